Source: an optimization exercise on an open RTL-to-GDS flow (aim: small area and a short achievable clock period). Production flows keep margins and buffers that such runs may drop. Where RTL was checked, it was by simulation tests only, not by an equivalence proof against the original. Order is by start time. A run may have started before the one above it ended, and the first run may already hold edits. Some runs may be left out. An edit can pass the tests and still lose a function that they never use. For run 2, only the layout was checked, not whether the RTL still works. The clock port is modelled as an ideal driver, which makes a skipped or thinned clock tree look cheaper than it is; a real chip needs a root buffer or a tree.

--- design/flow/design.v ---
package trace_pkg;
  typedef enum logic [1:0] {
    ST_IDLE  = 2'd0,
    ST_ARMED = 2'd1,
    ST_POST  = 2'd2,
    ST_DUMP  = 2'd3
  } trace_state_e;
  localparam logic [1:0] TRIG_NOW  = 2'd0;
  localparam logic [1:0] TRIG_PC   = 2'd1;
  localparam logic [1:0] TRIG_MEMW = 2'd2;
  localparam logic [1:0] TRIG_EXT  = 2'd3;
  function automatic integer ENTRY_W(input integer state_w, input integer data_w);
    ENTRY_W = state_w + 2 * data_w;
  endfunction
endpackage
module trace_ram #(
  parameter int unsigned DEPTH = 64,
  parameter int unsigned WIDTH = 68
) (
  input  logic                       clk,
  input  logic                       i_we,
  input  logic [$clog2(DEPTH)-1:0]   i_waddr,
  input  logic [WIDTH-1:0]           i_wdata,
  input  logic [$clog2(DEPTH)-1:0]   i_raddr,
  output logic [WIDTH-1:0]           o_rdata
);
  logic [WIDTH-1:0] r_mem [DEPTH];
  always_ff @(posedge clk) begin
    if (i_we) r_mem[i_waddr] <= i_wdata;
  end
  assign o_rdata = r_mem[i_raddr];
endmodule
module cpu_trace_buffer #(
  parameter int unsigned DATA_W  = 32,
  parameter int unsigned STATE_W = 4,
  parameter int unsigned DEPTH   = 64,
  parameter int unsigned CNT_W   = $clog2(DEPTH + 1)
) (
  input  logic                        clk,
  input  logic                        reset,
  input  logic                        arm,
  input  logic                        mode,
  input  logic [1:0]                  trig_sel,
  input  logic [DATA_W-1:0]           trig_val,
  input  logic                        trig_in,
  input  logic [CNT_W-1:0]            post_cnt,
  input  logic [DATA_W-1:0]           PC,
  input  logic [DATA_W-1:0]           Instr,
  input  logic [STATE_W-1:0]          state,
  input  logic                        IRWrite,
  input  logic                        MemWrite,
  input  logic [DATA_W-1:0]           Adr,
  output logic                        out_valid,
  input  logic                        out_ready,
  output logic [STATE_W+2*DATA_W-1:0] out_data,
  output logic                        out_last,
  output logic                        busy,
  output logic                        triggered,
  output logic [CNT_W-1:0]            count
);
  localparam int unsigned AW  = $clog2(DEPTH);
  localparam int unsigned EW  = trace_pkg::ENTRY_W(STATE_W, DATA_W);
  trace_pkg::trace_state_e      r_fsm;
  logic [AW-1:0]     r_wr_ptr;
  logic [AW-1:0]     r_rd_ptr;
  logic [CNT_W-1:0]  r_count;
  logic [CNT_W-1:0]  r_remaining;
  logic [CNT_W-1:0]  r_cnt_left;
  logic              r_triggered;
  logic              r_mode_q;
  logic [1:0]        r_sel_q;
  logic [DATA_W-1:0] r_val_q;
  logic              r_out_valid;
  logic              r_out_last;
  logic              r_busy;
  logic              w_capturing;
  logic              w_sample;
  logic              w_trig_hit;
  logic              w_enter_dump;
  logic              w_arm_ok;
  logic [AW-1:0]     w_wr_ptr_inc;
  logic [CNT_W-1:0]  w_count_inc;
  logic [CNT_W-1:0]  w_post_clamp;
  logic [EW-1:0]     w_rd_data;
  assign w_arm_ok     = arm && (r_fsm != trace_pkg::ST_DUMP);
  assign w_capturing  = (r_fsm == trace_pkg::ST_ARMED) || (r_fsm == trace_pkg::ST_POST);
  assign w_sample     = w_capturing && (r_mode_q ? IRWrite : 1'b1) && !arm;
  assign w_wr_ptr_inc = r_wr_ptr + AW'(1);
  assign w_count_inc  = (r_count == CNT_W'(DEPTH)) ? r_count : r_count + CNT_W'(1);
  assign w_post_clamp = (post_cnt > CNT_W'(DEPTH - 1)) ? CNT_W'(DEPTH - 1) : post_cnt;
  assign w_enter_dump = w_sample &&
                        (((r_fsm == trace_pkg::ST_ARMED) && w_trig_hit && (r_remaining == '0)) ||
                         ((r_fsm == trace_pkg::ST_POST) && (r_remaining == CNT_W'(1))));
  always_comb begin
    w_trig_hit = 1'b0;
    case (r_sel_q)
      trace_pkg::TRIG_NOW:  w_trig_hit = 1'b1;
      trace_pkg::TRIG_PC:   w_trig_hit = (PC == r_val_q);
      trace_pkg::TRIG_MEMW: w_trig_hit = MemWrite && (Adr == r_val_q);
      trace_pkg::TRIG_EXT:  w_trig_hit = trig_in;
      default:   w_trig_hit = 1'b0;
    endcase
  end
  always_ff @(posedge clk or posedge reset) begin
    if (reset) begin
      r_fsm       <= trace_pkg::ST_IDLE;
      r_wr_ptr    <= '0;
      r_rd_ptr    <= '0;
      r_count     <= '0;
      r_remaining <= '0;
      r_cnt_left  <= '0;
      r_triggered <= 1'b0;
      r_mode_q    <= 1'b0;
      r_sel_q     <= '0;
      r_val_q     <= '0;
      r_out_valid <= 1'b0;
      r_out_last  <= 1'b0;
      r_busy      <= 1'b0;
    end else if (w_arm_ok) begin
      r_fsm       <= trace_pkg::ST_ARMED;
      r_wr_ptr    <= '0;
      r_count     <= '0;
      r_triggered <= 1'b0;
      r_mode_q    <= mode;
      r_sel_q     <= trig_sel;
      r_val_q     <= trig_val;
      r_remaining <= w_post_clamp;
      r_busy      <= 1'b1;
      r_out_valid <= 1'b0;
      r_out_last  <= 1'b0;
    end else begin
      if (w_sample) begin
        r_wr_ptr <= w_wr_ptr_inc;
        r_count  <= w_count_inc;
      end
      case (r_fsm)
        trace_pkg::ST_ARMED: begin
          if (w_sample && w_trig_hit) begin
            r_triggered <= 1'b1;
            if (r_remaining != '0) r_fsm <= trace_pkg::ST_POST;
          end
        end
        trace_pkg::ST_POST: begin
          if (w_sample) r_remaining <= r_remaining - CNT_W'(1);
        end
        trace_pkg::ST_DUMP: begin
          if (out_ready) begin
            r_rd_ptr   <= r_rd_ptr + AW'(1);
            r_cnt_left <= r_cnt_left - CNT_W'(1);
            r_out_last <= (r_cnt_left == CNT_W'(2));
            if (r_cnt_left == CNT_W'(1)) begin
              r_fsm       <= trace_pkg::ST_IDLE;
              r_out_valid <= 1'b0;
              r_out_last  <= 1'b0;
            end
          end
        end
        default: ;
      endcase
      if (w_enter_dump) begin
        r_fsm       <= trace_pkg::ST_DUMP;
        r_busy      <= 1'b0;
        r_out_valid <= 1'b1;
        r_out_last  <= (w_count_inc == CNT_W'(1));
        r_cnt_left  <= w_count_inc;
        r_rd_ptr    <= (w_count_inc < CNT_W'(DEPTH)) ? '0 : w_wr_ptr_inc;
      end
    end
  end
  trace_ram #(
    .DEPTH (DEPTH),
    .WIDTH (EW)
  ) u_ram (
    .clk     (clk),
    .i_we    (w_sample),
    .i_waddr (r_wr_ptr),
    .i_wdata ({state, PC, Instr}),
    .i_raddr (r_rd_ptr),
    .o_rdata (w_rd_data)
  );
  assign out_valid = r_out_valid;
  assign out_data  = r_out_valid ? w_rd_data : '0;
  assign out_last  = r_out_last;
  assign busy      = r_busy;
  assign triggered = r_triggered;
  assign count     = r_count;
endmodule
--- design/flow/run.sh ---
#!/bin/bash
# synth_recipe.tcl (not shown) runs the flow's synth.tcl, then flattens the netlist and writes it again
# the make line also repeats each setting of config.mk as NAME=value (left out here)
make -C /OpenROAD-flow-scripts/flow DESIGN_CONFIG=/design/flow/config.mk WORK_HOME=/design/flow/orfs CLKGATE_MAP_FILE= SYNTH_SCRIPT=/design/flow/synth_recipe.tcl finish
--- design/flow/config.mk ---
export PLATFORM = sky130hd
export DESIGN_NAME = cpu_trace_buffer
export DESIGN_NICKNAME = cpu_trace_buffer
export VERILOG_FILES = /design/flow/design.v
export SDC_FILE = /design/flow/constraint.sdc
export NUM_CORES = 4
export LEC_CHECK = 0
export CAP_MARGIN = 20
export CORE_MARGIN = 2
export CORE_UTILIZATION = 55
export PLACE_DENSITY = 0.65
export SLEW_MARGIN = 20
export SYNTH_MEMORY_MAX_BITS = 8192
--- design/flow/constraint.sdc ---
create_clock -name core_clock -period 6.0 [get_ports {clk}]
set_input_delay 1.2000 -clock core_clock [delete_from_list [all_inputs] [get_ports {clk}]]
set_output_delay 1.2000 -clock core_clock [all_outputs]
set_load 0.01 [all_outputs]
==> out/qor.yml, run 1 <==
cts_htree_levels: 5
core_area_mm2: 0.306
fmaxAchievable_ghz: 0.168
outcome: "complete, no violations"
syn_inst: 6766
synth_top_area_share_pct: 77.1
synth_cell_types: 43
clockBufferDepth: 4
drt_iter0_drc: 13200
start_util_pct: 55.3
async_flop_share_pct: 1.67
syn_area_mm2: 0.169
cts_tree: "done"
maxCapViolations: 0
crit_type: "reg2out"
die_width_um: 559
vias: 81400
firstDrtPassIters: 5
via_per_inst: 6.83
cp-endpoint: "out_data[54]"
wirelength_mm: 465
timing.rr.end: "u_ram.r_mem[12][27]"
worst_r2r_path_depth: 8
synth-seq-area-share_pct: 78.2
cts_buffers: 432
rsz0062_at_grt: "false"
synth_area_leaders: "edfxtp_1 (77%), mux4_2 (19%), dfrtp_1 (1.1%)"
clk_pin_slew_ns: 0.06
crit_path_end_kind: "primary output"
yosysMostFrequentCell: "edfxtp_1"
finalCritPeriodShare_pct: 99.0
synth_seq_cells: 4426
post-cts-setup-buffer-count: 5
cts_sinks: 4426
cts_root_buf: "clkbuf_16"
io_pins: 228
num_rows: 203
synth_nets: 6928
relSlewSlack_pct: 25.4
drc: 0
synth-edff-count: 4352
ys_warn_count: 2
insertion_delay_ns: 0.99
final_core_util_pct: 63.4
track_usage_pct: 29.7
gp_congestion: 0.799
post_drt_wl_per_cell_um: 39.1
cp_max_fo: 22
avgSynthCellArea_um2: 25.0
clock_skew_ns: 0.0494
drv_slew: 0
hold_path_class: "reg2reg"
tns_ns: 0
overflow: 0
dp.cells: 11100
r2r_slack_ns: 2.09
portBuffers: 227
synth_top_cells_by_count: "edfxtp_1 (4352), mux4_2 (1428), clkbuf_1 (213)"
hpwl_mm: 230
setup_viol: 0
worst_pin_slew_ns: 1.12
grt_pass1_vias: 80300
layout.nets: 7615
worst_setup_path_start_kind: "flip-flop"
reg2reg_from: "r_fsm[0]"
instances_no_fill: 11900
area_growth_pct: 14.6
die_area_mm2: 0.313
post_cts_resized: 0
timing.final.hold_violations: 0
timing.critical_path.from: "r_rd_ptr[1]"
grt_pass1_wl_mm: 641
dieHeight_um: 559
hold_buffers: 0
worst_ep_required_time_ns: 4.80
drive_gt1_share_pct: 32.3
synth_top_area_cell: "edfxtp_1"
grt_start_max_net_pins: 89
postRouteAntennaNets: 0
synth_ff_type: "edfxtp_1"
antenna_found_initial: 31
arrival_ns: 4.74
finalCriticalPeriod_ns: 5.94
n_fill_cell: 20000
## per-stage QoR
step                hold slack [ns]  area [um^2]  setup slack, ns
floorplan                     0.468       169000            0.592
global placement              0.472       180000             1.00
detailed placement            0.477       180000            0.983
CTS                           0.502       194000           0.0429
global route                  0.528       194000           0.0230
finish                        0.501       194000           0.0605
## layer usage
layer	global-route usage, %	vias up	part of all wire (%)
met3	5.74	671	11
met5	0	-	0.013
met1	44.2	44800	39
met2	46.2	5095	48
met4	7.32	10	2.6
li1	-	30800	-
## layout make-up
cell class / instances / area, um^2 / area share (%)
Clock inverter: 241 / 2380 / 1.23
Antenna cell: 5 / 12.5 / 0.00644
Clock buffer: 546 / 11300 / 5.84
Multi-Input combinational cell: 1973 / 35800 / 18.4
Timing Repair Buffer: 609 / 6950 / 3.58
Inverter: 11 / 42.5 / 0.0219
Sequential cell: 4426 / 133000 / 68.2
Tap cell: 4100 / 5130 / 2.64
## logic make-up (layout without fill, tap and decap cells)
group / after synthesis / count (layout) / synth area share, %
buffers and inverters: 367 / 1407 / 0.938
AO/OA/AOI/OAI: 53 / 53 / 0.186
other: 0 / 5 / 0
AND/OR/NAND/NOR: 376 / 376 / 1.05
XOR/XNOR: 86 / 86 / 0.444
adder cells (fa/ha/maj): 13 / 13 / 0.0960
flip-flops: 4426 / 4426 / 78.2
multiplexers: 1445 / 1445 / 19.1
## layout by cell type, fill, tap and decap left out, types with 7 or more instances in the layout
cell type | synthesis | routed
edfxtp_1 | 4352 | 4352
mux4_2 | 1428 | 1428
clkbuf_16 | 0 | 434
buf_4 | 0 | 219
clkdlybuf4s50_1 | 0 | 179
buf_12 | 0 | 164
nand2_1 | 142 | 142
clkbuf_1 | 213 | 106
clkinv_1 | 0 | 102
and2_1 | 69 | 69
clkinv_2 | 0 | 69
xor2_1 | 67 | 67
dfrtp_1 | 74 | 67
nor2_4 | 0 | 64
buf_2 | 103 | 47
bufinv_16 | 0 | 40
o21ai_0 | 24 | 23
xnor2_1 | 19 | 19
nand3_1 | 19 | 19
nor2_1 | 82 | 18
nor4_1 | 17 | 17
mux2i_1 | 14 | 14
ha_1 | 13 | 13
inv_1 | 11 | 10
nor3_1 | 10 | 10
a21oi_1 | 10 | 10
inv_6 | 0 | 10
nand4_1 | 9 | 9
dfrtp_4 | 0 | 7
## worst max-delay path, stage by stage, from the launching register on
cell and delay (ns):
dfrtp_4 0.91, buf_4 0.47, mux4_2 0.36, mux4_2 0.52, mux4_2 0.49, and2_1 0.37
clkdlybuf4s50_1 0.57
## worst min-delay path by stage
stage	cells after the start	from	slack, ns	to
2_1_floorplan	2	r_sel_q[1]	0.47	r_sel_q[1]
3_3_place_gp	1	r_busy	0.47	r_busy
3_5_place_dp	1	r_busy	0.48	r_busy
4_1_cts	1	r_busy	0.50	r_busy
5_1_grt	1	r_busy	0.53	r_busy
6_report	1	r_busy	0.50	r_busy
## state kept, by name, indices dropped and copies added (netlist names)
name	cells
r_sel_q	2
r_remaining	7
r_wr_ptr	6
r_busy	1
r_out_last	1
r_count	7
r_cnt_left	7
r_fsm	2
u_ram.r_mem	4352
r_rd_ptr	6
r_mode_q	1
r_out_valid	1
r_val_q	32
r_triggered	1
Power of run 1 is not shown: the default activity estimate is doubtful for this run.
==> run 2: changes to the inputs <==
==> design/flow/design.v (replaced) <==
package trace_pkg;
  localparam logic [1:0] TRIG_NOW  = 2'd0;
  localparam logic [1:0] TRIG_PC   = 2'd1;
  localparam logic [1:0] TRIG_MEMW = 2'd2;
  localparam logic [1:0] TRIG_EXT  = 2'd3;
  function automatic integer ENTRY_W(input integer state_w, input integer data_w);
    ENTRY_W = state_w + 2 * data_w;
  endfunction
endpackage
module trace_ram #(
  parameter int unsigned DEPTH = 63,
  parameter int unsigned WIDTH = 68
) (
  input  logic                       clk,
  input  logic                       i_we,
  input  logic [$clog2(DEPTH)-1:0]   i_waddr,
  input  logic [WIDTH-1:0]           i_wdata,
  input  logic [DEPTH-1:0]           i_rsel,
  output logic [WIDTH-1:0]           o_rdata
);
  logic [WIDTH-1:0] r_mem [DEPTH];
  always_ff @(posedge clk) begin
    for (int i = 0; i < DEPTH; i++)
      if (i_we && (i_waddr == i)) r_mem[i] <= i_wdata;
  end
  always_comb begin
    o_rdata = '0;
    for (int i = 0; i < DEPTH; i++)
      o_rdata = o_rdata | (r_mem[i] & {WIDTH{i_rsel[i]}});
  end
endmodule
module cpu_trace_buffer #(
  parameter int unsigned DATA_W  = 32,
  parameter int unsigned STATE_W = 4,
  parameter int unsigned DEPTH   = 64,
  parameter int unsigned CNT_W   = $clog2(DEPTH + 1)
) (
  input  logic                        clk,
  input  logic                        reset,
  input  logic                        arm,
  input  logic                        mode,
  input  logic [1:0]                  trig_sel,
  input  logic [DATA_W-1:0]           trig_val,
  input  logic                        trig_in,
  input  logic [CNT_W-1:0]            post_cnt,
  input  logic [DATA_W-1:0]           PC,
  input  logic [DATA_W-1:0]           Instr,
  input  logic [STATE_W-1:0]          state,
  input  logic                        IRWrite,
  input  logic                        MemWrite,
  input  logic [DATA_W-1:0]           Adr,
  output logic                        out_valid,
  input  logic                        out_ready,
  output logic [STATE_W+2*DATA_W-1:0] out_data,
  output logic                        out_last,
  output logic                        busy,
  output logic                        triggered,
  output logic [CNT_W-1:0]            count
);
  localparam int unsigned SD = DEPTH - 1;           
  localparam int unsigned SW = $clog2(SD);
  localparam int unsigned EW = trace_pkg::ENTRY_W(STATE_W, DATA_W);
  logic              r_busy;
  logic              r_valid;
  logic              r_post;
  logic              r_triggered;
  logic              r_last;
  logic [CNT_W-1:0]  r_count;
  logic [SW-1:0]     r_wr_ptr;     
  logic [SD-1:0]     r_rd_oh;      
  logic [EW-1:0]     r_head;       
  logic [CNT_W-1:0]  r_remaining;
  logic [CNT_W-1:0]  r_cnt_left;
  logic              r_mode_q;
  logic [3:0]        r_sel_oh;
  logic [DATA_W-1:0] r_val_q;
  logic              w_arm_ok;
  logic              w_sample;
  logic              w_trig_hit;
  logic              w_fire;
  logic              w_enter_dump;
  logic              w_full;
  logic              w_cnt0;
  logic              w_store;
  logic              w_pop;
  logic [CNT_W-1:0]  w_count_inc;
  logic [CNT_W-1:0]  w_post_clamp;
  logic [EW-1:0]     w_live;
  logic [EW-1:0]     w_rd_data;
  assign w_live       = {state, PC, Instr};
  assign w_arm_ok     = arm && !r_valid;
  assign w_sample     = r_busy && !arm && (!r_mode_q || IRWrite);
  assign w_full       = r_count[CNT_W-1];
  assign w_cnt0       = (r_count == '0);
  assign w_count_inc  = w_full ? r_count : r_count + CNT_W'(1);
  assign w_post_clamp = post_cnt[CNT_W-1] ? CNT_W'(DEPTH - 1) : post_cnt;
  assign w_trig_hit = r_sel_oh[0] ||
                      (r_sel_oh[1] && (PC == r_val_q)) ||
                      (r_sel_oh[2] && MemWrite && (Adr == r_val_q)) ||
                      (r_sel_oh[3] && trig_in);
  assign w_fire       = w_sample && !r_post && w_trig_hit;
  assign w_enter_dump = w_sample && (r_post ? (r_remaining == CNT_W'(1))
                                            : (w_trig_hit && (r_remaining == '0)));
  assign w_store = w_sample && !w_cnt0;
  assign w_pop   = r_valid ? out_ready : (w_sample && w_full);
  always_ff @(posedge clk or posedge reset) begin
    if (reset) begin
      r_busy      <= 1'b0;
      r_valid     <= 1'b0;
      r_post      <= 1'b0;
      r_triggered <= 1'b0;
      r_last      <= 1'b0;
      r_count     <= '0;
    end else if (w_arm_ok) begin
      r_busy      <= 1'b1;
      r_valid     <= 1'b0;
      r_post      <= 1'b0;
      r_triggered <= 1'b0;
      r_last      <= 1'b0;
      r_count     <= '0;
    end else begin
      if (w_sample) r_count <= w_count_inc;
      if (w_fire) begin
        r_triggered <= 1'b1;
        if (r_remaining != '0) r_post <= 1'b1;
      end
      if (w_enter_dump) begin
        r_busy  <= 1'b0;
        r_valid <= 1'b1;
        r_last  <= w_cnt0;
      end
      if (r_valid && out_ready) begin
        r_last <= (r_cnt_left == CNT_W'(2));
        if (r_cnt_left == CNT_W'(1)) r_valid <= 1'b0;
      end
    end
  end
  always_ff @(posedge clk) begin
    if (w_arm_ok) begin
      r_wr_ptr    <= '0;
      r_rd_oh     <= SD'(1);
      r_mode_q    <= mode;
      r_sel_oh    <= 4'b0001 << trig_sel;
      r_val_q     <= trig_val;
      r_remaining <= w_post_clamp;
    end else begin
      if (w_store) r_wr_ptr <= (r_wr_ptr == SW'(SD - 1)) ? '0 : r_wr_ptr + SW'(1);
      if (w_pop)   r_rd_oh  <= {r_rd_oh[SD-2:0], r_rd_oh[SD-1]};
      if (w_sample && r_post) r_remaining <= r_remaining - CNT_W'(1);
    end
    if (!r_valid) r_cnt_left <= w_count_inc;
    else if (out_ready) r_cnt_left <= r_cnt_left - CNT_W'(1);
    if (w_pop || (w_sample && w_cnt0))
      r_head <= w_cnt0 ? w_live : w_rd_data;
  end
  trace_ram #(
    .DEPTH (SD),
    .WIDTH (EW)
  ) u_ram (
    .clk     (clk),
    .i_we    (w_store),
    .i_waddr (r_wr_ptr),
    .i_wdata (w_live),
    .i_rsel  (r_rd_oh),
    .o_rdata (w_rd_data)
  );
  assign out_valid = r_valid;
  assign out_data  = r_head;
  assign out_last  = r_last;
  assign busy      = r_busy;
  assign triggered = r_triggered;
  assign count     = r_count;
endmodule
--- a/design/flow/config.mk
+++ b/design/flow/config.mk
@@ -8,6 +8,8 @@
 export CAP_MARGIN = 20
 export CORE_MARGIN = 2
 export CORE_UTILIZATION = 55
+export CTS_CLUSTER_DIAMETER = 100
+export CTS_CLUSTER_SIZE = 30
 export PLACE_DENSITY = 0.65
 export SLEW_MARGIN = 20
 export SYNTH_MEMORY_MAX_BITS = 8192
==> out/qor.yml, run 2 <==
firstDrtPassIters: 12
ys_warn_count: 3
muxShareOfSynthArea_pct: 0.0195
synth_seq_cells: 4484
setup_ws_ns: 2.08
clockBufferDepth: 4
die_area_mm2: 0.296
crit_type: "reg2reg"
synth_compound_area_share_pct: 12.1
via_per_inst: 8.43
antenna_found_initial: 67
dp_worst_setup_slack_ns: 1.29
hold_buffers: 0
mostFrequentLayoutCell: "edfxtp_1"
clk_pin_slew_ns: 0.12
largest_reg_flops: 4284
synth_xor_area_share_pct: 0.442
synth_top_cells_by_count: "edfxtp_1 (4403), a22o_1 (1022), a221oi_1 (1020)"
overflow: 0
synth_top_area_share_pct: 82.5
yosysMostFrequentCell: "edfxtp_1"
synth-adder-area-share_pct: 0.0858
post-cts-setup-buffer-count: 0
syn_area_mm2: 0.160
synth_comb_area_leader: "compound AO/OA/AOI/OAI gates"
rsz0062_at_grt: "false"
relSlewSlack_pct: 5.52
cts_htree_levels: 4
area_growth_pct: 9.57
arrival_ns: 4.58
track_usage_pct: 46.6
avgSynthCellArea_um2: 19.7
worst_pin_slew_ns: 1.42
postRouteAntennaNets: 0
start_util_pct: 55.2
n_fill_cell: 20400
cts_root_buf: "clkbuf_16"
clock_skew_ns: 0.0610
hpwl_mm: 378
finalCritPeriodShare_pct: 65.3
insertion_delay_ns: 0.96
async_flop_share_pct: 0.268
drive_gt1_share_pct: 10.0
vias: 105000
finalCriticalPeriod_ns: 3.92
cts_buffers: 174
outcome: "complete, no violations"
synth-edff-count: 4403
maxCapViolations: 0
drv_slew: 0
num_rows: 198
core_area_mm2: 0.291
post_cts_resized: 0
drc: 0
synth_ff_type: "edfxtp_1"
yosys.area_share.simple_pct: 2.37
portBuffers: 227
cts_tree: "done"
worst_ep_required_time_ns: 6.66
crit_path_end_kind: "flip-flop"
wirelength_mm: 700
cts_sinks: 4484
io_pins: 228
timing.final.hold_violations: 0
cp_max_fo: 18
die_width_um: 544
tns_ns: 0
synth_area_leaders: "edfxtp_1 (82%), a22o_1 (5.6%), a221oi_1 (5.6%)"
regMostFlops: "u_ram.r_mem"
synth_nets: 8320
gp_congestion: 0.940
largest_registers: "u_ram.r_mem: 4284 flops, r_head: 68 flops, r_rd_oh: 63 flops"
worst_setup_path_start_kind: "flip-flop"
dieHeight_um: 544
drt_iter0_drc: 28500
fmaxAchievable_ghz: 0.255
post_drt_wl_per_cell_um: 56.2
setup_viol: 0
synth-seq-area-share_pct: 83.5
layout.nets: 8610
hold_path_class: "in2reg"
synth_top_area_cell: "edfxtp_1"
final_cell_mix: "edfxtp_1 (4403), a22o_1 (1022), a221oi_1 (1020), buf_4 (311), nand4_1 (293)"
synth_cell_types: 45
syn_inst: 8160
grt_pass1_vias: 94300
grt_pass1_wl_mm: 899
grt_start_max_net_pins: 107
-- run 2: cell types whose count changed after synthesis, moves of 129 or more --
cell / delta
mux4_2: -1428
a22o_1: +1022
a221oi_1: +1020
nand4_1: +284
a21oi_1: +130
clkbuf_1: +129
-- run 2: cells by family after synthesis --
family	count (synthesis)
compound gates	2281
buf+inv	569
xor+xnor	81
fa+ha+maj	11
mux	3
simple gates	731
flops	4484
-- run 2: cell type report --
class | instances | area, um^2 | share of cell area [%]
Multi-Input combinational cell | 3107 | 24700 | 14.0
Tap cell | 3900 | 4880 | 2.78
Sequential cell | 4484 | 134000 | 76.3
Timing Repair Buffer | 671 | 7010 | 3.99
Antenna cell | 64 | 160 | 0.0911
Clock inverter | 18 | 256 | 0.146
Inverter | 12 | 47.5 | 0.0271
Clock buffer | 202 | 4540 | 2.59
-- run 2: path summary, 6_finish.rpt --
path,to,startpoint,slack (ns),cells past startpoint
worst max register to register,r_head[63],r_rd_oh[47],2.08,6
max in group asynchronous,r_count[4],reset,5.08,2
worst min-delay path,u_ram.r_mem[45][4],Instr[4],0.51,1
worst max-delay path,r_head[63],r_rd_oh[47],2.08,6
min in group asynchronous,r_triggered,reset,0.58,2
worst min register to register,r_triggered,r_triggered,0.55,1
-- run 2: metal layers --
| metal | wire [um] | vias up | global-route usage [%] | share of wire (%) |
|---|---|---|---|---|
| met1 | 215000 | 52400 | 60.5 | 31 |
| li1 | - | 35500 | - | - |
| met5 | 444 | - | 0.114 | 0.063 |
| met4 | 65000 | 42 | 34.9 | 9.3 |
| met2 | 288000 | 14000 | 64.7 | 41 |
| met3 | 132000 | 3134 | 16.9 | 19 |
-- run 2: critical path: stages (launching register included) --
cell,delay [ns]
dfxtp_4,0.61
buf_4,0.44
a22o_1,0.27
a221oi_1,0.94
nand4_1,0.16
nor4_1,0.98
a21oi_1,0.18
-- run 2: metrics by stage --
stage          hold slack (ns)  utilization, %  instances  area [um^2]
2_1_floorplan            0.503               -       8160       160000
3_3_place_gp             0.503            58.7      12200       171000
3_5_place_dp             0.519            58.7      12200       171000
4_1_cts                  0.487            60.4      12400       175000
5_1_grt                  0.522            60.4      12400       176000
6_report                 0.512            60.5      12500       176000
Power of run 2 is not shown: the default activity estimate is doubtful for this run.
==> run 3: changes to the inputs <==
--- a/design/flow/design.v
+++ b/design/flow/design.v
@@ -12,16 +12,17 @@
   parameter int unsigned WIDTH = 68
 ) (
   input  logic                       clk,
-  input  logic                       i_we,
-  input  logic [$clog2(DEPTH)-1:0]   i_waddr,
+  input  logic                       i_shift,
   input  logic [WIDTH-1:0]           i_wdata,
   input  logic [DEPTH-1:0]           i_rsel,
   output logic [WIDTH-1:0]           o_rdata
 );
   logic [WIDTH-1:0] r_mem [DEPTH];
   always_ff @(posedge clk) begin
-    for (int i = 0; i < DEPTH; i++)
-      if (i_we && (i_waddr == i)) r_mem[i] <= i_wdata;
+    if (i_shift) begin
+      r_mem[0] <= i_wdata;
+      for (int i = 1; i < DEPTH; i++) r_mem[i] <= r_mem[i-1];
+    end
   end
   always_comb begin
     o_rdata = '0;
@@ -58,7 +59,6 @@
   output logic [CNT_W-1:0]            count
 );
   localparam int unsigned SD = DEPTH - 1;           
-  localparam int unsigned SW = $clog2(SD);
   localparam int unsigned EW = trace_pkg::ENTRY_W(STATE_W, DATA_W);
   logic              r_busy;
   logic              r_valid;
@@ -66,7 +66,6 @@
   logic              r_triggered;
   logic              r_last;
   logic [CNT_W-1:0]  r_count;
-  logic [SW-1:0]     r_wr_ptr;     
   logic [SD-1:0]     r_rd_oh;      
   logic [EW-1:0]     r_head;       
   logic [CNT_W-1:0]  r_remaining;
@@ -81,7 +80,7 @@
   logic              w_enter_dump;
   logic              w_full;
   logic              w_cnt0;
-  logic              w_store;
+  logic              w_cnt1;
   logic              w_pop;
   logic [CNT_W-1:0]  w_count_inc;
   logic [CNT_W-1:0]  w_post_clamp;
@@ -91,7 +90,8 @@
   assign w_arm_ok     = arm && !r_valid;
   assign w_sample     = r_busy && !arm && (!r_mode_q || IRWrite);
   assign w_full       = r_count[CNT_W-1];
-  assign w_cnt0       = (r_count == '0);
+  assign w_cnt0       = (r_count == CNT_W'(0));
+  assign w_cnt1       = (r_count == CNT_W'(1));
   assign w_count_inc  = w_full ? r_count : r_count + CNT_W'(1);
   assign w_post_clamp = post_cnt[CNT_W-1] ? CNT_W'(DEPTH - 1) : post_cnt;
   assign w_trig_hit = r_sel_oh[0] ||
@@ -101,8 +101,7 @@
   assign w_fire       = w_sample && !r_post && w_trig_hit;
   assign w_enter_dump = w_sample && (r_post ? (r_remaining == CNT_W'(1))
                                             : (w_trig_hit && (r_remaining == '0)));
-  assign w_store = w_sample && !w_cnt0;
-  assign w_pop   = r_valid ? out_ready : (w_sample && w_full);
+  assign w_pop = r_valid ? out_ready : (w_sample && w_full);
   always_ff @(posedge clk or posedge reset) begin
     if (reset) begin
       r_busy      <= 1'b0;
@@ -137,17 +136,15 @@
   end
   always_ff @(posedge clk) begin
     if (w_arm_ok) begin
-      r_wr_ptr    <= '0;
-      r_rd_oh     <= SD'(1);
       r_mode_q    <= mode;
       r_sel_oh    <= 4'b0001 << trig_sel;
       r_val_q     <= trig_val;
       r_remaining <= w_post_clamp;
-    end else begin
-      if (w_store) r_wr_ptr <= (r_wr_ptr == SW'(SD - 1)) ? '0 : r_wr_ptr + SW'(1);
-      if (w_pop)   r_rd_oh  <= {r_rd_oh[SD-2:0], r_rd_oh[SD-1]};
-      if (w_sample && r_post) r_remaining <= r_remaining - CNT_W'(1);
+    end else if (w_sample && r_post) begin
+      r_remaining <= r_remaining - CNT_W'(1);
     end
+    if (w_sample && !w_full)
+      r_rd_oh <= {r_rd_oh[SD-2:0] & {(SD-1){!w_cnt1}}, w_cnt1};
     if (!r_valid) r_cnt_left <= w_count_inc;
     else if (out_ready) r_cnt_left <= r_cnt_left - CNT_W'(1);
     if (w_pop || (w_sample && w_cnt0))
@@ -158,8 +155,7 @@
     .WIDTH (EW)
   ) u_ram (
     .clk     (clk),
-    .i_we    (w_store),
-    .i_waddr (r_wr_ptr),
+    .i_shift (w_sample || (r_valid && out_ready)),
     .i_wdata (w_live),
     .i_rsel  (r_rd_oh),
     .o_rdata (w_rd_data)
--- a/design/flow/config.mk
+++ b/design/flow/config.mk
@@ -11,5 +11,6 @@
 export CTS_CLUSTER_DIAMETER = 100
 export CTS_CLUSTER_SIZE = 30
 export PLACE_DENSITY = 0.65
+export SETUP_SLACK_MARGIN = 3.2
 export SLEW_MARGIN = 20
 export SYNTH_MEMORY_MAX_BITS = 8192
==> out/qor.yml, run 3 <==
post_drt_wl_per_cell_um: 43.7
synth_nets: 8048
area_growth_pct: 8.57
synth_cell_types: 46
tns_ns: 0
avgSynthCellArea_um2: 20.3
drive_gt1_share_pct: 8.67
drt_iter0_drc: 20400
outcome: "complete, no violations"
cts_buffers: 176
cts_htree_levels: 4
path_buf_inv: 1
rsz0062_at_grt: "true"
synth_top_area_share_pct: 83.6
antenna_found_initial: 23
r2r_slack_ns: 3.13
die_width_um: 544
synth_seq_cells: 4478
largest_reg_flops: 4284
clock_skew_ns: 0.0726
synth_top_cells_by_count: "edfxtp_1 (4466), a22o_1 (1021), a221oi_1 (1020)"
postRouteAntennaNets: 0
cp-endpoint: "out_data[33]"
cts_root_buf: "clkbuf_16"
reg2reg_from: "r_rd_oh[22]"
hold_path_class: "reg2reg"
start_util_pct: 55.2
drc: 0
grt_pass1_wl_mm: 706
crit_path_end_kind: "primary output"
track_usage_pct: 34.8
worst_r2r_path_depth: 7
syn_area_mm2: 0.160
core_area_mm2: 0.291
synth-edff-count: 4466
worst_setup_path_start_kind: "flip-flop"
crit_type: "reg2out"
setup_viol: 0
vias: 93800
timing.critical_path.from: "r_head[33]"
clk_pin_slew_ns: 0.11
drv_slew: 0
hpwl_mm: 280
syn_inst: 7891
regMostFlops: "u_ram.r_mem"
mostFrequentLayoutCell: "edfxtp_1"
gp_congestion: 0.882
finalCritPeriodShare_pct: 48.0
maxCapViolations: 0
die_area_mm2: 0.296
place_area_mm2: 0.169
largest_registers: "u_ram.r_mem: 4284 flops, r_head: 68 flops, r_rd_oh: 63 flops"
via_per_inst: 7.77
synth_top_area_cell: "edfxtp_1"
wirelength_mm: 527
synth-seq-area-share_pct: 83.8
arrival_ns: 1.68
relSlewSlack_pct: 23.1
grt_pass1_vias: 86500
synth_ff_type: "edfxtp_1"
timing.rr.end: "r_head[48]"
insertion_delay_ns: 0.92
final_cell_mix: "edfxtp_1 (4466), a22o_1 (1021), a221oi_1 (1017), nand4_1 (290), buf_4 (235)"
final_area_mm2: 0.174
timing.final.hold_violations: 0
critical_path.slowest_cell: "edfxtp_1"
synth_area_leaders: "edfxtp_1 (84%), a22o_1 (5.6%), a221oi_1 (5.6%)"
cts_tree: "done"
cp_max_fo: 1
path_depth: 1
firstDrtPassIters: 9
final_core_util_pct: 59.9
overflow: 0
io_pins: 228
async_flop_share_pct: 0.268
layout.nets: 8308
cpLargestDelayFamily: "flip-flops"
dp.cells: 11800
yosysMostFrequentCell: "edfxtp_1"
portBuffers: 227
slowest_delay_ns: 0.55
dieHeight_um: 544
instances_no_fill: 12100
grt_start_max_net_pins: 128
worst_ep_required_time_ns: 4.80
fmaxAchievable_ghz: 0.347
worst_pin_slew_ns: 1.15
ys_warn_count: 3
finalCriticalPeriod_ns: 2.88
cts_sinks: 4478
num_rows: 198
crit_chain: "buf_2"
clockBufferDepth: 4
-- run 3: area by class of cell --
cell class                      instances  area, um^2
Clock buffer                          188        4510
Inverter                               10        37.5
Tap cell                             3900        4880
Multi-Input combinational cell       2874       23800
Clock inverter                          8         125
Sequential cell                      4478      134000
Antenna cell                            4        10.0
Timing Repair Buffer                  611        6330
Fill cell                           20400      116000
-- run 3: how the worst min path moves through the flow --
| stage | from | to | cells after the start | slack [ns] |
|---|---|---|---|---|
| 4_1_cts | u_ram.r_mem[51][0] | u_ram.r_mem[52][0] | 0 | 0.41 |
| 3_5_place_dp | u_ram.r_mem[35][0] | u_ram.r_mem[36][0] | 0 | 0.43 |
| 5_1_grt | u_ram.r_mem[51][0] | u_ram.r_mem[52][0] | 0 | 0.43 |
| 2_1_floorplan | u_ram.r_mem[9][22] | u_ram.r_mem[10][22] | 0 | 0.43 |
| 3_3_place_gp | u_ram.r_mem[33][20] | u_ram.r_mem[34][20] | 0 | 0.43 |
| 6_report | u_ram.r_mem[51][0] | u_ram.r_mem[52][0] | 0 | 0.42 |
-- run 3: cells by family (layout without fill, tap and decap cells) --
| kind of cell | Yosys count | after routing | synth area share, % |
|---|---|---|---|
| and+or+nand+nor | 573 | 575 | 2.07 |
| muxes | 2 | 2 | 0.0133 |
| xor gates and xnor gates | 78 | 78 | 0.426 |
| buffers and inverters | 541 | 817 | 1.69 |
| other | 0 | 4 | 0 |
| adders and majority gates | 8 | 8 | 0.0624 |
| AOI/OAI and AO/OA | 2211 | 2211 | 11.9 |
| DFF | 4478 | 4478 | 83.8 |
-- run 3: metal layers --
metal | part of all wire, % | vias up | track usage (%)
met5 | 0.030 | - | 0
met4 | 5.4 | 18 | 15.1
met3 | 16 | 1498 | 9.58
met2 | 44 | 9817 | 50.8
met1 | 35 | 47800 | 49.5
li1 | - | 34600 | -
-- run 3: worst reg2reg max path: cells and delay by family, from the launching register on --
kind	cells	cell delay (ns)
buf+inv	2	0.71
compound gates	3	0.81
flops	1	0.41
simple gates	2	0.68
-- run 3: what timing repair did --
| action | CTS | global route |
|---|---|---|
| setup buffers | 25 | 0 |
| cloned | 2 | 0 |
| hold endpoints to repair | 0 | 0 |
| pin swaps | 3 | 5 |
| resized for setup | 314 | 67 |
| endpoints found under the setup margin | 4470 | 63 |
| hold buffers | 0 | 0 |
-- run 3: stage by stage --
| stage | hold WS, ns | setup WS, ns |
|---|---|---|
| after CTS | 0.413 | 3.07 |
| after detailed placement | 0.432 | 1.51 |
| after global placement | 0.429 | 1.60 |
| after floorplan | 0.426 | -13.13 |
| final | 0.415 | 3.12 |
| after global routing | 0.425 | 3.11 |
Power of run 3 is not shown: the default activity estimate is doubtful for this run.
==> run 4: changes to the inputs <==
--- a/design/flow/design.v
+++ b/design/flow/design.v
@@ -82,6 +82,7 @@
   logic              w_cnt0;
   logic              w_cnt1;
   logic              w_pop;
+  logic              w_head_ld;
   logic [CNT_W-1:0]  w_count_inc;
   logic [CNT_W-1:0]  w_post_clamp;
   logic [EW-1:0]     w_live;
@@ -102,6 +103,7 @@
   assign w_enter_dump = w_sample && (r_post ? (r_remaining == CNT_W'(1))
                                             : (w_trig_hit && (r_remaining == '0)));
   assign w_pop = r_valid ? out_ready : (w_sample && w_full);
+  assign w_head_ld = w_pop || (w_sample && w_cnt0);
   always_ff @(posedge clk or posedge reset) begin
     if (reset) begin
       r_busy      <= 1'b0;
@@ -147,8 +149,9 @@
       r_rd_oh <= {r_rd_oh[SD-2:0] & {(SD-1){!w_cnt1}}, w_cnt1};
     if (!r_valid) r_cnt_left <= w_count_inc;
     else if (out_ready) r_cnt_left <= r_cnt_left - CNT_W'(1);
-    if (w_pop || (w_sample && w_cnt0))
-      r_head <= w_cnt0 ? w_live : w_rd_data;
+    r_head <= ({EW{w_head_ld && w_cnt0}}  & w_live) |
+              ({EW{w_head_ld && !w_cnt0}} & w_rd_data) |
+              ({EW{!w_head_ld}}           & r_head);
   end
   trace_ram #(
     .DEPTH (SD),
--- a/design/flow/config.mk
+++ b/design/flow/config.mk
@@ -8,9 +8,9 @@
 export CAP_MARGIN = 20
 export CORE_MARGIN = 2
 export CORE_UTILIZATION = 55
-export CTS_CLUSTER_DIAMETER = 100
-export CTS_CLUSTER_SIZE = 30
+export CTS_CLUSTER_DIAMETER = 80
+export CTS_CLUSTER_SIZE = 25
 export PLACE_DENSITY = 0.65
-export SETUP_SLACK_MARGIN = 3.2
+export SETUP_SLACK_MARGIN = 3.4
 export SLEW_MARGIN = 20
 export SYNTH_MEMORY_MAX_BITS = 8192
==> out/qor.yml, run 4 <==
synth_nets: 8245
yosysMostFrequentCell: "edfxtp_1"
ys_warn_count: 3
relSlewSlack_pct: 29.2
drt_iter0_drc: 22500
die_area_mm2: 0.295
grt_start_max_net_pins: 125
crit_path_end_kind: "primary output"
synth_area_leaders: "edfxtp_1 (83%), a22o_1 (4.0%), a221oi_1 (3.9%)"
final_area_mm2: 0.179
grt_pass1_vias: 88600
seq_area_mm2: 0.134
hold_path_class: "reg2reg"
num_rows: 197
cts_tree: "done"
portBuffers: 227
postRouteAntennaNets: 0
worst_setup_path_start_kind: "flip-flop"
synth-seq-area-share_pct: 83.7
syn_area_mm2: 0.160
arrival_ns: 1.53
cts_root_buf: "clkbuf_16"
drc: 0
maxCapViolations: 0
cts_sinks: 4478
finalCritPeriodShare_pct: 45.5
path_buf_inv: 1
die_width_um: 543
io_pins: 228
vias: 98000
crit_chain: "buf_6"
post_drt_wl_per_cell_um: 44.5
synth_top_cells_by_count: "edfxtp_1 (4398), a22o_1 (722), a221oi_1 (719)"
cp_max_fo: 2
firstDrtPassIters: 13
worst_pin_slew_ns: 1.06
largest_registers: "u_ram.r_mem: 4284 flops, r_head: 68 flops, r_rd_oh: 63 flops"
async_flop_share_pct: 0.268
regMostFlops: "u_ram.r_mem"
synth_ff_type: "edfxtp_1"
crit_type: "reg2out"
largest_reg_flops: 4284
gp_congestion: 0.911
fmaxAchievable_ghz: 0.366
cts_htree_levels: 4
setup_viol: 0
worst_ep_required_time_ns: 4.80
tns_ns: 0
syn_inst: 8088
mostFrequentLayoutCell: "edfxtp_1"
insertion_delay_ns: 0.95
synth_cell_types: 54
track_usage_pct: 36.0
wirelength_mm: 561
clockBufferDepth: 4
start_util_pct: 55.4
via_per_inst: 7.78
finalCriticalPeriod_ns: 2.73
rsz0062_at_grt: "true"
core_area_mm2: 0.289
synth_top_area_share_pct: 82.6
avgSynthCellArea_um2: 19.8
drive_gt1_share_pct: 13.2
critical_path.slowest_cell: "dfxtp_4"
synth-edff-count: 4398
cts_buffers: 207
cpLargestDelayFamily: "flip-flops"
slowest_delay_ns: 0.46
layout.nets: 8689
hpwl_mm: 294
dieHeight_um: 543
final_cell_mix: "edfxtp_1 (4398), a22o_1 (722), a221oi_1 (669), a22oi_1 (602), nand4_1 (324)"
synth_seq_cells: 4478
synth_top_area_cell: "edfxtp_1"
clk_pin_slew_ns: 0.10
area_growth_pct: 12.2
drv_slew: 0
grt_pass1_wl_mm: 728
antenna_found_initial: 19
place_area_mm2: 0.168
clock_skew_ns: 0.0689
outcome: "complete, no violations"
timing.final.hold_violations: 0
overflow: 0
multi_input_area_mm2: 0.0251
n_fill_cell: 19900
[run 4: path summary, 6_finish.rpt]
check,to,cells after the start,slack (ns),from
min in group asynchronous,r_triggered,2,0.61,reset
max,out_data[48],1,3.27,r_head[48]
min,u_ram.r_mem[23][58],0,0.43,u_ram.r_mem[22][58]
max reg2reg,r_head[60],7,3.27,r_rd_oh[53]
max in group asynchronous,r_count[4],2,5.00,reset
min reg2reg,u_ram.r_mem[23][58],0,0.43,u_ram.r_mem[22][58]
[run 4: cells by family after synthesis]
group	after synthesis	share of synthesized area [%]
fa+ha+maj	8	0.0626
compound gates	2216	11.6
flops	4478	83.7
buf+inv	547	1.34
simple gates	692	2.46
mux	70	0.516
xor+xnor	77	0.422
[run 4: layout make-up]
cell class | count | area share, %
inverters | 11 | 0.0230
well taps | 3880 | 2.71
multi-input cells | 3066 | 14.0
repair buffers | 768 | 5.25
flip-flops and latches | 4478 | 74.6
diodes | 37 | 0.0516
clock inverters | 15 | 0.0921
clock buffers | 340 | 3.21
[run 4: timing repair]
item	4_1_cts	5_1_grt
hold buffers	0	0
setup buffers	77	87
gates cloned	14	26
setup endpoints to repair	4082	1326
pin swaps	23	62
gates resized for setup	788	259
[run 4: routing by layer]
layer | global-route usage [%] | wire length, um | vias up
met5 | 0 | 53 | -
met4 | 14.9 | 31200 | 8
met3 | 8.73 | 92300 | 1649
met2 | 54.1 | 249000 | 10800
met1 | 51.0 | 189000 | 49900
li1 | - | - | 35600
[run 4: metrics by stage]
stage	worst slack [ns]	utilization (%)	hold WS [ns]	cells
2_1_floorplan	-12.85	-	0.426	8088
6_report	3.27	62.1	0.434	12600
3_3_place_gp	1.93	58.4	0.428	12000
5_1_grt	3.24	62.1	0.453	12600
4_1_cts	3.25	61.3	0.435	12400
3_5_place_dp	1.91	58.4	0.433	12000
Power of run 4 is not shown: the default activity estimate is doubtful for this run.
==> run 5: changes to the inputs <==
==> design/flow/flow/run.sh (new file) <==
#!/bin/bash
# Standard layout, except that after clock tree synthesis the tree's root
# buffer is split into four, one per quadrant (flow/split_root.tcl).
set -e
cd "$(dirname "$0")/.."
export RES_DIR=$PWD/orfs/results/$FLOW_PLATFORM/cpu_trace_buffer/base
export FLOW_CLOCK_PORT=clk
OPENROAD=$(command -v openroad || echo "$FLOW_HOME/../tools/install/OpenROAD/bin/openroad")
bash standard.sh cts > std_cts.log 2>&1
"$OPENROAD" -exit -no_init flow/split_root.tcl > split_root.log 2>&1
bash standard.sh finish > std_finish.log 2>&1
==> design/flow/flow/split_root.tcl (new file) <==
# Split the clock tree's root buffer into one copy per quadrant of its loads,
# so the clock port drives four buffers that each carry a quarter of the
# root's load. Reads and rewrites the CTS result in place.
set plat $::env(FLOW_HOME)/platforms/$::env(FLOW_PLATFORM)
set res $::env(RES_DIR)
read_lef $plat/lef/sky130_fd_sc_hd.tlef
read_lef $plat/lef/sky130_fd_sc_hd_merged.lef
read_liberty $plat/lib/sky130_fd_sc_hd__tt_025C_1v80.lib
read_db $res/4_cts.odb
read_sdc $res/4_cts.sdc
source $plat/setRC.tcl
set_propagated_clock [all_clocks]

proc split_root {nparts} {
  set block [ord::get_db_block]
  # the root is the one buffer the clock port drives
  set port_net [$block findNet $::env(FLOW_CLOCK_PORT)]
  set root ""
  foreach it [$port_net getITerms] {
    if {[$it isInputSignal]} { set root [$it getInst] }
  }
  if {$root eq "" || [llength [$port_net getITerms]] != 1} {
    puts "split_root: clock port does not drive a single buffer; nothing to do"
    return
  }
  set master [$root getMaster]
  set out_net [[$root findITerm X] getNet]
  set loads {}
  foreach it [$out_net getITerms] {
    if {[$it isInputSignal]} { lappend loads $it }
  }
  set rb [$root getBBox]
  set cx [expr {([$rb xMin] + [$rb xMax]) / 2}]
  set cy [expr {([$rb yMin] + [$rb yMax]) / 2}]
  set sx 0; set sy 0
  foreach it $loads {
    set b [[$it getInst] getBBox]
    set sx [expr {$sx + [$b xMin]}]; set sy [expr {$sy + [$b yMin]}]
  }
  set n [llength $loads]
  set mx [expr {$sx / $n}]; set my [expr {$sy / $n}]
  array set G {}
  foreach it $loads {
    set b [[$it getInst] getBBox]
    set q [expr {([$b xMin] >= $mx ? 1 : 0) + ([$b yMin] >= $my ? 2 : 0)}]
    lappend G($q) $it
  }
  set rname [$root getName]
  set k 0
  foreach q [lsort [array names G]] {
    # nets and instances get distinct names (as CTS names them) so that
    # parasitics read back by name land on the net
    set name "${rname}_q$k"
    set nn [odb::dbNet_create $block "clknet_split_q$k"]
    $nn setSigType CLOCK
    set inst [odb::dbInst_create $block $master $name]
    set sx 0; set sy 0
    foreach it $G($q) {
      set b [[$it getInst] getBBox]
      set sx [expr {$sx + [$b xMin]}]; set sy [expr {$sy + [$b yMin]}]
    }
    set gx [expr {$sx / [llength $G($q)]}]; set gy [expr {$sy / [llength $G($q)]}]
    $inst setLocation [expr {($gx + $cx) / 2}] [expr {($gy + $cy) / 2}]
    $inst setPlacementStatus PLACED
    $inst setSourceType TIMING
    [$inst findITerm A] connect $port_net
    [$inst findITerm X] connect $nn
    foreach it $G($q) { $it disconnect; $it connect $nn }
    puts "split_root: $name drives [llength $G($q)] loads"
    incr k
  }
  odb::dbInst_destroy $root
  odb::dbNet_destroy $out_net
}

puts "before:"
report_clock_latency
split_root 4
detailed_placement
check_placement -verbose
estimate_parasitics -placement
puts "after:"
report_clock_latency
report_worst_slack -max
report_worst_slack -min
write_db $res/4_1_cts.odb
write_db $res/4_cts.odb
==> design/flow/standard.sh (new file) <==
#!/bin/bash
# synth_recipe.tcl (not shown) runs the flow's synth.tcl, then flattens the netlist and writes it again
# the make line also repeats each setting of config.mk as NAME=value (left out here)
make -C /OpenROAD-flow-scripts/flow DESIGN_CONFIG=/design/flow/config.mk WORK_HOME=/design/flow/orfs CLKGATE_MAP_FILE= SYNTH_SCRIPT=/design/flow/synth_recipe.tcl "${@:-finish}"
--- a/design/flow/config.mk
+++ b/design/flow/config.mk
@@ -11,6 +11,6 @@
 export CTS_CLUSTER_DIAMETER = 80
 export CTS_CLUSTER_SIZE = 25
 export PLACE_DENSITY = 0.65
-export SETUP_SLACK_MARGIN = 3.4
+export SETUP_SLACK_MARGIN = 3.5
 export SLEW_MARGIN = 20
 export SYNTH_MEMORY_MAX_BITS = 8192
removed: design/flow/run.sh
==> out/qor.yml, run 5 <==
clock_skew_ns: 0.0729
hold_path_class: "reg2reg"
grt_start_max_net_pins: 125
slowest_delay_ns: 0.48
drc: 0
cts_htree_levels: 4
cp_max_fo: 28
grt.met3_usage_pct: 10.3
grt_pass1_wl_mm: 746
synth_nets: 8245
synth_ff_type: "edfxtp_1"
use_met1_pct: 51.1
worst_setup_path_start_kind: "flip-flop"
cts_sinks: 4478
synth_top_area_share_pct: 82.6
die_area_mm2: 0.295
num_rows: 197
setup_viol: 0
worst_pin_slew_ns: 0.887
synth_cell_types: 54
timing.final.hold_violations: 0
avgSynthCellArea_um2: 19.8
die_width_um: 543
synth_top_area_cell: "edfxtp_1"
busiest_layer: "met2"
gp_congestion: 0.911
area_growth_pct: 14.7
ys_warn_count: 3
synth-seq-area-share_pct: 83.7
grt_util_met2_pct: 54.6
drv_slew: 0
insertion_delay_ns: 0.78
crit_type: "reg2reg"
hpwl_mm: 294
syn_inst: 8088
clockBufferDepth: 4
final_cell_mix: "edfxtp_1 (4398), a22o_1 (721), a22oi_1 (602), a221oi_1 (601), nand4_1 (324)"
rsz0062_at_grt: "true"
finalCritPeriodShare_pct: 44.2
crit_chain: "buf_8, a22o_1, a221oi_1, nand4_1, nor4_4, a21oi_1, mux2_2"
wirelength_mm: 581
arrival_ns: 3.29
portBuffers: 227
synth_top_cells_by_count: "edfxtp_1 (4398), a22o_1 (722), a221oi_1 (719)"
largest_reg_flops: 4284
outcome: "complete, no violations"
hold_buffers: 0
via_per_inst: 7.82
drive_gt1_share_pct: 16.0
yosysMostFrequentCell: "edfxtp_1"
cts_root_buf: "clkbuf_16"
worst_ep_required_time_ns: 6.64
relSlewSlack_pct: 40.9
dieHeight_um: 543
fmaxAchievable_ghz: 0.377
cpLargestDelayFamily: "compound AO/OA/AOI/OAI gates"
core_area_mm2: 0.289
antenna_found_initial: 35
cts_tree: "done"
overflow: 0
path_buf_inv: 1
postRouteAntennaNets: 0
synth-edff-count: 4398
firstDrtPassIters: 9
layout.nets: 8818
synth_area_leaders: "edfxtp_1 (83%), a22o_1 (4.0%), a221oi_1 (3.9%)"
synth_seq_cells: 4478
start_util_pct: 55.4
cts_buffers: 207
vias: 99500
drt_iter0_drc: 22600
n_fill_cell: 19400
grt_pass1_vias: 89800
syn_area_mm2: 0.160
clk_pin_slew_ns: 0.11
track_usage_pct: 37.0
async_flop_share_pct: 0.268
largest_registers: "u_ram.r_mem: 4284 flops, r_head: 68 flops, r_rd_oh: 63 flops"
maxCapViolations: 0
mostFrequentLayoutCell: "edfxtp_1"
io_pins: 228
tns_ns: 0
finalCriticalPeriod_ns: 2.65
crit_path_end_kind: "flip-flop"
critical_path.slowest_cell: "edfxtp_1"
post_drt_wl_per_cell_um: 45.6
regMostFlops: "u_ram.r_mem"
==> run 5: cell counts after synthesis <==
Identical to the previous run, type by type.
==> run 5: per-layer routing <==
metal	vias to the layer above	part of all wire, %
met4	18	6.1
met3	1840	17
met2	11300	44
met5	-	0.048
met1	50400	33
li1	36000	-
==> run 5: final timing paths <==
kind                       cells past startpoint                  end           startpoint  slack, ns
max in group asynchronous                      2           r_count[2]                reset       4.79
min in group asynchronous                      2          r_triggered                reset       0.81
min reg2reg                                    0  u_ram.r_mem[23][58]  u_ram.r_mem[22][58]       0.43
max reg2reg                                    7           r_head[40]          r_rd_oh[21]       3.35
max                                            7           r_head[40]          r_rd_oh[21]       3.35
min                                            0  u_ram.r_mem[23][58]  u_ram.r_mem[22][58]       0.43
==> run 5: logic make-up (layout without fill, tap and decap cells) <==
| kind of cell | count (synthesis) | count (layout) | synth area share [%] |
|---|---|---|---|
| flip-flops | 4478 | 4478 | 83.7 |
| AO/OA/AOI/OAI | 2216 | 2216 | 11.6 |
| AND/OR/NAND/NOR | 692 | 695 | 2.46 |
| buffers and inverters | 547 | 1263 | 1.34 |
| XOR/XNOR | 77 | 77 | 0.422 |
| multiplexers | 70 | 70 | 0.516 |
| adder cells (fa/ha/maj) | 8 | 8 | 0.0626 |
| other | 0 | 39 | 0 |
==> run 5: metrics by stage <==
step / instances / hold WS [ns] / area, um^2 / utilization, % / setup slack [ns]
after floorplan: 8088 / 0.426 / 160000 / - / -12.85
after global placement: 12000 / 0.428 / 168000 / 58.4 / 1.93
after detailed placement: 12000 / 0.433 / 168000 / 58.4 / 1.91
after CTS: 12500 / 0.435 / 179000 / 62.1 / 3.25
after global routing: 12700 / 0.448 / 183000 / 63.5 / 3.36
final: 12700 / 0.428 / 183000 / 63.5 / 3.35
==> run 5: what timing repair did <==
action | in CTS | in global routing
gates cloned | 37 | 65
gates resized for setup | 1017 | 457
setup buffers | 132 | 96
endpoints found under the setup margin | 4374 | 3545
pin swaps | 68 | 104
==> run 5: cell type report <==
class,count,area [um^2],share of cell area [%]
diodes,39,97.6,0.0532
repair buffers,894,12600,6.85
clock buffers,343,5840,3.18
well taps,3880,4850,2.65
flip-flops and latches,4478,134000,73.0
multi-input cells,3066,26000,14.2
inverters,11,41.3,0.0225
clock inverters,15,165,0.0900
Power of run 5 is not shown: the default activity estimate is doubtful for this run.
==> run 6: changes to the inputs <==
--- a/design/flow/design.v
+++ b/design/flow/design.v
@@ -83,6 +83,7 @@
   logic              w_cnt1;
   logic              w_pop;
   logic              w_head_ld;
+  logic              w_rd_mv;
   logic [CNT_W-1:0]  w_count_inc;
   logic [CNT_W-1:0]  w_post_clamp;
   logic [EW-1:0]     w_live;
@@ -104,6 +105,7 @@
                                             : (w_trig_hit && (r_remaining == '0)));
   assign w_pop = r_valid ? out_ready : (w_sample && w_full);
   assign w_head_ld = w_pop || (w_sample && w_cnt0);
+  assign w_rd_mv   = w_sample && !w_full;
   always_ff @(posedge clk or posedge reset) begin
     if (reset) begin
       r_busy      <= 1'b0;
@@ -145,12 +147,12 @@
     end else if (w_sample && r_post) begin
       r_remaining <= r_remaining - CNT_W'(1);
     end
-    if (w_sample && !w_full)
-      r_rd_oh <= {r_rd_oh[SD-2:0] & {(SD-1){!w_cnt1}}, w_cnt1};
+    r_rd_oh <= ({SD{!w_arm_ok && w_rd_mv}}  & {r_rd_oh[SD-2:0] & {(SD-1){!w_cnt1}}, w_cnt1}) |
+               ({SD{!w_arm_ok && !w_rd_mv}} & r_rd_oh);
     if (!r_valid) r_cnt_left <= w_count_inc;
     else if (out_ready) r_cnt_left <= r_cnt_left - CNT_W'(1);
-    r_head <= ({EW{w_head_ld && w_cnt0}}  & w_live) |
-              ({EW{w_head_ld && !w_cnt0}} & w_rd_data) |
+    r_head <= ({EW{w_head_ld}}            & w_rd_data) |
+              ({EW{w_head_ld && w_cnt0}}  & w_live) |
               ({EW{!w_head_ld}}           & r_head);
   end
   trace_ram #(
==> out/qor.yml, run 6 <==
outcome: "complete, no violations"
synth-adder-area-share_pct: 0.0630
synth_nets: 8069
synth_comb_area_leader: "compound AO/OA/AOI/OAI gates"
multi_input_area_mm2: 0.0247
antenna_found_initial: 49
instances_no_fill: 12300
syn_area_mm2: 0.159
dieHeight_um: 542
grt_start_max_net_pins: 101
slowest_delay_ns: 0.53
insertion_delay_ns: 0.79
worst_setup_path_start_kind: "flip-flop"
largest_reg_flops: 4284
clock_skew_ns: 0.0636
overflow: 0
num_rows: 197
worst_ep_required_time_ns: 6.64
synth_cell_types: 52
drv_slew: 0
seq_area_mm2: 0.133
cts_tree: "done"
crit_type: "reg2reg"
postRouteAntennaNets: 0
muxShareOfSynthArea_pct: 0.0134
cts_htree_levels: 4
grt_pass1_vias: 88600
finalCriticalPeriod_ns: 2.58
post_drt_wl_per_cell_um: 47.7
via_per_inst: 8.09
n_fill_cell: 19400
hold_buffers: 0
crit_path_end_kind: "flip-flop"
vias: 99700
hold_path_class: "reg2reg"
track_usage_pct: 37.9
relSlewSlack_pct: 28.1
crit_top_cell: "buf_4"
wirelength_mm: 588
clockBufferDepth: 4
largest_registers: "u_ram.r_mem: 4284 flops, r_head: 68 flops, r_rd_oh: 63 flops"
die_width_um: 542
grt_pass1_wl_mm: 756
dp_worst_setup_slack_ns: 1.52
fmaxAchievable_ghz: 0.387
arrival_ns: 3.22
drive_gt1_share_pct: 12.9
critical_path.slowest_cell: "dfxtp_4"
timing.final.hold_violations: 0
syn_inst: 7912
start_util_pct: 55.2
yosys.area_share.simple_pct: 1.72
portBuffers: 227
cts_sinks: 4478
io_pins: 228
setup_ws_ns: 3.42
dp.cells: 11600
synth_top_area_cell: "edfxtp_1"
drt_iter0_drc: 23600
regMostFlops: "u_ram.r_mem"
cts_buffers: 209
finalCritPeriodShare_pct: 43.0
layout.nets: 8489
tns_ns: 0
crit_chain: "buf_4, a22o_1, a221oi_1, nand4_1, nor4_2, buf_4, o21ai_1"
synth_top_cells_by_count: "edfxtp_1 (4335), a22o_1 (1082), a221oi_1 (1020)"
gp_congestion: 0.893
setup_viol: 0
synth_ff_type: "edfxtp_1"
drc: 0
synth_seq_cells: 4478
synth-seq-area-share_pct: 83.7
maxCapViolations: 0
core_area_mm2: 0.288
synth_top_area_share_pct: 81.9
worst_pin_slew_ns: 1.08
synth-edff-count: 4335
synth_xor_area_share_pct: 0.430
final_cell_mix: "edfxtp_1 (4335), a22o_1 (1082), a221oi_1 (1013), nand4_1 (277), clkbuf_16 (248)"
area_growth_pct: 12.8
ys_warn_count: 3
cp_max_fo: 21
synth_compound_area_share_pct: 12.7
hpwl_mm: 278
yosysMostFrequentCell: "edfxtp_1"
rsz0062_at_grt: "true"
mostFrequentLayoutCell: "edfxtp_1"
avgSynthCellArea_um2: 20.1
firstDrtPassIters: 8
async_flop_share_pct: 0.268
synth_area_leaders: "edfxtp_1 (82%), a22o_1 (6.0%), a221oi_1 (5.6%)"
clk_pin_slew_ns: 0.10
cts_root_buf: "clkbuf_16"
die_area_mm2: 0.293
-- run 6: cell types whose count changed after synthesis, moves of 47 or more --
cell,previous run,this run
nor2_1,84,9
edfxtp_1,4398,4335
clkbuf_1,395,489
a22oi_1,602,68
a22o_1,722,1082
a221oi_1,719,1020
dfxtp_1,68,131
nand4_1,324,277
and2_1,65,1
buf_1,92,43
o21ai_1,0,70
nor4_1,33,81
mux2_2,59,1
nor3_1,96,11
-- run 6: per-layer routing --
| metal | global-route usage [%] | wire (um) |
|---|---|---|
| met1 | 52.3 | 193000 |
| met2 | 53.4 | 248000 |
| met3 | 13.7 | 112000 |
| met4 | 18.7 | 34900 |
| met5 | 0.345 | 325 |
-- run 6: cell families (layout without fill, tap and decap cells) --
logic type	count (synthesis)	in the layout
AOI/OAI and AO/OA	2344	2344
xor gates and xnor gates	78	78
adders and majority gates	8	8
buffers and inverters	559	1131
DFF	4478	4478
muxes	2	2
other	0	49
and+or+nand+nor	443	446
-- run 6: area by class of cell --
class | instances | area share, %
Inverter | 14 | 0.0293
Tap cell | 3781 | 2.64
Sequential cell | 4478 | 74.5
Multi-Input combinational cell | 2878 | 13.8
Timing Repair Buffer | 748 | 5.60
Clock inverter | 19 | 0.0977
Antenna cell | 49 | 0.0684
Clock buffer | 350 | 3.32
-- run 6: critical path, delay by kind of cell, from the launching register on --
kind	cells	cell delay, ns
AOI/OAI and AO/OA	3	0.59
DFF	1	0.53
buffers and inverters	2	0.64
and+or+nand+nor	2	0.55
-- run 6: path summary, 6_finish.rpt --
check                               startpoint                   to  slack (ns)  cells after the start
hold reg to reg            u_ram.r_mem[32][11]  u_ram.r_mem[33][11]        0.43                      0
setup reg to reg                   r_rd_oh[50]           r_head[61]        3.42                      7
setup / recovery                   r_rd_oh[50]           r_head[61]        3.42                      7
max in group asynchronous                reset           r_count[4]        4.86                      2
hold / removal             u_ram.r_mem[32][11]  u_ram.r_mem[33][11]        0.43                      0
min in group asynchronous                reset               r_last        0.76                      2
-- run 6: timing repair --
item                       4_1_cts  5_1_grt
pin swaps                       17       31
setup buffers                   92      120
gates resized for setup        692      190
cloned                          24       36
setup endpoints to repair     4499     3869
-- run 6: per-stage QoR --
| step | area [um^2] | util (%) | hold slack, ns |
|---|---|---|---|
| floorplan | 159000 | - | 0.426 |
| global route | 179000 | 62.3 | 0.439 |
| detailed placement | 167000 | 58.0 | 0.433 |
| global placement | 167000 | 58.0 | 0.427 |
| CTS | 176000 | 61.3 | 0.430 |
| finish | 179000 | 62.3 | 0.433 |
Power of run 6 is not shown: the default activity estimate is doubtful for this run.
==> run 7: changes to the inputs <==
--- a/design/flow/flow/run.sh
+++ b/design/flow/flow/run.sh
@@ -1,6 +1,7 @@
 #!/bin/bash
 # Standard layout, except that after clock tree synthesis the tree's root
-# buffer is split into four, one per quadrant (flow/split_root.tcl).
+# buffer is split into four, one per quadrant, which then drive the
+# third level directly (flow/split_root.tcl).
 set -e
 cd "$(dirname "$0")/.."
 export RES_DIR=$PWD/orfs/results/$FLOW_PLATFORM/cpu_trace_buffer/base
--- a/design/flow/flow/split_root.tcl
+++ b/design/flow/flow/split_root.tcl
@@ -1,6 +1,7 @@
 # Split the clock tree's root buffer into one copy per quadrant of its loads,
 # so the clock port drives four buffers that each carry a quarter of the
-# root's load. Reads and rewrites the CTS result in place.
+# root's load, and let those drive the level below the next one directly.
+# Reads and rewrites the CTS result in place.
 set plat $::env(FLOW_HOME)/platforms/$::env(FLOW_PLATFORM)
 set res $::env(RES_DIR)
 read_lef $plat/lef/sky130_fd_sc_hd.tlef
@@ -73,9 +74,48 @@
   odb::dbNet_destroy $out_net
 }
 
+# Remove the buffers the given net drives: their loads move onto the net,
+# and the net's driver moves to the middle of those loads.
+proc collapse_children {net} {
+  set block [ord::get_db_block]
+  set drv ""
+  set kids {}
+  foreach it [$net getITerms] {
+    if {[$it isInputSignal]} { lappend kids [$it getInst] } elseif {[$it isOutputSignal]} { set drv [$it getInst] }
+  }
+  set moved {}
+  foreach kid $kids {
+    if {![string match "*clkbuf*" [[$kid getMaster] getName]]} continue
+    set onet [[$kid findITerm X] getNet]
+    set loads {}
+    foreach it [$onet getITerms] { if {[$it isInputSignal]} { lappend loads $it } }
+    [$kid findITerm A] disconnect
+    foreach it $loads { $it disconnect; $it connect $net; lappend moved $it }
+    [$kid findITerm X] disconnect
+    odb::dbInst_destroy $kid
+    odb::dbNet_destroy $onet
+  }
+  set sx 0; set sy 0
+  foreach it $moved {
+    set b [[$it getInst] getBBox]
+    set sx [expr {$sx + [$b xMin]}]; set sy [expr {$sy + [$b yMin]}]
+  }
+  if {[llength $moved]} {
+    $drv setLocation [expr {$sx / [llength $moved]}] [expr {$sy / [llength $moved]}]
+  }
+  puts "collapse_children: [$drv getName] now drives [llength $moved] loads"
+}
+
 puts "before:"
 report_clock_latency
 split_root 4
+# The level below the root only fans out by two; each quarter buffer drives
+# the level under it directly instead
+set block [ord::get_db_block]
+foreach q {0 1 2 3} {
+  set n [$block findNet "clknet_split_q$q"]
+  if {$n ne "NULL"} { collapse_children $n }
+}
 detailed_placement
 check_placement -verbose
 estimate_parasitics -placement
==> out/qor.yml, run 7 <==
path_depth: 6
timing.rr.end: "r_head[10]"
cp-endpoint: "r_head[10]"
synth_nets: 8069
clockBufferDepth: 4
grt_pass1_wl_mm: 756
die_area_mm2: 0.293
post_drt_wl_per_cell_um: 48.0
synth-edff-count: 4335
crit_chain: "buf_12, a22o_1, a221oi_1, nand4_1, nor4_2, o21ai_1"
via_per_inst: 8.11
timing.critical_path.from: "r_rd_oh[27]"
finalCriticalPeriod_ns: 2.60
layout.nets: 8484
mostFrequentLayoutCell: "edfxtp_1"
outcome: "complete, no violations"
slowest_delay_ns: 0.59
gp_congestion: 0.893
reg2reg_from: "r_rd_oh[27]"
vias: 99900
synth_top_area_cell: "edfxtp_1"
synth_area_leaders: "edfxtp_1 (82%), a22o_1 (6.0%), a221oi_1 (5.6%)"
cts_buffers: 209
drive_gt1_share_pct: 13.0
worst_setup_path_start_kind: "flip-flop"
largest_registers: "u_ram.r_mem: 4284 flops, r_head: 68 flops, r_rd_oh: 63 flops"
tns_ns: 0
synth-seq-area-share_pct: 83.7
drt_iter0_drc: 22600
setup_viol: 0
rsz0062_at_grt: "false"
yosysMostFrequentCell: "edfxtp_1"
min-delay-start: "u_ram.r_mem[61][62]"
relSlewSlack_pct: 29.2
insertion_delay_ns: 0.68
largest_reg_flops: 4284
clock_skew_ns: 0.0512
antenna_found_initial: 46
ys_warn_count: 3
cts_htree_levels: 4
critical_path.slowest_cell: "nor4_2"
worst_r2r_path_depth: 6
cts_sinks: 4478
synth_top_area_share_pct: 81.9
regMostFlops: "u_ram.r_mem"
postRouteAntennaNets: 0
maxCapViolations: 0
synth_ff_type: "edfxtp_1"
final_cell_mix: "edfxtp_1 (4335), a22o_1 (1082), a221oi_1 (1014), nand4_1 (277), clkbuf_16 (244)"
portBuffers: 227
cts_root_buf: "clkbuf_16"
start_util_pct: 55.2
synth_top_cells_by_count: "edfxtp_1 (4335), a22o_1 (1082), a221oi_1 (1020)"
cpLargestDelayFamily: "simple AND/OR/NAND/NOR gates"
timing.final.hold_violations: 0
crit_path_end_kind: "flip-flop"
finalCritPeriodShare_pct: 43.3
r2r_slack_ns: 3.40
area_growth_pct: 12.8
core_area_mm2: 0.288
overflow: 0
drv_slew: 0
fmaxAchievable_ghz: 0.385
grt_pass1_vias: 88600
worst_pin_slew_ns: 1.06
worst_ep_required_time_ns: 6.54
hpwl_mm: 278
io_pins: 228
clk_pin_slew_ns: 0.10
drc: 0
cp_max_fo: 43
grt_start_max_net_pins: 101
syn_area_mm2: 0.159
die_width_um: 542
arrival_ns: 3.14
synth_cell_types: 52
crit_type: "reg2reg"
cts_tree: "done"
track_usage_pct: 37.9
dieHeight_um: 542
avgSynthCellArea_um2: 20.1
async_flop_share_pct: 0.268
synth_seq_cells: 4478
syn_inst: 7912
hold_path_class: "reg2reg"
firstDrtPassIters: 9
final_core_util_pct: 62.3
wirelength_mm: 591
path_buf_inv: 1
num_rows: 197
hold_buffers: 0
[run 7: cell counts after synthesis]
Identical to the previous run, type by type.
[run 7: worst min path at each step]
stage                     depth (start not counted)  slack, ns             endpoint
after floorplan                                   0       0.43  u_ram.r_mem[10][19]
after global placement                            0       0.43  u_ram.r_mem[24][12]
after detailed placement                          0       0.43  u_ram.r_mem[31][21]
after CTS                                         0       0.43   u_ram.r_mem[9][63]
after global routing                              0       0.44  u_ram.r_mem[44][34]
final                                             0       0.44  u_ram.r_mem[62][62]
[run 7: cell type report]
type,instances,area [um^2]
antenna,51,128
clock buffer,342,5760
clock inverter,19,175
fill,19400,108000
inverter,14,52.6
multi-input combinational,2878,24700
sequential,4478,133000
tap,3781,4730
timing repair buffer,751,10200
[run 7: repair_timing]
| item | in CTS | in global routing |
|---|---|---|
| gates resized for setup | 692 | 230 |
| pin swaps | 17 | 41 |
| setup buffers | 92 | 118 |
| endpoints found under the setup margin | 4499 | 4124 |
| cloned | 24 | 41 |
[run 7: logic make-up after synthesis]
| group | Yosys count | share of synthesized area (%) |
|---|---|---|
| buf+inv | 559 | 1.33 |
| xor+xnor | 78 | 0.430 |
| fa+ha+maj | 8 | 0.0630 |
| compound gates | 2344 | 12.7 |
| simple gates | 443 | 1.72 |
| flops | 4478 | 83.7 |
| mux | 2 | 0.0134 |
[run 7: through the flow]
stage | cell area [um^2] | hold slack [ns] | setup WS (ns) | cells
4_1_cts | 176000 | 0.430 | 3.24 | 12100
3_5_place_dp | 167000 | 0.433 | 1.52 | 11600
3_3_place_gp | 167000 | 0.427 | 1.59 | 11600
6_report | 179000 | 0.442 | 3.40 | 12300
2_1_floorplan | 159000 | 0.426 | -12.99 | 7912
5_1_grt | 179000 | 0.444 | 3.42 | 12300
[run 7: per-layer routing]
metal	part of all wire (%)	global-route usage, %	vias up	wire, um
met3	19	13.7	2095	113000
met4	6.1	18.6	35	35800
met2	42	53.5	12000	248000
met5	0.074	0.345	-	436
li1	-	-	35400	-
met1	33	52.3	50400	193000
Power of run 7 is not shown: the default activity estimate is doubtful for this run.
==> run 8: changes to the inputs <==
--- a/design/flow/config.mk
+++ b/design/flow/config.mk
@@ -11,6 +11,6 @@
 export CTS_CLUSTER_DIAMETER = 80
 export CTS_CLUSTER_SIZE = 25
 export PLACE_DENSITY = 0.65
-export SETUP_SLACK_MARGIN = 3.5
+export SETUP_SLACK_MARGIN = 3.65
 export SLEW_MARGIN = 20
 export SYNTH_MEMORY_MAX_BITS = 8192
==> out/qor.yml, run 8 <==
critical_path.slowest_cell: "dfxtp_4"
wirelength_mm: 611
largest_reg_flops: 4284
worst_r2r_path_depth: 7
avgSynthCellArea_um2: 20.1
insertion_delay_ns: 0.70
die_width_um: 542
hpwl_mm: 278
tns_ns: 0
min-delay-start: "u_ram.r_mem[32][11]"
vias: 102000
grt_pass1_vias: 90100
drt_iter0_drc: 24600
cts_root_buf: "clkbuf_16"
synth_nets: 8069
overflow: 0
synth-seq-area-share_pct: 83.7
synth_top_area_share_pct: 81.9
layout.nets: 8631
drv_slew: 0
gp_congestion: 0.893
path_buf_inv: 2
clockBufferDepth: 4
r2r_slack_ns: 3.27
post_drt_wl_per_cell_um: 48.9
seq_area_mm2: 0.133
largest_registers: "u_ram.r_mem: 4284 flops, r_head: 68 flops, r_rd_oh: 63 flops"
antenna_found_initial: 64
firstDrtPassIters: 10
track_usage_pct: 39.9
arrival_ns: 3.26
maxCapViolations: 0
final_cell_mix: "edfxtp_1 (4335), a22o_1 (1082), a221oi_1 (992), nand4_1 (277), buf_4 (269)"
worst_setup_path_start_kind: "flip-flop"
crit_chain: "buf_12, a22o_1, a221oi_1, nand4_1, nor4_2, buf_4, o21ai_1"
synth_top_area_cell: "edfxtp_1"
crit_path_end_kind: "flip-flop"
synth_ff_type: "edfxtp_1"
cts_sinks: 4478
setup_viol: 0
cp_max_fo: 41
dieHeight_um: 542
yosysMostFrequentCell: "edfxtp_1"
async_flop_share_pct: 0.268
start_util_pct: 55.2
worst_pin_slew_ns: 0.825
via_per_inst: 8.17
setup_ws_ns: 3.27
instances_no_fill: 12500
postRouteAntennaNets: 0
clock_skew_ns: 0.0701
worstHoldPathCells: 0
drive_gt1_share_pct: 14.9
die_area_mm2: 0.293
io_pins: 228
final_area_mm2: 0.183
synth-edff-count: 4335
timing.rr.end: "r_head[46]"
timing.final.hold_violations: 0
cts_tree: "done"
num_rows: 197
multi_input_area_mm2: 0.0250
slowest_delay_ns: 0.43
place_area_mm2: 0.167
regMostFlops: "u_ram.r_mem"
syn_area_mm2: 0.159
cts_buffers: 209
outcome: "complete, no violations"
area_growth_pct: 14.9
fmaxAchievable_ghz: 0.366
cts_htree_levels: 4
mostFrequentLayoutCell: "edfxtp_1"
synth_top_cells_by_count: "edfxtp_1 (4335), a22o_1 (1082), a221oi_1 (1020)"
finalCriticalPeriod_ns: 2.73
synth_seq_cells: 4478
worst_ep_required_time_ns: 6.53
crit_type: "reg2reg"
clk_pin_slew_ns: 0.10
rsz0062_at_grt: "true"
cpLargestDelayFamily: "compound AO/OA/AOI/OAI gates"
dp_worst_setup_slack_ns: 1.52
synth_area_leaders: "edfxtp_1 (82%), a22o_1 (6.0%), a221oi_1 (5.6%)"
worstHoldEndpoint: "u_ram.r_mem[33][11]"
grt_start_max_net_pins: 86
reg2reg_from: "r_rd_oh[41]"
finalCritPeriodShare_pct: 45.5
relSlewSlack_pct: 45.0
hold_path_class: "reg2reg"
n_fill_cell: 18900
core_area_mm2: 0.288
syn_inst: 7912
ys_warn_count: 3
synth_cell_types: 52
portBuffers: 227
drc: 0
grt_pass1_wl_mm: 789
dp.cells: 11600
run 8: cell counts after synthesis:
Identical to the previous run, type by type.
run 8: how the worst max path moves through the flow:
| stage | slack (ns) | startpoint | cells after the start | to |
|---|---|---|---|---|
| finish | 3.27 | r_rd_oh[41] | 7 | r_head[46] |
| global route | 3.42 | r_rd_oh[41] | 7 | r_head[46] |
| detailed placement | 1.52 | IRWrite | 6 | u_ram.r_mem[51][60] |
| CTS | 3.24 | r_head[54] | 1 | out_data[54] |
| floorplan | -12.99 | IRWrite | 4 | u_ram.r_mem[0][0] |
| global placement | 1.59 | IRWrite | 6 | u_ram.r_mem[42][60] |
run 8: kinds of logic (layout without fill, tap and decap cells):
logic type,count (synthesis),after routing,synth area share [%]
flip-flops,4478,4478,83.7
other,0,79,0
buffers and inverters,559,1273,1.33
adder cells (fa/ha/maj),8,8,0.0630
AND/OR/NAND/NOR,443,446,1.72
multiplexers,2,2,0.0134
AO/OA/AOI/OAI,2344,2344,12.7
XOR/XNOR,78,78,0.430
run 8: metrics by stage:
step | hold slack, ns | utilization, %
after global routing | 0.443 | 63.4
after CTS | 0.430 | 62.4
after floorplan | 0.426 | -
after global placement | 0.427 | 58.0
after detailed placement | 0.433 | 58.0
final | 0.426 | 63.5
run 8: metal layers:
metal / vias up / track usage (%) / wire length [um]
met3: 2481 / 16.2 / 119000
met5: - / 0.789 / 739
met4: 49 / 22.9 / 43500
met1: 50800 / 53.7 / 196000
li1: 35800 / - / -
met2: 13000 / 55.0 / 252000
run 8: final cells by class:
class | count | share of cell area, %
Sequential cell | 4478 | 73.1
Multi-Input combinational cell | 2878 | 13.7
Timing Repair Buffer | 898 | 7.26
Clock buffer | 342 | 3.15
Tap cell | 3781 | 2.59
Antenna cell | 79 | 0.108
Clock inverter | 19 | 0.0959
Inverter | 14 | 0.0288
run 8: timing repair:
item / 4_1_cts / 5_1_grt
pin swaps: 25 / 75
resized for setup: 851 / 278
cloned: 66 / 44
hold buffers: 0 / 0
setup endpoints to repair: 4499 / 4380
hold endpoints to repair: 0 / 0
setup buffers: 213 / 99
Power of run 8 is not shown: the default activity estimate is doubtful for this run.
==> run 9: changes to the inputs <==
==> design/flow/flow/run.sh (replaced) <==
#!/bin/bash
# Standard layout, except that clock tree synthesis inserts no dummy loads,
# and after it the tree's root buffer is split into four, one per quadrant,
# which then drive the third level directly (flow/split_root.tcl).
set -e
cd "$(dirname "$0")/.."
export RES_DIR=$PWD/orfs/results/$FLOW_PLATFORM/cpu_trace_buffer/base
export FLOW_CLOCK_PORT=clk
OPENROAD=$(command -v openroad || echo "$FLOW_HOME/../tools/install/OpenROAD/bin/openroad")
CTS="-sink_clustering_enable -repair_clock_nets -sink_clustering_size 25 -sink_clustering_max_diameter 80 -dont_use_dummy_load"
bash standard.sh "CTS_ARGS=$CTS" cts > std_cts.log 2>&1
"$OPENROAD" -exit -no_init flow/split_root.tcl > split_root.log 2>&1
bash standard.sh finish > std_finish.log 2>&1
--- a/design/flow/config.mk
+++ b/design/flow/config.mk
@@ -11,6 +11,6 @@
 export CTS_CLUSTER_DIAMETER = 80
 export CTS_CLUSTER_SIZE = 25
 export PLACE_DENSITY = 0.65
-export SETUP_SLACK_MARGIN = 3.65
+export SETUP_SLACK_MARGIN = 3.5
 export SLEW_MARGIN = 20
 export SYNTH_MEMORY_MAX_BITS = 8192
==> out/qor.yml, run 9 <==
track_usage_pct: 37.7
crit_path_end_kind: "flip-flop"
synth-seq-area-share_pct: 83.7
dieHeight_um: 542
gp_congestion: 0.893
regMostFlops: "u_ram.r_mem"
avgSynthCellArea_um2: 20.1
overflow: 0
cp_max_fo: 45
io_pins: 228
grt_pass1_vias: 88300
drt_iter0_drc: 23700
drv_slew: 0
fmaxAchievable_ghz: 0.374
insertion_delay_ns: 0.68
slowest_delay_ns: 0.53
drc: 0
syn_area_mm2: 0.159
n_fill_cell: 19300
synth-edff-count: 4335
wirelength_mm: 590
finalCritPeriodShare_pct: 44.5
worst_setup_path_start_kind: "flip-flop"
async_flop_share_pct: 0.268
post_drt_wl_per_cell_um: 48.4
die_area_mm2: 0.293
grt_pass1_wl_mm: 753
firstDrtPassIters: 9
path_buf_inv: 1
synth_nets: 8069
portBuffers: 227
antenna_found_initial: 52
clk_pin_slew_ns: 0.10
clock_skew_ns: 0.0795
worst_ep_required_time_ns: 6.51
timing.final.hold_violations: 0
start_util_pct: 55.2
via_per_inst: 8.20
crit_chain: "buf_12, a22o_1, a221oi_1, nand4_1, nor4_4, o21ai_1"
largest_registers: "u_ram.r_mem: 4284 flops, r_head: 68 flops, r_rd_oh: 63 flops"
synth_seq_cells: 4478
critical_path.slowest_cell: "dfxtp_4"
synth_area_leaders: "edfxtp_1 (82%), a22o_1 (6.0%), a221oi_1 (5.6%)"
rsz0062_at_grt: "true"
synth_comb_area_leader: "compound AO/OA/AOI/OAI gates"
hold_path_class: "reg2reg"
vias: 99900
arrival_ns: 3.18
maxCapViolations: 0
muxShareOfSynthArea_pct: 0.0134
finalCriticalPeriod_ns: 2.67
die_width_um: 542
synth_xor_area_share_pct: 0.430
num_rows: 197
synth_compound_area_share_pct: 12.7
tns_ns: 0
area_growth_pct: 12.9
ys_warn_count: 3
worst_pin_slew_ns: 0.975
mostFrequentLayoutCell: "edfxtp_1"
synth_top_area_share_pct: 81.9
hold_buffers: 0
core_area_mm2: 0.288
syn_inst: 7912
setup_viol: 0
synth_top_area_cell: "edfxtp_1"
postRouteAntennaNets: 0
synth_top_cells_by_count: "edfxtp_1 (4335), a22o_1 (1082), a221oi_1 (1020)"
yosysMostFrequentCell: "edfxtp_1"
synth_cell_types: 52
drive_gt1_share_pct: 13.0
cts_sinks: 4478
crit_type: "reg2reg"
yosys.area_share.simple_pct: 1.72
outcome: "complete, no violations"
final_cell_mix: "edfxtp_1 (4335), a22o_1 (1082), a221oi_1 (1015), nand4_1 (277), clkbuf_16 (275)"
relSlewSlack_pct: 35.0
grt_start_max_net_pins: 101
hpwl_mm: 278
layout.nets: 8495
cpLargestDelayFamily: "compound AO/OA/AOI/OAI gates"
largest_reg_flops: 4284
synth-adder-area-share_pct: 0.0630
synth_ff_type: "edfxtp_1"
run 9: cell counts after synthesis:
Identical to the previous run, type by type.
run 9: timing repair:
action                      CTS  global route
cloned                       22            86
setup buffers                85            93
pin swaps                    12            43
setup endpoints to repair  4499          4131
resized for setup           692           325
run 9: final timing paths:
kind,from,end,slack (ns),cells after the start
max,r_rd_oh[21],r_head[59],3.33,6
min,u_ram.r_mem[32][11],u_ram.r_mem[33][11],0.42,0
max reg2reg,r_rd_oh[21],r_head[59],3.33,6
min reg2reg,u_ram.r_mem[32][11],u_ram.r_mem[33][11],0.42,0
max in group asynchronous,reset,r_count[4],4.73,2
min in group asynchronous,reset,r_last,0.87,2
run 9: cell families after synthesis:
| kind of cell | after synthesis |
|---|---|
| flip-flops | 4478 |
| AND/OR/NAND/NOR | 443 |
| adder cells (fa/ha/maj) | 8 |
| multiplexers | 2 |
| buffers and inverters | 559 |
| AO/OA/AOI/OAI | 2344 |
| XOR/XNOR | 78 |
run 9: metal layers:
layer	up-vias	wire (um)	part of all wire [%]	track usage, %
met1	50200	194000	33	52.0
met2	12300	249000	42	53.4
met4	40	35400	6.0	18.7
li1	35300	-	-	-
met3	2166	112000	19	13.5
met5	-	444	0.075	0.279
run 9: final cells by class:
cell class	count	area [um^2]	area share [%]
clock buffer	204	5100	2.84
sequential	4478	133000	74.4
tap	3781	4730	2.64
multi-input combinational	2878	24700	13.8
timing repair buffer	762	11200	6.25
inverter	14	52.6	0.0293
antenna	69	173	0.0962
run 9: stage by stage:
step	hold slack, ns	instances	cell area, um^2	util, %	setup WS, ns
after detailed placement	0.433	11600	167000	58.0	1.52
after CTS	0.421	11900	175000	61.0	3.24
after global routing	0.439	12100	179000	62.3	3.40
after global placement	0.427	11600	167000	58.0	1.59
final	0.416	12200	179000	62.4	3.33
after floorplan	0.426	7912	159000	-	-12.99
Power of run 9 is not shown: the default activity estimate is doubtful for this run.
==> run 10: changes to the inputs <==
--- a/design/flow/design.v
+++ b/design/flow/design.v
@@ -14,7 +14,8 @@
   input  logic                       clk,
   input  logic                       i_shift,
   input  logic [WIDTH-1:0]           i_wdata,
-  input  logic [DEPTH-1:0]           i_rsel,
+  input  logic [DEPTH-1:0]           i_rsel,       
+  input  logic [DEPTH-1:0]           i_rsel_hi,    
   output logic [WIDTH-1:0]           o_rdata
 );
   logic [WIDTH-1:0] r_mem [DEPTH];
@@ -27,7 +28,7 @@
   always_comb begin
     o_rdata = '0;
     for (int i = 0; i < DEPTH; i++)
-      o_rdata = o_rdata | (r_mem[i] & {WIDTH{i_rsel[i]}});
+      o_rdata = o_rdata | (r_mem[i] & {{(WIDTH-WIDTH/2){i_rsel_hi[i]}}, {(WIDTH/2){i_rsel[i]}}});
   end
 endmodule
 module cpu_trace_buffer #(
@@ -66,7 +67,10 @@
   logic              r_triggered;
   logic              r_last;
   logic [CNT_W-1:0]  r_count;
+  logic              r_cnt_nz;     
+  logic              r_cnt_one;    
   logic [SD-1:0]     r_rd_oh;      
+  logic [SD-1:0]     r_rd_oh_hi;   
   logic [EW-1:0]     r_head;       
   logic [CNT_W-1:0]  r_remaining;
   logic [CNT_W-1:0]  r_cnt_left;
@@ -92,8 +96,8 @@
   assign w_arm_ok     = arm && !r_valid;
   assign w_sample     = r_busy && !arm && (!r_mode_q || IRWrite);
   assign w_full       = r_count[CNT_W-1];
-  assign w_cnt0       = (r_count == CNT_W'(0));
-  assign w_cnt1       = (r_count == CNT_W'(1));
+  assign w_cnt0       = !r_cnt_nz;
+  assign w_cnt1       = r_cnt_one;
   assign w_count_inc  = w_full ? r_count : r_count + CNT_W'(1);
   assign w_post_clamp = post_cnt[CNT_W-1] ? CNT_W'(DEPTH - 1) : post_cnt;
   assign w_trig_hit = r_sel_oh[0] ||
@@ -114,6 +118,8 @@
       r_triggered <= 1'b0;
       r_last      <= 1'b0;
       r_count     <= '0;
+      r_cnt_nz    <= 1'b0;
+      r_cnt_one   <= 1'b0;
     end else if (w_arm_ok) begin
       r_busy      <= 1'b1;
       r_valid     <= 1'b0;
@@ -121,8 +127,14 @@
       r_triggered <= 1'b0;
       r_last      <= 1'b0;
       r_count     <= '0;
+      r_cnt_nz    <= 1'b0;
+      r_cnt_one   <= 1'b0;
     end else begin
-      if (w_sample) r_count <= w_count_inc;
+      if (w_sample) begin
+        r_count   <= w_count_inc;
+        r_cnt_nz  <= 1'b1;
+        r_cnt_one <= !r_cnt_nz;
+      end
       if (w_fire) begin
         r_triggered <= 1'b1;
         if (r_remaining != '0) r_post <= 1'b1;
@@ -149,6 +161,8 @@
     end
     r_rd_oh <= ({SD{!w_arm_ok && w_rd_mv}}  & {r_rd_oh[SD-2:0] & {(SD-1){!w_cnt1}}, w_cnt1}) |
                ({SD{!w_arm_ok && !w_rd_mv}} & r_rd_oh);
+    r_rd_oh_hi <= ({SD{!w_arm_ok && w_rd_mv}}  & {r_rd_oh_hi[SD-2:0] & {(SD-1){!w_cnt1}}, w_cnt1}) |
+                  ({SD{!w_arm_ok && !w_rd_mv}} & r_rd_oh_hi);
     if (!r_valid) r_cnt_left <= w_count_inc;
     else if (out_ready) r_cnt_left <= r_cnt_left - CNT_W'(1);
     r_head <= ({EW{w_head_ld}}            & w_rd_data) |
@@ -163,6 +177,7 @@
     .i_shift (w_sample || (r_valid && out_ready)),
     .i_wdata (w_live),
     .i_rsel  (r_rd_oh),
+    .i_rsel_hi (r_rd_oh_hi),
     .o_rdata (w_rd_data)
   );
   assign out_valid = r_valid;
==> design/flow/flow/run.sh (replaced) <==
#!/bin/bash
# Standard layout, except that after clock tree synthesis the tree's root
# buffer is split into four, one per quadrant, which then drive the
# third level directly (flow/split_root.tcl).
set -e
cd "$(dirname "$0")/.."
export RES_DIR=$PWD/orfs/results/$FLOW_PLATFORM/cpu_trace_buffer/base
export FLOW_CLOCK_PORT=clk
OPENROAD=$(command -v openroad || echo "$FLOW_HOME/../tools/install/OpenROAD/bin/openroad")
bash standard.sh cts > std_cts.log 2>&1
"$OPENROAD" -exit -no_init flow/split_root.tcl > split_root.log 2>&1
bash standard.sh finish > std_finish.log 2>&1
--- a/design/flow/config.mk
+++ b/design/flow/config.mk
@@ -11,6 +11,6 @@
 export CTS_CLUSTER_DIAMETER = 80
 export CTS_CLUSTER_SIZE = 25
 export PLACE_DENSITY = 0.65
-export SETUP_SLACK_MARGIN = 3.5
+export SETUP_SLACK_MARGIN = 3.6
 export SLEW_MARGIN = 20
 export SYNTH_MEMORY_MAX_BITS = 8192
==> out/qor.yml, run 10 <==
finalCriticalPeriod_ns: 2.51
synth_seq_cells: 4543
setup_ws_ns: 3.49
insertion_delay_ns: 0.69
final_cell_mix: "edfxtp_1 (4335), a22oi_1 (1251), a22o_1 (590), a221oi_1 (463), nand4_1 (288)"
track_usage_pct: 36.1
synth_top_area_share_pct: 80.9
fmaxAchievable_ghz: 0.398
synth_nets: 8540
yosysMostFrequentCell: "edfxtp_1"
regMostFlops: "u_ram.r_mem"
firstDrtPassIters: 8
drive_gt1_share_pct: 10.5
syn_area_mm2: 0.161
gp_congestion: 0.904
die_area_mm2: 0.297
rsz0062_at_grt: "true"
synth_area_leaders: "edfxtp_1 (81%), a22oi_1 (5.8%), a22o_1 (3.2%)"
wirelength_mm: 552
timing.final.hold_violations: 0
ys_warn_count: 3
drc: 0
synth_ff_type: "edfxtp_1"
largest_registers: "u_ram.r_mem: 4284 flops, r_head: 68 flops"
timing.critical_path.from: "PC[23]"
synth-edff-count: 4335
maxCapViolations: 0
async_flop_share_pct: 0.308
core_area_mm2: 0.291
drt_iter0_drc: 20000
cp_max_fo: 4
start_util_pct: 55.3
holdWs_ns: 0.431
finalCritPeriodShare_pct: 41.8
syn_inst: 8385
worst_pin_slew_ns: 1.26
grt_start_max_net_pins: 92
r2r_slack_ns: 3.54
layout.nets: 8759
via_per_inst: 7.71
cts_sinks: 4543
largest_reg_flops: 4284
overflow: 0
dp_worst_setup_slack_ns: 1.57
cts_root_buf: "clkbuf_16"
hpwl_mm: 299
antenna_found_initial: 20
die_width_um: 545
outcome: "complete, no violations"
grt_pass1_wl_mm: 737
cp-endpoint: "r_last"
drv_slew: 0
timing.rr.end: "r_last"
clk_pin_slew_ns: 0.10
cts_htree_levels: 4
synth-seq-area-share_pct: 83.5
cts_tree: "done"
cts_buffers: 208
tns_ns: 0
vias: 97700
area_growth_pct: 10.6
relSlewSlack_pct: 15.9
final_core_util_pct: 61.2
dieHeight_um: 545
crit_type: "in2reg"
io_pins: 228
arrival_ns: 3.07
clock_skew_ns: 0.0370
grt_pass1_vias: 90600
worst_r2r_path_depth: 7
mostFrequentLayoutCell: "edfxtp_1"
avgSynthCellArea_um2: 19.2
portBuffers: 227
synth_top_cells_by_count: "edfxtp_1 (4335), a22oi_1 (1251), a22o_1 (590)"
reg2reg_from: "r_val_q[13]"
postRouteAntennaNets: 0
worst_setup_path_start_kind: "input pin"
synth_top_area_cell: "edfxtp_1"
clockBufferDepth: 4
worst_ep_required_time_ns: 6.56
post_drt_wl_per_cell_um: 43.5
crit_path_end_kind: "flip-flop"
num_rows: 198
synth_cell_types: 49
hold_path_class: "reg2reg"
setup_viol: 0
run 10: changes by cell type in the layout (fill, tap and decap cells not counted), sizes merged, moves of 78 or more:
cell    change
nand3     +199
buf       -124
a22o      -492
a22oi    +1183
clkbuf     +82
a221oi    -557
nor2       +78
run 10: how the worst min path moves through the flow:
stage,depth (start not counted),start,to,slack (ns)
2_1_floorplan,0,u_ram.r_mem[9][12],u_ram.r_mem[10][12],0.43
3_3_place_gp,0,u_ram.r_mem[44][31],u_ram.r_mem[45][31],0.43
3_5_place_dp,0,u_ram.r_mem[37][59],u_ram.r_mem[38][59],0.43
4_1_cts,0,u_ram.r_mem[13][18],u_ram.r_mem[14][18],0.43
5_1_grt,0,u_ram.r_mem[15][0],u_ram.r_mem[16][0],0.44
6_report,0,u_ram.r_mem[55][45],u_ram.r_mem[56][45],0.43
run 10: area by class of cell:
| class | instances | area, um^2 |
|---|---|---|
| Clock buffer | 343 | 5840 |
| Multi-Input combinational cell | 3276 | 24600 |
| Antenna cell | 15 | 37.5 |
| Sequential cell | 4543 | 135000 |
| Tap cell | 3900 | 4880 |
| Timing Repair Buffer | 565 | 7280 |
| Clock inverter | 20 | 228 |
| Inverter | 11 | 61.3 |
| Fill cell | 20400 | 113000 |
run 10: metal layers:
| layer | share of wire [%] | global-route usage [%] |
|---|---|---|
| met1 | 34 | 48.4 |
| met2 | 45 | 54.4 |
| met3 | 15 | 8.77 |
| met4 | 7.0 | 20.9 |
| met5 | 0.024 | 0 |
run 10: stage by stage:
step | cell area [um^2] | instances
after detailed placement | 169000 | 12200
after CTS | 177000 | 12600
after floorplan | 161000 | 8385
final | 178000 | 12700
after global placement | 169000 | 12200
after global routing | 178000 | 12700
run 10: critical path, stage by stage:
cell and delay [ns]:
buf_4 0.20, xor2_1 0.19, nor4_1 0.27, nand4_1 0.20, o31a_1 0.38, and2b_2 0.27
nor3_2 0.05, mux2_4 0.29
run 10: kinds of logic (layout without fill, tap and decap cells):
| kind of cell | count (synthesis) | in the layout | synth area share, % |
|---|---|---|---|
| and+or+nand+nor | 779 | 781 | 2.67 |
| AOI/OAI and AO/OA | 2411 | 2411 | 12.0 |
| xor gates and xnor gates | 75 | 75 | 0.408 |
| other | 0 | 15 | 0 |
| buffers and inverters | 568 | 939 | 1.40 |
| adders and majority gates | 6 | 6 | 0.0466 |
| DFF | 4543 | 4543 | 83.5 |
| muxes | 3 | 3 | 0.0225 |
run 10: timing repair:
action | in CTS | in global routing
gates cloned | 36 | 25
pin swaps | 10 | 22
setup buffers | 51 | 7
setup endpoints to repair | 4520 | 4318
resized for setup | 711 | 181
hold buffers | 0 | 0
Power of run 10 is not shown: the default activity estimate is doubtful for this run.
==> run 11: changes to the inputs <==
--- a/design/flow/design.v
+++ b/design/flow/design.v
@@ -14,8 +14,7 @@
   input  logic                       clk,
   input  logic                       i_shift,
   input  logic [WIDTH-1:0]           i_wdata,
-  input  logic [DEPTH-1:0]           i_rsel,       
-  input  logic [DEPTH-1:0]           i_rsel_hi,    
+  input  logic [DEPTH-1:0]           i_rsel,
   output logic [WIDTH-1:0]           o_rdata
 );
   logic [WIDTH-1:0] r_mem [DEPTH];
@@ -28,7 +27,7 @@
   always_comb begin
     o_rdata = '0;
     for (int i = 0; i < DEPTH; i++)
-      o_rdata = o_rdata | (r_mem[i] & {{(WIDTH-WIDTH/2){i_rsel_hi[i]}}, {(WIDTH/2){i_rsel[i]}}});
+      o_rdata = o_rdata | (r_mem[i] & {WIDTH{i_rsel[i]}});
   end
 endmodule
 module cpu_trace_buffer #(
@@ -70,7 +69,6 @@
   logic              r_cnt_nz;     
   logic              r_cnt_one;    
   logic [SD-1:0]     r_rd_oh;      
-  logic [SD-1:0]     r_rd_oh_hi;   
   logic [EW-1:0]     r_head;       
   logic [CNT_W-1:0]  r_remaining;
   logic [CNT_W-1:0]  r_cnt_left;
@@ -161,8 +159,6 @@
     end
     r_rd_oh <= ({SD{!w_arm_ok && w_rd_mv}}  & {r_rd_oh[SD-2:0] & {(SD-1){!w_cnt1}}, w_cnt1}) |
                ({SD{!w_arm_ok && !w_rd_mv}} & r_rd_oh);
-    r_rd_oh_hi <= ({SD{!w_arm_ok && w_rd_mv}}  & {r_rd_oh_hi[SD-2:0] & {(SD-1){!w_cnt1}}, w_cnt1}) |
-                  ({SD{!w_arm_ok && !w_rd_mv}} & r_rd_oh_hi);
     if (!r_valid) r_cnt_left <= w_count_inc;
     else if (out_ready) r_cnt_left <= r_cnt_left - CNT_W'(1);
     r_head <= ({EW{w_head_ld}}            & w_rd_data) |
@@ -177,7 +173,6 @@
     .i_shift (w_sample || (r_valid && out_ready)),
     .i_wdata (w_live),
     .i_rsel  (r_rd_oh),
-    .i_rsel_hi (r_rd_oh_hi),
     .o_rdata (w_rd_data)
   );
   assign out_valid = r_valid;
==> out/qor.yml, run 11 <==
synth_top_cells_by_count: "edfxtp_1 (4335), a22oi_1 (1243), a22o_1 (526)"
worst_ep_required_time_ns: 6.52
gp_congestion: 0.879
maxCapViolations: 0
tns_ns: 0
syn_inst: 8248
cts_buffers: 209
synth_top_area_share_pct: 81.8
syn_area_mm2: 0.159
synth-edff-count: 4335
wirelength_mm: 565
cts_root_buf: "clkbuf_16"
cts_htree_levels: 4
timing.final.hold_violations: 0
antenna_found_initial: 31
worst_setup_path_start_kind: "flip-flop"
synth_seq_cells: 4480
via_per_inst: 7.85
overflow: 0
ys_warn_count: 3
synth_top_area_cell: "edfxtp_1"
synth-seq-area-share_pct: 83.7
layout.nets: 8693
grt_pass1_wl_mm: 733
finalCriticalPeriod_ns: 2.51
largest_registers: "u_ram.r_mem: 4284 flops, r_head: 68 flops, r_rd_oh: 63 flops"
cts_sinks: 4480
track_usage_pct: 36.3
n_fill_cell: 19900
num_rows: 197
largest_reg_flops: 4284
drc: 0
drive_gt1_share_pct: 10.5
core_area_mm2: 0.288
start_util_pct: 55.3
crit_path_end_kind: "flip-flop"
rsz0062_at_grt: "true"
firstDrtPassIters: 7
cp_max_fo: 30
arrival_ns: 3.03
final_cell_mix: "edfxtp_1 (4335), a22oi_1 (1243), a22o_1 (526), a221oi_1 (466), nand4_1 (289)"
yosysMostFrequentCell: "edfxtp_1"
synth_cell_types: 47
hold_path_class: "reg2reg"
area_growth_pct: 11.6
worst_pin_slew_ns: 1.24
die_width_um: 542
hpwl_mm: 275
clk_pin_slew_ns: 0.10
finalCritPeriodShare_pct: 41.8
grt_start_max_net_pins: 156
synth_nets: 8403
cts_tree: "done"
synth_ff_type: "edfxtp_1"
drv_slew: 0
final_core_util_pct: 61.7
clock_skew_ns: 0.0614
drt_iter0_drc: 22000
grt_pass1_vias: 88800
portBuffers: 227
postRouteAntennaNets: 0
regMostFlops: "u_ram.r_mem"
setup_viol: 0
crit_type: "reg2reg"
outcome: "complete, no violations"
avgSynthCellArea_um2: 19.3
clockBufferDepth: 4
insertion_delay_ns: 0.70
vias: 97900
post_drt_wl_per_cell_um: 45.3
io_pins: 228
mostFrequentLayoutCell: "edfxtp_1"
relSlewSlack_pct: 17.6
fmaxAchievable_ghz: 0.399
async_flop_share_pct: 0.313
synth_area_leaders: "edfxtp_1 (82%), a22oi_1 (5.9%), a22o_1 (2.9%)"
dieHeight_um: 542
die_area_mm2: 0.294
[run 11: changes by cell type after synthesis, sizes merged, moves of 6 or more]
| cell | previous run | this run |
|---|---|---|
| a22oi | 1251 | 1243 |
| dfxtp | 194 | 131 |
| o21ai | 14 | 20 |
| inv | 9 | 15 |
| nand2 | 16 | 25 |
| xnor2 | 26 | 43 |
| buf | 208 | 259 |
| clkbuf | 349 | 286 |
| a22o | 590 | 526 |
| nor4 | 81 | 75 |
| xor2 | 49 | 31 |
[run 11: through the flow]
stage / worst slack [ns] / area, um^2 / instances / hold WS (ns)
2_1_floorplan: -13.02 / 159000 / 8248 / 0.427
3_3_place_gp: 1.60 / 166000 / 11900 / 0.428
3_5_place_dp: 1.56 / 166000 / 11900 / 0.433
4_1_cts: 3.22 / 175000 / 12300 / 0.409
5_1_grt: 3.45 / 177000 / 12500 / 0.437
6_report: 3.49 / 178000 / 12500 / 0.425
[run 11: final timing paths]
path                                     from  slack (ns)  cells after the start             endpoint
max                               r_rd_oh[15]        3.49                      6           r_head[24]
min                        u_ram.r_mem[9][44]        0.42                      0  u_ram.r_mem[10][44]
max reg2reg                       r_rd_oh[15]        3.49                      6           r_head[24]
min reg2reg                u_ram.r_mem[9][44]        0.42                      0  u_ram.r_mem[10][44]
max in group asynchronous               reset        4.70                      2           r_count[1]
min in group asynchronous               reset        0.89                      2           r_count[5]
[run 11: kinds of logic (layout without fill, tap and decap cells)]
| group | Yosys count | in the layout | synth area share [%] |
|---|---|---|---|
| buffers and inverters | 560 | 990 | 1.41 |
| AND/OR/NAND/NOR | 773 | 774 | 2.65 |
| multiplexers | 3 | 3 | 0.0197 |
| other | 0 | 16 | 0 |
| AO/OA/AOI/OAI | 2352 | 2352 | 11.8 |
| XOR/XNOR | 74 | 74 | 0.407 |
| adder cells (fa/ha/maj) | 6 | 6 | 0.0472 |
| flip-flops | 4480 | 4480 | 83.7 |
[run 11: worst max-delay path: stages (launching register included)]
cell      delay, ns
dfxtp_4        0.54
buf_16         0.34
a22o_1         0.33
a221oi_1       0.22
nand3_1        0.11
nor4_1         0.49
a31oi_1        0.15
[run 11: routing by layer]
| layer | GRT usage [%] | wire length (um) | share of wire [%] |
|---|---|---|---|
| met4 | 17.4 | 31600 | 5.6 |
| met3 | 10.9 | 101000 | 18 |
| met5 | 0 | 190 | 0.034 |
| met2 | 51.8 | 241000 | 43 |
| met1 | 51.5 | 190000 | 34 |
[run 11: area by class of cell]
| cell class | instances | area (um^2) | share of cell area [%] |
|---|---|---|---|
| Antenna cell | 16 | 40.0 | 0.0226 |
| Clock buffer | 324 | 5630 | 3.17 |
| Clock inverter | 23 | 278 | 0.156 |
| Inverter | 15 | 88.8 | 0.0500 |
| Multi-Input combinational cell | 3209 | 24000 | 13.5 |
| Sequential cell | 4480 | 134000 | 75.2 |
| Tap cell | 3781 | 4730 | 2.66 |
| Timing Repair Buffer | 628 | 9200 | 5.18 |
[run 11: repair_timing]
action	in CTS	in global routing
cloned	30	72
hold buffers	0	0
resized for setup	661	209
setup buffers	52	50
pin swaps	4	34
setup endpoints to repair	4528	4322
Power of run 11 is not shown: the default activity estimate is doubtful for this run.
==> run 12: changes to the inputs <==
--- a/design/flow/design.v
+++ b/design/flow/design.v
@@ -14,7 +14,8 @@
   input  logic                       clk,
   input  logic                       i_shift,
   input  logic [WIDTH-1:0]           i_wdata,
-  input  logic [DEPTH-1:0]           i_rsel,
+  input  logic [DEPTH-1:0]           i_rsel,       
+  input  logic [DEPTH-1:0]           i_rsel_hi,    
   output logic [WIDTH-1:0]           o_rdata
 );
   logic [WIDTH-1:0] r_mem [DEPTH];
@@ -27,7 +28,7 @@
   always_comb begin
     o_rdata = '0;
     for (int i = 0; i < DEPTH; i++)
-      o_rdata = o_rdata | (r_mem[i] & {WIDTH{i_rsel[i]}});
+      o_rdata = o_rdata | (r_mem[i] & {{(WIDTH-WIDTH/2){i_rsel_hi[i]}}, {(WIDTH/2){i_rsel[i]}}});
   end
 endmodule
 module cpu_trace_buffer #(
@@ -69,6 +70,7 @@
   logic              r_cnt_nz;     
   logic              r_cnt_one;    
   logic [SD-1:0]     r_rd_oh;      
+  logic [SD-1:0]     r_rd_oh_hi;   
   logic [EW-1:0]     r_head;       
   logic [CNT_W-1:0]  r_remaining;
   logic [CNT_W-1:0]  r_cnt_left;
@@ -159,6 +161,8 @@
     end
     r_rd_oh <= ({SD{!w_arm_ok && w_rd_mv}}  & {r_rd_oh[SD-2:0] & {(SD-1){!w_cnt1}}, w_cnt1}) |
                ({SD{!w_arm_ok && !w_rd_mv}} & r_rd_oh);
+    r_rd_oh_hi <= ({SD{!w_arm_ok && w_rd_mv}}  & {r_rd_oh_hi[SD-2:0] & {(SD-1){!w_cnt1}}, w_cnt1}) |
+                  ({SD{!w_arm_ok && !w_rd_mv}} & r_rd_oh_hi);
     if (!r_valid) r_cnt_left <= w_count_inc;
     else if (out_ready) r_cnt_left <= r_cnt_left - CNT_W'(1);
     r_head <= ({EW{w_head_ld}}            & w_rd_data) |
@@ -173,6 +177,7 @@
     .i_shift (w_sample || (r_valid && out_ready)),
     .i_wdata (w_live),
     .i_rsel  (r_rd_oh),
+    .i_rsel_hi (r_rd_oh_hi),
     .o_rdata (w_rd_data)
   );
   assign out_valid = r_valid;
--- a/design/flow/config.mk
+++ b/design/flow/config.mk
@@ -11,6 +11,6 @@
 export CTS_CLUSTER_DIAMETER = 80
 export CTS_CLUSTER_SIZE = 25
 export PLACE_DENSITY = 0.65
-export SETUP_SLACK_MARGIN = 3.6
+export SETUP_SLACK_MARGIN = 3.7
 export SLEW_MARGIN = 20
 export SYNTH_MEMORY_MAX_BITS = 8192
==> out/qor.yml, run 12 <==
outcome: "complete, no violations"
layout.nets: 8820
vias: 98300
avgSynthCellArea_um2: 19.2
clk_pin_slew_ns: 0.10
crit_type: "reg2out"
holdWs_ns: 0.441
cts_buffers: 208
syn_area_mm2: 0.161
io_pins: 228
cts_htree_levels: 4
largest_registers: "u_ram.r_mem: 4284 flops, r_head: 68 flops"
synth_area_leaders: "edfxtp_1 (81%), a22oi_1 (5.8%), a22o_1 (3.2%)"
arrival_ns: 1.26
synth_ff_type: "edfxtp_1"
clockBufferDepth: 4
syn_inst: 8385
async_flop_share_pct: 0.308
synth_nets: 8540
relSlewSlack_pct: 14.8
drt_iter0_drc: 20100
firstDrtPassIters: 10
worst_ep_required_time_ns: 4.80
num_rows: 198
finalCriticalPeriod_ns: 2.46
synth-edff-count: 4335
cpLargestDelayFamily: "flip-flops"
regMostFlops: "u_ram.r_mem"
fmaxAchievable_ghz: 0.407
rsz0062_at_grt: "true"
drv_slew: 0
ys_warn_count: 3
largest_reg_flops: 4284
worst_setup_path_start_kind: "flip-flop"
gp_congestion: 0.904
grt_start_max_net_pins: 183
antenna_found_initial: 24
portBuffers: 227
worst_pin_slew_ns: 1.28
crit_path_end_kind: "primary output"
synth_top_area_share_pct: 80.9
track_usage_pct: 35.9
drive_gt1_share_pct: 11.3
grt_pass1_vias: 90000
tns_ns: 0
via_per_inst: 7.72
post_drt_wl_per_cell_um: 43.7
drc: 0
synth_top_area_cell: "edfxtp_1"
overflow: 0
timing.final.hold_violations: 0
yosysMostFrequentCell: "edfxtp_1"
area_growth_pct: 11.2
mostFrequentLayoutCell: "edfxtp_1"
cts_root_buf: "clkbuf_16"
maxCapViolations: 0
grt_pass1_wl_mm: 732
cp_max_fo: 2
synth_cell_types: 49
path_buf_inv: 1
synth_seq_cells: 4543
insertion_delay_ns: 0.69
slowest_delay_ns: 0.45
core_area_mm2: 0.291
final_cell_mix: "edfxtp_1 (4335), a22oi_1 (1251), a22o_1 (590), a221oi_1 (463), nand4_1 (288)"
clock_skew_ns: 0.0356
setup_viol: 0
postRouteAntennaNets: 0
hpwl_mm: 299
dieHeight_um: 545
die_width_um: 545
finalCritPeriodShare_pct: 40.9
cts_sinks: 4543
die_area_mm2: 0.297
cts_tree: "done"
wirelength_mm: 556
hold_path_class: "reg2reg"
crit_chain: "buf_6"
synth-seq-area-share_pct: 83.5
hold_buffers: 0
synth_top_cells_by_count: "edfxtp_1 (4335), a22oi_1 (1251), a22o_1 (590)"
start_util_pct: 55.3
critical_path.slowest_cell: "dfrtp_2"
## run 12: cell count changes in the layout (fill, tap and decap cells not counted), sizes merged, moves of 6 or more
cell / previous run / this run
o21ai: 20 / 14
buf: 410 / 443
xor2: 31 / 49
dfxtp: 131 / 194
nand2: 26 / 18
dlymetal6s2s: 32 / 11
a22o: 526 / 590
xnor2: 43 / 26
nor4: 75 / 81
clkdlybuf4s50: 97 / 105
a22oi: 1243 / 1251
## run 12: final timing paths
check                      cells after the start                  end           startpoint  slack [ns]
max                                            1            out_valid              r_valid        3.54
min                                            0  u_ram.r_mem[56][45]  u_ram.r_mem[55][45]        0.44
max reg2reg                                    6           r_head[26]          r_rd_oh[60]        3.58
min reg2reg                                    0  u_ram.r_mem[56][45]  u_ram.r_mem[55][45]        0.44
max in group asynchronous                      2           r_count[6]                reset        4.69
min in group asynchronous                      2               r_post                reset        0.90
## run 12: area by class of cell
| class | instances | area (um^2) |
|---|---|---|
| clock inverters | 20 | 228 |
| well taps | 3900 | 4880 |
| diodes | 17 | 42.5 |
| flip-flops and latches | 4543 | 135000 |
| inverters | 11 | 80.1 |
| repair buffers | 625 | 8100 |
| repair inverters | 1 | 8.76 |
| multi-input cells | 3276 | 24700 |
| clock buffers | 343 | 5840 |
| fillers | 20300 | 112000 |
## run 12: timing repair
item | in CTS | in global routing
setup buffers | 39 | 47
resized for setup | 703 | 260
endpoints found under the setup margin | 4537 | 4159
gates cloned | 17 | 77
pin swaps | 9 | 28
## run 12: logic make-up after synthesis
| logic type | count (synthesis) | synth area share, % |
|---|---|---|
| AOI/OAI and AO/OA | 2411 | 12.0 |
| DFF | 4543 | 83.5 |
| adders and majority gates | 6 | 0.0466 |
| buffers and inverters | 568 | 1.40 |
| muxes | 3 | 0.0225 |
| xor gates and xnor gates | 75 | 0.408 |
| and+or+nand+nor | 779 | 2.67 |
## run 12: stage by stage
step                util, %  setup WS, ns  cells  area (um^2)
CTS                    60.5          3.24  12600       176000
global placement       57.9          1.63  12200       169000
floorplan                 -        -13.12   8385       161000
global route           61.5          3.51  12700       179000
detailed placement     57.9          1.57  12200       169000
finish                 61.5          3.54  12700       179000
## run 12: per-layer routing
layer | vias up | track usage [%] | part of all wire, %
li1 | 36300 | - | -
met2 | 10400 | 54.3 | 45
met5 | - | 0 | 0.027
met1 | 49700 | 48.4 | 33
met3 | 1937 | 8.51 | 15
met4 | 22 | 19.8 | 6.6
Power of run 12 is not shown: the default activity estimate is doubtful for this run.
==> run 13: changes to the inputs <==
--- a/design/flow/config.mk
+++ b/design/flow/config.mk
@@ -11,6 +11,6 @@
 export CTS_CLUSTER_DIAMETER = 80
 export CTS_CLUSTER_SIZE = 25
 export PLACE_DENSITY = 0.65
-export SETUP_SLACK_MARGIN = 3.7
+export SETUP_SLACK_MARGIN = 3.5
 export SLEW_MARGIN = 20
 export SYNTH_MEMORY_MAX_BITS = 8192
==> out/qor.yml, run 13 <==
syn_inst: 8385
highest_layer: "met5"
cts_htree_levels: 4
layout.nets: 8762
postRouteAntennaNets: 0
die_area_mm2: 0.297
worst_setup_path_start_kind: "flip-flop"
path_buf_inv: 1
reg2reg_from: "r_rd_oh[44]"
synth_top_cells_by_count: "edfxtp_1 (4335), a22oi_1 (1251), a22o_1 (590)"
gp_congestion: 0.904
met2WireLength_mm: 245
drive_gt1_share_pct: 10.5
grt_pass1_wl_mm: 734
drt_iter0_drc: 20900
hpwl_mm: 299
cp_max_fo: 25
portBuffers: 227
r2r_slack_ns: 3.47
drv_slew: 0
dieHeight_um: 545
timing.rr.end: "r_head[11]"
num_rows: 198
cts_sinks: 4543
synth_area_leaders: "edfxtp_1 (81%), a22oi_1 (5.8%), a22o_1 (3.2%)"
worst_r2r_path_depth: 6
dr_wl_met3_mm: 84.1
n_fill_cell: 20400
outcome: "complete, no violations"
min-delay-start: "u_ram.r_mem[61][12]"
synth_cell_types: 49
core_area_mm2: 0.291
tns_ns: 0
avgSynthCellArea_um2: 19.2
synth_top_area_cell: "edfxtp_1"
hold_path_class: "reg2reg"
ys_warn_count: 3
worst_ep_required_time_ns: 6.52
syn_area_mm2: 0.161
synth_ff_type: "edfxtp_1"
start_util_pct: 55.3
antenna_found_initial: 20
wirelength_mm: 553
finalCritPeriodShare_pct: 42.1
cts_buffers: 208
critical_path.slowest_cell: "dfxtp_4"
drc: 0
track_usage_pct: 35.9
fmaxAchievable_ghz: 0.396
async_flop_share_pct: 0.308
overflow: 0
setup_viol: 0
synth-seq-area-share_pct: 83.5
cpLargestDelayFamily: "flip-flops"
io_pins: 228
worstHoldPathCells: 0
maxCapViolations: 0
rsz0062_at_grt: "true"
largest_registers: "u_ram.r_mem: 4284 flops, r_head: 68 flops"
firstDrtPassIters: 7
timing.final.hold_violations: 0
slowest_delay_ns: 0.66
clockBufferDepth: 4
hold_buffers: 0
vias: 97600
die_width_um: 545
largest_reg_flops: 4284
clk_pin_slew_ns: 0.10
relSlewSlack_pct: 15.1
grt_start_max_net_pins: 140
arrival_ns: 3.04
synth_nets: 8540
synth_top_area_share_pct: 80.9
crit_chain: "buf_4, a22o_1, a221oi_1, nand3_1, nor4_1, a31oi_1"
worst_pin_slew_ns: 1.27
cts_root_buf: "clkbuf_16"
wl_met1_mm: 184
via_per_inst: 7.70
insertion_delay_ns: 0.68
area_growth_pct: 10.6
grt_pass1_vias: 90200
post_drt_wl_per_cell_um: 43.6
mostFrequentLayoutCell: "edfxtp_1"
final_cell_mix: "edfxtp_1 (4335), a22oi_1 (1251), a22o_1 (590), a221oi_1 (463), nand4_1 (288)"
synth-edff-count: 4335
worstHoldEndpoint: "u_ram.r_mem[62][12]"
cts_tree: "done"
crit_path_end_kind: "flip-flop"
regMostFlops: "u_ram.r_mem"
crit_type: "reg2reg"
clock_skew_ns: 0.0406
finalCriticalPeriod_ns: 2.53
yosysMostFrequentCell: "edfxtp_1"
synth_seq_cells: 4543
[run 13: layout make-up]
cell class | instances | area, um^2 | area share [%]
flip-flops and latches | 4543 | 135000 | 75.9
multi-input cells | 3276 | 24600 | 13.8
repair buffers | 568 | 7380 | 4.14
clock buffers | 343 | 5840 | 3.28
well taps | 3900 | 4880 | 2.74
clock inverters | 20 | 228 | 0.128
inverters | 11 | 61.3 | 0.0344
diodes | 13 | 32.5 | 0.0183
[run 13: worst max-delay path by stage]
| stage | from | to | slack, ns | cells after the start |
|---|---|---|---|---|
| floorplan | IRWrite | u_ram.r_mem[0][0] | -13.12 | 4 |
| global placement | arm | r_rd_oh_hi[7] | 1.63 | 7 |
| detailed placement | arm | r_rd_oh_hi[7] | 1.57 | 7 |
| CTS | r_busy | busy | 3.24 | 1 |
| global route | r_cnt_nz | r_head[4] | 3.47 | 7 |
| finish | r_rd_oh[44] | r_head[11] | 3.47 | 6 |
[run 13: cell families after synthesis]
| family | after synthesis | synth area share [%] |
|---|---|---|
| xor+xnor | 75 | 0.408 |
| fa+ha+maj | 6 | 0.0466 |
| compound gates | 2411 | 12.0 |
| simple gates | 779 | 2.67 |
| flops | 4543 | 83.5 |
| buf+inv | 568 | 1.40 |
| mux | 3 | 0.0225 |
[run 13: worst reg2reg max path, cell delays in order (launching register included)]
cell,delay (ns)
dfxtp_4,0.66
buf_4,0.43
a22o_1,0.27
a221oi_1,0.27
nand3_1,0.17
nor4_1,0.44
a31oi_1,0.13
[run 13: per-layer routing]
layer  vias up  track usage (%)
met1     49400             48.5
met2     10100             54.2
met3      1942             8.38
met4        12             20.2
li1      36100                -
met5         -                0
[run 13: what timing repair did]
action | in CTS | in global routing
gates resized for setup | 654 | 196
gates cloned | 28 | 49
pin swaps | 3 | 24
setup buffers | 27 | 18
endpoints found under the setup margin | 4261 | 4170
[run 13: per-stage QoR]
stage | util, % | setup slack (ns) | cells | hold slack [ns] | area, um^2
after floorplan | - | -13.12 | 8385 | 0.427 | 161000
after global placement | 57.9 | 1.63 | 12200 | 0.428 | 169000
after detailed placement | 57.9 | 1.57 | 12200 | 0.433 | 169000
after CTS | 60.6 | 3.24 | 12600 | 0.435 | 176000
after global routing | 61.2 | 3.47 | 12700 | 0.441 | 178000
final | 61.2 | 3.47 | 12700 | 0.432 | 178000
Power of run 13 is not shown: the default activity estimate is doubtful for this run.
==> run 14: changes to the inputs <==
==> design/flow/flow/run.sh (replaced) <==
#!/bin/bash
# Standard layout, except that clock tree synthesis inserts no dummy loads,
# and after it the tree's root buffer is split into four, one per quadrant,
# which then drive the third level directly (flow/split_root.tcl).
set -e
cd "$(dirname "$0")/.."
export RES_DIR=$PWD/orfs/results/$FLOW_PLATFORM/cpu_trace_buffer/base
export FLOW_CLOCK_PORT=clk
OPENROAD=$(command -v openroad || echo "$FLOW_HOME/../tools/install/OpenROAD/bin/openroad")
CTS="-sink_clustering_enable -repair_clock_nets -sink_clustering_size 25 -sink_clustering_max_diameter 80 -dont_use_dummy_load"
bash standard.sh "CTS_ARGS=$CTS" cts > std_cts.log 2>&1
"$OPENROAD" -exit -no_init flow/split_root.tcl > split_root.log 2>&1
bash standard.sh finish > std_finish.log 2>&1
--- a/design/flow/config.mk
+++ b/design/flow/config.mk
@@ -11,6 +11,6 @@
 export CTS_CLUSTER_DIAMETER = 80
 export CTS_CLUSTER_SIZE = 25
 export PLACE_DENSITY = 0.65
-export SETUP_SLACK_MARGIN = 3.5
+export SETUP_SLACK_MARGIN = 3.7
 export SLEW_MARGIN = 20
 export SYNTH_MEMORY_MAX_BITS = 8192
==> out/qor.yml, run 14 <==
antenna_found_initial: 26
drt_iter0_drc: 20500
timing.final.hold_violations: 0
syn_area_mm2: 0.161
track_usage_pct: 35.9
arrival_ns: 3.04
finalCriticalPeriod_ns: 2.49
insertion_delay_ns: 0.68
finalCritPeriodShare_pct: 41.6
final_cell_mix: "edfxtp_1 (4335), a22oi_1 (1251), a22o_1 (590), a221oi_1 (461), nand4_1 (288)"
drive_gt1_share_pct: 11.3
synth_top_cells_by_count: "edfxtp_1 (4335), a22oi_1 (1251), a22o_1 (590)"
regMostFlops: "u_ram.r_mem"
synth_top_area_cell: "edfxtp_1"
rsz0062_at_grt: "true"
hpwl_mm: 299
hold_buffers: 0
die_width_um: 545
io_pins: 228
tns_ns: 0
overflow: 0
grt_pass1_wl_mm: 733
worst_setup_path_start_kind: "input pin"
maxCapViolations: 0
core_area_mm2: 0.291
avgSynthCellArea_um2: 19.2
via_per_inst: 7.77
synth_top_area_share_pct: 80.9
multi_input_area_mm2: 0.0247
synth_ff_type: "edfxtp_1"
relSlewSlack_pct: 15.6
synth_nets: 8540
clk_pin_slew_ns: 0.10
grt_start_max_net_pins: 183
largest_reg_flops: 4284
wirelength_mm: 555
synth-seq-area-share_pct: 83.5
gp_congestion: 0.904
clock_skew_ns: 0.0646
start_util_pct: 55.3
async_flop_share_pct: 0.308
worst_ep_required_time_ns: 6.54
timing.critical_path.from: "PC[12]"
min-delay-start: "u_ram.r_mem[13][18]"
cts_sinks: 4543
crit_path_end_kind: "flip-flop"
layout.nets: 8836
postRouteAntennaNets: 0
ys_warn_count: 3
crit_type: "in2reg"
synth_seq_cells: 4543
setup_viol: 0
grt_pass1_vias: 90000
fmaxAchievable_ghz: 0.401
firstDrtPassIters: 7
reg2reg_from: "r_val_q[22]"
largest_registers: "u_ram.r_mem: 4284 flops, r_head: 68 flops"
yosysMostFrequentCell: "edfxtp_1"
drc: 0
num_rows: 198
portBuffers: 227
area_growth_pct: 10.8
cp_max_fo: 3
seq_area_mm2: 0.135
n_fill_cell: 20300
syn_inst: 8385
outcome: "complete, no violations"
synth_area_leaders: "edfxtp_1 (81%), a22oi_1 (5.8%), a22o_1 (3.2%)"
worst_pin_slew_ns: 1.27
drv_slew: 0
vias: 97900
dieHeight_um: 545
synth_cell_types: 49
post_drt_wl_per_cell_um: 44.1
die_area_mm2: 0.297
mostFrequentLayoutCell: "edfxtp_1"
synth-edff-count: 4335
hold_path_class: "reg2reg"
run 14: changes by cell type in the layout (fill, tap and decap cells not counted), moves of 4 or more:
cell	previous run	this run
clkbuf_16	258	253
clkinv_2	4	0
buf_12	15	39
clkbuf_8	4	0
clkbuf_1	127	0
diode_2	13	22
buf_8	13	17
buf_6	106	157
clkdlybuf4s50_1	109	104
run 14: path summary, 6_finish.rpt:
| check | end | slack [ns] | depth (start not counted) |
|---|---|---|---|
| setup / recovery | r_last | 3.51 | 8 |
| hold / removal | u_ram.r_mem[14][18] | 0.41 | 0 |
| setup reg to reg | r_last | 3.60 | 7 |
| hold reg to reg | u_ram.r_mem[14][18] | 0.41 | 0 |
| max in group asynchronous | r_count[6] | 4.65 | 2 |
| min in group asynchronous | r_count[2] | 0.92 | 2 |
run 14: metrics by stage:
step                      hold slack [ns]  utilization [%]  cells  worst slack, ns  cell area [um^2]
after floorplan                     0.427                -   8385           -13.12            161000
after global placement              0.428             57.9  12200             1.63            169000
after detailed placement            0.433             57.9  12200             1.57            169000
after CTS                           0.400             60.3  12500             3.26            176000
after global routing                0.411             61.3  12600             3.49            178000
final                               0.410             61.3  12600             3.51            178000
run 14: cell type report:
| class | instances | share of cell area [%] |
|---|---|---|
| Sequential cell | 4543 | 75.7 |
| Multi-Input combinational cell | 3276 | 13.8 |
| Timing Repair Buffer | 641 | 4.71 |
| Clock buffer | 207 | 2.90 |
| Tap cell | 3900 | 2.74 |
| Inverter | 11 | 0.0449 |
| Antenna cell | 22 | 0.0309 |
| Timing Repair inverter | 1 | 0.00491 |
run 14: routing by layer:
metal	vias up	track usage [%]	routed length [um]
met1	49700	48.3	185000
met3	1895	8.57	85000
met2	10200	54.6	248000
met5	-	0	138
met4	20	19.5	36400
li1	36100	-	-
run 14: repair_timing:
action	CTS	global route
pin swaps	9	29
cloned	23	66
setup buffers	44	63
setup endpoints to repair	4537	4290
hold endpoints to repair	0	0
resized for setup	718	262
run 14: kinds of logic after synthesis:
kind of cell,after synthesis,synth area share (%)
buffers and inverters,568,1.40
AO/OA/AOI/OAI,2411,12.0
multiplexers,3,0.0225
AND/OR/NAND/NOR,779,2.67
XOR/XNOR,75,0.408
flip-flops,4543,83.5
adder cells (fa/ha/maj),6,0.0466
run 14: worst max-delay path, stage by stage:
cell      delay, ns
clkbuf_4       0.18
xor2_1         0.20
nor4_4         0.26
nand4_1        0.20
o31a_1         0.35
and2b_2        0.28
nor3_4         0.05
mux2_4         0.29
Power of run 14 is not shown: the default activity estimate is doubtful for this run.
==> run 15: changes to the inputs <==
--- a/design/flow/design.v
+++ b/design/flow/design.v
@@ -14,8 +14,7 @@
   input  logic                       clk,
   input  logic                       i_shift,
   input  logic [WIDTH-1:0]           i_wdata,
-  input  logic [DEPTH-1:0]           i_rsel,       
-  input  logic [DEPTH-1:0]           i_rsel_hi,    
+  input  logic [DEPTH-1:0]           i_rsel,
   output logic [WIDTH-1:0]           o_rdata
 );
   logic [WIDTH-1:0] r_mem [DEPTH];
@@ -28,7 +27,7 @@
   always_comb begin
     o_rdata = '0;
     for (int i = 0; i < DEPTH; i++)
-      o_rdata = o_rdata | (r_mem[i] & {{(WIDTH-WIDTH/2){i_rsel_hi[i]}}, {(WIDTH/2){i_rsel[i]}}});
+      o_rdata = o_rdata | (r_mem[i] & {WIDTH{i_rsel[i]}});
   end
 endmodule
 module cpu_trace_buffer #(
@@ -70,7 +69,6 @@
   logic              r_cnt_nz;     
   logic              r_cnt_one;    
   logic [SD-1:0]     r_rd_oh;      
-  logic [SD-1:0]     r_rd_oh_hi;   
   logic [EW-1:0]     r_head;       
   logic [CNT_W-1:0]  r_remaining;
   logic [CNT_W-1:0]  r_cnt_left;
@@ -161,8 +159,6 @@
     end
     r_rd_oh <= ({SD{!w_arm_ok && w_rd_mv}}  & {r_rd_oh[SD-2:0] & {(SD-1){!w_cnt1}}, w_cnt1}) |
                ({SD{!w_arm_ok && !w_rd_mv}} & r_rd_oh);
-    r_rd_oh_hi <= ({SD{!w_arm_ok && w_rd_mv}}  & {r_rd_oh_hi[SD-2:0] & {(SD-1){!w_cnt1}}, w_cnt1}) |
-                  ({SD{!w_arm_ok && !w_rd_mv}} & r_rd_oh_hi);
     if (!r_valid) r_cnt_left <= w_count_inc;
     else if (out_ready) r_cnt_left <= r_cnt_left - CNT_W'(1);
     r_head <= ({EW{w_head_ld}}            & w_rd_data) |
@@ -177,7 +173,6 @@
     .i_shift (w_sample || (r_valid && out_ready)),
     .i_wdata (w_live),
     .i_rsel  (r_rd_oh),
-    .i_rsel_hi (r_rd_oh_hi),
     .o_rdata (w_rd_data)
   );
   assign out_valid = r_valid;
==> design/flow/flow/run.sh (replaced) <==
#!/bin/bash
# Standard layout, except that after clock tree synthesis the tree's root
# buffer is split into four, one per quadrant, which then drive the
# third level directly (flow/split_root.tcl).
set -e
cd "$(dirname "$0")/.."
export RES_DIR=$PWD/orfs/results/$FLOW_PLATFORM/cpu_trace_buffer/base
export FLOW_CLOCK_PORT=clk
OPENROAD=$(command -v openroad || echo "$FLOW_HOME/../tools/install/OpenROAD/bin/openroad")
bash standard.sh cts > std_cts.log 2>&1
"$OPENROAD" -exit -no_init flow/split_root.tcl > split_root.log 2>&1
bash standard.sh finish > std_finish.log 2>&1
==> out/qor.yml, run 15 <==
dieHeight_um: 542
synth_ff_type: "edfxtp_1"
die_width_um: 542
fmaxAchievable_ghz: 0.409
clockBufferDepth: 4
cts_root_buf: "clkbuf_16"
overflow: 0
antenna_found_initial: 42
synth_top_cells_by_count: "edfxtp_1 (4335), a22oi_1 (1243), a22o_1 (526)"
outcome: "complete, no violations"
met2WireLength_mm: 245
drive_gt1_share_pct: 11.1
highest_layer: "met5"
ys_warn_count: 3
cp_max_fo: 2
die_area_mm2: 0.294
worst_ep_required_time_ns: 4.80
clk_pin_slew_ns: 0.10
synth-edff-count: 4335
num_rows: 197
avgSynthCellArea_um2: 19.3
cts_htree_levels: 4
wirelength_mm: 572
critical_path.slowest_cell: "dfxtp_4"
io_pins: 228
multi_input_area_mm2: 0.0241
grt_pass1_wl_mm: 744
portBuffers: 227
synth_top_area_cell: "edfxtp_1"
cts_buffers: 209
largest_reg_flops: 4284
rsz0062_at_grt: "true"
arrival_ns: 1.24
worst_pin_slew_ns: 1.24
hpwl_mm: 275
synth_cell_types: 47
maxCapViolations: 0
seq_area_mm2: 0.134
synth-seq-area-share_pct: 83.7
clock_skew_ns: 0.0521
synth_seq_cells: 4480
crit_path_end_kind: "primary output"
timing.final.hold_violations: 0
crit_chain: "buf_6"
layout.nets: 8737
n_fill_cell: 19800
finalCritPeriodShare_pct: 40.7
start_util_pct: 55.3
cpLargestDelayFamily: "flip-flops"
cts_tree: "done"
regMostFlops: "u_ram.r_mem"
synth_area_leaders: "edfxtp_1 (82%), a22oi_1 (5.9%), a22o_1 (2.9%)"
post_drt_wl_per_cell_um: 45.6
drt_iter0_drc: 23400
drc: 0
postRouteAntennaNets: 0
wl_met1_mm: 191
syn_inst: 8248
via_per_inst: 7.91
relSlewSlack_pct: 17.0
track_usage_pct: 37.0
vias: 99200
final_cell_mix: "edfxtp_1 (4335), a22oi_1 (1240), a22o_1 (526), a221oi_1 (458), nand4_1 (289)"
grt_pass1_vias: 89300
final_area_mm2: 0.178
largest_registers: "u_ram.r_mem: 4284 flops, r_head: 68 flops, r_rd_oh: 63 flops"
crit_type: "reg2out"
slowest_delay_ns: 0.44
hold_path_class: "reg2reg"
insertion_delay_ns: 0.68
cts_sinks: 4480
tns_ns: 0
dr_wl_met3_mm: 104
drv_slew: 0
path_buf_inv: 1
async_flop_share_pct: 0.313
gp_congestion: 0.879
syn_area_mm2: 0.159
synth_nets: 8403
synth_top_area_share_pct: 81.8
setup_viol: 0
yosysMostFrequentCell: "edfxtp_1"
firstDrtPassIters: 7
place_area_mm2: 0.166
grt_start_max_net_pins: 156
finalCriticalPeriod_ns: 2.44
worst_setup_path_start_kind: "flip-flop"
area_growth_pct: 12.0
mostFrequentLayoutCell: "edfxtp_1"
core_area_mm2: 0.288
## run 15: changes by cell type after synthesis, moves of 4 or more
| cell | before | now |
|---|---|---|
| a22o_1 | 590 | 526 |
| buf_1 | 113 | 147 |
| xor2_1 | 49 | 31 |
| clkbuf_1 | 349 | 286 |
| xnor2_1 | 26 | 43 |
| nor4_1 | 80 | 75 |
| buf_2 | 94 | 111 |
| nand2_1 | 15 | 25 |
| o21ai_0 | 13 | 19 |
| inv_1 | 9 | 14 |
| a22oi_1 | 1251 | 1243 |
| nor2_1 | 88 | 84 |
| a221oi_1 | 463 | 467 |
| dfxtp_1 | 194 | 131 |
## run 15: through the flow
stage | setup WS [ns] | util (%) | hold slack, ns | instances
after detailed placement | 1.56 | 57.8 | 0.433 | 11900
after floorplan | -13.02 | - | 0.427 | 8248
after CTS | 3.22 | 61.0 | 0.409 | 12400
after global routing | 3.53 | 61.9 | 0.439 | 12500
after global placement | 1.60 | 57.8 | 0.428 | 11900
final | 3.56 | 61.9 | 0.430 | 12500
## run 15: cells by family (layout without fill, tap and decap cells)
kind of cell | count (synthesis) | after routing | share of synthesized area (%)
other cells | 0 | 43 | 0
simple gates | 773 | 774 | 2.65
xor+xnor | 74 | 74 | 0.407
flops | 4480 | 4480 | 83.7
compound gates | 2352 | 2352 | 11.8
buf+inv | 560 | 1034 | 1.41
mux | 3 | 3 | 0.0197
fa+ha+maj | 6 | 6 | 0.0472
## run 15: metal layers
metal	up-vias	track usage, %
li1	35900	-
met1	49900	52.2
met2	11600	52.8
met3	1756	11.5
met4	48	17.7
met5	-	0
## run 15: worst paths after layout
path | from | slack (ns) | endpoint | depth (start not counted)
max in group asynchronous | reset | 4.70 | r_count[1] | 2
hold reg to reg | u_ram.r_mem[42][64] | 0.43 | u_ram.r_mem[43][64] | 0
hold / removal | u_ram.r_mem[42][64] | 0.43 | u_ram.r_mem[43][64] | 0
setup reg to reg | r_rd_oh[59] | 3.60 | r_head[19] | 6
setup / recovery | r_head[34] | 3.56 | out_data[34] | 1
min in group asynchronous | reset | 0.89 | r_count[5] | 2
## run 15: final cells by class
cell class | instances | share of cell area [%]
inverter | 15 | 0.0456
clock inverter | 23 | 0.156
timing repair buffer | 672 | 5.50
antenna | 43 | 0.0604
multi-input combinational | 3209 | 13.5
clock buffer | 324 | 3.16
tap | 3781 | 2.65
sequential | 4480 | 74.9
## run 15: what timing repair did
action | CTS | global route
pin swaps | 8 | 42
endpoints found under the setup margin | 4542 | 4302
gates cloned | 38 | 63
hold buffers | 0 | 0
gates resized for setup | 713 | 245
setup buffers | 79 | 68
Power of run 15 is not shown: the default activity estimate is doubtful for this run.
==> run 16: changes to the inputs <==
--- a/design/flow/design.v
+++ b/design/flow/design.v
@@ -14,7 +14,8 @@
   input  logic                       clk,
   input  logic                       i_shift,
   input  logic [WIDTH-1:0]           i_wdata,
-  input  logic [DEPTH-1:0]           i_rsel,
+  input  logic [DEPTH-1:0]           i_rsel,       
+  input  logic [DEPTH-1:0]           i_rsel_hi,    
   output logic [WIDTH-1:0]           o_rdata
 );
   logic [WIDTH-1:0] r_mem [DEPTH];
@@ -27,7 +28,7 @@
   always_comb begin
     o_rdata = '0;
     for (int i = 0; i < DEPTH; i++)
-      o_rdata = o_rdata | (r_mem[i] & {WIDTH{i_rsel[i]}});
+      o_rdata = o_rdata | (r_mem[i] & {{(WIDTH-WIDTH/2){i_rsel_hi[i]}}, {(WIDTH/2){i_rsel[i]}}});
   end
 endmodule
 module cpu_trace_buffer #(
@@ -69,6 +70,7 @@
   logic              r_cnt_nz;     
   logic              r_cnt_one;    
   logic [SD-1:0]     r_rd_oh;      
+  logic [SD-1:0]     r_rd_oh_hi;   
   logic [EW-1:0]     r_head;       
   logic [CNT_W-1:0]  r_remaining;
   logic [CNT_W-1:0]  r_cnt_left;
@@ -159,6 +161,8 @@
     end
     r_rd_oh <= ({SD{!w_arm_ok && w_rd_mv}}  & {r_rd_oh[SD-2:0] & {(SD-1){!w_cnt1}}, w_cnt1}) |
                ({SD{!w_arm_ok && !w_rd_mv}} & r_rd_oh);
+    r_rd_oh_hi <= ({SD{!w_arm_ok && w_rd_mv}}  & {r_rd_oh_hi[SD-2:0] & {(SD-1){!w_cnt1}}, w_cnt1}) |
+                  ({SD{!w_arm_ok && !w_rd_mv}} & r_rd_oh_hi);
     if (!r_valid) r_cnt_left <= w_count_inc;
     else if (out_ready) r_cnt_left <= r_cnt_left - CNT_W'(1);
     r_head <= ({EW{w_head_ld}}            & w_rd_data) |
@@ -173,6 +177,7 @@
     .i_shift (w_sample || (r_valid && out_ready)),
     .i_wdata (w_live),
     .i_rsel  (r_rd_oh),
+    .i_rsel_hi (r_rd_oh_hi),
     .o_rdata (w_rd_data)
   );
   assign out_valid = r_valid;
--- a/design/flow/config.mk
+++ b/design/flow/config.mk
@@ -7,7 +7,7 @@
 export LEC_CHECK = 0
 export CAP_MARGIN = 20
 export CORE_MARGIN = 2
-export CORE_UTILIZATION = 55
+export CORE_UTILIZATION = 60
 export CTS_CLUSTER_DIAMETER = 80
 export CTS_CLUSTER_SIZE = 25
 export PLACE_DENSITY = 0.65
==> out/qor.yml, run 16 <==
busiest_layer: "met2"
layout.nets: 9196
hpwl_mm: 301
synth_top_cells_by_count: "edfxtp_1 (4335), a22oi_1 (1251), a22o_1 (590)"
final_cell_mix: "edfxtp_1 (4335), a22oi_1 (1251), a22o_1 (590), a221oi_1 (463), clkbuf_16 (409)"
wirelength_mm: 585
syn_inst: 8385
overflow: 0
drive_gt1_share_pct: 15.2
critical_path.slowest_cell: "clkbuf_16"
path_buf_inv: 9
portBuffers: 227
mostFrequentLayoutCell: "edfxtp_1"
use_met1_pct: 52.9
outcome: "complete, no violations"
grt_pass1_wl_mm: 740
avgSynthCellArea_um2: 19.2
synth_top_area_share_pct: 80.9
gp_congestion: 0.910
core_area_mm2: 0.267
drc: 0
post_drt_wl_per_cell_um: 45.9
final_core_util_pct: 69.7
crit_path_end_kind: "flip-flop"
synth-seq-area-share_pct: 83.5
cpLargestDelayFamily: "buffers and inverters"
postRouteAntennaNets: 0
relSlewSlack_pct: 14.9
antenna_found_initial: 14
ys_warn_count: 3
syn_area_mm2: 0.161
async_flop_share_pct: 0.308
holdWs_ns: 0.419
synth_top_area_cell: "edfxtp_1"
synth_area_leaders: "edfxtp_1 (81%), a22oi_1 (5.8%), a22o_1 (3.2%)"
grt_util_met2_pct: 60.1
cp_max_fo: 27
largest_registers: "u_ram.r_mem: 4284 flops, r_head: 68 flops"
instances_no_fill: 12700
cts_buffers: 212
tns_ns: 0
regMostFlops: "u_ram.r_mem"
n_fill_cell: 16600
cts_sinks: 4543
start_util_pct: 60.2
crit_chain: "clkbuf_2, nand2b_4, nand3b_1, buf_6, buf_8, nand2_8, buf_16, buf_12, buf_16, buf_12, clkbuf_16, buf_16"
die_area_mm2: 0.272
fmaxAchievable_ghz: 0.396
drv_slew: 0
synth_ff_type: "edfxtp_1"
largest_reg_flops: 4284
worst_pin_slew_ns: 1.28
synth_nets: 8540
clock_skew_ns: 0.0492
hold_path_class: "reg2reg"
setup_viol: 0
timing.final.hold_violations: 0
via_per_inst: 7.97
maxCapViolations: 0
cts_tree: "done"
io_pins: 228
die_width_um: 522
dieHeight_um: 522
synth_seq_cells: 4543
worst_setup_path_start_kind: "input pin"
finalCritPeriodShare_pct: 42.1
grt_start_max_net_pins: 129
firstDrtPassIters: 9
vias: 102000
synth_cell_types: 49
clk_pin_slew_ns: 0.10
insertion_delay_ns: 0.69
arrival_ns: 2.91
num_rows: 190
area_growth_pct: 15.7
worst_ep_required_time_ns: 6.38
finalCriticalPeriod_ns: 2.53
grt_pass1_vias: 90700
yosysMostFrequentCell: "edfxtp_1"
crit_type: "in2reg"
grt.met3_usage_pct: 9.31
cts_htree_levels: 4
synth-edff-count: 4335
cts_root_buf: "clkbuf_16"
crit_top_cell: "buf_16"
drt_iter0_drc: 21900
clockBufferDepth: 4
slowest_delay_ns: 0.19
track_usage_pct: 39.6
dp.cells: 11900
rsz0062_at_grt: "true"
[run 16: cell types whose count changed after synthesis, sizes merged, moves of 17 or more]
cell    previous run  this run
clkbuf           286       349
dfxtp            131       194
buf              259       208
xor2              31        49
xnor2             43        26
a22o             526       590
[run 16: final cells by class]
| class | count | area, um^2 | area share (%) |
|---|---|---|---|
| Tap cell | 3552 | 4440 | 2.39 |
| Timing Repair Buffer | 999 | 15800 | 8.47 |
| Timing Repair inverter | 2 | 17.5 | 0.00940 |
| Inverter | 11 | 57.6 | 0.0309 |
| Clock buffer | 329 | 5730 | 3.08 |
| Multi-Input combinational cell | 3277 | 25000 | 13.4 |
| Sequential cell | 4543 | 135000 | 72.5 |
| Antenna cell | 14 | 35.0 | 0.0188 |
| Clock inverter | 21 | 200 | 0.107 |
[run 16: logic make-up after synthesis]
| family | synth area share (%) |
|---|---|
| AOI/OAI and AO/OA | 12.0 |
| xor gates and xnor gates | 0.408 |
| DFF | 83.5 |
| buffers and inverters | 1.40 |
| and+or+nand+nor | 2.67 |
| adders and majority gates | 0.0466 |
| muxes | 0.0225 |
[run 16: layer usage]
metal  share of wire (%)  wire, um
met5               0.014        82
met3                  16     91200
met4                 8.3     48400
met2                  44    258000
met1                  32    187000
[run 16: path summary, 6_finish.rpt]
path	cells after the start	endpoint	start	slack, ns
max in group asynchronous	2	r_cnt_nz	reset	4.65
hold reg to reg	0	u_ram.r_mem[34][36]	u_ram.r_mem[33][36]	0.42
hold / removal	0	u_ram.r_mem[34][36]	u_ram.r_mem[33][36]	0.42
setup reg to reg	6	r_head[64]	r_rd_oh_hi[17]	3.57
setup / recovery	12	u_ram.r_mem[14][7]	IRWrite	3.47
min in group asynchronous	2	r_count[0]	reset	0.89
[run 16: what timing repair did]
item,4_1_cts,5_1_grt
pin swaps,12,31
resized for setup,661,619
setup endpoints to repair,4568,4434
cloned,17,291
hold buffers,0,0
setup buffers,55,148
[run 16: metrics by stage]
stage,cell area (um^2),setup slack [ns]
global placement,169000,1.33
detailed placement,169000,1.31
floorplan,161000,-13.12
global route,186000,3.45
finish,186000,3.47
CTS,176000,3.24
Power of run 16 is not shown: the default activity estimate is doubtful for this run.
==> run 17: changes to the inputs <==
--- a/design/flow/config.mk
+++ b/design/flow/config.mk
@@ -7,10 +7,10 @@
 export LEC_CHECK = 0
 export CAP_MARGIN = 20
 export CORE_MARGIN = 2
-export CORE_UTILIZATION = 60
+export CORE_UTILIZATION = 55
 export CTS_CLUSTER_DIAMETER = 80
 export CTS_CLUSTER_SIZE = 25
-export PLACE_DENSITY = 0.65
+export PLACE_DENSITY = 0.72
 export SETUP_SLACK_MARGIN = 3.7
 export SLEW_MARGIN = 20
 export SYNTH_MEMORY_MAX_BITS = 8192
==> out/qor.yml, run 17 <==
worstHoldPathCells: 0
drc: 0
worst_r2r_path_depth: 9
gp_congestion: 0.921
fmaxAchievable_ghz: 0.381
synth_xor_area_share_pct: 0.408
critical_path.slowest_cell: "o31a_1"
hpwl_mm: 291
cts_root_buf: "clkbuf_16"
largest_reg_flops: 4284
holdWs_ns: 0.395
drive_gt1_share_pct: 13.9
drt_iter0_drc: 23800
num_rows: 198
wirelength_mm: 566
synth_area_leaders: "edfxtp_1 (81%), a22oi_1 (5.8%), a22o_1 (3.2%)"
slowest_delay_ns: 0.32
synth_cell_types: 49
layout.nets: 9065
clock_skew_ns: 0.114
dieHeight_um: 545
core_area_mm2: 0.291
crit_path_end_kind: "flip-flop"
worst_pin_slew_ns: 1.31
ys_warn_count: 3
area_growth_pct: 14.1
hold_buffers: 0
mostFrequentLayoutCell: "edfxtp_1"
cpLargestDelayFamily: "simple AND/OR/NAND/NOR gates"
syn_inst: 8385
synth_compound_area_share_pct: 12.0
worst_ep_required_time_ns: 6.53
worstHoldEndpoint: "u_ram.r_mem[34][42]"
timing.final.hold_violations: 0
avgSynthCellArea_um2: 19.2
finalCritPeriodShare_pct: 43.7
finalCriticalPeriod_ns: 2.62
firstDrtPassIters: 10
via_per_inst: 7.85
overflow: 0
largest_registers: "u_ram.r_mem: 4284 flops, r_head: 68 flops"
io_pins: 228
track_usage_pct: 35.6
muxShareOfSynthArea_pct: 0.0225
synth_seq_cells: 4543
yosys.area_share.simple_pct: 2.67
maxCapViolations: 0
synth_top_area_share_pct: 80.9
portBuffers: 227
grt_pass1_vias: 91000
timing.rr.end: "r_last"
die_width_um: 545
synth-edff-count: 4335
tns_ns: 0
crit_type: "in2reg"
rsz0062_at_grt: "true"
arrival_ns: 3.15
antenna_found_initial: 41
synth_ff_type: "edfxtp_1"
cts_sinks: 4543
r2r_slack_ns: 3.49
grt_pass1_wl_mm: 728
synth_comb_area_leader: "compound AO/OA/AOI/OAI gates"
crit_chain: "buf_4, xor2_1, nor4_2, nand3_1, o31a_1, buf_12, and2b_2, nor3_2, mux2_4"
hold_path_class: "reg2reg"
synth_nets: 8540
clockBufferDepth: 4
regMostFlops: "u_ram.r_mem"
min-delay-start: "u_ram.r_mem[33][42]"
clk_pin_slew_ns: 0.10
cts_tree: "done"
post_drt_wl_per_cell_um: 43.5
cts_htree_levels: 4
drv_slew: 0
cp_max_fo: 3
grt_start_max_net_pins: 135
outcome: "complete, no violations"
dp.cells: 12200
reg2reg_from: "r_val_q[17]"
path_buf_inv: 2
setup_viol: 0
relSlewSlack_pct: 12.7
vias: 102000
instances_no_fill: 13000
synth-seq-area-share_pct: 83.5
yosysMostFrequentCell: "edfxtp_1"
synth_top_cells_by_count: "edfxtp_1 (4335), a22oi_1 (1251), a22o_1 (590)"
syn_area_mm2: 0.161
synth-adder-area-share_pct: 0.0466
postRouteAntennaNets: 0
synth_top_area_cell: "edfxtp_1"
insertion_delay_ns: 0.71
final_cell_mix: "edfxtp_1 (4335), a22oi_1 (1251), a22o_1 (590), a221oi_1 (462), clkbuf_16 (335)"
die_area_mm2: 0.297
cts_buffers: 209
worst_setup_path_start_kind: "input pin"
start_util_pct: 55.3
async_flop_share_pct: 0.308
## run 17: cell counts after synthesis
No cell type changed its count.
## run 17: logic make-up (layout without fill, tap and decap cells)
family,count (synthesis),in the layout
muxes,3,3
other,0,40
xor gates and xnor gates,75,75
AOI/OAI and AO/OA,2411,2411
and+or+nand+nor,779,781
adders and majority gates,6,6
buffers and inverters,568,1246
DFF,4543,4543
## run 17: metrics by stage
stage,setup WS [ns],cell area (um^2),util (%)
5_1_grt,3.38,184000,63.1
4_1_cts,3.23,177000,60.9
2_1_floorplan,-13.12,161000,-
6_report,3.38,184000,63.1
3_5_place_dp,1.61,169000,58.0
3_3_place_gp,1.53,169000,58.0
## run 17: final cells by class
class,count,area (um^2)
antenna,40,100
clock buffer,343,5790
clock inverter,22,297
fill,19100,107000
inverter,11,67.6
multi-input combinational,3276,24900
sequential,4543,135000
tap,3900,4880
timing repair buffer,868,12700
timing repair inverter,2,17.5
## run 17: repair_timing
item                                   in CTS  in global routing
setup buffers                              79                119
setup endpoints to repair                4568               4310
gates cloned                               20                180
pin swaps                                  22                 45
endpoints found under the hold margin       0                  0
gates resized for setup                   801                434
## run 17: how the worst max path moves through the flow
stage / start / end / slack [ns] / cells past startpoint
after floorplan: IRWrite / u_ram.r_mem[0][0] / -13.12 / 4
after global placement: PC[17] / r_last / 1.53 / 8
after detailed placement: PC[17] / r_last / 1.61 / 8
after CTS: r_head[55] / out_data[55] / 3.23 / 1
after global routing: PC[20] / r_last / 3.38 / 9
final: PC[19] / r_last / 3.38 / 9
## run 17: routing by layer
layer / track usage [%] / routed length (um)
met3: 14.3 / 118000
met2: 49.0 / 230000
met1: 49.2 / 180000
met4: 17.5 / 38000
met5: 0.519 / 494
Power of run 17 is not shown: the default activity estimate is doubtful for this run.

## separate check: timing with driven ports
In the flow no input, the clock included, has a driving cell. The finished layouts below were timed again as built, in two steps. Step 1 sets driving cells, clkbuf_16 on the clock port and buf_2 on the other inputs (assumed; they add their load-dependent delay and slew). Step 2 adds t to the input delays and takes it off the output delays; t is the mean of the earliest and latest rising clock arrival at the registers after step 1. Input paths then give back, and output paths get back, about the clock's delay inside the block. Three values: ideal, step 1, step 2; two values: the first two.
run	t (ns)	setup WS [ns]	slew at the worst register clock pin (ns)	cell pins on the clock port's net
run 1	1.057	0.061 / -0.047 / 1.010	0.07 / 0.07	1
run 2	1.037	2.084 / 2.084 / 1.127	0.12 / 0.12	1
run 3	0.995	3.120 / 3.009 / 2.342	0.12 / 0.12	1
run 4	1.021	3.271 / 3.166 / 2.413	0.11 / 0.11	1
run 5	0.915	3.351 / 3.274 / 2.673	0.11 / 0.11	4
run 6	0.925	3.418 / 3.275 / 2.794	0.11 / 0.11	4
run 7	0.869	3.402 / 3.327 / 2.836	0.11 / 0.11	4
run 8	0.876	3.271 / 3.271 / 2.866	0.12 / 0.12	4
run 9	0.855	3.330 / 3.330 / 2.814	0.11 / 0.11	4
run 10	0.881	3.490 / 3.331 / 2.726	0.11 / 0.11	4
run 11	0.888	3.491 / 3.316 / 2.871	0.11 / 0.11	4
run 12	0.891	3.544 / 3.324 / 2.829	0.11 / 0.11	4
run 13	0.882	3.475 / 3.330 / 2.795	0.11 / 0.11	4
run 14	0.868	3.506 / 3.336 / 2.807	0.11 / 0.11	4
run 15	0.872	3.556 / 3.339 / 2.913	0.11 / 0.11	4
run 16	0.871	3.474 / 3.313 / 2.787	0.11 / 0.11	4
run 17	0.865	3.377 / 3.305 / 2.608	0.11 / 0.11	4
After both steps every run listed still meets setup and hold. For run 2, which loses most, drivers alone change the setup slack by 0.000 ns; drivers and shift together by -0.957 ns.
